What follows belongs to an exercise in optimizing a design on an open flow for small area and a short achievable clock period; a production flow would make more cautious choices.
At most, simulation tests tie the RTL to the original design; equivalence was not proved.
The runs stand in the order in which they began. Some may have run side by side, so a run need not build on the results above it, and the first need not be the original design.
Not every run is shown, and edits may drop behaviour that the tests do not exercise.
The RTL of runs 3 to 6, 8 to 10 and 12 was laid out without a check of its function.
No activity file was given, so power comes from the tool's default toggle rates.

===== design/flow/constraint.sdc =====
create_clock -name core_clock -period 7.5 [get_ports {clk}]
set_input_delay 1.5000 -clock core_clock [delete_from_list [all_inputs] [get_ports {clk}]]
set_output_delay 1.5000 -clock core_clock [all_outputs]
set_load 0.01 [all_outputs]

===== design/flow/run.sh =====
#!/bin/bash
# synth_recipe.tcl (not shown) runs the flow's synth.tcl, then flattens the netlist and writes it again
# the make line also repeats each setting of config.mk as NAME=value (left out here)
make -C /OpenROAD-flow-scripts/flow DESIGN_CONFIG=/design/flow/config.mk WORK_HOME=/design/flow/orfs CLKGATE_MAP_FILE= SYNTH_SCRIPT=/design/flow/synth_recipe.tcl finish

===== design/flow/config.mk =====
export PLATFORM = sky130hd
export DESIGN_NAME = sparse_row_top
export DESIGN_NICKNAME = sparse_row_top
export VERILOG_FILES = /design/flow/design.v
export SDC_FILE = /design/flow/constraint.sdc
export NUM_CORES = 4
export LEC_CHECK = 0
export CAP_MARGIN = 20
export CORE_MARGIN = 2
export CORE_UTILIZATION = 40
export SLEW_MARGIN = 20

===== design/flow/design.v =====
`timescale 1ns/1ps
module act_buffer (
  input  logic               clk,
  input  logic               reset,
  input  logic               wr_req_act_flag,
  input  logic [16-1:0]         wr_data_act_flag,
  input  logic               wr_req_act,
  input  logic [8-1:0]  wr_data_act,
  input  logic [4-1:0]  row_index,
  input  logic [4-1:0]  act_index,
  output logic [16-1:0]         row_flags,
  output logic [8-1:0]  serial_out
);
  logic [16-1:0]        flag_mem [16];
  logic [8-1:0] act_mem  [16 * 16];
  logic [4-1:0]      wr_addr_act_flag;
  logic [8-1:0] wr_addr_act;
  logic [8-1:0] rd_addr_act;
  always_ff @(posedge clk or negedge reset) begin
    if (!reset) begin
      wr_addr_act_flag <= '0;
    end else if (wr_req_act_flag) begin
      wr_addr_act_flag <= wr_addr_act_flag + 1'b1;
    end
  end
  always_ff @(posedge clk) begin
    if (wr_req_act_flag) begin
      flag_mem[wr_addr_act_flag] <= wr_data_act_flag;
    end
  end
  always_ff @(posedge clk or negedge reset) begin
    if (!reset) begin
      wr_addr_act <= '0;
    end else if (wr_req_act) begin
      wr_addr_act <= wr_addr_act + 1'b1;
    end
  end
  always_ff @(posedge clk) begin
    if (wr_req_act) begin
      act_mem[wr_addr_act] <= wr_data_act;
    end
  end
  assign rd_addr_act = {row_index, act_index};
  assign row_flags  = flag_mem[row_index];
  assign serial_out = act_mem[rd_addr_act];
endmodule
`timescale 1ns/1ps
module flag_scanner (
  input  logic              clk,
  input  logic              reset,
  input  logic              load,
  input  logic              shift,
  input  logic [16-1:0]        row_flags,
  output logic [4-1:0] act_index,
  output logic [5-1:0] row_val_num,
  output logic              zero_flag,
  output logic              last_item
);
  logic [16-1:0] remain_flags;
  logic [16-1:0] next_flags;
  function automatic logic [5-1:0] count_ones(input logic [16-1:0] flags);
    logic [5-1:0] total;
    total = '0;
    for (int i = 0; i < 16; i++) begin
      total = total + 5'(flags[i]);
    end
    count_ones = total;
  endfunction
  assign next_flags = remain_flags & (remain_flags - 1'b1);
  always_ff @(posedge clk or negedge reset) begin
    if (!reset) begin
      remain_flags <= '0;
      row_val_num  <= '0;
    end else if (load) begin
      remain_flags <= row_flags;
      row_val_num  <= count_ones(row_flags);
    end else if (shift) begin
      remain_flags <= next_flags;
    end
  end
  always_comb begin
    act_index = '0;
    for (int i = 16 - 1; i >= 0; i--) begin
      if (remain_flags[i]) begin
        act_index = 4'(i);
      end
    end
  end
  assign zero_flag = (row_val_num == '0);
  assign last_item = (next_flags == '0);
endmodule
`timescale 1ns/1ps
module row_sequencer (
  input  logic              clk,
  input  logic              reset,
  input  logic              start,
  input  logic              wait_state,
  input  logic              last_item,
  output logic              en,
  output logic [1:0]        state,
  output logic [4-1:0] row_index,
  output logic              load,
  output logic              shift,
  output logic              row_cal_done
);
  localparam logic [1:0] PREP = 2'd0;
  localparam logic [1:0] TRAN = 2'd1;
  localparam logic [1:0] WAIT = 2'd2;
  localparam logic [1:0] COMP = 2'd3;
  logic [1:0] next_state;
  logic       last_row;
  assign last_row = (row_index == 4'(16 - 1));
  always_ff @(posedge clk or negedge reset) begin
    if (!reset) begin
      en <= 1'b0;
    end else begin
      en <= start;
    end
  end
  always_ff @(posedge clk or negedge reset) begin
    if (!reset) begin
      state <= PREP;
    end else begin
      state <= next_state;
    end
  end
  always_comb begin
    next_state = state;
    case (state)
      PREP: begin
        if (en) begin
          next_state = TRAN;
        end
      end
      TRAN: begin
        next_state = wait_state ? WAIT : COMP;
      end
      WAIT: begin
        if (!wait_state) begin
          next_state = COMP;
        end
      end
      COMP: begin
        if (row_cal_done) begin
          next_state = last_row ? PREP : TRAN;
        end
      end
      default: begin
        next_state = PREP;
      end
    endcase
  end
  assign load  = (state == TRAN);
  assign shift = (state == COMP);
  assign row_cal_done = (state == COMP) && last_item;
  always_ff @(posedge clk or negedge reset) begin
    if (!reset) begin
      row_index <= '0;
    end else if (row_cal_done) begin
      row_index <= last_row ? '0 : row_index + 1'b1;
    end
  end
endmodule
`timescale 1ns/1ps
module weight_buffer (
  input  logic                            clk,
  input  logic                            reset,
  input  logic                            wr_req_wei,
  input  logic [8-1:0]               wr_data_wei,
  output logic [8*9-1:0]  parallel_out
);
  logic [8-1:0]      wei_mem [9];
  logic [4-1:0] wr_addr_wei;
  always_ff @(posedge clk or negedge reset) begin
    if (!reset) begin
      wr_addr_wei <= '0;
    end else if (wr_req_wei) begin
      if (wr_addr_wei == 4'(9 - 1)) begin
        wr_addr_wei <= '0;
      end else begin
        wr_addr_wei <= wr_addr_wei + 1'b1;
      end
    end
  end
  always_ff @(posedge clk or negedge reset) begin
    if (!reset) begin
      for (int i = 0; i < 9; i++) begin
        wei_mem[i] <= '0;
      end
    end else if (wr_req_wei) begin
      wei_mem[wr_addr_wei] <= wr_data_wei;
    end
  end
  always_ff @(posedge clk or negedge reset) begin
    if (!reset) begin
      parallel_out <= '0;
    end else begin
      for (int i = 0; i < 9; i++) begin
        parallel_out[i*8 +: 8] <= wei_mem[i];
      end
    end
  end
endmodule
`timescale 1ns/1ps
module sparse_row_top (
  input  logic                            clk,
  input  logic                            reset,
  input  logic                            wr_req_act_flag,
  input  logic [16-1:0]                      wr_data_act_flag,
  input  logic                            wr_req_act,
  input  logic [8-1:0]               wr_data_act,
  input  logic                            wr_req_wei,
  input  logic [8-1:0]               wr_data_wei,
  input  logic                            start,
  input  logic                            wait_state,
  output logic                            en,
  output logic [1:0]                      state,
  output logic [4-1:0]               row_index,
  output logic [4-1:0]               act_index,
  output logic [8-1:0]               serial_out,
  output logic [5-1:0]               row_val_num,
  output logic                            zero_flag,
  output logic                            row_cal_done,
  output logic [8*9-1:0]  parallel_out
);
  logic [16-1:0] row_flags;
  logic       load;
  logic       shift;
  logic       last_item;
  act_buffer i_act_buffer (
    .clk              (clk),
    .reset            (reset),
    .wr_req_act_flag  (wr_req_act_flag),
    .wr_data_act_flag (wr_data_act_flag),
    .wr_req_act       (wr_req_act),
    .wr_data_act      (wr_data_act),
    .row_index        (row_index),
    .act_index        (act_index),
    .row_flags        (row_flags),
    .serial_out       (serial_out)
  );
  row_sequencer i_row_sequencer (
    .clk          (clk),
    .reset        (reset),
    .start        (start),
    .wait_state   (wait_state),
    .last_item    (last_item),
    .en           (en),
    .state        (state),
    .row_index    (row_index),
    .load         (load),
    .shift        (shift),
    .row_cal_done (row_cal_done)
  );
  flag_scanner i_flag_scanner (
    .clk         (clk),
    .reset       (reset),
    .load        (load),
    .shift       (shift),
    .row_flags   (row_flags),
    .act_index   (act_index),
    .row_val_num (row_val_num),
    .zero_flag   (zero_flag),
    .last_item   (last_item)
  );
  weight_buffer i_weight_buffer (
    .clk          (clk),
    .reset        (reset),
    .wr_req_wei   (wr_req_wei),
    .wr_data_wei  (wr_data_wei),
    .parallel_out (parallel_out)
  );
endmodule

==> results.ini, run 1 <==
[synth]
synth_warnings = 5
synth-simple-area-share_pct = 14.55
ys.flop_type = edfxtp_1
synthTopCellsByArea = edfxtp_1 70%, nand2_1 6.7%, dfrtp_1 4.7%, nand3_1 4.6%, mux4_2 1.9%
synth_largest_area_cell = edfxtp_1
synth_nets = 7322
synth-xor-area-share_pct = 0.1236
async_reset_ff_share_pct = 7.544
yosysSeqAreaShare_pct = 74.47
synth_comb_area_leader = simple AND/OR/NAND/NOR gates
synth_compound_gate_area_share_pct = 3.493
syn_avg_cell_area_um2 = 13.69
yosys.area_share.adder_pct = 0.5220
yosys.area.top_type_share_pct = 69.73
ys_ff_latch = 2492
syn_inst = 7250
synth-edff-count = 2304
synth.cell_area_mm2 = 0.09923
synthMuxAreaShare_pct = 4.596
synth_cell_types = 80

[clocking]
cts_tree = built
clock_sinks = 2492
clk_pin_slew_ns = 0.06
htree_levels = 5
cts_buffers = 276
clock_latency_ns = 0.94
clock_tree.root_cell = clkbuf_16
cts_max_path_buffers = 4
ctsHoldBuffers = 0

[timing]
rsz0062_at_grt = yes
period_minus_slack_ns = 7.425
timing.final.hold_violations = 0
clock_skew_ns = 0.08215
fmax_ghz = 0.1347
slew_viol_final = 0
layout_setup_ws_ns = 0.07462
relSlewSlack_pct = 20.62
setup_viol = 0
period_share_pct = 99.01
worstMarginPinSlew_ns = 1.187

[worst_setup_path]
cp.arrival_ns = 5.93
required_ns = 6.00
reg2reg_depth = 14
critPathKind = reg2out
regToRegSetupSlack_ns = 1.41
critical_path.endpoint = serial_out[7]
start_kind = flip-flop
path_max_fanout = 72
startpoint = i_flag_scanner.remain_flags[7]
rr_startpoint = i_row_sequencer.row_index[0]
r2r_end = i_flag_scanner.row_val_num[1]
end_kind = primary output

[global_routing]
first_global_vias = 59820
grtUsageMet3_pct = 4.756
grt_max_degree = 177
use_met2_pct = 35.76
grt_pass1_wl_um = 429900
grt.busiest_layer = met2
track_usage_pct = 23.34
grt_util_met1_pct = 32.66
gr-total-overflow = 0
antenna_found_initial = 11

[floorplanning]
pin_count = 137
die_h_um = 502.1
die_w_um = 502.1
core_mm2 = 0.2464
die_area_mm2 = 0.2521
rows = 182
initial_core_util_pct = 40.27

[power]
p_switching_mw = 20.40
power_frac_comb_pct = 42.2
irDropWorstVdd_uv = 498.5
switching_share_pct = 40.32
clkPwrFrac_pct = 25.4
pwr-share-seq_pct = 32.4
leakage_nw = 38.74
powerDensity_mw_per_mm2 = 444.2
p_int_mw = 30.20

[detailed_routing]
final_antenna_net_count = 0
drt_iter0_markers = 8226
drc = 0
vias = 63040
wl_per_cell_um = 27.36
drt_pass1_iterations = 6
drt-total-wl_um = 299800
routed_via_density = 5.753

[placed_design]
dp_hpwl_um = 181000
io_buffers = 136
place_congestion = 0.9044
dp_slack_ns = 0.2185
place_inst = 10490

[final_layout]
area.growth.synth_to_final_pct = 14.80
stdcell_count = 10960
finalNetCount = 7533
drive_above_1_share_pct = 11.29

[run_status]
status = timing/DRC/antenna clean

[flow_run]
cap_violations = 0

[hold_path]
holdCritPathClass = reg2reg

## worst max-delay path, stage by stage (launching register included)
cell             delay (ns)
dfrtp_1                0.49
nor4_1                 0.36
o31ai_2                0.16
a21oi_4                0.35
buf_12                 0.26
inv_16                 0.14
buf_12                 0.27
mux2i_1                0.17
mux2i_1                0.23
a32oi_1                0.14
a21oi_1                0.68
o21ai_0                0.16
a22oi_1                0.51
a311o_1                0.37
clkdlybuf4s50_1        0.60
## cells in the final DEF (no fill, tap or decap), types with 35 or more instances in the layout
cell type	n
a31oi_1	63
a311oi_1	37
and3_1	86
nor2_1	359
edfxtp_1	2304
buf_12	38
inv_1	35
dfrtp_1	185
mux2_2	78
clkinv_1	55
nand4_1	59
o21ai_0	102
clkdlybuf4s50_1	127
nor3_1	52
buf_4	207
mux4_2	85
nand2_1	1766
nand3_1	913
a21oi_1	125
clkbuf_1	48
clkbuf_16	283
mux2i_1	172
## area by class of cell
cell class / instances / area, um2
flip-flops and latches: 2492 / 73900
fillers: 21520 / 132500
repair buffers: 389 / 3830
repair inverters: 1 / 8.758
well taps: 3312 / 4144
multi-input cells: 4261 / 23470
diodes: 8 / 20.02
inverters: 40 / 186.4
clock buffers: 337 / 7333
clock inverters: 117 / 1027
## registers in the layout, indices dropped and copies added, names as in the netlist
register and cells:
i_act_buffer.act_mem 2048, i_act_buffer.flag_mem 256, i_act_buffer.wr_addr_act 8, i_act_buffer.wr_addr_act_flag 4, i_flag_scanner.remain_flags 16, i_flag_scanner.row_val_num 5
i_row_sequencer.en 1, i_row_sequencer.row_index 4, i_row_sequencer.state 2, i_weight_buffer.parallel_out 72, i_weight_buffer.wei_mem 72, i_weight_buffer.wr_addr_wei 4
## how the worst min path moves through the flow
stage	startpoint	endpoint	cells past startpoint
4_1_cts	i_weight_buffer.wei_mem[4][3]	i_weight_buffer.parallel_out[35]	0
3_5_place_dp	i_weight_buffer.wei_mem[6][6]	i_weight_buffer.parallel_out[54]	0
2_1_floorplan	i_weight_buffer.wei_mem[4][0]	i_weight_buffer.parallel_out[32]	0
6_report	i_weight_buffer.wei_mem[0][3]	i_weight_buffer.parallel_out[3]	0
5_1_grt	i_weight_buffer.wei_mem[4][3]	i_weight_buffer.parallel_out[35]	0
3_3_place_gp	i_weight_buffer.wei_mem[8][5]	i_weight_buffer.parallel_out[69]	0
## per-stage QoR
stage / cell area (um2) / total power [mW] / util, % / hold WS [ns] / setup TNS (ns)
global placement: 105200 / 37.23 / 42.71 / 0.3525 / 0
finish: 113900 / 50.60 / 46.23 / 0.3530 / 0
global route: 113900 / 52.72 / 46.23 / 0.3677 / -0.1408
floorplan: 99230 / 28.83 / - / 0.3486 / 0
detailed placement: 105200 / 37.42 / 42.71 / 0.3542 / 0
CTS: 113800 / 50.38 / 46.18 / 0.3582 / -0.1368
## timing repair
item                                    CTS  global route
setup buffers                             3             4
cloned                                    1             1
gates resized for setup                  30            15
endpoints found under the setup margin    8             7
pin swaps                                 2             2
## cell usage after synthesis (12+ instances only)
library cell  count
a211oi_1         18
a311oi_1         40
nand2_1        1766
dfrtp_1         188
clkbuf_1        165
o21ai_0         105
mux2i_1         174
buf_1            58
and3_1           86
nor4_1           16
nor3_1           59
nor2b_1          14
buf_2           212
a31oi_1          66
inv_1            36
ha_1             23
mux2_2           78
nand4_1          59
mux4_2           85
o22ai_1          23
nor2_1          376
nand3_1         920
o221ai_1         12
buf_4            16
a21oi_1         126
a32oi_1          24
edfxtp_1       2304
xnor2_1          12
## power by group through the flow
stage	combinational (mW)	clock, mW	sequential, mW
after floorplan	12.3	0	16.5
after global placement	20.6	0	16.6
after detailed placement	20.7	0	16.7
after CTS	21.0	13.0	16.4
after global routing	22.7	13.5	16.5
final	21.4	12.9	16.4
## logic make-up (layout without fill, tap and decap cells)
logic type,after synthesis,in the layout
AND/OR/NAND/NOR,3351,3351
flip-flops,2492,2492
AO/OA/AOI/OAI,522,522
buffers and inverters,497,884
multiplexers,338,338
adder cells (fa/ha/maj),36,36
XOR/XNOR,14,14
other,0,8
## routing by layer
layer	wire length (um)	share of wire, %
met4	12600	4.2
met2	136000	45
met3	29370	9.8
met5	54	0.018
met1	121800	41
==> run 2, diff against run 1 <==
==> design/flow/design.v (replaced) <==
`timescale 1ns/1ps
module act_buffer (
  input  logic                clk,
  input  logic                reset,
  input  logic                wr_req_act_flag,
  input  logic [16-1:0] wr_data_act_flag,
  input  logic                wr_req_act,
  input  logic [8-1:0]   wr_data_act,
  input  logic [4-1:0]   fetch_row,
  input  logic [4-1:0]   row_index,
  input  logic [16-1:0] col_sel,
  output logic [16-1:0] fetch_flags,
  output logic [8-1:0]   rd_data
);
  logic [16-1:0] flag_mem [16];
  logic [8-1:0]   act_mem  [16 * 16];
  logic [4-1:0]      wr_addr_act_flag;
  logic [8-1:0] wr_addr_act;
  always_ff @(posedge clk or negedge reset) begin
    if (!reset) begin
      wr_addr_act_flag <= '0;
    end else if (wr_req_act_flag) begin
      wr_addr_act_flag <= wr_addr_act_flag + 1'b1;
    end
  end
  always_ff @(posedge clk) begin
    if (wr_req_act_flag) begin
      flag_mem[wr_addr_act_flag] <= wr_data_act_flag;
    end
  end
  always_ff @(posedge clk or negedge reset) begin
    if (!reset) begin
      wr_addr_act <= '0;
    end else if (wr_req_act) begin
      wr_addr_act <= wr_addr_act + 1'b1;
    end
  end
  always_ff @(posedge clk) begin
    if (wr_req_act) begin
      act_mem[wr_addr_act] <= wr_data_act;
    end
  end
  always_comb begin
    if (wr_req_act_flag && (wr_addr_act_flag == fetch_row)) begin
      fetch_flags = wr_data_act_flag;
    end else begin
      fetch_flags = flag_mem[fetch_row];
    end
  end
  logic [16-1:0] row_sel;
  always_comb begin
    for (int i = 0; i < 16; i++) begin
      row_sel[i] = (row_index == 4'(i));
    end
  end
  always_comb begin
    logic [8-1:0] row_word;
    rd_data = '0;
    for (int i = 0; i < 16; i++) begin
      row_word = '0;
      for (int c = 0; c < 16; c++) begin
        row_word = row_word | ({8{col_sel[c]}} & act_mem[i*16 + c]);
      end
      rd_data = rd_data | ({8{row_sel[i]}} & row_word);
    end
  end
endmodule
`timescale 1ns/1ps
module flag_scanner (
  input  logic [16-1:0] remain,
  output logic [16-1:0] col_sel
);
  always_comb begin
    logic seen;
    seen = 1'b0;
    for (int i = 0; i < 16; i++) begin
      col_sel[i] = remain[i] & ~seen;
      seen = seen | remain[i];
    end
  end
endmodule
`timescale 1ns/1ps
module row_sequencer (
  input  logic                clk,
  input  logic                reset,
  input  logic                start,
  input  logic                wait_state,
  input  logic [16-1:0] fetch_flags,
  input  logic [16-1:0] col_sel,
  input  logic [8-1:0]   rd_data,
  output logic [16-1:0] remain,
  output logic                en,
  output logic [1:0]          state,
  output logic [4-1:0]   row_index,
  output logic [4-1:0]   act_index,
  output logic [8-1:0]   serial_out,
  output logic [5-1:0]   row_val_num,
  output logic                zero_flag,
  output logic                row_cal_done
);
  localparam logic [1:0] PREP = 2'd0;
  localparam logic [1:0] TRAN = 2'd1;
  localparam logic [1:0] WAIT = 2'd2;
  localparam logic [1:0] COMP = 2'd3;
  function automatic logic [5-1:0] count_ones(input logic [16-1:0] flags);
    logic [5-1:0] total;
    total = '0;
    for (int i = 0; i < 16; i++) begin
      total = total + 5'(flags[i]);
    end
    count_ones = total;
  endfunction
  function automatic logic [4-1:0] encode(input logic [16-1:0] onehot);
    logic [4-1:0] idx;
    idx = '0;
    for (int i = 0; i < 16; i++) begin
      if (onehot[i]) idx = idx | 4'(i);
    end
    encode = idx;
  endfunction
  logic [16-1:0] remain_drop;
  logic                last_left;
  assign remain_drop = remain & ~col_sel;
  assign last_left   = (remain_drop == '0);
  always_ff @(posedge clk or negedge reset) begin
    if (!reset) begin
      en <= 1'b0;
    end else begin
      en <= start;
    end
  end
  always_ff @(posedge clk or negedge reset) begin
    if (!reset) begin
      state        <= PREP;
      row_index    <= '0;
      row_cal_done <= 1'b0;
      row_val_num  <= '0;
      zero_flag    <= 1'b1;
    end else begin
      case (state)
        PREP: begin
          if (en) state <= TRAN;
        end
        TRAN: begin
          state        <= wait_state ? WAIT : COMP;
          row_cal_done <= !wait_state && last_left;
          row_val_num  <= count_ones(remain);
          zero_flag    <= (remain == '0);
        end
        WAIT: begin
          state        <= wait_state ? WAIT : COMP;
          row_cal_done <= !wait_state && (remain == '0);
        end
        default: begin
          if (row_cal_done) begin
            state        <= (row_index == 4'(16 - 1)) ? PREP : TRAN;
            row_index    <= row_index + 1'b1;
            row_cal_done <= 1'b0;
          end else begin
            row_cal_done <= last_left;
          end
        end
      endcase
    end
  end
  always_ff @(posedge clk) begin
    case (state)
      PREP:    remain <= fetch_flags;
      WAIT:    remain <= remain;
      TRAN:    remain <= remain_drop;
      default: remain <= row_cal_done ? fetch_flags : remain_drop;
    endcase
  end
  always_ff @(posedge clk) begin
    if (state[0]) begin
      act_index  <= encode(col_sel);
      serial_out <= rd_data;
    end
  end
endmodule
`timescale 1ns/1ps
module weight_buffer (
  input  logic                            clk,
  input  logic                            reset,
  input  logic                            wr_req_wei,
  input  logic [8-1:0]               wr_data_wei,
  output logic [8*9-1:0]  parallel_out
);
  logic                   wr_req_q;
  logic [8-1:0]      wr_data_q;
  logic [4-1:0] wr_addr_wei;
  always_ff @(posedge clk or negedge reset) begin
    if (!reset) begin
      wr_req_q <= 1'b0;
    end else begin
      wr_req_q <= wr_req_wei;
    end
  end
  always_ff @(posedge clk) begin
    wr_data_q <= wr_data_wei;
  end
  always_ff @(posedge clk or negedge reset) begin
    if (!reset) begin
      wr_addr_wei <= '0;
    end else if (wr_req_q) begin
      if (wr_addr_wei == 4'(9 - 1)) begin
        wr_addr_wei <= '0;
      end else begin
        wr_addr_wei <= wr_addr_wei + 1'b1;
      end
    end
  end
  always_ff @(posedge clk or negedge reset) begin
    if (!reset) begin
      parallel_out <= '0;
    end else if (wr_req_q) begin
      for (int i = 0; i < 9; i++) begin
        if (wr_addr_wei == 4'(i)) begin
          parallel_out[i*8 +: 8] <= wr_data_q;
        end
      end
    end
  end
endmodule
`timescale 1ns/1ps
module sparse_row_top (
  input  logic                            clk,
  input  logic                            reset,
  input  logic                            wr_req_act_flag,
  input  logic [16-1:0]                      wr_data_act_flag,
  input  logic                            wr_req_act,
  input  logic [8-1:0]               wr_data_act,
  input  logic                            wr_req_wei,
  input  logic [8-1:0]               wr_data_wei,
  input  logic                            start,
  input  logic                            wait_state,
  output logic                            en,
  output logic [1:0]                      state,
  output logic [4-1:0]               row_index,
  output logic [4-1:0]               act_index,
  output logic [8-1:0]               serial_out,
  output logic [5-1:0]               row_val_num,
  output logic                            zero_flag,
  output logic                            row_cal_done,
  output logic [8*9-1:0]  parallel_out
);
  logic [16-1:0] fetch_flags;
  logic [16-1:0] col_sel;
  logic [8-1:0]   rd_data;
  logic [16-1:0] remain;
  act_buffer i_act_buffer (
    .clk              (clk),
    .reset            (reset),
    .wr_req_act_flag  (wr_req_act_flag),
    .wr_data_act_flag (wr_data_act_flag),
    .wr_req_act       (wr_req_act),
    .wr_data_act      (wr_data_act),
    .fetch_row        (row_index + 4'(row_cal_done)),
    .row_index        (row_index),
    .col_sel          (col_sel),
    .fetch_flags      (fetch_flags),
    .rd_data          (rd_data)
  );
  flag_scanner i_flag_scanner (
    .remain  (remain),
    .col_sel (col_sel)
  );
  row_sequencer i_row_sequencer (
    .clk          (clk),
    .reset        (reset),
    .start        (start),
    .wait_state   (wait_state),
    .fetch_flags  (fetch_flags),
    .col_sel      (col_sel),
    .rd_data      (rd_data),
    .remain       (remain),
    .en           (en),
    .state        (state),
    .row_index    (row_index),
    .act_index    (act_index),
    .serial_out   (serial_out),
    .row_val_num  (row_val_num),
    .zero_flag    (zero_flag),
    .row_cal_done (row_cal_done)
  );
  weight_buffer i_weight_buffer (
    .clk          (clk),
    .reset        (reset),
    .wr_req_wei   (wr_req_wei),
    .wr_data_wei  (wr_data_wei),
    .parallel_out (parallel_out)
  );
endmodule
==> results.ini, run 2 <==
[worst_setup_path]
critPathKind = reg2reg
regToRegSetupSlack_ns = 2.27  ; +0.86 ns
end_kind = flip-flop
rr_startpoint = i_row_sequencer.remain[5]
required_ns = 8.14  ; +2.14 ns
reg2reg_depth = 9  ; -5
critical_path.endpoint = i_row_sequencer.serial_out[1]
path_max_fanout = 55  ; -24%
cp.arrival_ns = 5.87  ; -0.06 ns
start_kind = flip-flop
startpoint = i_row_sequencer.remain[5]
r2r_end = i_row_sequencer.serial_out[1]

[synth]
synth_commonest_cells = 2332 x edfxtp_1, 367 x a22oi_1, 359 x nor2_1
async_reset_ff_share_pct = 4.216  ; -3.3 points
yosysSeqAreaShare_pct = 78.73  ; +4.3 points
synth_warnings = 4  ; -1
synth_cell_types = 79  ; -1.3%
synth-edff-count = 2332  ; +1.2%
syn_inst = 5340  ; -26%
synth.cell_area_mm2 = 0.09242  ; -6.9%
ys.flop_type = edfxtp_1
ys_ff_latch = 2443  ; -2.0%
syn_avg_cell_area_um2 = 17.31  ; +26%
yosys.area.top_type_share_pct = 75.77  ; +6.0 points
synth_most_common_cell = edfxtp_1
synthTopCellsByArea = edfxtp_1 76%, a22oi_1 3.0%, dfrtp_1 2.8%, mux4_2 1.9%, nor2_1 1.5%
synth_nets = 5420  ; -26%
synth_largest_area_cell = edfxtp_1

[detailed_routing]
final_antenna_net_count = 0  ; unchanged
drt-total-wl_um = 277600  ; -7.4%
wl_per_cell_um = 31.85  ; +16%
drt_pass1_iterations = 9  ; +3
drc = 0  ; unchanged
drt_iter0_markers = 7654  ; -7.0%
vias = 53710  ; -15%
routed_via_density = 6.162  ; +7.1%

[timing]
final.setup.tns_ns = 0  ; unchanged
fmax_ghz = 0.1910  ; +42%
period_minus_slack_ns = 5.234  ; -2.191 ns
slew_viol_final = 0  ; unchanged
period_share_pct = 69.79  ; -29 points
layout_setup_ws_ns = 2.266  ; +2.191 ns
clock_skew_ns = 0.06627  ; -0.01588 ns
fin_hold_ws_ns = 0.5028  ; +0.1498 ns
setup_viol = 0  ; unchanged
rsz0062_at_grt = no
worstMarginPinSlew_ns = 1.229  ; +0.04190 ns
timing.final.hold_violations = 0  ; unchanged
relSlewSlack_pct = 15.93  ; -4.7 points

[flow_run]
cap_violations = 0  ; unchanged

[power]
p_switching_mw = 12.40  ; -39%
leakage_nw = 32.28  ; -17%
pwr-share-seq_pct = 42.5  ; +10 points
power_frac_comb_pct = 26.9  ; -15 points
irDropWorstVdd_uv = 356.7  ; -28%
finalPower_mw = 37.84  ; -25%
clkPwrFrac_pct = 30.7  ; +5.3 points
p_int_mw = 25.44  ; -16%
powerDensity_mw_per_mm2 = 360.3  ; -19%
switching_share_pct = 32.77  ; -7.5 points

[final_layout]
finish.utilization_pct = 45.69  ; -0.54 points
area.growth.synth_to_final_pct = 13.66
seqCellArea_mm2 = 0.07277  ; -1.5%
multi_input_area_mm2 = 0.01821  ; -22%
largest_reg_flops = 2048  ; unchanged
num-fill-cells = 19580  ; -9.0%
finalNetCount = 5569  ; -26%
final_common_cell = edfxtp_1
drive_above_1_share_pct = 12.49  ; +1.2 points
reg_top3 = i_act_buffer.act_mem (2048), i_act_buffer.flag_mem (256), i_weight_buffer.parallel_out (72)
top_register = i_act_buffer.act_mem
layout_common_cells = 2332 x edfxtp_1, 367 x a22oi_1, 343 x nor2_1, 282 x nand2_1, 229 x clkbuf_16

[global_routing]
first_global_vias = 52580  ; -12%
grt_pass1_wl_um = 395300  ; -8.0%
grt_max_degree = 188  ; +6.2%
gr-total-overflow = 0  ; unchanged
track_usage_pct = 23.18  ; -0.15 points
antenna_found_initial = 11  ; unchanged

[clocking]
clock_sinks = 2443  ; -2.0%
htree_levels = 4  ; -1
cts_buffers = 227  ; -18%
cts_max_path_buffers = 3  ; -1
clock_latency_ns = 0.90  ; -0.04 ns
clock_tree.root_cell = clkbuf_16
cts_tree = built
ctsHoldBuffers = 0  ; unchanged
cts_resized = 0  ; -100%
postCtsSetupBuffers = 0  ; -3
clk_pin_slew_ns = 0.07  ; about the same

[placed_design]
place_congestion = 0.9230  ; +2.1%
io_buffers = 136  ; unchanged
dp_hpwl_um = 166900  ; -7.8%
dp_slack_ns = 2.155  ; +1.936 ns

[floorplanning]
die_h_um = 484.7  ; -3.5%
pin_count = 137  ; unchanged
die_w_um = 484.7  ; -3.5%
core_mm2 = 0.2299  ; -6.7%
die_area_mm2 = 0.2349  ; -6.8%
rows = 176  ; -3.3%
initial_core_util_pct = 40.20  ; -0.072 points

[run_status]
status = timing/DRC/antenna clean

[hold_path]
holdCritPathClass = reg2reg

## run 2: cell types whose count changed after synthesis, moves of 86 or more
cell      before  now
a22o_1         3   91
a221oi_1      10  146
mux2i_1      174   16
dfrtp_1      188  102
a222oi_1       0  130
nand2_1     1766  283
nand3_1      920   79
buf_2        212   61
a22oi_1        8  367
## run 2: critical path, stage by stage, from the launching register on
cell and delay (ns):
edfxtp_1 0.82, or4_1 0.57, or2_4 0.64, buf_12 0.35, o211ai_1 0.18, a2111oi_0 1.08, a21oi_1 0.28, nor2_1 0.22
nand4_1 0.16, or4_1 0.55
## run 2: layout make-up
cell class / count / share of cell area [%]
multi-input cells: 2493 / 17.33
well taps: 3026 / 3.604
flip-flops and latches: 2443 / 69.27
repair buffers: 281 / 2.547
clock inverters: 157 / 1.468
inverters: 43 / 0.1549
diodes: 4 / 0.009529
clock buffers: 269 / 5.608
## run 2: kinds of logic (layout without fill, tap and decap cells)
kind of cell	after synthesis	count (layout)	share of synthesized area, %
AOI/OAI and AO/OA	1345	1345	11.10
xor gates and xnor gates	22	22	0.2085
adders and majority gates	43	43	0.6593
buffers and inverters	404	750	1.902
DFF	2443	2443	78.73
muxes	174	174	3.077
other	0	4	0
and+or+nand+nor	909	909	4.319
## run 2: through the flow
step | std cells | area (um2)
2_1_floorplan | 5340 | 92420
3_3_place_gp | 8286 | 97590
3_5_place_dp | 8286 | 97590
4_1_cts | 8712 | 105000
5_1_grt | 8716 | 105000
6_report | 8716 | 105000
## run 2: worst min-delay path by stage
stage | cells past startpoint | startpoint | end
4_1_cts | 1 | i_weight_buffer.parallel_out[33] | i_weight_buffer.parallel_out[33]
6_report | 1 | i_weight_buffer.parallel_out[17] | i_weight_buffer.parallel_out[17]
3_3_place_gp | 1 | i_weight_buffer.parallel_out[56] | i_weight_buffer.parallel_out[56]
2_1_floorplan | 1 | i_act_buffer.wr_addr_act[0] | i_act_buffer.wr_addr_act[0]
5_1_grt | 1 | i_weight_buffer.parallel_out[15] | i_weight_buffer.parallel_out[15]
3_5_place_dp | 1 | i_weight_buffer.parallel_out[33] | i_weight_buffer.parallel_out[33]
## run 2: power groups by stage
stage          combinational (mW)  sequential [mW]  clock (mW)
3_3_place_gp                 9.91             16.3           0
3_5_place_dp                 9.98             16.4           0
4_1_cts                      10.0             16.1        11.7
6_report                     10.2             16.1        11.6
5_1_grt                      10.7             16.1        12.2
2_1_floorplan                5.39             16.2           0
## run 2: routing by layer
layer	GRT usage (%)	routed length, um	up-vias
li1	-	-	22260
met1	32.27	110100	27770
met2	35.51	126900	3134
met3	4.837	28350	528
met4	9.701	12170	10
met5	0	62	-
==> run 3, diff against run 2 <==
--- a/design/flow/design.v
+++ b/design/flow/design.v
@@ -7,8 +7,8 @@
   input  logic                wr_req_act,
   input  logic [8-1:0]   wr_data_act,
-  input  logic [4-1:0]   fetch_row,
   input  logic [4-1:0]   row_index,
   input  logic [16-1:0] col_sel,
-  output logic [16-1:0] fetch_flags,
+  output logic [16-1:0] first_flags,
+  output logic [16-1:0] next_flags,
   output logic [8-1:0]   rd_data
 );
@@ -42,9 +42,12 @@
   end
   always_comb begin
-    if (wr_req_act_flag && (wr_addr_act_flag == fetch_row)) begin
-      fetch_flags = wr_data_act_flag;
+    if (wr_req_act_flag && (wr_addr_act_flag == '0)) begin
+      first_flags = wr_data_act_flag;
     end else begin
-      fetch_flags = flag_mem[fetch_row];
-    end
+      first_flags = flag_mem[0];
+    end
+  end
+  always_ff @(posedge clk) begin
+    next_flags <= flag_mem[row_index + 1'b1];
   end
   logic [16-1:0] row_sel;
@@ -68,6 +71,6 @@
 `timescale 1ns/1ps
 module flag_scanner (
-  input  logic [16-1:0] remain,
-  output logic [16-1:0] col_sel
+  input  logic [16-1:0] flags,
+  output logic [16-1:0] lowest
 );
   always_comb begin
@@ -75,6 +78,6 @@
     seen = 1'b0;
     for (int i = 0; i < 16; i++) begin
-      col_sel[i] = remain[i] & ~seen;
-      seen = seen | remain[i];
+      lowest[i] = flags[i] & ~seen;
+      seen = seen | flags[i];
     end
   end
@@ -86,8 +89,8 @@
   input  logic                start,
   input  logic                wait_state,
-  input  logic [16-1:0] fetch_flags,
-  input  logic [16-1:0] col_sel,
+  input  logic [16-1:0] first_flags,
+  input  logic [16-1:0] next_flags,
   input  logic [8-1:0]   rd_data,
-  output logic [16-1:0] remain,
+  output logic [16-1:0] col_sel,
   output logic                en,
   output logic [1:0]          state,
@@ -119,5 +122,8 @@
     encode = idx;
   endfunction
+  logic [16-1:0] remain;
   logic [16-1:0] remain_drop;
+  logic [16-1:0] remain_next;
+  logic [16-1:0] lowest_next;
   logic                last_left;
   assign remain_drop = remain & ~col_sel;
@@ -164,11 +170,19 @@
     end
   end
-  always_ff @(posedge clk) begin
+  always_comb begin
     case (state)
-      PREP:    remain <= fetch_flags;
-      WAIT:    remain <= remain;
-      TRAN:    remain <= remain_drop;
-      default: remain <= row_cal_done ? fetch_flags : remain_drop;
+      PREP:    remain_next = first_flags;
+      WAIT:    remain_next = remain;
+      TRAN:    remain_next = remain_drop;
+      default: remain_next = row_cal_done ? next_flags : remain_drop;
     endcase
+  end
+  flag_scanner i_flag_scanner (
+    .flags  (remain_next),
+    .lowest (lowest_next)
+  );
+  always_ff @(posedge clk) begin
+    remain  <= remain_next;
+    col_sel <= lowest_next;
   end
   always_ff @(posedge clk) begin
@@ -245,8 +259,8 @@
   output logic [8*9-1:0]  parallel_out
 );
-  logic [16-1:0] fetch_flags;
+  logic [16-1:0] first_flags;
+  logic [16-1:0] next_flags;
   logic [16-1:0] col_sel;
   logic [8-1:0]   rd_data;
-  logic [16-1:0] remain;
   act_buffer i_act_buffer (
     .clk              (clk),
@@ -256,13 +270,9 @@
     .wr_req_act       (wr_req_act),
     .wr_data_act      (wr_data_act),
-    .fetch_row        (row_index + 4'(row_cal_done)),
     .row_index        (row_index),
     .col_sel          (col_sel),
-    .fetch_flags      (fetch_flags),
+    .first_flags      (first_flags),
+    .next_flags       (next_flags),
     .rd_data          (rd_data)
-  );
-  flag_scanner i_flag_scanner (
-    .remain  (remain),
-    .col_sel (col_sel)
   );
   row_sequencer i_row_sequencer (
@@ -271,8 +281,8 @@
     .start        (start),
     .wait_state   (wait_state),
-    .fetch_flags  (fetch_flags),
+    .first_flags  (first_flags),
+    .next_flags   (next_flags),
+    .rd_data      (rd_data),
     .col_sel      (col_sel),
-    .rd_data      (rd_data),
-    .remain       (remain),
     .en           (en),
     .state        (state),
--- a/design/flow/config.mk
+++ b/design/flow/config.mk
@@ -9,3 +9,4 @@
 export CORE_MARGIN = 2
 export CORE_UTILIZATION = 40
+export SETUP_SLACK_MARGIN = 4.4
 export SLEW_MARGIN = 20
==> results.ini, run 3 <==
[power]
switching_share_pct = 30.46  ; -2.3 points
pwr-share-seq_pct = 44.0  ; +1.5 points
leakage_nw = 32.48  ; +0.64%
irDropWorstVdd_uv = 253.7  ; -29%
p_int_mw = 26.15  ; +2.8%
clkPwrFrac_pct = 32.8  ; +2.1 points
power_frac_comb_pct = 23.2  ; -3.7 points
p_switching_mw = 11.46  ; -7.6%
finalPower_mw = 37.60  ; -0.63%
powerDensity_mw_per_mm2 = 353.1  ; -2.0%

[worst_setup_path]
cp_num_buf_inv = 3  ; +2
path_max_fanout = 2  ; -96%
cpMaxStageDelayCell = fa_1
end_kind = flip-flop
critPathMaxStageDelay_ns = 0.51  ; -0.57 ns
critPathKind = reg2reg
cp_common_cell = fa_1
cp_cell_sequence = inv_2, ha_4, inv_2, fa_1, fa_1, fa_1, fa_1, inv_1, fa_2, fa_2, mux2_4
cp_top_family = adder cells
required_ns = 8.28  ; +0.14 ns
cp.arrival_ns = 4.60  ; -1.27 ns
start_kind = flip-flop

[synth]
ys.flop_type = edfxtp_1
synth_commonest_cells = 2316 x edfxtp_1, 386 x a22o_1, 385 x a221oi_1
synth_largest_area_cell = edfxtp_1
synth_most_common_cell = edfxtp_1
synth_cell_types = 66  ; -16%
yosys.area.top_type_share_pct = 76.11  ; +0.34 points
syn_avg_cell_area_um2 = 18.49  ; +6.9%
syn_inst = 4941  ; -7.5%
synth_warnings = 4  ; unchanged
synth.cell_area_mm2 = 0.09138  ; -1.1%
yosysSeqAreaShare_pct = 80.14  ; +1.4 points
synth-edff-count = 2316  ; -0.69%
synth_nets = 5018  ; -7.4%
async_reset_ff_share_pct = 4.163  ; -0.053 points
ys_ff_latch = 2474  ; +1.3%
synthTopCellsByArea = edfxtp_1 76%, a22o_1 3.7%, a221oi_1 3.7%, dfrtp_1 2.8%, a22oi_1 2.1%

[final_layout]
layout_common_cells = 2316 x edfxtp_1, 386 x a22o_1, 378 x a221oi_1, 259 x a22oi_1, 232 x clkbuf_16
area.growth.synth_to_final_pct = 16.53
final_common_cell = edfxtp_1
drive_above_1_share_pct = 19.64  ; +7.2 points
top_register = i_act_buffer.act_mem
finalNetCount = 5221  ; -6.2%
num-fill-cells = 18900  ; -3.5%
largest_reg_flops = 2048  ; unchanged
seqCellArea_mm2 = 0.07330  ; +0.74%
reg_top3 = i_act_buffer.act_mem (2048), i_act_buffer.flag_mem (256), i_weight_buffer.parallel_out (72)
multi_input_area_mm2 = 0.01836  ; +0.82%

[floorplanning]
core_mm2 = 0.2273  ; -1.1%
die_h_um = 482.0  ; -0.56%
pin_count = 137  ; unchanged
die_area_mm2 = 0.2323  ; -1.1%
rows = 175  ; -0.57%
die_w_um = 482.0  ; -0.56%
initial_core_util_pct = 40.21  ; about the same

[detailed_routing]
drc = 0  ; unchanged
drt_iter0_markers = 7563  ; -1.2%
drt-total-wl_um = 281500  ; +1.4%
dr_wl_met2_um = 130100  ; +2.5%
vias = 52250  ; -2.7%
wl_met1_um = 110000  ; about the same
dr_wl_met3_um = 29640  ; +4.5%
wl_per_cell_um = 33.66  ; +5.7%
final_antenna_net_count = 0  ; unchanged
drt_pass1_iterations = 6  ; -3
top_layer_used = met5
routed_via_density = 6.248  ; +1.4%

[global_routing]
gr-total-overflow = 0  ; unchanged
track_usage_pct = 23.80  ; +0.62 points
antenna_found_initial = 14  ; +3
grt_max_degree = 165  ; -12%
grt_pass1_wl_um = 394800  ; -0.14%
first_global_vias = 50440  ; -4.1%

[timing]
slew_viol_final = 0  ; unchanged
setup_viol = 0  ; unchanged
final.setup.tns_ns = 0  ; unchanged
worstMarginPinSlew_ns = 1.142  ; -0.08751 ns
period_minus_slack_ns = 3.814  ; -1.420 ns
fin_hold_ws_ns = 0.5038  ; +0.001026 ns
rsz0062_at_grt = yes
relSlewSlack_pct = 23.89  ; +8.0 points
period_share_pct = 50.86  ; -19 points
timing.final.hold_violations = 0  ; unchanged
fmax_ghz = 0.2622  ; +37%
layout_setup_ws_ns = 3.686  ; +1.420 ns
clock_skew_ns = 0.04181  ; -0.02446 ns

[placed_design]
dp_hpwl_um = 167600  ; +0.38%
dp_slack_ns = 2.324  ; +0.1689 ns
place_congestion = 0.9223  ; about the same
io_buffers = 136  ; unchanged

[hold_path]
holdCritPathClass = reg2reg

[clocking]
cts_buffers = 232  ; +2.2%
cts_tree = built
cts_max_path_buffers = 3  ; unchanged
clock_latency_ns = 0.90  ; about the same
clock_sinks = 2474  ; +1.3%
clk_pin_slew_ns = 0.06  ; about the same
clock_tree.root_cell = clkbuf_16
htree_levels = 4  ; unchanged

[run_status]
status = timing/DRC/antenna clean

[flow_run]
cap_violations = 0  ; unchanged

[run 3: area by class of cell]
cell class | count | area share [%]
flip-flops and latches | 2474 | 68.84
multi-input cells | 2109 | 17.24
clock buffers | 259 | 5.566
well taps | 3009 | 3.536
repair buffers | 284 | 2.711
clock inverters | 183 | 1.952
inverters | 43 | 0.1516
diodes | 2 | 0.004700
[run 3: path summary, 6_finish.rpt]
kind	endpoint	slack (ns)	cells past startpoint	startpoint
worst min register to register	i_weight_buffer.parallel_out[4]	0.50	1	i_weight_buffer.parallel_out[4]
worst max-delay path	i_row_sequencer.row_val_num[1]	3.69	11	i_row_sequencer.remain[1]
worst max register to register	i_row_sequencer.row_val_num[1]	3.69	11	i_row_sequencer.remain[1]
max in group asynchronous	i_act_buffer.wr_addr_act[2]	5.47	2	reset
min in group asynchronous	i_row_sequencer.en	0.66	1	reset
worst min-delay path	i_weight_buffer.parallel_out[4]	0.50	1	i_weight_buffer.parallel_out[4]
[run 3: power groups by stage]
stage                     logic [mW]  registers [mW]  clock network (mW)
final                           8.71            16.5                12.3
after global routing            9.14            16.6                13.0
after CTS                       8.48            16.5                12.4
after detailed placement        8.14            17.0                   0
after global placement          8.12            16.9                   0
after floorplan                 4.94            16.4                   0
[run 3: cell families (layout without fill, tap and decap cells)]
kind of cell             after synthesis  in the layout  synth area share (%)
flip-flops                          2474           2474                 80.14
AO/OA/AOI/OAI                       1222           1222                 10.86
AND/OR/NAND/NOR                      655            656                 3.607
buffers and inverters                359            769                 1.508
multiplexers                         174            174                 3.111
adder cells (fa/ha/maj)               38             38                0.6025
XOR/XNOR                              19             19                0.1821
other                                  0              2                     0
[run 3: timing repair]
item / 4_1_cts / 5_1_grt
gates resized for setup: 420 / 44
pin swaps: 8 / 6
setup buffers: 24 / 1
hold buffers: 0 / 0
setup endpoints to repair: 1645 / 448
cloned: 0 / 1
hold endpoints to repair: 0 / 0
[run 3: per-layer routing]
layer | vias to the layer above | global-route usage [%]
met1 | 27150 | 32.81
met4 | 6 | 8.860
met2 | 3474 | 37.04
li1 | 21090 | -
met3 | 534 | 5.380
met5 | - | 0
[run 3: metrics by stage]
step / area [um2] / util [%] / std cells
6_report: 106500 / 46.85 / 8363
5_1_grt: 106500 / 46.85 / 8362
4_1_cts: 106300 / 46.76 / 8358
3_5_place_dp: 97400 / 42.85 / 7892
3_3_place_gp: 97300 / 42.81 / 7889
2_1_floorplan: 92130 / - / 4941
==> run 4, diff against run 3 <==
--- a/design/flow/design.v
+++ b/design/flow/design.v
@@ -127,4 +127,6 @@
   logic [16-1:0] lowest_next;
   logic                last_left;
+  logic [5-1:0]   count;
+  logic                step;
   assign remain_drop = remain & ~col_sel;
   assign last_left   = (remain_drop == '0);
@@ -150,11 +152,11 @@
         TRAN: begin
           state        <= wait_state ? WAIT : COMP;
-          row_cal_done <= !wait_state && last_left;
-          row_val_num  <= count_ones(remain);
-          zero_flag    <= (remain == '0);
+          row_cal_done <= step && last_left;
+          row_val_num  <= count;
+          zero_flag    <= (count == '0);
         end
         WAIT: begin
           state        <= wait_state ? WAIT : COMP;
-          row_cal_done <= !wait_state && (remain == '0);
+          row_cal_done <= step && last_left;
         end
         default: begin
@@ -170,11 +172,15 @@
     end
   end
+  assign step = (state == COMP) ? !row_cal_done : (state != PREP) && !wait_state;
   always_comb begin
-    case (state)
-      PREP:    remain_next = first_flags;
-      WAIT:    remain_next = remain;
-      TRAN:    remain_next = remain_drop;
-      default: remain_next = row_cal_done ? next_flags : remain_drop;
-    endcase
+    if (state == PREP) begin
+      remain_next = first_flags;
+    end else if (state == COMP && row_cal_done) begin
+      remain_next = next_flags;
+    end else if (step) begin
+      remain_next = remain_drop;
+    end else begin
+      remain_next = remain;
+    end
   end
   flag_scanner i_flag_scanner (
@@ -187,9 +193,14 @@
   end
   always_ff @(posedge clk) begin
-    if (state[0]) begin
-      act_index  <= encode(col_sel);
-      serial_out <= rd_data;
+    if (state == PREP) begin
+      count <= count_ones(first_flags);
+    end else if (state == COMP && row_cal_done) begin
+      count <= count_ones(next_flags);
     end
   end
+  always_ff @(posedge clk) begin
+    act_index  <= encode(col_sel);
+    serial_out <= rd_data;
+  end
 endmodule
 `timescale 1ns/1ps
--- a/design/flow/config.mk
+++ b/design/flow/config.mk
@@ -8,5 +8,8 @@
 export CAP_MARGIN = 20
 export CORE_MARGIN = 2
-export CORE_UTILIZATION = 40
+export CORE_UTILIZATION = 70
+export CTS_CLUSTER_DIAMETER = 120
+export CTS_CLUSTER_SIZE = 24
+export PLACE_DENSITY = 0.8
 export SETUP_SLACK_MARGIN = 4.4
 export SLEW_MARGIN = 20
==> results.ini, run 4 <==
[run_status]
status = timing/DRC/antenna clean

[clocking]
htree_levels = 3  ; -1
cts_buffers = 113  ; -51%
clk_pin_slew_ns = 0.10  ; +0.04 ns
clock_latency_ns = 0.80  ; -0.10 ns
ctsHoldBuffers = 0  ; unchanged
cts_max_path_buffers = 3  ; unchanged
clock_tree.root_cell = clkbuf_16
clock_sinks = 2479  ; +0.20%
cts_tree = built

[timing]
relSlewSlack_pct = 20.34  ; -3.5 points
fmax_ghz = 0.1905  ; -27%
slew_viol_final = 0  ; unchanged
setup_viol = 0  ; unchanged
clock_skew_ns = 0.05252  ; +0.01071 ns
period_share_pct = 69.98  ; +19 points
final.setup.tns_ns = 0  ; unchanged
layout_setup_ws_ns = 2.251  ; -1.434 ns
rsz0062_at_grt = yes
timing.final.hold_violations = 0  ; unchanged
period_minus_slack_ns = 5.249  ; +1.434 ns
worstMarginPinSlew_ns = 1.195  ; +0.05314 ns

[worst_setup_path]
cp_cell_sequence = buf_8, nor4bb_4, buf_6, mux2i_4, inv_1, ha_1, inv_2, fa_1, inv_1, fa_1, fa_1, inv_1, fa_1, fa_2, inv_2, fa_2, mux2_2
critPathMaxStageDelay_ns = 0.51  ; about the same
path_max_fanout = 3  ; +1
rr_startpoint = i_act_buffer.wr_addr_act_flag[0]
cp_num_buf_inv = 7  ; +4
startpoint = wr_req_act_flag
end_kind = flip-flop
cp.arrival_ns = 5.78  ; +1.18 ns
required_ns = 8.03  ; -0.25 ns
cpMaxStageDelayCell = fa_1
cp_top_family = adder cells
critPathKind = in2reg
cp_common_cell = fa_1
start_kind = input pin

[floorplanning]
die_h_um = 366.0  ; -24%
rows = 132  ; -25%
die_w_um = 366.0  ; -24%
pin_count = 137  ; unchanged
core_mm2 = 0.1298  ; -43%
initial_core_util_pct = 70.65  ; +30 points
die_area_mm2 = 0.1339  ; -42%

[synth]
syn_inst = 4975  ; +0.69%
synth_most_common_cell = edfxtp_1
syn_avg_cell_area_um2 = 18.44  ; -0.32%
yosysSeqAreaShare_pct = 79.87  ; -0.26 points
synth_nets = 5063  ; +0.90%
async_reset_ff_share_pct = 4.155  ; -0.0084 points
synth.cell_area_mm2 = 0.09172  ; +0.37%
yosys.area.top_type_share_pct = 75.60  ; -0.51 points
ys.flop_type = edfxtp_1
synth_commonest_cells = 2309 x edfxtp_1, 386 x a22o_1, 385 x a221oi_1
synth_cell_types = 62  ; -6.1%
ys_ff_latch = 2479  ; +0.20%
synth_largest_area_cell = edfxtp_1
synthTopCellsByArea = edfxtp_1 76%, a22o_1 3.7%, a221oi_1 3.7%, dfrtp_1 2.8%, a22oi_1 2.2%
synth-edff-count = 2309  ; -0.30%
synth_warnings = 4  ; unchanged

[final_layout]
num-fill-cells = 6821  ; -64%
fin_area_mm2 = 0.09977  ; -6.3%
seqCellArea_mm2 = 0.07333  ; about the same
top_register = i_act_buffer.act_mem
final_common_cell = edfxtp_1
reg_top3 = i_act_buffer.act_mem (2048), i_act_buffer.flag_mem (256), i_weight_buffer.parallel_out (72)
finalNetCount = 5126  ; -1.8%
largest_reg_flops = 2048  ; unchanged
area.growth.synth_to_final_pct = 8.780
stdcell_count = 6873  ; -18%
drive_above_1_share_pct = 13.62  ; -6.0 points
layout_common_cells = 2309 x edfxtp_1, 386 x a22o_1, 380 x a221oi_1, 263 x a22oi_1, 134 x and3_1
multi_input_area_mm2 = 0.01795  ; -2.2%

[power]
finalPower_mw = 28.20  ; -25%
powerDensity_mw_per_mm2 = 282.6  ; -20%
leakage_nw = 30.46  ; -6.2%
irDropWorstVdd_uv = 237.9  ; -6.3%

[detailed_routing]
dr_wl_met2_um = 114200  ; -12%
vias = 52390  ; +0.27%
dr_wl_met3_um = 38210  ; +29%
drt_pass1_iterations = 6  ; unchanged
routed_via_density = 7.623  ; +22%
drt_iter0_markers = 9492  ; +26%
drc = 0  ; unchanged
top_layer_used = met5
final_antenna_net_count = 0  ; unchanged
wl_per_cell_um = 36.34  ; +7.9%
drt-total-wl_um = 249800  ; -11%
wl_met1_um = 85360  ; -22%

[hold_path]
worstHoldStart = i_row_sequencer.zero_flag
holdCritPathClass = reg2reg

[global_routing]
grt_pass1_wl_um = 353600  ; -10%
track_usage_pct = 36.70  ; +13 points
first_global_vias = 49960  ; -0.95%
antenna_found_initial = 14  ; unchanged
grt_max_degree = 203  ; +23%
gr-total-overflow = 0  ; unchanged

[flow_run]
cap_violations = 0  ; unchanged

[placed_design]
dp_hpwl_um = 142900  ; -15%
place_congestion = 0.9088  ; -1.5%
dp_slack_ns = 0.6097  ; -1.714 ns
io_buffers = 136  ; unchanged
place_inst = 6616  ; -16%
dpl_cell_area_mm2 = 0.09516  ; -2.3%

## run 4: cell types whose count changed in the layout (fill, tap and decap cells not counted), sizes merged, moves of 17 or more
cell and delta:
buf -36, clkdlybuf4s15 -70, dlygate4sd2 +95, nor3 -21, clkinv -113, bufinv -37, clkbuf -64, clkinvlp -17
## run 4: timing repair
item                                    4_1_cts  5_1_grt
pin swaps                                     8        7
gates cloned                                  2        0
gates resized for setup                     262      100
setup buffers                                22       23
endpoints found under the setup margin     1969      596
## run 4: final timing paths
| path | to | slack (ns) | cells past startpoint |
|---|---|---|---|
| setup reg to reg | i_row_sequencer.count[1] | 2.30 | 18 |
| hold reg to reg | i_row_sequencer.zero_flag | 0.50 | 2 |
| max in group asynchronous | i_weight_buffer.wr_addr_wei[1] | 5.70 | 2 |
| hold / removal | i_row_sequencer.zero_flag | 0.50 | 2 |
| setup / recovery | i_row_sequencer.count[1] | 2.25 | 17 |
| min in group asynchronous | i_act_buffer.wr_addr_act_flag[2] | 0.67 | 1 |
## run 4: tightest hold or removal path, stage by stage (launching register included)
cell	delay, ns
dfstp_2	0.38
inv_1	0.05
o21ai_0	0.07
## run 4: per-layer routing
layer,vias to the layer above,global-route usage (%)
li1,20670,-
met1,26320,52.26
met2,4676,54.67
met3,714,9.996
met4,14,15.61
met5,-,0
## run 4: area by class of cell
| type | count | share of cell area (%) |
|---|---|---|
| multi-input combinational | 2112 | 17.99 |
| sequential | 2479 | 73.50 |
| tap | 1742 | 2.185 |
| timing repair buffer | 267 | 2.788 |
| antenna | 5 | 0.01254 |
| inverter | 65 | 0.2446 |
| clock buffer | 197 | 3.172 |
| clock inverter | 6 | 0.1003 |
## run 4: cells by family after synthesis
kind of cell | Yosys count | share of synthesized area, %
adder cells (fa/ha/maj) | 49 | 0.8322
multiplexers | 177 | 3.145
flip-flops | 2479 | 79.87
AO/OA/AOI/OAI | 1230 | 10.87
buffers and inverters | 384 | 1.637
XOR/XNOR | 20 | 0.1910
AND/OR/NAND/NOR | 636 | 3.450
## run 4: metrics by stage
step	util (%)	hold slack (ns)
2_1_floorplan	-	0.4742
3_3_place_gp	73.30	0.4655
3_5_place_dp	73.31	0.4865
4_1_cts	76.31	0.4993
5_1_grt	76.84	0.5134
6_report	76.85	0.4965
## run 4: power by group
group	total, mW	internal, mW	switching (mW)	leakage [nW]
registers	16.1	15.7	0.420	22.6
logic	5.06	1.88	3.17	6.33
clock network	6.99	2.90	4.09	1.55
total	28.2	20.5	7.69	30.5
==> run 5, diff against run 4 <==
--- a/design/flow/config.mk
+++ b/design/flow/config.mk
@@ -8,8 +8,7 @@
 export CAP_MARGIN = 20
 export CORE_MARGIN = 2
-export CORE_UTILIZATION = 70
+export CORE_UTILIZATION = 55
 export CTS_CLUSTER_DIAMETER = 120
 export CTS_CLUSTER_SIZE = 24
-export PLACE_DENSITY = 0.8
 export SETUP_SLACK_MARGIN = 4.4
 export SLEW_MARGIN = 20
==> results.ini, run 5 <==
[synth]
yosysSeqAreaShare_pct = 79.87  ; unchanged
synth.cell_area_mm2 = 0.09172  ; unchanged
async_reset_ff_share_pct = 4.155  ; unchanged
syn_avg_cell_area_um2 = 18.44  ; unchanged
yosys.area.top_type_share_pct = 75.60  ; unchanged
ys.flop_type = edfxtp_1
ys_ff_latch = 2479  ; unchanged
synth_nets = 5063  ; unchanged
synth_warnings = 4  ; unchanged
synth_most_common_cell = edfxtp_1
synth_commonest_cells = 2309 x edfxtp_1, 386 x a22o_1, 385 x a221oi_1
syn_inst = 4975  ; unchanged
synth_cell_types = 62  ; unchanged
synth_largest_area_cell = edfxtp_1
synth-edff-count = 2309  ; unchanged
synthTopCellsByArea = edfxtp_1 76%, a22o_1 3.7%, a221oi_1 3.7%, dfrtp_1 2.8%, a22oi_1 2.2%

[worst_setup_path]
critPathKind = in2reg
cp.arrival_ns = 5.78  ; about the same
required_ns = 8.01  ; -0.02 ns
critPathMaxStageDelay_ns = 0.52  ; about the same
end_kind = flip-flop
cpMaxStageDelayCell = fa_1
start_kind = input pin
path_max_fanout = 3  ; unchanged
cp_cell_sequence = buf_8, nor4bb_4, buf_4, mux2i_4, inv_2, ha_4, inv_2, fa_1, inv_1, fa_1, fa_1, inv_2, fa_1, fa_2, inv_2, fa_2, mux2_2

[global_routing]
grt_max_degree = 214  ; +5.4%
antenna_found_initial = 8  ; -6
grt_pass1_wl_um = 378200  ; +7.0%
track_usage_pct = 31.60  ; -5.1 points
first_global_vias = 48740  ; -2.4%
gr-total-overflow = 0  ; unchanged

[detailed_routing]
routed_via_density = 6.948  ; -8.8%
wl_per_cell_um = 36.66  ; +0.87%
drt_pass1_iterations = 6  ; unchanged
drt-total-wl_um = 269600  ; +7.9%
drc = 0  ; unchanged
final_antenna_net_count = 0  ; unchanged
vias = 51100  ; -2.5%
drt_iter0_markers = 7932  ; -16%

[final_layout]
drive_above_1_share_pct = 14.20  ; +0.58 points
final_common_cell = edfxtp_1
seqCellArea_mm2 = 0.07334  ; about the same
num-fill-cells = 12010  ; +76%
stdcell_count = 7355  ; +7.0%
area.growth.synth_to_final_pct = 9.555
largest_reg_flops = 2048  ; unchanged
multi_input_area_mm2 = 0.01800  ; +0.27%
reg_top3 = i_act_buffer.act_mem (2048), i_act_buffer.flag_mem (256), i_weight_buffer.parallel_out (72)
layout_common_cells = 2309 x edfxtp_1, 386 x a22o_1, 383 x a221oi_1, 263 x a22oi_1
finalNetCount = 5164  ; +0.74%
top_register = i_act_buffer.act_mem

[timing]
relSlewSlack_pct = 10.33  ; -10 points
final.setup.tns_ns = 0  ; unchanged
rsz0062_at_grt = yes
setup_viol = 0  ; unchanged
period_minus_slack_ns = 5.266  ; +0.01716 ns
fin_hold_ws_ns = 0.4787  ; -0.01777 ns
slew_viol_final = 0  ; unchanged
period_share_pct = 70.21  ; +0.23 points
fmax_ghz = 0.1899  ; -0.33%
worstMarginPinSlew_ns = 1.341  ; +0.1465 ns
timing.final.hold_violations = 0  ; unchanged
clock_skew_ns = 0.03226  ; -0.02026 ns

[clocking]
cts_buffers = 113  ; unchanged
cts_tree = built
htree_levels = 3  ; unchanged
clock_latency_ns = 0.77  ; -0.03 ns
ctsHoldBuffers = 0  ; unchanged
clock_sinks = 2479  ; unchanged
clock_tree.root_cell = clkbuf_16
cts_max_path_buffers = 3  ; unchanged
clk_pin_slew_ns = 0.10  ; about the same

[placed_design]
io_buffers = 136  ; unchanged
dp_hpwl_um = 160800  ; +13%
place_inst = 7104  ; +7.4%
place_congestion = 0.8937  ; -1.7%

[power]
irDropWorstVdd_uv = 182.6  ; -23%
powerDensity_mw_per_mm2 = 283.1  ; +0.16%
leakage_nw = 30.61  ; +0.49%

[floorplanning]
die_w_um = 412.4  ; +13%
die_area_mm2 = 0.1700  ; +27%
rows = 149  ; +13%
initial_core_util_pct = 55.46  ; -15 points
pin_count = 137  ; unchanged
core_mm2 = 0.1654  ; +27%
die_h_um = 412.4  ; +13%

[hold_path]
holdCritPathClass = reg2reg

[run_status]
status = timing/DRC/antenna clean

[flow_run]
cap_violations = 0  ; unchanged

run 5: cell counts after synthesis:
No cell type changed its count.
run 5: what timing repair did:
item	4_1_cts	5_1_grt
resized for setup	272	96
setup buffers	25	20
pin swaps	9	9
setup endpoints to repair	2185	756
run 5: layer usage:
layer | vias to the layer above | part of all wire [%] | GRT usage (%)
li1 | 20770 | - | -
met1 | 27120 | 41 | 47.06
met2 | 2860 | 47 | 48.29
met3 | 351 | 9.9 | 5.649
met4 | 4 | 2.7 | 9.143
met5 | - | 0.011 | 0
run 5: area by class of cell:
type	count	area share [%]
sequential	2479	72.99
multi-input combinational	2112	17.91
clock buffer	199	3.220
timing repair buffer	305	2.864
tap	2189	2.726
inverter	65	0.2428
clock inverter	3	0.03736
antenna	3	0.007471
run 5: kinds of logic (layout without fill, tap and decap cells):
logic type,Yosys count,count (layout),synth area share [%]
and+or+nand+nor,636,636,3.450
adders and majority gates,49,49,0.8322
DFF,2479,2479,79.87
buffers and inverters,384,572,1.637
muxes,177,177,3.145
other,0,3,0
xor gates and xnor gates,20,20,0.1910
AOI/OAI and AO/OA,1230,1230,10.87
run 5: critical path: cells and delay by family:
| kind | cells | cell delay [ns] |
|---|---|---|
| adders and majority gates | 7 | 2.94 |
| buffers and inverters | 7 | 0.57 |
| muxes | 2 | 0.53 |
| and+or+nand+nor | 1 | 0.25 |
run 5: worst paths after layout:
check | start | end | slack, ns | cells past startpoint
hold reg to reg | i_row_sequencer.zero_flag | i_row_sequencer.zero_flag | 0.48 | 2
min in group asynchronous | reset | i_act_buffer.wr_addr_act_flag[3] | 0.68 | 1
setup reg to reg | i_act_buffer.wr_addr_act_flag[1] | i_row_sequencer.count[1] | 2.32 | 18
hold / removal | i_row_sequencer.zero_flag | i_row_sequencer.zero_flag | 0.48 | 2
setup / recovery | wr_req_act_flag | i_row_sequencer.count[1] | 2.23 | 17
max in group asynchronous | reset | i_weight_buffer.parallel_out[42] | 5.25 | 3
run 5: power by group:
part	switching (mW)	total [mW]	internal [mW]
Clock	4.20	7.15	2.95
Combinational	3.17	5.08	1.90
Sequential	0.489	16.2	15.7
run 5: through the flow:
step	utilization (%)	area [um2]	setup slack [ns]	total power, mW
2_1_floorplan	-	91900	1.532	19.01
3_5_place_dp	58.06	96010	0.6256	21.47
3_3_place_gp	58.06	96000	0.6745	21.45
6_report	60.76	100500	2.234	28.44
5_1_grt	60.76	100500	2.163	29.26
4_1_cts	60.44	99940	2.234	28.33
==> run 6, diff against run 5 <==
--- a/design/flow/design.v
+++ b/design/flow/design.v
@@ -17,9 +17,12 @@
   logic [4-1:0]      wr_addr_act_flag;
   logic [8-1:0] wr_addr_act;
+  logic flag_addr_zero;
   always_ff @(posedge clk or negedge reset) begin
     if (!reset) begin
       wr_addr_act_flag <= '0;
+      flag_addr_zero   <= 1'b1;
     end else if (wr_req_act_flag) begin
       wr_addr_act_flag <= wr_addr_act_flag + 1'b1;
+      flag_addr_zero   <= (wr_addr_act_flag == 4'(16 - 1));
     end
   end
@@ -42,5 +45,5 @@
   end
   always_comb begin
-    if (wr_req_act_flag && (wr_addr_act_flag == '0)) begin
+    if (wr_req_act_flag && flag_addr_zero) begin
       first_flags = wr_data_act_flag;
     end else begin
@@ -48,7 +51,4 @@
     end
   end
-  always_ff @(posedge clk) begin
-    next_flags <= flag_mem[row_index + 1'b1];
-  end
   logic [16-1:0] row_sel;
   always_comb begin
@@ -57,4 +57,12 @@
     end
   end
+  always_ff @(posedge clk) begin
+    logic [16-1:0] word;
+    word = '0;
+    for (int i = 0; i < 16; i++) begin
+      word = word | ({16{row_sel[(i + 16 - 1) % 16]}} & flag_mem[i]);
+    end
+    next_flags <= word;
+  end
   always_comb begin
     logic [8-1:0] row_word;
@@ -106,11 +114,10 @@
   localparam logic [1:0] WAIT = 2'd2;
   localparam logic [1:0] COMP = 2'd3;
-  function automatic logic [5-1:0] count_ones(input logic [16-1:0] flags);
-    logic [5-1:0] total;
-    total = '0;
-    for (int i = 0; i < 16; i++) begin
-      total = total + 5'(flags[i]);
+  function automatic logic [11:0] nibble_counts(input logic [16-1:0] flags);
+    logic [11:0] counts;
+    for (int i = 0; i < 4; i++) begin
+      counts[3*i +: 3] = 3'(flags[4*i]) + 3'(flags[4*i+1]) + 3'(flags[4*i+2]) + 3'(flags[4*i+3]);
     end
-    count_ones = total;
+    nibble_counts = counts;
   endfunction
   function automatic logic [4-1:0] encode(input logic [16-1:0] onehot);
@@ -127,6 +134,6 @@
   logic [16-1:0] lowest_next;
   logic                last_left;
-  logic [5-1:0]   count;
   logic                step;
+  logic [11:0]         row_counts;
   assign remain_drop = remain & ~col_sel;
   assign last_left   = (remain_drop == '0);
@@ -153,6 +160,7 @@
           state        <= wait_state ? WAIT : COMP;
           row_cal_done <= step && last_left;
-          row_val_num  <= count;
-          zero_flag    <= (count == '0);
+          row_val_num  <= (5'(row_counts[2:0]) + 5'(row_counts[5:3]))
+                        + (5'(row_counts[8:6]) + 5'(row_counts[11:9]));
+          zero_flag    <= (remain == '0);
         end
         WAIT: begin
@@ -193,8 +201,6 @@
   end
   always_ff @(posedge clk) begin
-    if (state == PREP) begin
-      count <= count_ones(first_flags);
-    end else if (state == COMP && row_cal_done) begin
-      count <= count_ones(next_flags);
+    if (state == PREP || row_cal_done) begin
+      row_counts <= nibble_counts(remain_next);
     end
   end
--- a/design/flow/config.mk
+++ b/design/flow/config.mk
@@ -8,5 +8,5 @@
 export CAP_MARGIN = 20
 export CORE_MARGIN = 2
-export CORE_UTILIZATION = 55
+export CORE_UTILIZATION = 60
 export CTS_CLUSTER_DIAMETER = 120
 export CTS_CLUSTER_SIZE = 24
==> results.ini, run 6 <==
[power]
finalPower_mw = 29.22  ; +2.7%
irDropWorstVdd_uv = 244.2  ; +34%
p_switching_mw = 8.499  ; +8.1%
leakage_nw = 31.34  ; +2.4%
powerDensity_mw_per_mm2 = 290.4  ; +2.6%
power_frac_comb_pct = 19.8  ; +1.9 points
p_int_mw = 20.72  ; +0.67%
switching_share_pct = 29.09  ; +1.5 points
clkPwrFrac_pct = 24.2  ; -0.9 points
pwr-share-seq_pct = 56.0  ; -1.0 points

[clocking]
clock_sinks = 2487  ; +0.32%
cts_tree = built
cts_max_path_buffers = 3  ; unchanged
clock_tree.root_cell = clkbuf_16
cts_buffers = 113  ; unchanged
ctsHoldBuffers = 0  ; unchanged
clock_latency_ns = 0.80  ; +0.03 ns
htree_levels = 3  ; unchanged
clk_pin_slew_ns = 0.10  ; about the same

[final_layout]
finish.utilization_pct = 66.39  ; +5.6 points
area.growth.synth_to_final_pct = 10.13
num-fill-cells = 10410  ; -13%
top_register = i_act_buffer.act_mem
largest_reg_flops = 2048  ; unchanged
finalNetCount = 5273  ; +2.1%
reg_top3 = i_act_buffer.act_mem (2048), i_act_buffer.flag_mem (256), i_weight_buffer.parallel_out (72)
stdcell_count = 7297  ; -0.79%
layout_common_cells = 2316 x edfxtp_1, 436 x a22oi_1, 365 x a22o_1, 326 x a221oi_1, 183 x nor2_2
final_common_cell = edfxtp_1
drive_above_1_share_pct = 15.27  ; +1.1 points
fin_area_mm2 = 0.1006  ; +0.13%

[global_routing]
grt_util_met1_pct = 54.10  ; +7.0 points
gr-total-overflow = 0  ; unchanged
track_usage_pct = 36.19  ; +4.6 points
grtUsageMet3_pct = 6.581  ; +0.93 points
first_global_vias = 50060  ; +2.7%
grt_max_degree = 162  ; -24%
antenna_found_initial = 5  ; -3
grt_pass1_wl_um = 395400  ; +4.5%
grt.busiest_layer = met2
use_met2_pct = 54.84  ; +6.5 points

[timing]
rsz0062_at_grt = yes
period_share_pct = 42.87  ; -27 points
timing.final.hold_violations = 0  ; unchanged
fmax_ghz = 0.3110  ; +64%
relSlewSlack_pct = 15.50  ; +5.2 points
layout_setup_ws_ns = 4.284  ; +2.050 ns
slew_viol_final = 0  ; unchanged
setup_viol = 0  ; unchanged
final.setup.tns_ns = 0  ; unchanged
worstMarginPinSlew_ns = 1.268  ; -0.07383 ns
period_minus_slack_ns = 3.216  ; -2.050 ns
clock_skew_ns = 0.03114  ; -0.001124 ns
fin_hold_ws_ns = 0.4959  ; +0.01720 ns

[synth]
yosys.area_share.adder_pct = 0.6875  ; -0.14 points
synthTopCellsByArea = edfxtp_1 76%, a22oi_1 3.7%, a221oi_1 3.5%, a22o_1 3.5%, dfrtp_1 2.8%
synth_warnings = 4  ; unchanged
synth_compound_gate_area_share_pct = 11.70  ; +0.83 points
syn_avg_cell_area_um2 = 17.93  ; -2.8%
synth-xor-area-share_pct = 0.1726  ; -0.018 points
synthMuxAreaShare_pct = 1.081  ; -2.1 points
synth_commonest_cells = 2316 x edfxtp_1, 450 x a22oi_1, 369 x a221oi_1
synth-simple-area-share_pct = 3.994  ; +0.54 points
ys_ff_latch = 2487  ; +0.32%
synth.cell_area_mm2 = 0.09135  ; -0.39%
synth_cell_types = 60  ; -3.2%
yosys.area.top_type_share_pct = 76.13  ; +0.53 points
ys.flop_type = edfxtp_1
synth-edff-count = 2316  ; +0.30%
synth_largest_area_cell = edfxtp_1
yosysSeqAreaShare_pct = 80.45  ; +0.58 points
syn_inst = 5096  ; +2.4%
synth_nets = 5181  ; +2.3%
synth_most_common_cell = edfxtp_1
synth_comb_area_leader = compound AO/OA/AOI/OAI gates
async_reset_ff_share_pct = 4.182  ; +0.027 points

[placed_design]
dp_hpwl_um = 161400  ; +0.35%
dp_slack_ns = 2.982  ; +2.356 ns
place_congestion = 0.8985  ; +0.54%
dpl_cell_area_mm2 = 0.09545  ; -0.58%
place_inst = 7028  ; -1.1%
io_buffers = 136  ; unchanged

[detailed_routing]
final_antenna_net_count = 0  ; unchanged
wl_per_cell_um = 39.39  ; +7.5%
vias = 53210  ; +4.1%
drt_iter0_markers = 8357  ; +5.4%
drt_pass1_iterations = 6  ; unchanged
drc = 0  ; unchanged
routed_via_density = 7.292  ; +4.9%
drt-total-wl_um = 287500  ; +6.6%

[worst_setup_path]
required_ns = 8.12  ; +0.11 ns
cp.arrival_ns = 3.84  ; -1.94 ns
start_kind = flip-flop
reg2reg_depth = 7  ; -11
critPathKind = reg2reg
regToRegSetupSlack_ns = 4.28  ; +1.96 ns
path_max_fanout = 33  ; +30
end_kind = flip-flop

[hold_path]
hold_depth = 2  ; unchanged
holdCritPathClass = reg2reg

[floorplanning]
die_h_um = 394.2  ; -4.4%
core_mm2 = 0.1515  ; -8.4%
initial_core_util_pct = 60.28  ; +4.8 points
rows = 143  ; -4.0%
pin_count = 137  ; unchanged
die_w_um = 394.2  ; -4.4%
die_area_mm2 = 0.1554  ; -8.6%

[flow_run]
cap_violations = 0  ; unchanged

[run_status]
status = timing/DRC/antenna clean

## run 6: cell families after synthesis
| kind of cell | count (synthesis) |
|---|---|
| AO/OA/AOI/OAI | 1331 |
| multiplexers | 89 |
| XOR/XNOR | 18 |
| adder cells (fa/ha/maj) | 46 |
| AND/OR/NAND/NOR | 724 |
| buffers and inverters | 401 |
| flip-flops | 2487 |
## run 6: power groups by stage
stage / clock [mW] / combinational (mW) / sequential, mW
2_1_floorplan: 0 / 2.86 / 16.5
3_3_place_gp: 0 / 5.22 / 16.7
3_5_place_dp: 0 / 5.26 / 16.7
4_1_cts: 7.09 / 5.49 / 16.4
5_1_grt: 7.53 / 6.07 / 16.4
6_report: 7.07 / 5.79 / 16.4
## run 6: cell type report
type                       instances  area, um2  share of cell area [%]
sequential                      2487      73570                   73.13
inverter                          50      188.9                  0.1878
multi-input combinational       2209      17620                   17.51
antenna                            2      5.005                0.004974
tap                             2030       2540                   2.525
timing repair buffer             327       3478                   3.457
clock buffer                     185       3119                   3.100
clock inverter                     7      86.33                 0.08581
## run 6: worst max-delay path: stages, from the launching register on
cell and delay [ns]:
dfxtp_4 0.48, buf_6 0.27, a22o_1 0.28, a221oi_1 0.43, nand4_1 0.45, a22oi_1 0.32
nand4_1 0.23, or3_1 0.55
## run 6: what timing repair did
item,4_1_cts,5_1_grt
pin swaps,23,26
gates resized for setup,297,144
gates cloned,4,5
setup buffers,28,37
setup endpoints to repair,780,694
## run 6: worst paths after layout
check | to | from
max in group asynchronous | i_row_sequencer.row_cal_done | reset
min reg2reg | i_act_buffer.next_flags[1] | i_act_buffer.flag_mem[2][1]
min | i_act_buffer.next_flags[1] | i_act_buffer.flag_mem[2][1]
max reg2reg | i_row_sequencer.serial_out[3] | i_row_sequencer.col_sel[13]
min in group asynchronous | i_act_buffer.wr_addr_act[6] | reset
max | i_row_sequencer.serial_out[3] | i_row_sequencer.col_sel[13]
## run 6: metal layers
layer  part of all wire [%]  vias up  routed length, um
li1                       -    21240                  -
met5                 0.0038        -                 11
met1                     39    27750             112000
met2                     45     3707             130300
met3                     11      513              33010
met4                    4.2        2              12130
==> run 7, diff against run 6 <==
--- a/design/flow/design.v
+++ b/design/flow/design.v
@@ -7,5 +7,5 @@
   input  logic                wr_req_act,
   input  logic [8-1:0]   wr_data_act,
-  input  logic [4-1:0]   row_index,
+  input  logic [16-1:0] row_sel,
   input  logic [16-1:0] col_sel,
   output logic [16-1:0] first_flags,
@@ -51,10 +51,4 @@
     end
   end
-  logic [16-1:0] row_sel;
-  always_comb begin
-    for (int i = 0; i < 16; i++) begin
-      row_sel[i] = (row_index == 4'(i));
-    end
-  end
   always_ff @(posedge clk) begin
     logic [16-1:0] word;
@@ -101,4 +95,5 @@
   input  logic [8-1:0]   rd_data,
   output logic [16-1:0] col_sel,
+  output logic [16-1:0] row_sel,
   output logic                en,
   output logic [1:0]          state,
@@ -129,22 +124,50 @@
     encode = idx;
   endfunction
+  logic in_prep, in_tran, in_wait, in_comp;
+  logic go;
+  logic leave;
+  logic [1:0]          state_next;
+  logic                rcd_next;
+  logic [16-1:0] row_sel_next;
+  logic                row_done;
+  assign row_done = in_comp && leave;
   logic [16-1:0] remain;
   logic [16-1:0] remain_drop;
-  logic [16-1:0] remain_next;
-  logic [16-1:0] lowest_next;
   logic                last_left;
   logic                step;
-  logic [11:0]         row_counts;
   assign remain_drop = remain & ~col_sel;
   assign last_left   = (remain_drop == '0);
+  assign step        = in_comp ? !leave : !in_prep && !wait_state;
+  always_comb begin
+    state_next = PREP;
+    if (in_prep) state_next = go ? TRAN : PREP;
+    if (in_tran || in_wait) state_next = wait_state ? WAIT : COMP;
+    if (in_comp) state_next = !leave ? COMP : (row_sel[16 - 1] ? PREP : TRAN);
+  end
+  assign rcd_next     = step && last_left;
+  assign row_sel_next = row_done ? {row_sel[16-2:0], row_sel[16-1]} : row_sel;
   always_ff @(posedge clk or negedge reset) begin
     if (!reset) begin
-      en <= 1'b0;
+      in_prep <= 1'b1;
+      in_tran <= 1'b0;
+      in_wait <= 1'b0;
+      in_comp <= 1'b0;
+      go      <= 1'b0;
+      leave   <= 1'b1;
+      row_sel <= 16'(1);
     end else begin
-      en <= start;
+      in_prep <= (state_next == PREP);
+      in_tran <= (state_next == TRAN);
+      in_wait <= (state_next == WAIT);
+      in_comp <= (state_next == COMP);
+      go      <= start && (state_next == PREP);
+      leave   <= rcd_next || (state_next != COMP);
+      row_sel <= row_sel_next;
     end
   end
+  logic [11:0] row_counts;
   always_ff @(posedge clk or negedge reset) begin
     if (!reset) begin
+      en           <= 1'b0;
       state        <= PREP;
       row_index    <= '0;
@@ -153,36 +176,21 @@
       zero_flag    <= 1'b1;
     end else begin
-      case (state)
-        PREP: begin
-          if (en) state <= TRAN;
-        end
-        TRAN: begin
-          state        <= wait_state ? WAIT : COMP;
-          row_cal_done <= step && last_left;
-          row_val_num  <= (5'(row_counts[2:0]) + 5'(row_counts[5:3]))
-                        + (5'(row_counts[8:6]) + 5'(row_counts[11:9]));
-          zero_flag    <= (remain == '0);
-        end
-        WAIT: begin
-          state        <= wait_state ? WAIT : COMP;
-          row_cal_done <= step && last_left;
-        end
-        default: begin
-          if (row_cal_done) begin
-            state        <= (row_index == 4'(16 - 1)) ? PREP : TRAN;
-            row_index    <= row_index + 1'b1;
-            row_cal_done <= 1'b0;
-          end else begin
-            row_cal_done <= last_left;
-          end
-        end
-      endcase
+      en           <= start;
+      state        <= state_next;
+      row_index    <= encode(row_sel_next);
+      row_cal_done <= rcd_next;
+      if (in_tran) begin
+        row_val_num <= (5'(row_counts[2:0]) + 5'(row_counts[5:3]))
+                     + (5'(row_counts[8:6]) + 5'(row_counts[11:9]));
+        zero_flag   <= (remain == '0);
+      end
     end
   end
-  assign step = (state == COMP) ? !row_cal_done : (state != PREP) && !wait_state;
+  logic [16-1:0] remain_next;
+  logic [16-1:0] lowest_next;
   always_comb begin
-    if (state == PREP) begin
+    if (in_prep) begin
       remain_next = first_flags;
-    end else if (state == COMP && row_cal_done) begin
+    end else if (row_done) begin
       remain_next = next_flags;
     end else if (step) begin
@@ -201,5 +209,5 @@
   end
   always_ff @(posedge clk) begin
-    if (state == PREP || row_cal_done) begin
+    if (in_prep || row_done) begin
       row_counts <= nibble_counts(remain_next);
     end
@@ -279,4 +287,5 @@
   logic [16-1:0] next_flags;
   logic [16-1:0] col_sel;
+  logic [16-1:0] row_sel;
   logic [8-1:0]   rd_data;
   act_buffer i_act_buffer (
@@ -287,5 +296,5 @@
     .wr_req_act       (wr_req_act),
     .wr_data_act      (wr_data_act),
-    .row_index        (row_index),
+    .row_sel          (row_sel),
     .col_sel          (col_sel),
     .first_flags      (first_flags),
@@ -302,4 +311,5 @@
     .rd_data      (rd_data),
     .col_sel      (col_sel),
+    .row_sel      (row_sel),
     .en           (en),
     .state        (state),
--- a/design/flow/config.mk
+++ b/design/flow/config.mk
@@ -11,4 +11,4 @@
 export CTS_CLUSTER_DIAMETER = 120
 export CTS_CLUSTER_SIZE = 24
-export SETUP_SLACK_MARGIN = 4.4
+export SETUP_SLACK_MARGIN = 4.8
 export SLEW_MARGIN = 20
==> results.ini, run 7 <==
[run_status]
status = timing/DRC/antenna clean

[synth]
async_reset_ff_share_pct = 5.022  ; +0.84 points
synth_largest_area_cell = edfxtp_1
synth_nets = 5212  ; +0.60%
synth_cell_types = 56  ; -6.7%
synth_warnings = 4  ; unchanged
synth-edff-count = 2316  ; unchanged
synthTopCellsByArea = edfxtp_1 76%, a22oi_1 3.9%, a221oi_1 3.4%, a22o_1 3.4%, dfrtp_1 3.3%
synth.cell_area_mm2 = 0.09154  ; +0.20%
yosysSeqAreaShare_pct = 80.89  ; +0.44 points
syn_inst = 5134  ; +0.75%
synth_most_common_cell = edfxtp_1
yosys.area.top_type_share_pct = 75.97  ; -0.15 points
ys_ff_latch = 2509  ; +0.88%
ys.flop_type = edfxtp_1
synth_commonest_cells = 2316 x edfxtp_1, 472 x a22oi_1, 357 x a221oi_1
syn_avg_cell_area_um2 = 17.83  ; -0.54%

[flow_run]
cap_violations = 0  ; unchanged

[clocking]
cts_tree = built
cts_max_path_buffers = 3  ; unchanged
clock_sinks = 2509  ; +0.88%
clock_latency_ns = 0.78  ; -0.02 ns
ctsHoldBuffers = 0  ; unchanged
clk_pin_slew_ns = 0.10  ; about the same
cts_buffers = 114  ; +0.88%
clock_tree.root_cell = clkbuf_16
htree_levels = 3  ; unchanged

[floorplanning]
die_area_mm2 = 0.1557  ; +0.20%
die_w_um = 394.6  ; +0.10%
initial_core_util_pct = 60.33  ; about the same
pin_count = 137  ; unchanged
die_h_um = 394.6  ; +0.10%
rows = 143  ; unchanged
core_mm2 = 0.1517  ; +0.12%

[worst_setup_path]
required_ns = 8.14  ; +0.02 ns
cp_cell_sequence = buf_4, buf_16, a22o_1, a221oi_2, nand4_1, a22oi_2, nand3_1, or4_4
end_kind = flip-flop
path_max_fanout = 19  ; -42%
critPathKind = reg2reg
critPathMaxStageDelay_ns = 0.54  ; about the same
start_kind = flip-flop
cpMaxStageDelayCell = or4_4
cp.arrival_ns = 3.62  ; -0.22 ns

[global_routing]
antenna_found_initial = 7  ; +2
grt.busiest_layer = met2
first_global_vias = 51660  ; +3.2%
grt_util_met1_pct = 54.73  ; +0.63 points
gr-total-overflow = 0  ; unchanged
grt_pass1_wl_um = 412800  ; +4.4%
track_usage_pct = 37.97  ; +1.8 points
use_met2_pct = 57.81  ; +3.0 points
grtUsageMet3_pct = 8.357  ; +1.8 points
grt_max_degree = 140  ; -14%

[final_layout]
seqCellArea_mm2 = 0.07415  ; +0.78%
num-fill-cells = 9939  ; -4.5%
drive_above_1_share_pct = 22.69  ; +7.4 points
area.growth.synth_to_final_pct = 15.72
largest_reg_flops = 2048  ; unchanged
reg_top3 = i_act_buffer.act_mem (2048), i_act_buffer.flag_mem (256), i_weight_buffer.parallel_out (72)
multi_input_area_mm2 = 0.01974  ; +12%
finish.utilization_pct = 69.82  ; +3.4 points
final_common_cell = edfxtp_1
top_register = i_act_buffer.act_mem
finalNetCount = 5486  ; +4.0%
layout_common_cells = 2316 x edfxtp_1, 452 x a22oi_1, 342 x a22o_1, 247 x a221oi_1, 221 x nor2_4

[detailed_routing]
drc = 0  ; unchanged
vias = 54960  ; +3.3%
routed_via_density = 7.301  ; +0.13%
drt_pass1_iterations = 8  ; +2
wl_per_cell_um = 40.08  ; +1.7%
drt-total-wl_um = 301700  ; +5.0%
drt_iter0_markers = 8468  ; +1.3%
final_antenna_net_count = 0  ; unchanged

[timing]
worstMarginPinSlew_ns = 1.130  ; -0.1379 ns
fin_hold_ws_ns = 0.4782  ; -0.01779 ns
fmax_ghz = 0.3362  ; +8.1%
final.setup.tns_ns = 0  ; unchanged
clock_skew_ns = 0.02761  ; -0.003531 ns
setup_viol = 0  ; unchanged
rsz0062_at_grt = yes
slew_viol_final = 0  ; unchanged
period_minus_slack_ns = 2.975  ; -0.2408 ns
relSlewSlack_pct = 24.69  ; +9.2 points
period_share_pct = 39.66  ; -3.2 points
timing.final.hold_violations = 0  ; unchanged

[hold_path]
holdCritPathClass = reg2reg

[power]
finalPower_mw = 30.24  ; +3.5%
leakage_nw = 33.27  ; +6.1%
irDropWorstVdd_uv = 254.8  ; +4.3%
powerDensity_mw_per_mm2 = 285.5  ; -1.7%

[placed_design]
place_congestion = 0.8965  ; -0.22%
dp_hpwl_um = 163600  ; +1.4%
io_buffers = 136  ; unchanged

run 7: cells by family after synthesis:
kind of cell             Yosys count  synth area share [%]
flip-flops                      2509                 80.89
AO/OA/AOI/OAI                   1338                 11.64
AND/OR/NAND/NOR                  760                 3.991
buffers and inverters            383                 1.651
multiplexers                      90                 1.091
adder cells (fa/ha/maj)           39                0.5905
XOR/XNOR                          15                0.1435
run 7: critical path, delay by kind of cell, from the launching register on:
family	cells	cell delay [ns]
and+or+nand+nor	3	1.10
AOI/OAI and AO/OA	3	0.93
buffers and inverters	2	0.34
DFF	1	0.41
run 7: timing repair:
| action | in CTS | in global routing |
|---|---|---|
| cloned | 27 | 10 |
| setup endpoints to repair | 2147 | 354 |
| pin swaps | 89 | 93 |
| gates resized for setup | 1075 | 212 |
| setup buffers | 153 | 52 |
run 7: worst paths after layout:
path	from	end	slack (ns)	cells after the start
setup / recovery	i_row_sequencer.col_sel[11]	i_row_sequencer.serial_out[7]	4.53	8
hold / removal	i_act_buffer.flag_mem[15][10]	i_act_buffer.next_flags[10]	0.48	2
setup reg to reg	i_row_sequencer.col_sel[11]	i_row_sequencer.serial_out[7]	4.53	8
hold reg to reg	i_act_buffer.flag_mem[15][10]	i_act_buffer.next_flags[10]	0.48	2
max in group asynchronous	reset	i_row_sequencer.row_index[2]	5.27	2
min in group asynchronous	reset	i_weight_buffer.parallel_out[35]	0.74	1
run 7: area by class of cell:
class	instances	area share (%)
diodes	2	0.004724
multi-input cells	2245	18.63
inverters	42	0.1488
clock buffers	200	3.058
flip-flops and latches	2509	70.00
well taps	2030	2.398
repair buffers	496	5.731
clock inverters	3	0.03189
run 7: report_power, final:
part | switching (mW) | total (mW) | internal, mW | leakage, nW
clock | 4.24 | 7.19 | 2.95 | 1.56
sequential | 0.509 | 16.4 | 15.9 | 23.0
combinational | 4.12 | 6.60 | 2.48 | 8.75
total | 8.87 | 30.2 | 21.4 | 33.3
run 7: per-layer routing:
| layer | vias to the layer above | wire [um] |
|---|---|---|
| met5 | - | 40 |
| met4 | 6 | 13850 |
| met3 | 608 | 38960 |
| met2 | 4168 | 138200 |
| met1 | 28420 | 110700 |
| li1 | 21760 | - |
run 7: per-stage QoR:
step,setup slack (ns),cells,instance area (um2)
6_report,4.525,7527,105900
5_1_grt,4.511,7526,105900
4_1_cts,4.526,7463,104100
3_5_place_dp,3.037,7080,96320
3_3_place_gp,3.084,7079,96300
2_1_floorplan,4.215,5134,92630
==> run 8, diff against run 7 <==
--- a/design/flow/design.v
+++ b/design/flow/design.v
@@ -9,4 +9,5 @@
   input  logic [16-1:0] row_sel,
   input  logic [16-1:0] col_sel,
+  input  logic [16-1:0] col_sel_n,
   output logic [16-1:0] first_flags,
   output logic [16-1:0] next_flags,
@@ -65,5 +66,9 @@
       row_word = '0;
       for (int c = 0; c < 16; c++) begin
-        row_word = row_word | ({8{col_sel[c]}} & act_mem[i*16 + c]);
+        if (i < 16 / 2) begin
+          row_word = row_word | ({8{col_sel[c]}} & act_mem[i*16 + c]);
+        end else begin
+          row_word = row_word | ({8{~col_sel_n[c]}} & act_mem[i*16 + c]);
+        end
       end
       rd_data = rd_data | ({8{row_sel[i]}} & row_word);
@@ -95,4 +100,5 @@
   input  logic [8-1:0]   rd_data,
   output logic [16-1:0] col_sel,
+  output logic [16-1:0] col_sel_n,
   output logic [16-1:0] row_sel,
   output logic                en,
@@ -205,6 +211,7 @@
   );
   always_ff @(posedge clk) begin
-    remain  <= remain_next;
-    col_sel <= lowest_next;
+    remain    <= remain_next;
+    col_sel   <= lowest_next;
+    col_sel_n <= ~lowest_next;
   end
   always_ff @(posedge clk) begin
@@ -287,4 +294,5 @@
   logic [16-1:0] next_flags;
   logic [16-1:0] col_sel;
+  logic [16-1:0] col_sel_n;
   logic [16-1:0] row_sel;
   logic [8-1:0]   rd_data;
@@ -298,4 +306,5 @@
     .row_sel          (row_sel),
     .col_sel          (col_sel),
+    .col_sel_n        (col_sel_n),
     .first_flags      (first_flags),
     .next_flags       (next_flags),
@@ -311,4 +320,5 @@
     .rd_data      (rd_data),
     .col_sel      (col_sel),
+    .col_sel_n    (col_sel_n),
     .row_sel      (row_sel),
     .en           (en),
==> results.ini, run 8 <==
[timing]
timing.final.hold_violations = 0  ; unchanged
relSlewSlack_pct = 25.79  ; +1.1 points
rsz0062_at_grt = yes
setup_viol = 0  ; unchanged
clock_skew_ns = 0.03251  ; +0.004899 ns
slew_viol_final = 0  ; unchanged
final.setup.tns_ns = 0  ; unchanged
period_minus_slack_ns = 3.429  ; +0.4547 ns
period_share_pct = 45.73  ; +6.1 points
worstMarginPinSlew_ns = 1.113  ; -0.01646 ns
fmax_ghz = 0.2916  ; -13%

[clocking]
clock_latency_ns = 0.80  ; +0.02 ns
clock_tree.root_cell = clkbuf_16
cts_buffers = 115  ; +0.88%
cts_tree = built
clock_sinks = 2525  ; +0.64%
ctsHoldBuffers = 0  ; unchanged
cts_max_path_buffers = 3  ; unchanged
clk_pin_slew_ns = 0.09  ; about the same
htree_levels = 3  ; unchanged

[power]
powerDensity_mw_per_mm2 = 276.8  ; -3.0%
leakage_nw = 33.85  ; +1.7%
irDropWorstVdd_uv = 265.7  ; +4.3%

[floorplanning]
rows = 143  ; unchanged
pin_count = 137  ; unchanged
core_mm2 = 0.1523  ; +0.35%
die_w_um = 396.2  ; +0.39%
die_h_um = 396.2  ; +0.39%
initial_core_util_pct = 60.60  ; +0.27 points
die_area_mm2 = 0.1569  ; +0.79%

[global_routing]
use_met2_pct = 54.50  ; -3.3 points
grt_max_degree = 189  ; +35%
grt_util_met1_pct = 51.31  ; -3.4 points
grt.busiest_layer = met2
grtUsageMet3_pct = 7.003  ; -1.4 points
antenna_found_initial = 5  ; -2
grt_pass1_wl_um = 390500  ; -5.4%
first_global_vias = 51080  ; -1.1%
gr-total-overflow = 0  ; unchanged
track_usage_pct = 35.34  ; -2.6 points

[final_layout]
largest_reg_flops = 2048  ; unchanged
drive_above_1_share_pct = 21.46  ; -1.2 points
final_common_cell = edfxtp_1
finalNetCount = 5623  ; +2.5%
layout_common_cells = 2316 x edfxtp_1, 506 x a22oi_1, 370 x a22o_1, 263 x nor2_4, 196 x buf_4
area.growth.synth_to_final_pct = 15.97
num-fill-cells = 9680  ; -2.6%
top_register = i_act_buffer.act_mem
reg_top3 = i_act_buffer.act_mem (2048), i_act_buffer.flag_mem (256), i_weight_buffer.parallel_out (72)
stdcell_count = 7655  ; +1.7%

[worst_setup_path]
cp.arrival_ns = 4.08  ; +0.46 ns
end_kind = flip-flop
path_max_fanout = 4  ; -15
start_kind = input pin
critPathKind = in2reg
required_ns = 8.15  ; about the same

[synth]
ys_ff_latch = 2525  ; +0.64%
synth_largest_area_cell = edfxtp_1
synth_nets = 5282  ; +1.3%
synthTopCellsByArea = edfxtp_1 75%, a22oi_1 4.1%, a22o_1 3.5%, dfrtp_1 3.3%, dfxtp_1 1.8%
yosys.area.top_type_share_pct = 75.37  ; -0.60 points
syn_inst = 5204  ; +1.4%
synth_warnings = 4  ; unchanged
synth.cell_area_mm2 = 0.09227  ; +0.80%
synth-edff-count = 2316  ; unchanged
yosysSeqAreaShare_pct = 80.60  ; -0.29 points
async_reset_ff_share_pct = 4.990  ; -0.032 points
synth_commonest_cells = 2316 x edfxtp_1, 508 x a22oi_1, 370 x a22o_1
ys.flop_type = edfxtp_1
synth_most_common_cell = edfxtp_1
syn_avg_cell_area_um2 = 17.73  ; -0.56%
synth_cell_types = 62  ; +11%

[run_status]
status = timing/DRC/antenna clean

[placed_design]
io_buffers = 136  ; unchanged
place_congestion = 0.8934  ; -0.35%
place_inst = 7195  ; +1.6%
dp_hpwl_um = 160500  ; -1.9%

[detailed_routing]
vias = 54050  ; -1.7%
final_antenna_net_count = 0  ; unchanged
drt_iter0_markers = 7544  ; -11%
routed_via_density = 7.060  ; -3.3%
drt_pass1_iterations = 5  ; -3
drc = 0  ; unchanged
drt-total-wl_um = 279500  ; -7.4%
wl_per_cell_um = 36.51  ; -8.9%

[flow_run]
cap_violations = 0  ; unchanged

[hold_path]
holdCritPathClass = reg2reg

run 8: changes by cell type after synthesis, moves of 29 or more:
cell,delta
a22oi_1,+36
o21ai_0,-29
a221o_1,+64
nor2b_1,+60
a221oi_1,-175
buf_2,-39
o41ai_1,+65
run 8: area by class of cell:
cell class / count / area, um2 / area share, %
diodes: 4 / 10.01 / 0.009355
clock buffers: 186 / 3166 / 2.958
clock inverters: 7 / 127.6 / 0.1193
inverters: 60 / 245.2 / 0.2292
multi-input cells: 2298 / 19740 / 18.45
flip-flops and latches: 2525 / 74480 / 69.61
well taps: 2030 / 2540 / 2.374
repair buffers: 545 / 6691 / 6.254
run 8: cell families (layout without fill, tap and decap cells):
| family | Yosys count | in the layout | share of synthesized area (%) |
|---|---|---|---|
| fa+ha+maj | 39 | 39 | 0.5858 |
| other cells | 0 | 4 | 0 |
| buf+inv | 381 | 798 | 1.569 |
| mux | 93 | 93 | 1.112 |
| simple gates | 824 | 824 | 4.353 |
| compound gates | 1327 | 1327 | 11.64 |
| xor+xnor | 15 | 15 | 0.1424 |
| flops | 2525 | 2525 | 80.60 |
run 8: metal layers:
metal  part of all wire (%)  wire, um
met4                    3.7     10220
met1                     39    108200
met3                     11     30740
met5                 0.0029         8
met2                     47    130300
run 8: stage by stage:
step	cell area [um2]	utilization, %	hold WS (ns)	worst slack [ns]	power [mW]
2_1_floorplan	94250	-	0.4433	3.333	19.48
3_3_place_gp	98020	64.37	0.4572	2.546	21.73
5_1_grt	107000	70.27	0.5044	4.027	30.49
6_report	107000	70.27	0.4767	4.071	29.62
3_5_place_dp	98170	64.47	0.4593	2.522	21.84
4_1_cts	105000	68.95	0.4854	4.157	29.31
run 8: power by group:
| part | leakage [nW] | switching, mW | internal [mW] | total (mW) |
|---|---|---|---|---|
| registers | 23.1 | 0.526 | 16.0 | 16.6 |
| clock network | 1.57 | 4.26 | 2.93 | 7.19 |
| logic | 9.19 | 3.66 | 2.21 | 5.87 |
run 8: timing repair:
item | 4_1_cts | 5_1_grt
setup endpoints to repair | 1922 | 1324
setup buffers | 148 | 110
pin swaps | 123 | 98
cloned | 5 | 0
gates resized for setup | 839 | 69
run 8: final timing paths:
kind | depth (start not counted) | slack, ns | end | startpoint
worst max-delay path | 10 | 4.07 | i_row_sequencer.col_sel_n[11] | wait_state
worst max register to register | 11 | 4.11 | i_row_sequencer.col_sel_n[11] | i_row_sequencer.leave
worst min-delay path | 2 | 0.48 | i_act_buffer.next_flags[0] | i_act_buffer.flag_mem[15][0]
worst min register to register | 2 | 0.48 | i_act_buffer.next_flags[0] | i_act_buffer.flag_mem[15][0]
max in group asynchronous | 2 | 5.36 | i_row_sequencer.row_val_num[0] | reset
min in group asynchronous | 1 | 0.71 | i_weight_buffer.parallel_out[40] | reset
run 8: worst max-delay path: stages:
cell      delay [ns]
buf_12          0.11
o21ba_4         0.20
a221oi_2        0.23
a21o_1          0.17
ha_4            0.17
and3_4          0.17
a32oi_2         0.06
or4_4           0.46
or4_4           0.46
or4_1           0.54
==> run 9, diff against run 8 <==
--- a/design/flow/design.v
+++ b/design/flow/design.v
@@ -17,5 +17,4 @@
   logic [8-1:0]   act_mem  [16 * 16];
   logic [4-1:0]      wr_addr_act_flag;
-  logic [8-1:0] wr_addr_act;
   logic flag_addr_zero;
   always_ff @(posedge clk or negedge reset) begin
@@ -33,14 +32,24 @@
     end
   end
+  logic [16-1:0] wr_row_act;
+  logic [16-1:0] wr_col_act;
   always_ff @(posedge clk or negedge reset) begin
     if (!reset) begin
-      wr_addr_act <= '0;
+      wr_row_act <= 16'(1);
+      wr_col_act <= 16'(1);
     end else if (wr_req_act) begin
-      wr_addr_act <= wr_addr_act + 1'b1;
+      wr_col_act <= {wr_col_act[16-2:0], wr_col_act[16-1]};
+      if (wr_col_act[16-1]) begin
+        wr_row_act <= {wr_row_act[16-2:0], wr_row_act[16-1]};
+      end
     end
   end
   always_ff @(posedge clk) begin
-    if (wr_req_act) begin
-      act_mem[wr_addr_act] <= wr_data_act;
+    for (int i = 0; i < 16; i++) begin
+      for (int c = 0; c < 16; c++) begin
+        if (wr_req_act && wr_row_act[i] && wr_col_act[c]) begin
+          act_mem[i*16 + c] <= wr_data_act;
+        end
+      end
     end
   end
==> results.ini, run 9 <==
[synth]
async_reset_ff_share_pct = 5.885  ; +0.89 points
synth_warnings = 5  ; +1
yosysSeqAreaShare_pct = 80.09  ; -0.51 points
synth_commonest_cells = 2316 x edfxtp_1, 508 x a22oi_1, 360 x a22o_1
synth_most_common_cell = edfxtp_1
syn_inst = 5228  ; +0.46%
synth_largest_area_cell = edfxtp_1
yosys.area.top_type_share_pct = 74.30  ; -1.1 points
ys.flop_type = edfxtp_1
synthTopCellsByArea = edfxtp_1 74%, a22oi_1 4.1%, dfrtp_1 3.8%, a22o_1 3.4%, and3_1 1.8%
synth_nets = 5302  ; +0.38%
ys_ff_latch = 2549  ; +0.95%
synth-edff-count = 2316  ; unchanged
synth_cell_types = 66  ; +6.5%
synth.cell_area_mm2 = 0.09361  ; +1.5%
syn_avg_cell_area_um2 = 17.90  ; +0.99%

[power]
powerDensity_mw_per_mm2 = 281.0  ; +1.5%
irDropWorstVdd_uv = 236.2  ; -11%
finalPower_mw = 29.59  ; -0.12%
leakage_nw = 35.13  ; +3.8%

[clocking]
clock_latency_ns = 0.79  ; about the same
cts_buffers = 116  ; +0.87%
cts_tree = built
clock_tree.root_cell = clkbuf_16
clk_pin_slew_ns = 0.10  ; about the same
cts_max_path_buffers = 3  ; unchanged
clock_sinks = 2549  ; +0.95%
htree_levels = 3  ; unchanged

[final_layout]
top_register = i_act_buffer.act_mem
num-fill-cells = 10220  ; +5.6%
final_common_cell = edfxtp_1
drive_above_1_share_pct = 19.23  ; -2.2 points
reg_top3 = i_act_buffer.act_mem (2048), i_act_buffer.flag_mem (256), i_weight_buffer.parallel_out (72)
area.growth.synth_to_final_pct = 12.48
largest_reg_flops = 2048  ; unchanged
fin_area_mm2 = 0.1053  ; -1.6%
finalNetCount = 5516  ; -1.9%
layout_common_cells = 2316 x edfxtp_1, 494 x a22oi_1, 360 x a22o_1, 188 x and3_2, 184 x buf_4

[worst_setup_path]
cp.arrival_ns = 3.88  ; -0.20 ns
start_kind = flip-flop
critPathKind = reg2reg
required_ns = 8.17  ; +0.02 ns
cpMaxStageDelayCell = o41ai_4
cp_cell_sequence = inv_6, buf_12, buf_16, a2111oi_4, nand3_2, o41ai_4, nand4_1, or4_1
path_max_fanout = 5  ; +1
end_kind = flip-flop
critPathMaxStageDelay_ns = 0.73  ; +0.19 ns
reg2reg_depth = 8  ; -3

[detailed_routing]
drt-total-wl_um = 299300  ; +7.1%
routed_via_density = 7.295  ; +3.3%
drc = 0  ; unchanged
drt_iter0_markers = 9143  ; +21%
drt_pass1_iterations = 6  ; +1
wl_per_cell_um = 39.36  ; +7.8%
vias = 55470  ; +2.6%
final_antenna_net_count = 0  ; unchanged

[timing]
relSlewSlack_pct = 21.42  ; -4.4 points
setup_viol = 0  ; unchanged
timing.final.hold_violations = 0  ; unchanged
period_share_pct = 42.83  ; -2.9 points
worstMarginPinSlew_ns = 1.179  ; +0.06545 ns
clock_skew_ns = 0.03161  ; -0.0008957 ns
final.setup.tns_ns = 0  ; unchanged
layout_setup_ws_ns = 4.287  ; +0.2168 ns
rsz0062_at_grt = yes
slew_viol_final = 0  ; unchanged
fmax_ghz = 0.3113  ; +6.7%
period_minus_slack_ns = 3.213  ; -0.2168 ns

[global_routing]
grtUsageMet3_pct = 8.633  ; +1.6 points
grt_util_met1_pct = 54.24  ; +2.9 points
grt_max_degree = 202  ; +6.9%
use_met2_pct = 56.63  ; +2.1 points
gr-total-overflow = 0  ; unchanged
first_global_vias = 51950  ; +1.7%
antenna_found_initial = 22  ; +17
grt_pass1_wl_um = 411500  ; +5.4%
grt.busiest_layer = met2
track_usage_pct = 37.27  ; +1.9 points

[floorplanning]
die_w_um = 399.0  ; +0.72%
die_h_um = 399.0  ; +0.72%
rows = 144  ; +0.70%
pin_count = 137  ; unchanged
die_area_mm2 = 0.1592  ; +1.4%
core_mm2 = 0.1546  ; +1.5%
initial_core_util_pct = 60.55  ; about the same

[placed_design]
io_buffers = 136  ; unchanged
dpl_cell_area_mm2 = 0.09776  ; -0.42%
dp_slack_ns = 2.928  ; +0.4059 ns
dp_hpwl_um = 162900  ; +1.5%
place_congestion = 0.9044  ; +1.2%

[hold_path]
holdCritPathClass = reg2reg
hold_depth = 1  ; -1

[run_status]
status = timing/DRC/antenna clean

[flow_run]
cap_violations = 0  ; unchanged

[run 9: repair_timing]
item                                    4_1_cts  5_1_grt
hold endpoints to repair                      0        0
endpoints found under the setup margin     1138      438
pin swaps                                    65       58
setup buffers                               104       43
gates cloned                                 22        3
hold buffers                                  0        0
resized for setup                           937      113
[run 9: path summary, 6_finish.rpt]
path                                              startpoint                               end  slack [ns]
worst max-delay path            i_row_sequencer.col_sel_n[0]     i_row_sequencer.serial_out[2]        4.29
worst min-delay path              i_row_sequencer.remain[15]         i_row_sequencer.zero_flag        0.46
worst max register to register  i_row_sequencer.col_sel_n[0]     i_row_sequencer.serial_out[2]        4.29
worst min register to register    i_row_sequencer.remain[15]         i_row_sequencer.zero_flag        0.46
max in group asynchronous                              reset  i_weight_buffer.parallel_out[18]        5.66
min in group asynchronous                              reset    i_row_sequencer.row_val_num[0]        0.71
[run 9: final cells by class]
cell class | instances | area (um2) | share of cell area (%)
diodes | 17 | 42.54 | 0.04040
inverters | 68 | 387.9 | 0.3684
well taps | 2044 | 2557 | 2.429
clock inverters | 7 | 80.08 | 0.07606
multi-input cells | 2277 | 18820 | 17.87
repair inverters | 4 | 35.03 | 0.03327
flip-flops and latches | 2549 | 75120 | 71.35
repair buffers | 426 | 4981 | 4.731
clock buffers | 212 | 3263 | 3.099
[run 9: cells by family after synthesis]
logic type / Yosys count / share of synthesized area [%]
flops: 2549 / 80.09
compound gates: 1344 / 11.59
simple gates: 790 / 4.884
buf+inv: 403 / 1.655
mux: 98 / 1.170
fa+ha+maj: 35 / 0.5240
xor+xnor: 9 / 0.08421
[run 9: per-stage QoR]
stage	hold slack, ns	std cells	util (%)
after CTS	0.4457	7541	67.53
after global placement	0.3983	7195	63.20
final	0.4551	7604	68.11
after floorplan	0.3785	5228	-
after detailed placement	0.4103	7196	63.24
after global routing	0.4740	7589	68.08
[run 9: critical path, delay by kind of cell, from the launching register on]
family / cells / cell delay, ns
compound gates: 2 / 1.09
buf+inv: 3 / 0.31
flops: 1 / 0.42
simple gates: 3 / 1.26
[run 9: layer usage]
layer,vias up,part of all wire (%)
li1,22070,-
met1,28890,38
met4,12,3.7
met3,540,13
met5,-,0.031
met2,3961,45
[run 9: power by group]
| group | internal [mW] | leakage (nW) | switching (mW) |
|---|---|---|---|
| Combinational | 2.32 | 10.1 | 3.43 |
| Sequential | 16.0 | 23.4 | 0.489 |
| Clock | 2.97 | 1.58 | 4.32 |
==> run 10, diff against run 9 <==
--- a/design/flow/design.v
+++ b/design/flow/design.v
@@ -9,5 +9,4 @@
   input  logic [16-1:0] row_sel,
   input  logic [16-1:0] col_sel,
-  input  logic [16-1:0] col_sel_n,
   output logic [16-1:0] first_flags,
   output logic [16-1:0] next_flags,
@@ -17,4 +16,5 @@
   logic [8-1:0]   act_mem  [16 * 16];
   logic [4-1:0]      wr_addr_act_flag;
+  logic [8-1:0] wr_addr_act;
   logic flag_addr_zero;
   always_ff @(posedge clk or negedge reset) begin
@@ -32,24 +32,14 @@
     end
   end
-  logic [16-1:0] wr_row_act;
-  logic [16-1:0] wr_col_act;
   always_ff @(posedge clk or negedge reset) begin
     if (!reset) begin
-      wr_row_act <= 16'(1);
-      wr_col_act <= 16'(1);
+      wr_addr_act <= '0;
     end else if (wr_req_act) begin
-      wr_col_act <= {wr_col_act[16-2:0], wr_col_act[16-1]};
-      if (wr_col_act[16-1]) begin
-        wr_row_act <= {wr_row_act[16-2:0], wr_row_act[16-1]};
-      end
+      wr_addr_act <= wr_addr_act + 1'b1;
     end
   end
   always_ff @(posedge clk) begin
-    for (int i = 0; i < 16; i++) begin
-      for (int c = 0; c < 16; c++) begin
-        if (wr_req_act && wr_row_act[i] && wr_col_act[c]) begin
-          act_mem[i*16 + c] <= wr_data_act;
-        end
-      end
+    if (wr_req_act) begin
+      act_mem[wr_addr_act] <= wr_data_act;
     end
   end
@@ -75,9 +65,5 @@
       row_word = '0;
       for (int c = 0; c < 16; c++) begin
-        if (i < 16 / 2) begin
-          row_word = row_word | ({8{col_sel[c]}} & act_mem[i*16 + c]);
-        end else begin
-          row_word = row_word | ({8{~col_sel_n[c]}} & act_mem[i*16 + c]);
-        end
+        row_word = row_word | ({8{col_sel[c]}} & act_mem[i*16 + c]);
       end
       rd_data = rd_data | ({8{row_sel[i]}} & row_word);
@@ -91,9 +77,7 @@
 );
   always_comb begin
-    logic seen;
-    seen = 1'b0;
-    for (int i = 0; i < 16; i++) begin
-      lowest[i] = flags[i] & ~seen;
-      seen = seen | flags[i];
+    lowest[0] = flags[0];
+    for (int i = 1; i < 16; i++) begin
+      lowest[i] = flags[i] & ~(|(flags & 16'((1 << i) - 1)));
     end
   end
@@ -109,5 +93,4 @@
   input  logic [8-1:0]   rd_data,
   output logic [16-1:0] col_sel,
-  output logic [16-1:0] col_sel_n,
   output logic [16-1:0] row_sel,
   output logic                en,
@@ -182,4 +165,6 @@
   end
   logic [11:0] row_counts;
+  logic        row_nonzero;
+  assign zero_flag = ~row_nonzero;
   always_ff @(posedge clk or negedge reset) begin
     if (!reset) begin
@@ -189,5 +174,5 @@
       row_cal_done <= 1'b0;
       row_val_num  <= '0;
-      zero_flag    <= 1'b1;
+      row_nonzero  <= 1'b0;
     end else begin
       en           <= start;
@@ -198,33 +183,32 @@
         row_val_num <= (5'(row_counts[2:0]) + 5'(row_counts[5:3]))
                      + (5'(row_counts[8:6]) + 5'(row_counts[11:9]));
-        zero_flag   <= (remain == '0);
+        row_nonzero <= (remain != '0);
       end
     end
   end
-  logic [16-1:0] remain_next;
-  logic [16-1:0] lowest_next;
-  always_comb begin
-    if (in_prep) begin
-      remain_next = first_flags;
-    end else if (row_done) begin
-      remain_next = next_flags;
-    end else if (step) begin
-      remain_next = remain_drop;
-    end else begin
-      remain_next = remain;
-    end
-  end
-  flag_scanner i_flag_scanner (
-    .flags  (remain_next),
-    .lowest (lowest_next)
+  logic [16-1:0] load_flags;
+  logic [16-1:0] load_lowest;
+  logic [16-1:0] drop_lowest;
+  assign load_flags = in_prep ? first_flags : next_flags;
+  flag_scanner i_load_scanner (
+    .flags  (load_flags),
+    .lowest (load_lowest)
+  );
+  flag_scanner i_drop_scanner (
+    .flags  (remain_drop),
+    .lowest (drop_lowest)
   );
   always_ff @(posedge clk) begin
-    remain    <= remain_next;
-    col_sel   <= lowest_next;
-    col_sel_n <= ~lowest_next;
+    if (in_prep || row_done) begin
+      remain  <= load_flags;
+      col_sel <= load_lowest;
+    end else if (step) begin
+      remain  <= remain_drop;
+      col_sel <= drop_lowest;
+    end
   end
   always_ff @(posedge clk) begin
     if (in_prep || row_done) begin
-      row_counts <= nibble_counts(remain_next);
+      row_counts <= nibble_counts(load_flags);
     end
   end
@@ -303,5 +287,4 @@
   logic [16-1:0] next_flags;
   logic [16-1:0] col_sel;
-  logic [16-1:0] col_sel_n;
   logic [16-1:0] row_sel;
   logic [8-1:0]   rd_data;
@@ -315,5 +298,4 @@
     .row_sel          (row_sel),
     .col_sel          (col_sel),
-    .col_sel_n        (col_sel_n),
     .first_flags      (first_flags),
     .next_flags       (next_flags),
@@ -329,5 +311,4 @@
     .rd_data      (rd_data),
     .col_sel      (col_sel),
-    .col_sel_n    (col_sel_n),
     .row_sel      (row_sel),
     .en           (en),
==> results.ini, run 10 <==
[placed_design]
dp_hpwl_um = 156800  ; -3.8%
dp_slack_ns = 2.913  ; -0.01502 ns
place_congestion = 0.8763  ; -3.1%
io_buffers = 136  ; unchanged

[floorplanning]
core_mm2 = 0.1521  ; -1.6%
initial_core_util_pct = 60.43  ; -0.13 points
die_w_um = 395.4  ; -0.91%
die_area_mm2 = 0.1563  ; -1.8%
die_h_um = 395.4  ; -0.91%
rows = 143  ; -0.69%
pin_count = 137  ; unchanged

[timing]
relSlewSlack_pct = 16.05  ; -5.4 points
rsz0062_at_grt = yes
period_minus_slack_ns = 3.065  ; -0.1479 ns
fmax_ghz = 0.3263  ; +4.8%
clock_skew_ns = 0.04315  ; +0.01154 ns
worstMarginPinSlew_ns = 1.259  ; +0.08066 ns
fin_hold_ws_ns = 0.4825  ; +0.02746 ns
slew_viol_final = 0  ; unchanged
final.setup.tns_ns = 0  ; unchanged
setup_viol = 0  ; unchanged
layout_setup_ws_ns = 4.435  ; +0.1479 ns
timing.final.hold_violations = 0  ; unchanged
period_share_pct = 40.86  ; -2.0 points

[worst_setup_path]
regToRegSetupSlack_ns = 4.44  ; +0.15 ns
critical_path.endpoint = i_row_sequencer.serial_out[7]
reg2reg_depth = 7  ; -1
critPathKind = reg2reg
critPathMaxStageDelay_ns = 0.70  ; -0.03 ns
rr_startpoint = i_row_sequencer.col_sel[2]
end_kind = flip-flop
path_max_fanout = 6  ; +1
cp.arrival_ns = 3.70  ; -0.18 ns
startpoint = i_row_sequencer.col_sel[2]
required_ns = 8.14  ; -0.03 ns
r2r_end = i_row_sequencer.serial_out[7]
start_kind = flip-flop
cpMaxStageDelayCell = or4_4
cp_cell_sequence = clkbuf_16, buf_4, a221oi_4, nand3_1, o21ai_2, nand4_1, or4_4

[clocking]
cts_max_path_buffers = 3  ; unchanged
ctsHoldBuffers = 0  ; unchanged
cts_buffers = 114  ; -1.7%
cts_tree = built
clock_sinks = 2509  ; -1.6%
clk_pin_slew_ns = 0.10  ; about the same
clock_tree.root_cell = clkbuf_16
htree_levels = 3  ; unchanged
clock_latency_ns = 0.79  ; about the same

[detailed_routing]
drt_iter0_markers = 10480  ; +15%
vias = 56390  ; +1.7%
final_antenna_net_count = 0  ; unchanged
drc = 0  ; unchanged
drt_pass1_iterations = 8  ; +2
drt-total-wl_um = 320500  ; +7.1%
routed_via_density = 7.423  ; +1.7%
wl_per_cell_um = 42.19  ; +7.2%

[synth]
syn_inst = 5173  ; -1.1%
synth_warnings = 4  ; -1
synth.cell_area_mm2 = 0.09190  ; -1.8%
synth_commonest_cells = 2347 x edfxtp_1, 522 x a22oi_1, 326 x a22o_1
syn_avg_cell_area_um2 = 17.77  ; -0.78%
synth_cell_types = 58  ; -12%
synth-edff-count = 2347  ; +1.3%
synthTopCellsByArea = edfxtp_1 77%, a22oi_1 4.3%, dfrtp_1 3.3%, a22o_1 3.1%, a221oi_1 3.1%
yosys.area.top_type_share_pct = 76.69  ; +2.4 points
ys_ff_latch = 2509  ; -1.6%
synth_most_common_cell = edfxtp_1
synth_nets = 5251  ; -0.96%
ys.flop_type = edfxtp_1
async_reset_ff_share_pct = 5.022  ; -0.86 points
synth_largest_area_cell = edfxtp_1
yosysSeqAreaShare_pct = 80.91  ; +0.82 points

[final_layout]
top_register = i_act_buffer.act_mem
largest_reg_flops = 2048  ; unchanged
area.growth.synth_to_final_pct = 16.25
reg_top3 = i_act_buffer.act_mem (2048), i_act_buffer.flag_mem (256), i_weight_buffer.parallel_out (72)
finalNetCount = 5537  ; +0.38%
drive_above_1_share_pct = 23.25  ; +4.0 points
final_common_cell = edfxtp_1
layout_common_cells = 2347 x edfxtp_1, 499 x a22oi_1, 317 x a22o_1, 211 x nor2_4, 200 x buf_4

[flow_run]
cap_violations = 0  ; unchanged

[global_routing]
track_usage_pct = 39.57  ; +2.3 points
antenna_found_initial = 13  ; -41%
grt_pass1_wl_um = 427300  ; +3.8%
first_global_vias = 52520  ; +1.1%
gr-total-overflow = 0  ; unchanged
grt_max_degree = 169  ; -16%

[power]
powerDensity_mw_per_mm2 = 336.9  ; +20%
leakage_nw = 33.79  ; -3.8%
irDropWorstVdd_uv = 239.4  ; +1.4%

[run_status]
status = timing/DRC/antenna clean

[hold_path]
holdCritPathClass = reg2reg

==> run 10: cell types whose count changed after synthesis, moves of 32 or more <==
cell,change
dfxtp_1,-47
buf_1,+32
o21ai_0,+45
nor2b_1,-69
a221oi_1,+156
and3_1,-265
nor2_1,+286
o41ai_1,-65
a22o_1,-34
a221o_1,-64
==> run 10: cell families after synthesis <==
kind of cell               share of synthesized area (%)
DFF                                                80.91
AOI/OAI and AO/OA                                  11.50
and+or+nand+nor                                    4.271
buffers and inverters                              1.506
muxes                                              1.085
adders and majority gates                         0.5882
xor gates and xnor gates                          0.1429
==> run 10: report_power, final <==
part	internal, mW	total, mW	leakage, nW	switching [mW]
Sequential	16.0	16.5	23.0	0.454
Combinational	4.32	12.3	9.19	7.99
Clock	2.96	7.22	1.56	4.26
Total	23.3	36.0	33.8	12.7
==> run 10: worst min-delay path by stage <==
stage	startpoint	end	slack, ns	depth (start not counted)
finish	i_act_buffer.flag_mem[12][5]	i_act_buffer.next_flags[5]	0.48	2
detailed placement	i_act_buffer.flag_mem[15][4]	i_act_buffer.next_flags[4]	0.46	2
global route	i_act_buffer.flag_mem[14][15]	i_act_buffer.next_flags[15]	0.50	2
CTS	i_act_buffer.flag_mem[14][15]	i_act_buffer.next_flags[15]	0.49	2
floorplan	i_act_buffer.flag_mem[14][15]	i_act_buffer.next_flags[15]	0.44	2
global placement	i_act_buffer.flag_mem[14][13]	i_act_buffer.next_flags[13]	0.46	2
==> run 10: what timing repair did <==
| item | 4_1_cts | 5_1_grt |
|---|---|---|
| endpoints found under the setup margin | 2227 | 475 |
| gates cloned | 55 | 17 |
| pin swaps | 110 | 99 |
| resized for setup | 1012 | 223 |
| setup buffers | 127 | 60 |
==> run 10: critical path, delay by kind of cell (launching register included) <==
| kind | cells | cell delay [ns] |
|---|---|---|
| simple gates | 3 | 1.31 |
| compound gates | 2 | 0.62 |
| flops | 1 | 0.48 |
| buf+inv | 2 | 0.50 |
==> run 10: area by class of cell <==
cell class / count / area, um2
flip-flops and latches: 2509 / 74400
fillers: 9709 / 45250
multi-input cells: 2299 / 19980
repair buffers: 504 / 6459
clock buffers: 212 / 3263
well taps: 2030 / 2540
inverters: 31 / 118.9
clock inverters: 3 / 41.29
diodes: 9 / 22.52
==> run 10: metal layers <==
layer,track usage (%),wire length [um],vias to the layer above
li1,-,-,21960
met1,56.77,114300,28950
met2,57.87,141400,4767
met3,10.56,48620,700
met4,17.11,16110,8
met5,0,59,-
==> run 10: through the flow <==
stage / power (mW) / utilization (%) / cells / instance area [um2]
detailed placement: 24.90 / 63.82 / 7114 / 97060
global placement: 24.81 / 63.80 / 7113 / 97030
global route: 36.64 / 70.23 / 7589 / 106800
CTS: 34.59 / 69.02 / 7511 / 105000
floorplan: 21.20 / - / 5173 / 93300
finish: 35.99 / 70.24 / 7597 / 106800
==> run 11, diff against run 10 <==
--- a/design/flow/design.v
+++ b/design/flow/design.v
@@ -77,7 +77,9 @@
 );
   always_comb begin
-    lowest[0] = flags[0];
-    for (int i = 1; i < 16; i++) begin
-      lowest[i] = flags[i] & ~(|(flags & 16'((1 << i) - 1)));
+    logic seen;
+    seen = 1'b0;
+    for (int i = 0; i < 16; i++) begin
+      lowest[i] = flags[i] & ~seen;
+      seen = seen | flags[i];
     end
   end
@@ -165,6 +167,4 @@
   end
   logic [11:0] row_counts;
-  logic        row_nonzero;
-  assign zero_flag = ~row_nonzero;
   always_ff @(posedge clk or negedge reset) begin
     if (!reset) begin
@@ -174,5 +174,5 @@
       row_cal_done <= 1'b0;
       row_val_num  <= '0;
-      row_nonzero  <= 1'b0;
+      zero_flag    <= 1'b1;
     end else begin
       en           <= start;
@@ -183,32 +183,32 @@
         row_val_num <= (5'(row_counts[2:0]) + 5'(row_counts[5:3]))
                      + (5'(row_counts[8:6]) + 5'(row_counts[11:9]));
-        row_nonzero <= (remain != '0);
+        zero_flag   <= (remain == '0);
       end
     end
   end
-  logic [16-1:0] load_flags;
-  logic [16-1:0] load_lowest;
-  logic [16-1:0] drop_lowest;
-  assign load_flags = in_prep ? first_flags : next_flags;
-  flag_scanner i_load_scanner (
-    .flags  (load_flags),
-    .lowest (load_lowest)
-  );
-  flag_scanner i_drop_scanner (
-    .flags  (remain_drop),
-    .lowest (drop_lowest)
-  );
-  always_ff @(posedge clk) begin
-    if (in_prep || row_done) begin
-      remain  <= load_flags;
-      col_sel <= load_lowest;
+  logic [16-1:0] remain_next;
+  logic [16-1:0] lowest_next;
+  always_comb begin
+    if (in_prep) begin
+      remain_next = first_flags;
+    end else if (row_done) begin
+      remain_next = next_flags;
     end else if (step) begin
-      remain  <= remain_drop;
-      col_sel <= drop_lowest;
+      remain_next = remain_drop;
+    end else begin
+      remain_next = remain;
     end
   end
+  flag_scanner i_flag_scanner (
+    .flags  (remain_next),
+    .lowest (lowest_next)
+  );
+  always_ff @(posedge clk) begin
+    remain  <= remain_next;
+    col_sel <= lowest_next;
+  end
   always_ff @(posedge clk) begin
     if (in_prep || row_done) begin
-      row_counts <= nibble_counts(load_flags);
+      row_counts <= nibble_counts(remain_next);
     end
   end
--- a/design/flow/config.mk
+++ b/design/flow/config.mk
@@ -13,2 +13,3 @@
 export SETUP_SLACK_MARGIN = 4.8
 export SLEW_MARGIN = 20
+export TNS_END_PERCENT = 5
==> results.ini, run 11 <==
[run_status]
status = timing/DRC/antenna clean

[worst_setup_path]
critPathKind = reg2reg
start_kind = flip-flop
cp.arrival_ns = 3.73  ; +0.03 ns
required_ns = 8.14  ; about the same
cp_cell_sequence = buf_16, a22o_1, a221oi_1, nand3_1, o21ai_0, nand4_1, or4_4
path_max_fanout = 8  ; +2
cpMaxStageDelayCell = o21ai_0
end_kind = flip-flop
critPathMaxStageDelay_ns = 0.67  ; -0.03 ns

[timing]
layout_setup_ws_ns = 4.408  ; -0.02697 ns
slew_viol_final = 0  ; unchanged
clock_skew_ns = 0.02019  ; -0.02296 ns
timing.final.hold_violations = 0  ; unchanged
setup_viol = 0  ; unchanged
worstMarginPinSlew_ns = 1.215  ; -0.04432 ns
period_minus_slack_ns = 3.092  ; +0.02697 ns
rsz0062_at_grt = yes
final.setup.tns_ns = 0  ; unchanged
fin_hold_ws_ns = 0.4811  ; -0.001436 ns
fmax_ghz = 0.3235  ; -0.87%
relSlewSlack_pct = 19.00  ; +3.0 points
period_share_pct = 41.22  ; +0.36 points

[floorplanning]
die_area_mm2 = 0.1557  ; -0.39%
pin_count = 137  ; unchanged
rows = 143  ; unchanged
core_mm2 = 0.1517  ; -0.23%
die_w_um = 394.6  ; -0.19%
initial_core_util_pct = 60.33  ; -0.095 points
die_h_um = 394.6  ; -0.19%

[synth]
yosysSeqAreaShare_pct = 80.89  ; about the same
synth_largest_area_cell = edfxtp_1
synthTopCellsByArea = edfxtp_1 76%, a22oi_1 3.9%, a221oi_1 3.4%, a22o_1 3.4%, dfrtp_1 3.3%
yosys.area.top_type_share_pct = 75.97  ; -0.72 points
synth_most_common_cell = edfxtp_1
async_reset_ff_share_pct = 5.022  ; unchanged
synth_commonest_cells = 2316 x edfxtp_1, 472 x a22oi_1, 357 x a221oi_1
synth-edff-count = 2316  ; -1.3%
synth_warnings = 4  ; unchanged
synth.cell_area_mm2 = 0.09154  ; -0.39%
ys.flop_type = edfxtp_1
syn_avg_cell_area_um2 = 17.83  ; +0.36%
synth_cell_types = 56  ; -3.4%
ys_ff_latch = 2509  ; unchanged
synth_nets = 5212  ; -0.74%
syn_inst = 5134  ; -0.75%

[global_routing]
gr-total-overflow = 0  ; unchanged
grt_util_met1_pct = 55.60  ; -1.2 points
track_usage_pct = 39.05  ; -0.51 points
antenna_found_initial = 8  ; -5
grtUsageMet3_pct = 9.496  ; -1.1 points
grt_pass1_wl_um = 421600  ; -1.3%
grt.busiest_layer = met2
first_global_vias = 52680  ; +0.30%
grt_max_degree = 146  ; -14%
use_met2_pct = 57.52  ; -0.35 points

[final_layout]
layout_common_cells = 2316 x edfxtp_1, 461 x a22oi_1, 351 x a22o_1, 292 x a221oi_1, 150 x nand3_1
area.growth.synth_to_final_pct = 12.36
num-fill-cells = 10160  ; +4.6%
final_common_cell = edfxtp_1
reg_top3 = i_act_buffer.act_mem (2048), i_act_buffer.flag_mem (256), i_weight_buffer.parallel_out (72)
stdcell_count = 7418  ; -2.4%
drive_above_1_share_pct = 15.90  ; -7.3 points
largest_reg_flops = 2048  ; unchanged
fin_area_mm2 = 0.1029  ; -3.7%
top_register = i_act_buffer.act_mem
finish.utilization_pct = 67.79  ; -2.5 points
finalNetCount = 5374  ; -2.9%

[clocking]
cts_max_path_buffers = 3  ; unchanged
htree_levels = 3  ; unchanged
cts_buffers = 114  ; unchanged
clock_tree.root_cell = clkbuf_16
cts_tree = built
clk_pin_slew_ns = 0.10  ; about the same
clock_sinks = 2509  ; unchanged
ctsHoldBuffers = 0  ; unchanged
clock_latency_ns = 0.78  ; about the same

[detailed_routing]
drt-total-wl_um = 306000  ; -4.5%
vias = 55090  ; -2.3%
drt_pass1_iterations = 12  ; +4
drc = 0  ; unchanged
routed_via_density = 7.427  ; about the same
final_antenna_net_count = 0  ; unchanged
drt_iter0_markers = 9714  ; -7.3%
wl_per_cell_um = 41.26  ; -2.2%

[flow_run]
cap_violations = 0  ; unchanged

[placed_design]
io_buffers = 136  ; unchanged
place_inst = 7060  ; -0.76%
dpl_cell_area_mm2 = 0.09541  ; -1.7%
place_congestion = 0.9202  ; +5.0%
dp_slack_ns = 2.891  ; -0.02262 ns
dp_hpwl_um = 162400  ; +3.6%

[power]
leakage_nw = 32.54  ; -3.7%
powerDensity_mw_per_mm2 = 289.0  ; -14%
finalPower_mw = 29.73  ; -17%
irDropWorstVdd_uv = 287.5  ; +20%

[hold_path]
holdCritPathClass = reg2reg

[run 11: repair_timing]
action,CTS,global route
gates cloned,34,1
setup endpoints to repair,2297,1986
gates resized for setup,575,94
pin swaps,89,2
setup buffers,114,0
[run 11: where the power goes]
group / switching (mW) / internal, mW / total [mW]
Combinational: 3.90 / 2.19 / 6.09
Clock: 4.23 / 3.00 / 7.22
Sequential: 0.476 / 15.9 / 16.4
[run 11: per-layer routing]
layer | share of wire (%) | vias up
met5 | 0.023 | -
met4 | 5.8 | 10
met3 | 14 | 756
met2 | 44 | 4602
met1 | 36 | 28220
li1 | - | 21510
[run 11: cells by family (layout without fill, tap and decap cells)]
group | after synthesis | after routing | synth area share, %
adder cells (fa/ha/maj) | 39 | 39 | 0.5905
XOR/XNOR | 15 | 15 | 0.1435
other | 0 | 3 | 0
flip-flops | 2509 | 2509 | 80.89
AND/OR/NAND/NOR | 760 | 761 | 3.991
buffers and inverters | 383 | 633 | 1.651
AO/OA/AOI/OAI | 1338 | 1338 | 11.64
multiplexers | 90 | 90 | 1.091
[run 11: area by class of cell]
cell class                 instances  area (um2)  area share [%]
inverter                          42       157.7          0.1533
sequential                      2509       74130           72.07
timing repair buffer             386        4976           4.838
clock inverter                     2       25.02         0.02433
multi-input combinational       2243       17730           17.24
clock buffer                     203        3293           3.202
tap                             2030        2540           2.469
antenna                            3       7.507        0.007299
[run 11: final timing paths]
path,from,to,slack (ns),cells past startpoint
worst max-delay path,i_row_sequencer.remain[0],i_row_sequencer.serial_out[0],4.41,7
worst min-delay path,i_act_buffer.flag_mem[14][6],i_act_buffer.next_flags[6],0.48,2
worst max register to register,i_row_sequencer.remain[0],i_row_sequencer.serial_out[0],4.41,7
worst min register to register,i_act_buffer.flag_mem[14][6],i_act_buffer.next_flags[6],0.48,2
max in group asynchronous,reset,i_row_sequencer.row_sel[5],5.28,2
min in group asynchronous,reset,i_weight_buffer.parallel_out[18],0.74,1
[run 11: critical path: cells and delay by family (launching register included)]
kind            cells  cell delay [ns]
buf+inv             1             0.18
flops               1             0.42
simple gates        3             1.14
compound gates      3             1.19
==> run 12, diff against run 11 <==
--- a/design/flow/design.v
+++ b/design/flow/design.v
@@ -8,4 +8,5 @@
   input  logic [8-1:0]   wr_data_act,
   input  logic [16-1:0] row_sel,
+  input  logic [16-1:0] row_sel_next,
   input  logic [16-1:0] col_sel,
   output logic [16-1:0] first_flags,
@@ -59,15 +60,26 @@
     next_flags <= word;
   end
-  always_comb begin
-    logic [8-1:0] row_word;
-    rd_data = '0;
-    for (int i = 0; i < 16; i++) begin
-      row_word = '0;
-      for (int c = 0; c < 16; c++) begin
-        row_word = row_word | ({8{col_sel[c]}} & act_mem[i*16 + c]);
+  logic [8-1:0] row_buf [16];
+  always_ff @(posedge clk) begin
+    for (int c = 0; c < 16; c++) begin
+      logic [8-1:0] word;
+      word = '0;
+      for (int i = 0; i < 16; i++) begin
+        word = word | ({8{row_sel_next[i]}} & act_mem[i*16 + c]);
       end
-      rd_data = rd_data | ({8{row_sel[i]}} & row_word);
+      row_buf[c] <= word;
     end
   end
+  always_comb begin
+    logic [8-1:0] from_buf;
+    logic [8-1:0] from_row0;
+    from_buf  = '0;
+    from_row0 = '0;
+    for (int c = 0; c < 16; c++) begin
+      from_buf  = from_buf  | ({8{col_sel[c]}} & row_buf[c]);
+      from_row0 = from_row0 | ({8{col_sel[c]}} & act_mem[c]);
+    end
+    rd_data = row_sel[0] ? from_row0 : from_buf;
+  end
 endmodule
 `timescale 1ns/1ps
@@ -77,9 +89,7 @@
 );
   always_comb begin
-    logic seen;
-    seen = 1'b0;
-    for (int i = 0; i < 16; i++) begin
-      lowest[i] = flags[i] & ~seen;
-      seen = seen | flags[i];
+    lowest[0] = flags[0];
+    for (int i = 1; i < 16; i++) begin
+      lowest[i] = flags[i] & ~(|(flags & 16'((1 << i) - 1)));
     end
   end
@@ -96,4 +106,5 @@
   output logic [16-1:0] col_sel,
   output logic [16-1:0] row_sel,
+  output logic [16-1:0] row_sel_next,
   output logic                en,
   output logic [1:0]          state,
@@ -129,5 +140,4 @@
   logic [1:0]          state_next;
   logic                rcd_next;
-  logic [16-1:0] row_sel_next;
   logic                row_done;
   assign row_done = in_comp && leave;
@@ -167,4 +177,6 @@
   end
   logic [11:0] row_counts;
+  logic        row_nonzero;
+  assign zero_flag = ~row_nonzero;
   always_ff @(posedge clk or negedge reset) begin
     if (!reset) begin
@@ -174,5 +186,5 @@
       row_cal_done <= 1'b0;
       row_val_num  <= '0;
-      zero_flag    <= 1'b1;
+      row_nonzero  <= 1'b0;
     end else begin
       en           <= start;
@@ -183,32 +195,32 @@
         row_val_num <= (5'(row_counts[2:0]) + 5'(row_counts[5:3]))
                      + (5'(row_counts[8:6]) + 5'(row_counts[11:9]));
-        zero_flag   <= (remain == '0);
+        row_nonzero <= (remain != '0);
       end
     end
   end
-  logic [16-1:0] remain_next;
-  logic [16-1:0] lowest_next;
-  always_comb begin
-    if (in_prep) begin
-      remain_next = first_flags;
-    end else if (row_done) begin
-      remain_next = next_flags;
-    end else if (step) begin
-      remain_next = remain_drop;
-    end else begin
-      remain_next = remain;
-    end
-  end
-  flag_scanner i_flag_scanner (
-    .flags  (remain_next),
-    .lowest (lowest_next)
+  logic [16-1:0] load_flags;
+  logic [16-1:0] load_lowest;
+  logic [16-1:0] drop_lowest;
+  assign load_flags = in_prep ? first_flags : next_flags;
+  flag_scanner i_load_scanner (
+    .flags  (load_flags),
+    .lowest (load_lowest)
+  );
+  flag_scanner i_drop_scanner (
+    .flags  (remain_drop),
+    .lowest (drop_lowest)
   );
   always_ff @(posedge clk) begin
-    remain  <= remain_next;
-    col_sel <= lowest_next;
+    if (in_prep || row_done) begin
+      remain  <= load_flags;
+      col_sel <= load_lowest;
+    end else if (step) begin
+      remain  <= remain_drop;
+      col_sel <= drop_lowest;
+    end
   end
   always_ff @(posedge clk) begin
     if (in_prep || row_done) begin
-      row_counts <= nibble_counts(remain_next);
+      row_counts <= nibble_counts(load_flags);
     end
   end
@@ -288,4 +300,5 @@
   logic [16-1:0] col_sel;
   logic [16-1:0] row_sel;
+  logic [16-1:0] row_sel_next;
   logic [8-1:0]   rd_data;
   act_buffer i_act_buffer (
@@ -297,4 +310,5 @@
     .wr_data_act      (wr_data_act),
     .row_sel          (row_sel),
+    .row_sel_next     (row_sel_next),
     .col_sel          (col_sel),
     .first_flags      (first_flags),
@@ -312,4 +326,5 @@
     .col_sel      (col_sel),
     .row_sel      (row_sel),
+    .row_sel_next (row_sel_next),
     .en           (en),
     .state        (state),
--- a/design/flow/config.mk
+++ b/design/flow/config.mk
@@ -13,3 +13,2 @@
 export SETUP_SLACK_MARGIN = 4.8
 export SLEW_MARGIN = 20
-export TNS_END_PERCENT = 5
==> results.ini, run 12 <==
[final_layout]
top_register = i_act_buffer.act_mem
final_common_cell = edfxtp_1
area.growth.synth_to_final_pct = 19.55
num-fill-cells = 9606  ; -5.4%
finalNetCount = 5707  ; +6.2%
largest_reg_flops = 2048  ; unchanged
layout_common_cells = 2347 x edfxtp_1, 554 x a22o_1, 276 x a221oi_2, 252 x a221oi_1, 208 x buf_4
seqCellArea_mm2 = 0.07697  ; +3.8%
finish.utilization_pct = 72.07  ; +4.3 points
multi_input_area_mm2 = 0.02418  ; +36%
drive_above_1_share_pct = 27.61  ; +12 points
reg_top3 = i_act_buffer.act_mem (2048), i_act_buffer.flag_mem (256), i_act_buffer.row_buf (128)

[synth]
synth_nets = 5319  ; +2.1%
synth.cell_area_mm2 = 0.09537  ; +4.2%
ys_ff_latch = 2637  ; +5.1%
syn_avg_cell_area_um2 = 18.20  ; +2.1%
synth_largest_area_cell = edfxtp_1
synth_commonest_cells = 2347 x edfxtp_1, 589 x a22o_1, 587 x a221oi_1
synthTopCellsByArea = edfxtp_1 74%, a22o_1 5.4%, a221oi_1 5.4%, dfxtp_1 3.4%, dfrtp_1 3.2%
synth_warnings = 5  ; +1
yosysSeqAreaShare_pct = 80.66  ; -0.23 points
yosys.area.top_type_share_pct = 73.90  ; -2.1 points
synth_cell_types = 64  ; +14%
async_reset_ff_share_pct = 4.778  ; -0.24 points
synth_most_common_cell = edfxtp_1
syn_inst = 5241  ; +2.1%
synth-edff-count = 2347  ; +1.3%
ys.flop_type = edfxtp_1

[detailed_routing]
drc = 0  ; unchanged
final_antenna_net_count = 0  ; unchanged
drt-total-wl_um = 379900  ; +24%
routed_via_density = 7.924  ; +6.7%
wl_per_cell_um = 48.49  ; +18%
vias = 62080  ; +13%
drt_iter0_markers = 12820  ; +32%
drt_pass1_iterations = 17  ; +5

[worst_setup_path]
required_ns = 8.06  ; -0.08 ns
r2r_end = i_row_sequencer.serial_out[0]
reg2reg_depth = 5  ; -2
regToRegSetupSlack_ns = 4.37  ; -0.03 ns
crit_cells = 5  ; -2
path_max_fanout = 18  ; +10
cp_cell_sequence = buf_4, a22oi_1, nand4_1, nor2_1, a31oi_1
rr_startpoint = i_row_sequencer.col_sel[6]
end_kind = flip-flop
cp_top_family = compound AO/OA/AOI/OAI gates
start_kind = flip-flop
startpoint = i_row_sequencer.col_sel[6]
critPathKind = reg2reg
critPathMaxStageDelay_ns = 1.24  ; +0.57 ns
cp_num_buf_inv = 1  ; unchanged
critical_path.endpoint = i_row_sequencer.serial_out[0]
cp.arrival_ns = 3.69  ; -0.04 ns
cpMaxStageDelayCell = a22oi_1

[global_routing]
antenna_found_initial = 43  ; +35
first_global_vias = 55930  ; +6.2%
grt_pass1_wl_um = 481100  ; +14%
track_usage_pct = 43.88  ; +4.8 points
grt_max_degree = 167  ; +14%
gr-total-overflow = 0  ; unchanged

[power]
powerDensity_mw_per_mm2 = 260.6  ; -9.8%
finalPower_mw = 29.71  ; about the same
leakage_nw = 36.48  ; +12%
irDropWorstVdd_uv = 324.6  ; +13%

[floorplanning]
die_w_um = 402.7  ; +2.0%
rows = 146  ; +2.1%
pin_count = 137  ; unchanged
die_h_um = 402.7  ; +2.0%
die_area_mm2 = 0.1621  ; +4.1%
core_mm2 = 0.1582  ; +4.3%
initial_core_util_pct = 60.28  ; about the same

[timing]
relSlewSlack_pct = -3.245  ; -22 points
final.setup.tns_ns = 0  ; unchanged
period_minus_slack_ns = 3.125  ; +0.03340 ns
worstMarginPinSlew_ns = 1.549  ; +0.3337 ns
period_share_pct = 41.67  ; +0.45 points
fmax_ghz = 0.3200  ; -1.1%
slew_viol_final = 1  ; +1
timing.final.hold_violations = 0  ; unchanged
clock_skew_ns = 0.03897  ; +0.01878 ns
rsz0062_at_grt = yes
layout_setup_ws_ns = 4.375  ; -0.03340 ns
setup_viol = 0  ; unchanged

[run_status]
status = complete, but fails checks
so_faults = max-slew violations

[clocking]
cts_max_path_buffers = 3  ; unchanged
clock_sinks = 2637  ; +5.1%
cts_tree = built
htree_levels = 3  ; unchanged
clk_pin_slew_ns = 0.10  ; about the same
clock_latency_ns = 0.81  ; +0.03 ns
clock_tree.root_cell = clkbuf_16
ctsHoldBuffers = 0  ; unchanged
cts_buffers = 119  ; +4.4%

[hold_path]
holdCritPathClass = reg2reg

[placed_design]
place_congestion = 0.9551  ; +3.8%
io_buffers = 136  ; unchanged
dp_slack_ns = 2.640  ; -0.2504 ns
dp_hpwl_um = 180100  ; +11%

[flow_run]
cap_violations = 0  ; unchanged

-- run 12: cell count changes after synthesis, moves of 76 or more --
cell / previous run / this run
a22oi_1: 472 / 74
a22o_1: 353 / 589
a221oi_1: 357 / 587
nand3_1: 172 / 73
dfxtp_1: 67 / 164
o21ai_0: 96 / 20
-- run 12: layer usage --
layer | global-route usage [%] | part of all wire [%]
met5 | 0.5650 | 0.14
met4 | 26.24 | 8.8
met3 | 16.42 | 18
met2 | 60.91 | 41
met1 | 59.48 | 33
-- run 12: kinds of logic after synthesis --
logic type | share of synthesized area, %
buf+inv | 1.641
flops | 80.66
compound gates | 12.28
fa+ha+maj | 0.5668
simple gates | 3.562
mux | 1.141
xor+xnor | 0.1470
-- run 12: cell type report --
class                   count  share of cell area (%)
inverters                  34                  0.1163
well taps                2072                   2.274
multi-input cells        2299                   21.21
clock inverters             7                 0.08889
repair buffers            538                   5.797
clock buffers             218                   2.938
diodes                     30                 0.06585
flip-flops and latches   2637                   67.51
-- run 12: worst min path at each step --
stage	startpoint	endpoint	cells after the start
2_1_floorplan	i_act_buffer.flag_mem[14][14]	i_act_buffer.next_flags[14]	2
3_3_place_gp	i_act_buffer.flag_mem[14][6]	i_act_buffer.next_flags[6]	2
3_5_place_dp	i_act_buffer.flag_mem[15][2]	i_act_buffer.next_flags[2]	2
5_1_grt	i_act_buffer.flag_mem[14][5]	i_act_buffer.next_flags[5]	2
4_1_cts	i_act_buffer.flag_mem[15][7]	i_act_buffer.next_flags[7]	2
6_report	i_act_buffer.flag_mem[8][7]	i_act_buffer.next_flags[7]	2
-- run 12: tightest hold or removal path, cell delays in order, from the launching register on --
cell	delay, ns
edfxtp_1	0.33
a221oi_1	0.08
nand4_1	0.06
-- run 12: repair_timing --
item / 4_1_cts / 5_1_grt
pin swaps: 74 / 168
setup buffers: 113 / 139
gates cloned: 87 / 40
resized for setup: 927 / 387
endpoints found under the setup margin: 2469 / 743
-- run 12: through the flow --
| step | instance area, um2 | hold WS, ns | cells |
|---|---|---|---|
| 3_3_place_gp | 100800 | 0.4530 | 7201 |
| 2_1_floorplan | 97330 | 0.4433 | 5241 |
| 5_1_grt | 113900 | 0.5230 | 7811 |
| 3_5_place_dp | 100800 | 0.4693 | 7201 |
| 6_report | 114000 | 0.4792 | 7835 |
| 4_1_cts | 109300 | 0.4885 | 7626 |
-- run 12: power by group --
part,internal (mW),switching (mW),total (mW)
logic,1.70,3.27,4.98
clock network,3.05,4.55,7.61
registers,16.7,0.442,17.1
==> run 13, diff against run 12 <==
==> design/flow/design.v: back to that of run 7 <==
--- a/design/flow/config.mk
+++ b/design/flow/config.mk
@@ -11,4 +11,4 @@
 export CTS_CLUSTER_DIAMETER = 120
 export CTS_CLUSTER_SIZE = 24
-export SETUP_SLACK_MARGIN = 4.8
+export SETUP_SLACK_MARGIN = 4.6
 export SLEW_MARGIN = 20
==> results.ini, run 13 <==
[floorplanning]
die_w_um = 394.6  ; -2.0%
pin_count = 137  ; unchanged
die_area_mm2 = 0.1557  ; -4.0%
rows = 143  ; -2.1%
initial_core_util_pct = 60.33  ; about the same
core_mm2 = 0.1517  ; -4.1%
die_h_um = 394.6  ; -2.0%

[hold_path]
holdCritPathClass = reg2reg
min_to = i_act_buffer.next_flags[5]
hold_depth = 2  ; unchanged
worstHoldStart = i_act_buffer.flag_mem[15][5]

[synth]
synth_warnings = 4  ; -1
yosysSeqAreaShare_pct = 80.89  ; +0.23 points
syn_inst = 5134  ; -2.0%
synth_cell_types = 56  ; -13%
ys.flop_type = edfxtp_1
synth_commonest_cells = 2316 x edfxtp_1, 472 x a22oi_1, 357 x a221oi_1
synthTopCellsByArea = edfxtp_1 76%, a22oi_1 3.9%, a221oi_1 3.4%, a22o_1 3.4%, dfrtp_1 3.3%
async_reset_ff_share_pct = 5.022  ; +0.24 points
ys_ff_latch = 2509  ; -4.9%
synth_nets = 5212  ; -2.0%
syn_avg_cell_area_um2 = 17.83  ; -2.0%
synth_most_common_cell = edfxtp_1
yosys.area.top_type_share_pct = 75.97  ; +2.1 points
synth.cell_area_mm2 = 0.09154  ; -4.0%
synth_largest_area_cell = edfxtp_1
synth-edff-count = 2316  ; -1.3%

[placed_design]
dp_hpwl_um = 166500  ; -7.5%
place_congestion = 0.9128  ; -4.4%
io_buffers = 136  ; unchanged
place_inst = 7085  ; -1.6%

[final_layout]
area.growth.synth_to_final_pct = 13.31
top_register = i_act_buffer.act_mem
reg_top3 = i_act_buffer.act_mem (2048), i_act_buffer.flag_mem (256), i_weight_buffer.parallel_out (72)
finalNetCount = 5410  ; -5.2%
layout_common_cells = 2316 x edfxtp_1, 456 x a22oi_1, 351 x a22o_1, 281 x a221oi_1, 166 x nor2_4
stdcell_count = 7466  ; -4.7%
finish.utilization_pct = 68.36  ; -3.7 points
drive_above_1_share_pct = 19.78  ; -7.8 points
largest_reg_flops = 2048  ; unchanged
final_common_cell = edfxtp_1

[run_status]
status = timing/DRC/antenna clean

[worst_setup_path]
critPathKind = reg2reg
rr_startpoint = i_row_sequencer.col_sel[11]
r2r_end = i_row_sequencer.serial_out[1]
start_kind = flip-flop
cp_cell_sequence = buf_6, a22oi_1, nand3_2, o21ai_4, nand4_1, or4_1
cpMaxStageDelayCell = or4_1
required_ns = 8.17  ; +0.11 ns
crit_cells = 6  ; +1
critPathMaxStageDelay_ns = 0.62  ; -0.62 ns
regToRegSetupSlack_ns = 4.47  ; +0.09 ns
cp.arrival_ns = 3.70  ; about the same
cp_num_buf_inv = 1  ; unchanged
path_max_fanout = 38  ; +20
end_kind = flip-flop
reg2reg_depth = 6  ; +1
cp_top_family = simple AND/OR/NAND/NOR gates

[detailed_routing]
routed_via_density = 7.237  ; -8.7%
drt-total-wl_um = 294400  ; -23%
wl_per_cell_um = 39.43  ; -19%
final_antenna_net_count = 0  ; unchanged
drc = 0  ; unchanged
drt_pass1_iterations = 6  ; -11
vias = 54030  ; -13%
drt_iter0_markers = 8484  ; -34%

[clocking]
htree_levels = 3  ; unchanged
cts_tree = built
cts_buffers = 114  ; -4.2%
clk_pin_slew_ns = 0.10  ; about the same
clock_latency_ns = 0.79  ; -0.02 ns
cts_max_path_buffers = 3  ; unchanged
ctsHoldBuffers = 0  ; unchanged
clock_tree.root_cell = clkbuf_16
clock_sinks = 2509  ; -4.9%

[timing]
setup_viol = 0  ; unchanged
clock_skew_ns = 0.02916  ; -0.009812 ns
slew_viol_final = 0  ; -1
fmax_ghz = 0.3296  ; +3.0%
fin_hold_ws_ns = 0.4872  ; +0.008012 ns
worstMarginPinSlew_ns = 1.147  ; -0.4019 ns
period_minus_slack_ns = 3.034  ; -0.09151 ns
timing.final.hold_violations = 0  ; unchanged
period_share_pct = 40.45  ; -1.2 points
relSlewSlack_pct = 23.30  ; +27 points
rsz0062_at_grt = yes
final.setup.tns_ns = 0  ; unchanged

[global_routing]
antenna_found_initial = 12  ; -72%
track_usage_pct = 36.88  ; -7.0 points
grt_max_degree = 160  ; -4.2%
grt_pass1_wl_um = 402500  ; -16%
first_global_vias = 51190  ; -8.5%
gr-total-overflow = 0  ; unchanged

[flow_run]
cap_violations = 0  ; unchanged

[power]
powerDensity_mw_per_mm2 = 284.7  ; +9.2%
leakage_nw = 32.51  ; -11%
irDropWorstVdd_uv = 265.7  ; -18%
finalPower_mw = 29.53  ; -0.62%

==> run 13: cell types whose count changed in the layout (fill, tap and decap cells not counted), sizes merged, moves of 28 or more <==
| cell | before | now |
|---|---|---|
| a221oi | 587 | 358 |
| o21ai | 20 | 102 |
| a22o | 589 | 353 |
| nand3 | 74 | 172 |
| dfxtp | 164 | 67 |
| edfxtp | 2347 | 2316 |
| a22oi | 74 | 472 |
| buf | 487 | 356 |
| mux2 | 168 | 75 |
| diode | 30 | 2 |
==> run 13: how the worst max path moves through the flow <==
stage	from	end	slack [ns]
2_1_floorplan	wait_state	i_row_sequencer.row_counts[10]	4.21
3_3_place_gp	wr_req_act_flag	i_row_sequencer.col_sel[14]	2.87
3_5_place_dp	wr_req_act_flag	i_row_sequencer.col_sel[14]	2.90
4_1_cts	wr_req_act	i_act_buffer.act_mem[179][4]	4.33
5_1_grt	i_row_sequencer.col_sel[8]	i_row_sequencer.serial_out[7]	4.50
6_report	i_row_sequencer.col_sel[11]	i_row_sequencer.serial_out[1]	4.47
==> run 13: repair_timing <==
action                                  in CTS  in global routing
cloned                                      16                 10
pin swaps                                   62                 68
setup buffers                               98                 36
endpoints found under the setup margin    1780               1145
resized for setup                          845                176
==> run 13: worst min-delay path, delay by kind of cell (launching register included) <==
family / cells / cell delay [ns]
simple gates: 1 / 0.06
flops: 1 / 0.34
compound gates: 1 / 0.07
==> run 13: kinds of logic (layout without fill, tap and decap cells) <==
| group | Yosys count | count (layout) | synth area share [%] |
|---|---|---|---|
| flip-flops | 2509 | 2509 | 80.89 |
| AO/OA/AOI/OAI | 1338 | 1338 | 11.64 |
| AND/OR/NAND/NOR | 760 | 761 | 3.991 |
| buffers and inverters | 383 | 682 | 1.651 |
| multiplexers | 90 | 90 | 1.091 |
| adder cells (fa/ha/maj) | 39 | 39 | 0.5905 |
| XOR/XNOR | 15 | 15 | 0.1435 |
| other | 0 | 2 | 0 |
==> run 13: power by group <==
part,total [mW],internal (mW),leakage (nW),switching [mW]
logic,5.92,2.09,7.98,3.83
registers,16.4,15.9,23.0,0.468
clock network,7.21,2.95,1.57,4.26
total,29.5,21.0,32.5,8.55
==> run 13: area by class of cell <==
cell class                      instances  area, um2
Clock buffer                          211       3238
Fill cell                           10160      48000
Sequential cell                      2509      74140
Timing Repair Buffer                  422       4796
Multi-Input combinational cell       2243      18770
Inverter                               42      157.7
Antenna cell                            2      5.005
Clock inverter                          7      83.83
Tap cell                             2030       2540
==> run 13: per-stage QoR <==
step	setup slack, ns	instance area, um2
after floorplan	4.215	92330
after global placement	2.874	96150
after detailed placement	2.903	96150
after CTS	4.325	102300
after global routing	4.495	103700
final	4.466	103700
==> run 13: routing by layer <==
layer	global-route usage, %	up-vias	routed length, um
met5	0	-	57
met4	12.56	8	12470
met3	8.097	551	36580
met2	56.95	3896	136900
met1	52.79	27980	108400
li1	-	21600	-
==> run 14, diff against run 13 <==
--- a/design/flow/config.mk
+++ b/design/flow/config.mk
@@ -11,4 +11,4 @@
 export CTS_CLUSTER_DIAMETER = 120
 export CTS_CLUSTER_SIZE = 24
-export SETUP_SLACK_MARGIN = 4.6
+export SETUP_SLACK_MARGIN = 4.5
 export SLEW_MARGIN = 20
==> results.ini, run 14 <==
[run_status]
status = timing/DRC/antenna clean

[final_layout]
fin_area_mm2 = 0.1009  ; -2.7%
area.growth.synth_to_final_pct = 10.27
drive_above_1_share_pct = 11.98  ; -7.8 points
num-fill-cells = 10360  ; +2.0%
final_common_cell = edfxtp_1
reg_top3 = i_act_buffer.act_mem (2048), i_act_buffer.flag_mem (256), i_weight_buffer.parallel_out (72)
top_register = i_act_buffer.act_mem
largest_reg_flops = 2048  ; unchanged
finalNetCount = 5324  ; -1.6%
layout_common_cells = 2316 x edfxtp_1, 455 x a22oi_1, 351 x a22o_1, 309 x a221oi_1, 227 x nor2_1
finish.utilization_pct = 66.53  ; -1.8 points

[worst_setup_path]
critical_path.endpoint = i_row_sequencer.serial_out[6]
cpMaxStageDelayCell = o21ai_0
end_kind = flip-flop
r2r_end = i_row_sequencer.serial_out[6]
cp_cell_sequence = buf_4, a22o_1, a221oi_1, nand3_1, o21ai_0, nand4_1, or4_4
crit_cells = 7  ; +1
startpoint = i_row_sequencer.remain[0]
cp.arrival_ns = 3.90  ; +0.20 ns
regToRegSetupSlack_ns = 4.23  ; -0.24 ns
critPathKind = reg2reg
cp_top_family = compound AO/OA/AOI/OAI gates
critPathMaxStageDelay_ns = 0.74  ; +0.12 ns
required_ns = 8.13  ; -0.04 ns
rr_startpoint = i_row_sequencer.remain[0]
cp_num_buf_inv = 1  ; unchanged
reg2reg_depth = 7  ; +1
start_kind = flip-flop
path_max_fanout = 29  ; -24%

[placed_design]
dp_hpwl_um = 163900  ; -1.6%
dp_slack_ns = 3.115  ; +0.2128 ns
io_buffers = 136  ; unchanged
place_congestion = 0.9191  ; +0.69%
dpl_cell_area_mm2 = 0.09548  ; -0.70%

[floorplanning]
initial_core_util_pct = 60.33  ; unchanged
core_mm2 = 0.1517  ; unchanged
rows = 143  ; unchanged
die_area_mm2 = 0.1557  ; unchanged
die_h_um = 394.6  ; unchanged
die_w_um = 394.6  ; unchanged
pin_count = 137  ; unchanged

[global_routing]
grt_max_degree = 143  ; -11%
first_global_vias = 50910  ; -0.55%
gr-total-overflow = 0  ; unchanged
grt_pass1_wl_um = 403600  ; +0.27%
antenna_found_initial = 13  ; +1
track_usage_pct = 37.20  ; +0.32 points

[clocking]
clock_latency_ns = 0.79  ; about the same
htree_levels = 3  ; unchanged
clock_tree.root_cell = clkbuf_16
cts_tree = built
clk_pin_slew_ns = 0.10  ; about the same
cts_buffers = 114  ; unchanged
clock_sinks = 2509  ; unchanged
cts_max_path_buffers = 3  ; unchanged

[detailed_routing]
drt-total-wl_um = 292700  ; -0.59%
drt_iter0_markers = 8886  ; +4.7%
drc = 0  ; unchanged
drt_pass1_iterations = 8  ; +2
routed_via_density = 7.284  ; +0.64%
final_antenna_net_count = 0  ; unchanged
vias = 53620  ; -0.76%
wl_per_cell_um = 39.75  ; +0.81%

[synth]
syn_inst = 5134  ; unchanged
async_reset_ff_share_pct = 5.022  ; unchanged
yosys.area.top_type_share_pct = 75.97  ; unchanged
ys.flop_type = edfxtp_1
synthTopCellsByArea = edfxtp_1 76%, a22oi_1 3.9%, a221oi_1 3.4%, a22o_1 3.4%, dfrtp_1 3.3%
synth_largest_area_cell = edfxtp_1
synth_warnings = 4  ; unchanged
synth_nets = 5212  ; unchanged
synth_most_common_cell = edfxtp_1
ys_ff_latch = 2509  ; unchanged
yosysSeqAreaShare_pct = 80.89  ; unchanged
synth.cell_area_mm2 = 0.09154  ; unchanged
synth_commonest_cells = 2316 x edfxtp_1, 472 x a22oi_1, 357 x a221oi_1
syn_avg_cell_area_um2 = 17.83  ; unchanged
synth_cell_types = 56  ; unchanged
synth-edff-count = 2316  ; unchanged

[timing]
slew_viol_final = 0  ; unchanged
period_share_pct = 43.60  ; +3.1 points
clock_skew_ns = 0.03775  ; +0.008592 ns
worstMarginPinSlew_ns = 1.163  ; +0.01610 ns
final.setup.tns_ns = 0  ; unchanged
rsz0062_at_grt = yes
fmax_ghz = 0.3058  ; -7.2%
setup_viol = 0  ; unchanged
layout_setup_ws_ns = 4.230  ; -0.2362 ns
relSlewSlack_pct = 22.29  ; -1.0 points
period_minus_slack_ns = 3.270  ; +0.2362 ns
timing.final.hold_violations = 0  ; unchanged

[power]
powerDensity_mw_per_mm2 = 287.8  ; +1.1%
leakage_nw = 31.71  ; -2.5%
irDropWorstVdd_uv = 278.9  ; +5.0%

[flow_run]
cap_violations = 0  ; unchanged

[hold_path]
holdCritPathClass = reg2reg

-- run 14: cell counts after synthesis --
Identical to the previous run, type by type.
-- run 14: layer usage --
layer	vias up	routed length (um)	track usage, %
met1	27420	107400	53.21
li1	21380	-	-
met4	6	15930	16.76
met3	643	36810	8.204
met5	-	40	0
met2	4183	132500	55.57
-- run 14: power breakdown --
part / switching, mW / internal, mW
clock network: 4.23 / 2.93
registers: 0.445 / 15.9
logic: 3.55 / 1.97
-- run 14: timing repair --
action / 4_1_cts / 5_1_grt
pin swaps: 33 / 41
gates cloned: 11 / 1
resized for setup: 375 / 89
setup buffers: 56 / 22
setup endpoints to repair: 1176 / 189
hold buffers: 0 / 0
-- run 14: worst register-to-register path: cells and delay by family (launching register included) --
family | cells | cell delay (ns)
simple gates | 3 | 1.15
compound gates | 3 | 1.38
buf+inv | 1 | 0.25
flops | 1 | 0.36
-- run 14: worst min path at each step --
stage                                       start                           to  slack (ns)  depth (start not counted)
global route         i_act_buffer.flag_mem[15][2]   i_act_buffer.next_flags[2]        0.51                          2
CTS                  i_act_buffer.flag_mem[15][9]   i_act_buffer.next_flags[9]        0.49                          2
global placement     i_act_buffer.flag_mem[15][9]   i_act_buffer.next_flags[9]        0.46                          2
floorplan           i_act_buffer.flag_mem[14][13]  i_act_buffer.next_flags[13]        0.44                          2
detailed placement   i_act_buffer.flag_mem[15][9]   i_act_buffer.next_flags[9]        0.46                          2
finish               i_act_buffer.flag_mem[15][9]   i_act_buffer.next_flags[9]        0.49                          2
-- run 14: stage by stage --
stage / power [mW] / hold WS, ns / std cells
5_1_grt: 29.84 / 0.5140 / 7358
6_report: 29.05 / 0.4867 / 7362
2_1_floorplan: 19.28 / 0.4433 / 5134
3_5_place_dp: 21.74 / 0.4646 / 7070
4_1_cts: 28.87 / 0.4863 / 7334
3_3_place_gp: 21.69 / 0.4625 / 7070
-- run 14: cell type report --
class | count | area [um2] | share of cell area, %
flip-flops and latches | 2509 | 74120 | 73.43
multi-input cells | 2243 | 17070 | 16.91
repair buffers | 336 | 3774 | 3.738
clock buffers | 191 | 3184 | 3.155
well taps | 2030 | 2540 | 2.516
inverters | 42 | 157.7 | 0.1562
clock inverters | 6 | 78.83 | 0.07809
diodes | 5 | 12.51 | 0.01240
-- run 14: logic make-up (layout without fill, tap and decap cells) --
logic type | count (synthesis) | after routing | share of synthesized area (%)
other | 0 | 5 | 0
and+or+nand+nor | 760 | 761 | 3.991
buffers and inverters | 383 | 575 | 1.651
muxes | 90 | 90 | 1.091
xor gates and xnor gates | 15 | 15 | 0.1435
AOI/OAI and AO/OA | 1338 | 1338 | 11.64
adders and majority gates | 39 | 39 | 0.5905
DFF | 2509 | 2509 | 80.89

==> re-timing with driven ports <==
Ports are ideal in the flow. The routed layouts listed here were re-timed in OpenROAD.
Step 1 assumes that a clkbuf_16 drives the clock port and a buf_2 every other input.
Step 2 moves the port delays by t, midway between the first and last clock arrival at a register: inputs arrive t later, outputs are due t later. That takes back most of the time a late clock gives input paths.
Three values: ideal ports, drivers, drivers and shift; two values: the first two.
run	t (ns)	setup WS [ns]	cell pins on the clock port's net
run 1	0.996	0.075 / -0.017 / 0.979	1
run 2	0.952	2.266 / 2.266 / 2.176	1
run 3	0.983	3.686 / 3.686 / 3.589	1
run 4	0.845	2.251 / 2.262 / 1.418	1
run 5	0.837	2.234 / 2.267 / 1.430	1
run 6	0.865	4.284 / 4.284 / 3.558	1
run 7	0.856	4.525 / 4.491 / 3.945	1
run 8	0.869	4.071 / 4.093 / 3.224	1
run 9	0.871	4.287 / 4.287 / 3.950	1
run 10	0.861	4.435 / 4.435 / 3.823	1
run 11	0.862	4.408 / 4.408 / 3.707	1
run 12	0.875	4.375 / 4.375 / 3.778	1
run 13	0.860	4.466 / 4.466 / 3.677	1
run 14	0.863	4.230 / 4.230 / 3.703	1
The setup slack of run 8, which loses most, moves by +0.022 ns with the drivers and by -0.847 ns with both steps.
